This design comes from an exercise in tuning for small area on the open sky130 flow, not from production work. Where RTL was checked, it was by simulation tests only, not by an equivalence proof against the original. The runs stand in the order in which they began. Some may have run side by side, so a run need not build on the results above it, and the first need not be the original design. Some runs may be left out. An edit can pass the tests and still lose a function that they never use. Only the layout flow was run in runs 3 and 4; the RTL was not checked for function there.

==> design.v <==
`timescale 1ns/1ns
module bomber_top
(
	input  logic        clk,
	input  logic        rst,
	input  logic [11:0] paddr_i,
	input  logic        psel_i,
	input  logic        penable_i,
	input  logic        pwrite_i,
	input  logic [31:0] pwdata_i,
	output logic [31:0] prdata_o,
	output logic        pready_o,
	output logic        pslverr_o
);
	localparam logic [6:0] T_GRANT = 7'd96;   
	localparam logic [6:0] T_CAP   = 7'd32;   
	function automatic logic cov(input logic [3:0] qr, input logic [3:0] qc,
		input logic [3:0] cr, input logic [3:0] cc, input logic bh, input logic bu, input logic bd);
		logic [4:0] dr, dc;
		logic br, bl, h, v;
		dr = {1'b0, qr} - {1'b0, cr};
		dc = {1'b0, qc} - {1'b0, cc};
		br = bh & !cc[1];
		bl = bh & cc[1];
		h = (dc == 5'd0) | (!cr[0] & ((dc == 5'd1) | (dc == 5'h1f) | ((dc == 5'd2) & !br) | ((dc == 5'h1e) & !bl)));
		v = (dr == 5'd0) | (!cc[0] & ((dr == 5'd1) | (dr == 5'h1f) | ((dr == 5'd2) & !bd) | ((dr == 5'h1e) & !bu)));
		cov = ((dr == 5'd0) & h) | ((dc == 5'd0) & v);
	endfunction
	logic       cmd_v;
	logic       cmd_sel;
	logic [2:0] cmd_op;
	logic       breq;
	logic       bsel;
	logic [3:0] pr [2];
	logic [3:0] pc [2];
	logic       dead [2];
	logic [1:0] dcnt [2];
	logic [6:0] tm [4];
	logic [3:0] sr [4];
	logic [3:0] sc [4];
	logic       sbh [4];
	logic       sbu [4];
	logic       sbd [4];
	logic [8:0] box6;    
	logic [4:0] box5;    
	logic vis [4], live [4], idle [4], fuse [4];
	always_comb begin
		for (int j = 0; j < 4; j++) begin
			vis[j]  = (tm[j] >= 7'd16) && (tm[j] <= 7'd31);
			live[j] = (tm[j] >= 7'd18);
			idle[j] = (tm[j] <= 7'd16);
			fuse[j] = (tm[j] >= 7'd33);
		end
	end
	function automatic logic box_at(input logic [8:0] b6, input logic [4:0] b5,
		input logic [3:0] r, input logic [3:0] c);
		box_at = ((c == 4'd6) && r <= 4'd8 && b6[r]) || ((c == 4'd5) && !r[0] && r <= 4'd8 && b5[r[3:1]]);
	endfunction
	logic access, wr_cmd, in_map, addr_err;
	assign access   = psel_i & penable_i;
	assign wr_cmd   = access & pwrite_i & (paddr_i == 12'h000);
	assign pready_o = 1'b1;
	assign in_map   = paddr_i >= 12'h100 && paddr_i[1:0] == 2'b00 && paddr_i < 12'h2B0;
	always_comb begin
		case (paddr_i)
			12'h000: addr_err = !pwrite_i;
			12'h004, 12'h008, 12'h00C: addr_err = pwrite_i;
			default: addr_err = pwrite_i || !in_map;
		endcase
	end
	assign pslverr_o = addr_err;
	logic [4:0] rd_q;    
	logic [3:0] rd_r, rd_c;
	assign rd_q = paddr_i[8:4] - 5'd16;
	always_comb begin
		rd_r = 4'(rd_q / 5'd3);
		rd_c = {2'(rd_q % 5'd3), paddr_i[3:2]};
	end
	logic [3:0] own_r, own_c, tg_r, tg_c, q_r, q_c;
	logic       at_edge, is_move;
	assign own_r = cmd_sel ? pr[1] : pr[0];
	assign own_c = cmd_sel ? pc[1] : pc[0];
	always_comb begin
		tg_r = own_r;
		tg_c = own_c;
		is_move = 1'b1;
		at_edge = 1'b0;
		case (cmd_op)
			3'd0: if (own_r == 4'd0) at_edge = 1'b1; else tg_r = own_r - 4'd1;
			3'd1: if (own_r == 4'd8) at_edge = 1'b1; else tg_r = own_r + 4'd1;
			3'd2: if (own_c == 4'd0) at_edge = 1'b1; else tg_c = own_c - 4'd1;
			3'd3: if (own_c == 4'd11) at_edge = 1'b1; else tg_c = own_c + 4'd1;
			default: is_move = 1'b0;
		endcase
	end
	assign q_r = cmd_v ? tg_r : rd_r;
	assign q_c = cmd_v ? tg_c : rd_c;
	logic q_blast, q_bub, q_wall, q_box;
	always_comb begin
		q_blast = 1'b0;
		q_bub   = 1'b0;
		for (int j = 0; j < 4; j++) begin
			q_blast = q_blast | (vis[j] & cov(q_r, q_c, sr[j], sc[j], sbh[j], sbu[j], sbd[j]));
			q_bub   = q_bub | (live[j] & (q_r == sr[j]) & (q_c == sc[j]));
		end
		q_wall = q_r[0] & q_c[0];
		q_box  = box_at(box6, box5, q_r, q_c);
	end
	logic [2:0] q_cell;
	assign q_cell = q_blast ? 3'd4 : q_bub ? 3'd3 : q_wall ? 3'd1 : q_box ? 3'd2 : 3'd0;
	always_comb begin
		prdata_o = '0;
		if (paddr_i[9:8] == 2'b00) begin
			case (paddr_i[3:2])
				2'd1: prdata_o[1:0] = {dead[1], dead[0]};
				2'd2: begin prdata_o[3:0] = pc[0]; prdata_o[11:8] = pr[0]; end
				default: begin prdata_o[3:0] = pc[1]; prdata_o[11:8] = pr[1]; end
			endcase
		end else begin
			prdata_o[2:0] = q_cell;
		end
	end
	logic sel_dead, move_ok, drop_ok;
	assign sel_dead = cmd_sel ? dead[1] : dead[0];
	assign move_ok  = is_move & !at_edge & (q_blast | (!q_bub & !q_wall & !q_box));
	assign drop_ok  = cmd_op == 3'd4 && !q_bub;
	always_ff @(posedge clk or posedge rst) begin
		if (rst) begin
			cmd_v <= 1'b0;
			breq  <= 1'b0;
		end else begin
			cmd_v <= wr_cmd;
			breq  <= cmd_v & !sel_dead & drop_ok;
		end
	end
	always_ff @(posedge clk) begin
		if (wr_cmd) begin
			cmd_op  <= pwdata_i[2:0];
			cmd_sel <= pwdata_i[4];
		end
		bsel <= cmd_sel;
	end
	logic p_inb [2];
	always_comb begin
		for (int p = 0; p < 2; p++) begin
			p_inb[p] = 1'b0;
			for (int j = 0; j < 4; j++)
				p_inb[p] = p_inb[p] | (vis[j] & cov(pr[p], pc[p], sr[j], sc[j], sbh[j], sbu[j], sbd[j]));
		end
	end
	always_ff @(posedge clk or posedge rst) begin
		if (rst) begin
			pr[0] <= 4'd0;  pc[0] <= 4'd0;
			pr[1] <= 4'd8;  pc[1] <= 4'd11;
			dead[0] <= 1'b0;
			dead[1] <= 1'b0;
		end else begin
			for (int p = 0; p < 2; p++) begin
				if (cmd_v && cmd_sel == p[0] && !dead[p] && move_ok) begin
					pr[p] <= tg_r;
					pc[p] <= tg_c;
				end
				if (!dead[p] && p_inb[p] && dcnt[p] == 2'd3)
					dead[p] <= 1'b1;
			end
		end
	end
	always_ff @(posedge clk) begin
		for (int p = 0; p < 2; p++) begin
			if (!dead[p]) begin
				if (!p_inb[p])
					dcnt[p] <= 2'd0;
				else if (dcnt[p] != 2'd3)
					dcnt[p] <= dcnt[p] + 2'd1;
			end
		end
	end
	logic grant [4];
	logic chain [4];
	always_comb begin
		grant[0] = breq & !bsel & idle[0];
		grant[1] = breq & !bsel & !idle[0] & idle[1];
		grant[2] = breq &  bsel & idle[2];
		grant[3] = breq &  bsel & !idle[2] & idle[3];
		for (int i = 0; i < 4; i++) begin
			chain[i] = 1'b0;
			for (int j = 0; j < 4; j++)
				if (j != i)
					chain[i] = chain[i] | (vis[j] & cov(sr[i], sc[i], sr[j], sc[j], sbh[j], sbu[j], sbd[j]));
		end
	end
	always_ff @(posedge clk or posedge rst) begin
		if (rst) begin
			for (int j = 0; j < 4; j++)
				tm[j] <= 7'd0;
		end else begin
			for (int j = 0; j < 4; j++) begin
				if (grant[j])
					tm[j] <= T_GRANT;
				else if (fuse[j] && chain[j])
					tm[j] <= T_CAP;
				else if (tm[j] != 7'd0)
					tm[j] <= tm[j] - 7'd1;
			end
		end
	end
	always_ff @(posedge clk) begin
		for (int j = 0; j < 4; j++) begin
			if (grant[j]) begin
				sr[j] <= bsel ? pr[1] : pr[0];
				sc[j] <= bsel ? pc[1] : pc[0];
			end
			if (!vis[j]) begin
				sbh[j] <= ((sc[j] == 4'd4 || sc[j] == 4'd6) && !sr[j][0] && box5[sr[j][3:1]]) ||
				          ((sc[j] == 4'd5 || sc[j] == 4'd7) && box6[sr[j]]);
				sbu[j] <= (sc[j] == 4'd6) && sr[j] != 4'd0 && box6[sr[j] - 4'd1];
				sbd[j] <= (sc[j] == 4'd6) && sr[j] < 4'd8 && box6[sr[j] + 4'd1];
			end
		end
	end
	always_ff @(posedge clk or posedge rst) begin
		if (rst) begin
			box6 <= 9'h1ff;
			box5 <= 5'h1f;
		end else begin
			for (int r = 0; r < 9; r++) begin
				for (int j = 0; j < 4; j++) begin
					if (vis[j] && cov(4'(r), 4'd6, sr[j], sc[j], sbh[j], sbu[j], sbd[j]))
						box6[r] <= 1'b0;
					if (r % 2 == 0 && vis[j] && cov(4'(r), 4'd5, sr[j], sc[j], sbh[j], sbu[j], sbd[j]))
						box5[r / 2] <= 1'b0;
				end
			end
		end
	end
endmodule
==> run.sh <==
#!/bin/bash
# synth_recipe.tcl (not shown) runs the flow's synth.tcl, then flattens the netlist and writes it again
# the make line also repeats each setting of config.mk as NAME=value (left out here)
make -C /OpenROAD-flow-scripts/flow DESIGN_CONFIG=/design/flow/config.mk WORK_HOME=/design/flow/orfs CLKGATE_MAP_FILE= SYNTH_SCRIPT=/design/flow/synth_recipe.tcl finish
==> config.mk <==
export PLATFORM = sky130hd
export DESIGN_NAME = bomber_top
export DESIGN_NICKNAME = bomber_top
export VERILOG_FILES = /design/flow/design.v
export SDC_FILE = /design/flow/constraint.sdc
export NUM_CORES = 8
export LEC_CHECK = 0
export CAP_MARGIN = 20
export CORE_MARGIN = 2
export CORE_UTILIZATION = 30
export SLEW_MARGIN = 20
==> constraint.sdc <==
create_clock -name core_clock -period 12.0 [get_ports {clk}]
set_input_delay 2.4000 -clock core_clock [delete_from_list [all_inputs] [get_ports {clk}]]
set_output_delay 2.4000 -clock core_clock [all_outputs]
set_load 0.01 [all_outputs]
==> results of run 1 <==
## registers in the layout (all words and copies together), names as in the netlist
| register | cells |
|---|---|
| sbh | 4 |
| tm | 28 |
| cmd_op | 3 |
| pr | 8 |
| sbu | 4 |
| pc | 8 |
| dead | 2 |
| bsel | 1 |
| sr | 16 |
| dcnt | 4 |
| box5 | 5 |
| box6 | 9 |
| cmd_v | 1 |
| cmd_sel | 1 |
| sc | 16 |
| sbd | 4 |
| breq | 1 |
## worst max-delay path, delay by kind of cell
kind | cells | cell delay (ns)
buffers and inverters | 7 | 1.88
AOI/OAI and AO/OA | 7 | 1.60
and+or+nand+nor | 6 | 1.37
adders and majority gates | 4 | 1.15
muxes | 2 | 0.51
## cells in the mapped netlist (23+ instances only)
master | instances | area share
a2111oi_0 | 25 | 0.010
a211oi_1 | 45 | 0.016
a21o_1 | 73 | 0.026
a21oi_1 | 224 | 0.053
a31oi_1 | 40 | 0.012
and3_1 | 23 | 0.0068
buf_4 | 25 | 0.0089
clkbuf_1 | 94 | 0.017
dfrtp_1 | 44 | 0.052
edfxtp_1 | 52 | 0.074
fa_1 | 48 | 0.046
ha_1 | 285 | 0.17
inv_1 | 175 | 0.031
mux2i_1 | 60 | 0.029
nand2_1 | 192 | 0.034
nand2b_1 | 46 | 0.014
nand3_1 | 68 | 0.016
nand4_1 | 34 | 0.010
nor2_1 | 169 | 0.030
nor2b_1 | 41 | 0.012
nor3_1 | 100 | 0.024
nor4_1 | 27 | 0.0080
o21ai_0 | 158 | 0.038
o22ai_1 | 26 | 0.0077
xnor2_1 | 53 | 0.022
xor2_1 | 55 | 0.023
## through the flow
| stage | instance area, sq um | std cells | setup WS [ns] | hold WS, ns |
|---|---|---|---|---|
| floorplan | 21200 | 2659 | 2.11 | 0.371 |
| global placement | 22400 | 3550 | 0.671 | 0.510 |
| detailed placement | 22400 | 3550 | 0.686 | 0.516 |
| CTS | 23000 | 3582 | 0.644 | 0.531 |
| global route | 23100 | 3582 | 0.110 | 0.552 |
| finish | 23100 | 3582 | 0.676 | 0.544 |
## area by class of cell
class	count	area, sq um
flip-flops and latches	115	3160
clock inverters	14	186
clock buffers	18	429
multi-input cells	2227	16700
repair buffers	86	718
inverters	182	683
well taps	940	1180
fillers	7303	46700
## metal layers
layer / track usage / part of all wire / up-vias
li1: - / - / 9803
met1: 0.285 / 0.42 / 9851
met2: 0.342 / 0.44 / 1029
met3: 0.0279 / 0.088 / 198
met4: 0.118 / 0.057 / 0
met5: 0 / 0 / -
## logic make-up after synthesis
family / Yosys count / synth area share
other: 2 / 0.000356
flip-flops: 115 / 0.150
buffers and inverters: 317 / 0.0625
adder cells (fa/ha/maj): 333 / 0.215
multiplexers: 106 / 0.0646
AO/OA/AOI/OAI: 819 / 0.258
XOR/XNOR: 108 / 0.0449
AND/OR/NAND/NOR: 836 / 0.205
## worst min-delay path by stage
stage	depth (start not counted)	from	endpoint
2_1_floorplan	0	cmd_sel	bsel
3_3_place_gp	2	box5[1]	box5[1]
3_5_place_dp	2	box5[1]	box5[1]
4_1_cts	2	box5[0]	box5[0]
5_1_grt	2	box5[0]	box5[0]
6_report	2	box5[0]	box5[0]
==> metrics list, run 1 <==
* Status: finished clean
- At the pin with the least slew margin, the transition time is 1.12 ns.
- STA puts the critical path data required time at 9.60 ns.
- Critical register-to-register path startpoint: pr[0][1]
- Worst Setup SP: paddr_i[8]
- Share of post-route cells with drive strength above 1: 0.0719
- Commonest non-fill, non-tap cell in the layout: ha_1
- Clock-pin slew was measured on the worst setup and hold paths at 0.06 ns.
- The routed design could run at a clock period as short as 11.32 ns.
- Peak Freq: ~88 MHz
- Input and output buffers added on the ports amount to 29.
- Pin count of the biggest net entering global routing: 63
- Arrival time of the worst setup path: ~8.9 ns
- Setup repair after global routing missed its margin: false
- Dividing the detail-routed wire length by the instance count gives 22.0 microns.
- FF-to-FF setup slack: roughly 5.8 ns
- The routed layout has about 21k vias.
* Die W: approximately 270 microns
- After synthesis, the netlist uses 108 different library cells.
* TritonCTS clock tree: done
- CTS HTree Levels: 4
- After detailed routing, the number of remaining DRC violations is 0.
- Startpoint Class: input port
* Critical-path cell with the highest stage delay: or4b_2
- The endpoint identified for the worst register-to-register timing path is pc[0][2].
* Avg Synthesized Cell Area: 7.99 sq um
- The worst pin sits at a relative slew slack of 0.245.
- The max-slew violation total from the final report was 0.
* CTS Hold Buffers Added: 0
- The repair_antennas step left the layout with diodes totalling 0.
- # rows: 97
- Ys Warns: 18
- In the synthesized netlist the async set-or-reset flop fraction comes to 0.539.
- The worst setup path is captured at an output pin.
* Pre-antenna DRT Iters: 6
- After synthesis the netlist holds a flip-flop and latch count of 115.
- Gate Count Post-Synth: 2636
* Cts bufs inserted: 17
- Once the clock tree was built, the setup fixing pass inserted 0 buffers.
- The number of antenna violations at the first check in global routing came to 0.
- The number of failing hold endpoints at the final stage is 0.
- In the finished design, the share of the clock period the worst path needs comes to 0.944.
* Placer's final routability congestion estimate: 0.956
- Among all flip-flop cells after synthesis, the most frequent one is edfxtp_1.
- In this run, the number of DRC markers left after iteration 0 of detailed routing was 2244.
- The total area inside the core boundary comes to 0.0698 sq mm.
- Final sum of negative setup slack: 0 ns
- Clock Sinks: 115
- Clk Tree Root Cell: clkbuf_16
- Die Y: 269 microns
- Count of max-cap constraint violations: 0
- In this design, the stage delay of the slowest critical-path cell is 0.66 ns.
- Mapped cell area: 0.0211 sq mm
* Final Setup Violations: 0
- Gates resized during post-CTS repair numbered 0.
- The detail route stage leaves a number of antenna-violating nets equal to 0.
* Total Die Area: 0.0724 sq mm
* Total congestion overflow: 0
- Sequential-to-total area share from yosys stat: 0.150
* Worst Skew: roughly 0.012 ns
* WL final: between 70 and 80 mm
- Maximum net fanout on the critical path: 18
* EDFF count, synth: 52
* Final Util: 0.330
- Most frequent cells in the layout: ha_1, a21oi_1, nand2_1
- Count of cells along the worst register-to-register path: 14
- Wire length of the first global-routing pass: 118 mm
- Vias per std cell: 5.83
- Top-level port count: 83
- Across every metal layer, demand over resource in global routing totals 0.216.
* Class of the tightest hold or removal check: reg -> reg
- Clock latency on the worst-skew pair, taken at its later pin, is 0.45 ns.
- For this configuration, the core starts out at a cell density of 0.302.
- Relative area change from synthesis to final layout: 9.42%
- After legalization and detailed placement, the total HPWL measured 56.6 mm.
- The number of global-route vias before repair was 19.1k.
- Capturing instance or port of the critical path: prdata_o[2]
- The clock passes through at most 2 buffers.
- Nets: 3011
* Kind of critical path: in -> out
Power of run 1 is not shown: the default activity estimate is doubtful for this run.
==> run 2: changes to the inputs <==
--- a/design.v
+++ b/design.v
@@ -16,13 +16,34 @@
 	localparam logic [6:0] T_CAP   = 7'd32;   
-	function automatic logic cov(input logic [3:0] qr, input logic [3:0] qc,
-		input logic [3:0] cr, input logic [3:0] cc, input logic bh, input logic bu, input logic bd);
-		logic [4:0] dr, dc;
-		logic br, bl, h, v;
-		dr = {1'b0, qr} - {1'b0, cr};
-		dc = {1'b0, qc} - {1'b0, cc};
-		br = bh & !cc[1];
-		bl = bh & cc[1];
-		h = (dc == 5'd0) | (!cr[0] & ((dc == 5'd1) | (dc == 5'h1f) | ((dc == 5'd2) & !br) | ((dc == 5'h1e) & !bl)));
-		v = (dr == 5'd0) | (!cc[0] & ((dr == 5'd1) | (dr == 5'h1f) | ((dr == 5'd2) & !bd) | ((dr == 5'h1e) & !bu)));
-		cov = ((dr == 5'd0) & h) | ((dc == 5'd0) & v);
+	localparam logic [2:0] R_FAR  = 3'b000;
+	localparam logic [2:0] R_NEAR = 3'b001;   
+	localparam logic [2:0] R_UP   = 3'b100;   
+	localparam logic [2:0] R_DOWN = 3'b101;
+	localparam logic [2:0] R_LEFT = 3'b110;
+	localparam logic [2:0] R_RGHT = 3'b111;
+	function automatic logic [2:0] rel(input logic [3:0] er, input logic [3:0] ec,
+		input logic row_odd, input logic col_odd);
+		logic zr, zc;
+		zr = (er == 4'd0);
+		zc = (ec == 4'd0);
+		rel = R_FAR;
+		if (zr && zc)
+			rel = R_NEAR;
+		else if (zr && !row_odd && (ec == 4'd1 || ec == 4'd15))
+			rel = R_NEAR;
+		else if (zc && !col_odd && (er == 4'd1 || er == 4'd15))
+			rel = R_NEAR;
+		else if (zr && !row_odd && ec == 4'd14)
+			rel = R_LEFT;
+		else if (zr && !row_odd && ec == 4'd2)
+			rel = R_RGHT;
+		else if (zc && !col_odd && er == 4'd14)
+			rel = R_UP;
+		else if (zc && !col_odd && er == 4'd2)
+			rel = R_DOWN;
+	endfunction
+	function automatic logic [2:0] flip(input logic [2:0] c);
+		flip = {c[2:1], c[0] ^ c[2]};
+	endfunction
+	function automatic logic dec(input logic [2:0] c, input logic [3:0] open);
+		dec = (c == R_NEAR) || (c[2] && open[c[1:0]]);
 	endfunction
@@ -43,2 +64,4 @@
 	logic       sbd [4];
+	logic [2:0] pcode [2][4];    
+	logic [2:0] ccode [4][4];    
 	logic [8:0] box6;    
@@ -46,2 +69,4 @@
 	logic vis [4], live [4], idle [4], fuse [4];
+	logic [3:0] open [4];
+	logic [8:0] rowhot [4];
 	always_comb begin
@@ -52,8 +77,7 @@
 			fuse[j] = (tm[j] >= 7'd33);
-		end
-	end
-	function automatic logic box_at(input logic [8:0] b6, input logic [4:0] b5,
-		input logic [3:0] r, input logic [3:0] c);
-		box_at = ((c == 4'd6) && r <= 4'd8 && b6[r]) || ((c == 4'd5) && !r[0] && r <= 4'd8 && b5[r[3:1]]);
-	endfunction
+			open[j] = {!(sbh[j] & !sc[j][1]), !(sbh[j] & sc[j][1]), !sbd[j], !sbu[j]};
+			for (int r = 0; r < 9; r++)
+				rowhot[j][r] = sr[j] == 4'(r);
+		end
+	end
 	logic access, wr_cmd, in_map, addr_err;
@@ -71,8 +95,12 @@
 	assign pslverr_o = addr_err;
-	logic [4:0] rd_q;    
 	logic [3:0] rd_r, rd_c;
-	assign rd_q = paddr_i[8:4] - 5'd16;
-	always_comb begin
-		rd_r = 4'(rd_q / 5'd3);
-		rd_c = {2'(rd_q % 5'd3), paddr_i[3:2]};
+	always_comb begin
+		rd_r = 'x;
+		rd_c[1:0] = paddr_i[3:2];
+		rd_c[3:2] = 'x;
+		for (int w = 16; w < 43; w++)
+			if (paddr_i[9:4] == 6'(w)) begin
+				rd_r = 4'((w - 16) / 3);
+				rd_c[3:2] = 2'((w - 16) % 3);
+			end
 	end
@@ -97,2 +125,3 @@
 	assign q_c = cmd_v ? tg_c : rd_c;
+	logic [2:0] qcode [4];
 	logic q_blast, q_bub, q_wall, q_box;
@@ -102,7 +131,12 @@
 		for (int j = 0; j < 4; j++) begin
-			q_blast = q_blast | (vis[j] & cov(q_r, q_c, sr[j], sc[j], sbh[j], sbu[j], sbd[j]));
-			q_bub   = q_bub | (live[j] & (q_r == sr[j]) & (q_c == sc[j]));
+			logic [3:0] er, ec;
+			er = q_r - sr[j];
+			ec = q_c - sc[j];
+			qcode[j] = rel(er, ec, q_r[0], q_c[0]);
+			q_blast  = q_blast | (vis[j] & dec(qcode[j], open[j]));
+			q_bub    = q_bub | (live[j] & (er == 4'd0) & (ec == 4'd0));
 		end
 		q_wall = q_r[0] & q_c[0];
-		q_box  = box_at(box6, box5, q_r, q_c);
+		q_box  = (q_c == 4'd6 && |(box6 & (9'd1 << q_r))) ||
+		         (q_c == 4'd5 && !q_r[0] && |(box5 & (5'd1 << q_r[3:1])));
 	end
@@ -123,2 +157,3 @@
 	logic sel_dead, move_ok, drop_ok;
+	logic moved [2];
 	assign sel_dead = cmd_sel ? dead[1] : dead[0];
@@ -126,2 +161,4 @@
 	assign drop_ok  = cmd_op == 3'd4 && !q_bub;
+	assign moved[0] = cmd_v & !cmd_sel & !dead[0] & move_ok;
+	assign moved[1] = cmd_v &  cmd_sel & !dead[1] & move_ok;
 	always_ff @(posedge clk or posedge rst) begin
@@ -147,3 +184,3 @@
 			for (int j = 0; j < 4; j++)
-				p_inb[p] = p_inb[p] | (vis[j] & cov(pr[p], pc[p], sr[j], sc[j], sbh[j], sbu[j], sbd[j]));
+				p_inb[p] = p_inb[p] | (vis[j] & dec(pcode[p][j], open[j]));
 		end
@@ -158,3 +195,3 @@
 			for (int p = 0; p < 2; p++) begin
-				if (cmd_v && cmd_sel == p[0] && !dead[p] && move_ok) begin
+				if (moved[p]) begin
 					pr[p] <= tg_r;
@@ -177,2 +214,4 @@
 	end
+	logic [2:0] ppcode;
+	assign ppcode = rel(pr[1] - pr[0], pc[1] - pc[0], pr[1][0], pc[1][0]);
 	logic grant [4];
@@ -184,7 +223,9 @@
 		grant[3] = breq &  bsel & !idle[2] & idle[3];
+		for (int i = 0; i < 4; i++)
+			chain[i] = 1'b0;
 		for (int i = 0; i < 4; i++) begin
-			chain[i] = 1'b0;
-			for (int j = 0; j < 4; j++)
-				if (j != i)
-					chain[i] = chain[i] | (vis[j] & cov(sr[i], sc[i], sr[j], sc[j], sbh[j], sbu[j], sbd[j]));
+			for (int j = i + 1; j < 4; j++) begin
+				chain[i] = chain[i] | (vis[j] & dec(ccode[i][j], open[j]));
+				chain[j] = chain[j] | (vis[i] & dec(flip(ccode[i][j]), open[i]));
+			end
 		end
@@ -213,7 +254,51 @@
 			if (!vis[j]) begin
-				sbh[j] <= ((sc[j] == 4'd4 || sc[j] == 4'd6) && !sr[j][0] && box5[sr[j][3:1]]) ||
-				          ((sc[j] == 4'd5 || sc[j] == 4'd7) && box6[sr[j]]);
-				sbu[j] <= (sc[j] == 4'd6) && sr[j] != 4'd0 && box6[sr[j] - 4'd1];
-				sbd[j] <= (sc[j] == 4'd6) && sr[j] < 4'd8 && box6[sr[j] + 4'd1];
-			end
+				sbh[j] <= ((sc[j] == 4'd4 || sc[j] == 4'd6) && |(rowhot[j] & {box5[4], 1'b0, box5[3], 1'b0, box5[2], 1'b0, box5[1], 1'b0, box5[0]})) ||
+				          ((sc[j] == 4'd5 || sc[j] == 4'd7) && |(rowhot[j] & box6));
+				sbu[j] <= (sc[j] == 4'd6) && |(rowhot[j][8:1] & box6[7:0]);
+				sbd[j] <= (sc[j] == 4'd6) && |(rowhot[j][7:0] & box6[8:1]);
+			end
+		end
+		for (int p = 0; p < 2; p++)
+			for (int j = 0; j < 4; j++) begin
+				if (grant[j])
+					pcode[p][j] <= (p == j / 2) ? R_NEAR : (p == 1) ? ppcode : flip(ppcode);
+				else if (moved[p])
+					pcode[p][j] <= qcode[j];
+			end
+		for (int i = 0; i < 4; i++)
+			for (int j = i + 1; j < 4; j++) begin
+				if (grant[i])
+					ccode[i][j] <= pcode[i / 2][j];
+				else if (grant[j])
+					ccode[i][j] <= flip(pcode[j / 2][i]);
+			end
+	end
+	logic [8:0] rhot [4];     
+	logic       hit6 [4];     
+	logic       hit5 [4];
+	logic       on6 [4];      
+	logic [8:0] clr6;
+	logic [4:0] clr5;
+	always_comb begin
+		for (int j = 0; j < 4; j++) begin
+			rhot[j] = vis[j] ? rowhot[j] : 9'd0;
+			hit6[j] = sc[j] == 4'd5 || sc[j] == 4'd7 || sc[j] == 4'd8 || (sc[j] == 4'd4 && !sbh[j]);
+			hit5[j] = sc[j] == 4'd3 || sc[j] == 4'd4 || sc[j] == 4'd6 || (sc[j] == 4'd7 && !sbh[j]);
+			on6[j]  = sc[j] == 4'd6;
+		end
+		for (int r = 0; r < 9; r++) begin
+			clr6[r] = 1'b0;
+			for (int j = 0; j < 4; j++) begin
+				if (r % 2 == 0)
+					clr6[r] = clr6[r] | (rhot[j][r] & hit6[j]);
+				if (r >= 1) clr6[r] = clr6[r] | (on6[j] & rhot[j][r - 1]);
+				if (r <= 7) clr6[r] = clr6[r] | (on6[j] & rhot[j][r + 1]);
+				if (r >= 2) clr6[r] = clr6[r] | (on6[j] & rhot[j][r - 2] & !sbd[j]);
+				if (r <= 6) clr6[r] = clr6[r] | (on6[j] & rhot[j][r + 2] & !sbu[j]);
+			end
+		end
+		for (int k = 0; k < 5; k++) begin
+			clr5[k] = 1'b0;
+			for (int j = 0; j < 4; j++)
+				clr5[k] = clr5[k] | (rhot[j][2 * k] & hit5[j]);
 		end
@@ -225,10 +310,4 @@
 		end else begin
-			for (int r = 0; r < 9; r++) begin
-				for (int j = 0; j < 4; j++) begin
-					if (vis[j] && cov(4'(r), 4'd6, sr[j], sc[j], sbh[j], sbu[j], sbd[j]))
-						box6[r] <= 1'b0;
-					if (r % 2 == 0 && vis[j] && cov(4'(r), 4'd5, sr[j], sc[j], sbh[j], sbu[j], sbd[j]))
-						box5[r / 2] <= 1'b0;
-				end
-			end
+			box6 <= box6 & ~clr6;
+			box5 <= box5 & ~clr5;
 		end
--- a/config.mk
+++ b/config.mk
@@ -7,2 +7,3 @@
 export LEC_CHECK = 0
+export ABC_AREA = 1
 export CAP_MARGIN = 20
==> run 2 against run 1 <==
  * Sequential cell count increased by 42
  * First-iteration DRC count decreased by 33%
  * Clock-buffer cell count increased by 4
  * Clock skew increased by 0.0023 ns
  * Worst setup slack improved by 0.63 ns
  * Register-to-register slack got worse by 0.18 ns
  * Die area decreased by 34%
  * Via count decreased by 32%
  * Global-route usage decreased by 0.20 points
==> metrics list, run 2 <==
- Leading area contributor after synthesis: edfxtp_1
- TritonCTS clock tree: done
- Once detailed placement completed, the half-perimeter wirelength came to just under 40 mm.
- Mapped cell area: 0.0137 sq mm
- Xor/xnor share of the synthesized area: 0.0192
- Clk Tree Root Cell: clkbuf_16
- Routability-driven placement finished with a final weighted congestion of about 1.
- Entering global routing, the biggest net connects 63 pins.
* Mux share of post-synthesis cell area: 0.00164
- Port Buffers: 29
* Slowest cell delay on critical path: around 0.64 ns
- Kind of cell adding the most delay to the critical path: simple AND/OR/NAND/NOR gates
* Number of max-slew violations in the final report: 0
* Clock latency on the worst-skew pair: 0.46 ns
- Post-CTS Resized: 0
* Die W: 218 microns
- In this run the vertical extent of the chip is 218 microns.
- Final antenna-violating net count: 0
- # rows: 78
* EDFF count, synth: 82
* Avg Synthesized Cell Area: approximately 6.9 sq um
- In this run, the number of DRC markers left after iteration 0 of detailed routing was 1496.
- Measured against its own limit, the worst slew margin works out to 0.225.
* Ys flop type: edfxtp_1
* Top cells by instance count after synthesis: nand2_1, inv_1, nor2_1, o21ai_0, nand3_1
- Top register by number of flip-flops: tm
- Counting flops and latches in the post-synthesis netlist gives about 160.
* Cell repeated most along the worst path: nand2_1
- Worst Skew: 0.0138 ns
- CTS Hold Buffers Added: 0
* Placeable core area: between 0.04 and 0.05 sq mm
- CTS HTree Levels: 4
- Shortest period the worst path allows: 10.70 ns
- Clock tree synthesis inserted a total of 17 buffers.
* Endpoint class of the critical path: output pin
- The cell count after synthesis came out at 1994.
- The first global-routing pass estimated 77.3 mm of wire.
* Adder and majority gate portion of the synthesized area: 0.0694
* Number of vias in the routed layout: 14.1k
- Arrival time of the worst setup path: 8.30 ns
- The register with the most flip-flops in the layout has 28 of them.
- Share of synthesized registers carrying an async set or reset: 0.395
* Startpoint Class: input port
- Dividing the detail-routed wire length by the instance count gives 19.1 microns.
- Slew at the pin with the worst max-slew slack: 1.15 ns
- Deepest clock path buffer count: 2
- Combinational family with the most area after synthesis: simple AND/OR/NAND/NOR gates
- In the final layout, the share of cells above drive strength 1 is 0.0468.
- Most frequent cells in the layout: nand2_1, inv_1, nor2_1
- GRT Util Overall: 0.214
- For this configuration, the core starts out at a cell density of 0.303.
- Total congestion overflow: 0
- The tool flagged a number of max-cap violations equal to 0.
* Number of buffers inserted to repair setup after CTS: 0
- The number of antenna diodes in the final layout is 0.
- Clock transition at the registers of the reported paths: ~0.070 ns
- For this design, the slowest cell found on the critical path is o21ai_0.
- The first detailed-routing pass ran for 6 iterations.
- For the worst setup path, the data required time is 9.60 ns.
* Regs by FF count: tm (28), pcode (24), ccode (18)
* Simple logic cell fraction of the synthesized area: 0.285
- Total Die Area: 0.0474 sq mm
* Maximum net fanout on the critical path: 6
* Clock Sinks: 157
- Pin placement for this block handled 83 I/O pins.
* Number of global-route vias before repair: 13.5k
* Sequential-to-total area share from yosys stat: 0.314
- Vias per std cell: about 5.4
- The final layout contains 2136 nets.
* Final sum of negative setup slack: 0 ns
- Relative to the synthesized area, the layout overhead comes to 10.5%.
- Leaving out fill and tap cells, the most frequent cell in the layout is nand2_1.
- Ranked by total cell area, the synthesized netlist is headed by edfxtp_1, nand2_1, inv_1, dfrtp_1, nor2_1.
- Final Setup Violations: 0
- The number of antenna violations at the first check in global routing was 0.
- Kind of critical path: in -> out
* Fin. Hold Viols: 0
- Together, buffers and inverters on the worst path number 6.
- WL final: 50.2 mm
- For this run, design rule violations remaining after detail routing come to 0.
- The number of different library cells used by synthesis comes to 64.
- Class of the tightest hold or removal check: reg -> reg
- Peak Freq: approximately 93 MHz
* Most frequently used cell type in the post-synthesis netlist: nand2_1
* Setup repair after global routing missed its margin: false
- Ys Warns: 28
* Post-route fraction of the period consumed by the critical path: 0.891
- The share of synthesized area in the top cell type comes to 0.180.
- The post-synthesis compound-gate area fraction came to 0.189.
* Status: finished clean
## run 2: layer usage
layer / global-route usage / up-vias / part of all wire
met1: 0.282 / 6627 / 0.43
met2: 0.340 / 623 / 0.44
li1: - / 6745 / -
met5: 0 / - / 0
met4: 0.101 / 0 / 0.045
met3: 0.0364 / 119 / 0.076
## run 2: worst paths after layout
| check | from | to | slack (ns) | depth (start not counted) |
|---|---|---|---|---|
| worst max-delay path | paddr_i[4] | prdata_o[1] | 1.30 | 30 |
| worst min-delay path | pc[1][1] | pc[1][1] | 0.52 | 2 |
| worst max register to register | cmd_sel | pcode[5][0] | 5.62 | 32 |
| worst min register to register | pc[1][1] | pc[1][1] | 0.52 | 2 |
| max in group asynchronous | rst | tm[0][5] | 8.90 | 3 |
| min in group asynchronous | rst | tm[2][1] | 2.53 | 3 |
## run 2: metrics by stage
| step | setup WS (ns) | instances | utilization | instance area (sq um) | hold WS (ns) |
|---|---|---|---|---|---|
| after floorplan | 3.54 | 2017 | - | 13800 | 0.471 |
| after global placement | 1.49 | 2598 | 0.322 | 14600 | 0.504 |
| after detailed placement | 1.40 | 2598 | 0.322 | 14600 | 0.510 |
| after CTS | 1.36 | 2630 | 0.335 | 15100 | 0.521 |
| after global routing | 0.778 | 2630 | 0.335 | 15100 | 0.556 |
| final | 1.30 | 2630 | 0.335 | 15100 | 0.518 |
## run 2: area by class of cell
type                       count  area [sq um]
tap                          600           751
clock buffer                  22           475
multi-input combinational   1452          7830
inverter                     349          1310
timing repair buffer          40           373
clock inverter                10           101
fill                        4910         30000
sequential                   157          4300
## run 2: cell families after synthesis
kind of cell | count (synthesis)
xor+xnor | 30
compound gates | 414
flops | 157
simple gates | 911
fa+ha+maj | 70
buf+inv | 408
mux | 2
other cells | 2
## run 2: tightest hold or removal path, cell delays in order, from the launching register on
cell and delay (ns):
dfstp_2 0.40, nand2_1 0.06, o21ai_1 0.05
Power of run 2 is not shown: the default activity estimate is doubtful for this run.
==> run 3: changes to the inputs <==
--- a/design.v
+++ b/design.v
@@ -14,4 +14,2 @@
 );
-	localparam logic [6:0] T_GRANT = 7'd96;   
-	localparam logic [6:0] T_CAP   = 7'd32;   
 	localparam logic [2:0] R_FAR  = 3'b000;
@@ -58,3 +56,4 @@
 	logic [1:0] dcnt [2];
-	logic [6:0] tm [4];
+	logic       tb [4];
+	logic [5:0] tc [4];
 	logic [3:0] sr [4];
@@ -68,3 +67,3 @@
 	logic [4:0] box5;    
-	logic vis [4], live [4], idle [4], fuse [4];
+	logic vis [4], live [4], idle [4], fuse [4], fexp [4], cap [4];
 	logic [3:0] open [4];
@@ -73,6 +72,8 @@
 		for (int j = 0; j < 4; j++) begin
-			vis[j]  = (tm[j] >= 7'd16) && (tm[j] <= 7'd31);
-			live[j] = (tm[j] >= 7'd18);
-			idle[j] = (tm[j] <= 7'd16);
-			fuse[j] = (tm[j] >= 7'd33);
+			vis[j]  = tb[j] & !tc[j][5] & !tc[j][4];
+			live[j] = !tb[j] | (!tc[j][5] & (tc[j][4] | tc[j][3:1] != 3'd0));
+			idle[j] = tb[j] & (tc[j][5] | tc[j] == 6'd0);
+			fuse[j] = !tb[j];
+			fexp[j] = !tb[j] & (tc[j] == 6'd0);
+			cap[j]  = tb[j] & (tc[j] == 6'd16);
 			open[j] = {!(sbh[j] & !sc[j][1]), !(sbh[j] & sc[j][1]), !sbd[j], !sbu[j]};
@@ -173,7 +174,5 @@
 	always_ff @(posedge clk) begin
-		if (wr_cmd) begin
-			cmd_op  <= pwdata_i[2:0];
-			cmd_sel <= pwdata_i[4];
-		end
-		bsel <= cmd_sel;
+		cmd_op  <= pwdata_i[2:0];
+		cmd_sel <= pwdata_i[4];
+		bsel    <= cmd_sel;
 	end
@@ -234,12 +233,16 @@
 		if (rst) begin
-			for (int j = 0; j < 4; j++)
-				tm[j] <= 7'd0;
+			for (int j = 0; j < 4; j++) begin
+				tb[j] <= 1'b1;
+				tc[j] <= 6'd63;
+			end
 		end else begin
 			for (int j = 0; j < 4; j++) begin
-				if (grant[j])
-					tm[j] <= T_GRANT;
-				else if (fuse[j] && chain[j])
-					tm[j] <= T_CAP;
-				else if (tm[j] != 7'd0)
-					tm[j] <= tm[j] - 7'd1;
+				if (grant[j]) begin
+					tb[j] <= 1'b0;
+					tc[j] <= 6'd63;
+				end else if (fuse[j] && (chain[j] || fexp[j])) begin
+					tb[j] <= 1'b1;
+					tc[j] <= 6'd16;
+				end else if (!tb[j] || !tc[j][5])
+					tc[j] <= tc[j] - 6'd1;
 			end
==> flow/run.sh (new file) <==
#!/bin/bash
set -euo pipefail
here=$(pwd)
{
	head -n 1 synth_recipe.tcl
	cat <<EOT
proc abc {args} {
  set i [lsearch \$args -script]
  if {\$i >= 0} { set args [lreplace \$args \$i [expr {\$i + 1}] -script $here/flow/area.abc] }
  yosys abc {*}\$args
}
EOT
	tail -n +2 synth_recipe.tcl
} > area_synth.tcl
sed "s#SYNTH_SCRIPT=[^ ]*#SYNTH_SCRIPT=$here/area_synth.tcl#" standard.sh > area_standard.sh
grep -q "SYNTH_SCRIPT=$here/area_synth.tcl" area_standard.sh
bash area_standard.sh > flow.log 2>&1
==> flow/area.abc (new file) <==
strash
&get -n
&fraig -x
&put
scorr
dc2
dretime
strash
&get -n
&dch -f
&nf -R 1000 -p
&put
==> standard.sh (new file) <==
#!/bin/bash
# synth_recipe.tcl (not shown) runs the flow's synth.tcl, then flattens the netlist and writes it again
# the make line also repeats each setting of config.mk as NAME=value (left out here)
make -C /OpenROAD-flow-scripts/flow DESIGN_CONFIG=/design/flow/config.mk WORK_HOME=/design/flow/orfs CLKGATE_MAP_FILE= SYNTH_SCRIPT=/design/flow/synth_recipe.tcl "${@:-finish}"
removed: run.sh
==> run 3 against run 2 <==
  * Critical endpoint is now prdata_o[0]
  * Worst setup slack got worse by 0.042 ns
  * Die area fell by 11%
  * Via count fell by 16%
  * Critical path depth fell by 7
  * Design area fell by 8.9%
  * Core utilization rose by 1.1 points
  * Non-clock buffer count rose by 9
  * Global-route usage fell by 1.9 points
  * Sequential cell count did not move
  * Hold slack got worse by 0.022 ns
  * Cell count fell by 22%
  * Register-to-register slack got worse by 0.90 ns
==> metrics list, run 3 <==
- The top cell types in the final layout, fill and taps aside, are nand2_1, nor2_1, o21ai_0.
* Clock Sinks: 157
- Deepest clock path buffer count: 2
- From left edge to right edge, the die measures just over 200 microns.
- Distinct cells, synth: 63
- The HPWL after detailed placement is 30.6 mm.
- Clock latency on the worst-skew pair: ~0.45 ns
- The initial utilization of the core area, before any placement, comes to 0.306.
* Final Setup Violations: 0
* Maximum net fanout on the critical path: 9
* CTS HTree Levels: 4
* Critical-path cell with the highest stage delay: clkdlybuf4s50_1
- In the routed layout, each cell is associated on average with a via count of approximately 5.8.
- Commonest non-fill, non-tap cell in the layout: nand2_1
- The number of failing hold endpoints at the final stage was 0.
- Avg Synthesized Cell Area: 8.38 sq um
* Number of remaining DRC errors: 0
- The critical path contains buffers and inverters numbering 3 combined.
* Die Y: 206 microns
- STA classifies the critical path startpoint as an input port.
* Share of synthesized registers carrying an async set or reset: 0.395
* CTS Hold Buffers Added: 0
- Final sum of negative setup slack: 0 ns
- For this run, the leading register cell type out of synthesis is edfxtp_1.
- Fraction of post-synthesis cell area in the top cell type by area: 0.192
* Relative area change from synthesis to final layout: 13.0%
- Once the clock tree was built, the resizer swapped 0 gates to a different size.
- Initial antenna violation count: 0
* Nets: 1625
* WL final: 40.6 mm
* Number of buffers inserted to repair setup after CTS: 0
- The mapped netlist covers 0.0122 sq mm.
* Largest cells by area after synthesis: edfxtp_1, dfstp_2, nand2_1, ha_1, o21ai_0
* Ordered cell list for the critical path: clkdlybuf4s50_1, nor2b_1, nand3_1, nor2b_1, nand4b_1, o22a_1, clkinv_1, fa_1, xnor2_1, nor2_1, nand4_1, nand2b_1, o2111ai_1, a21oi_1, o21ai_0, o31ai_1, a32o_1, nand2_1, nand3_1, nor2_1, nand2_1, o21ai_0, clkdlybuf4s50_1
- Peak Freq: 93.1 MHz
* Class of the tightest hold or removal check: reg -> reg
- Number of vias in the routed layout: 11.9k
* Number of max-slew violations in the final report: 0
- After clock tree synthesis, the clock-pin slew on the worst setup and hold paths is 0.07 ns.
- Total congestion overflow: 0
- The largest registers in the layout are pcode (24), tc (24), ccode (18).
- Wire length of the first global-routing pass: 63.6 mm
* Clk Tree Root Cell: clkbuf_16
- Post-route fraction of the period consumed by the critical path: 0.895
- The floorplan step defined a die boundary enclosing 0.0423 sq mm.
- Synthesis-stage register bit count: 157
* Port Buffers: 29
- The number of global-route vias before repair came to 11.4k.
* Number of antenna cells inserted: 0
- The worst path in the final design needs a cycle of 10.74 ns, including I/O delays and setup.
- Leading area contributor after synthesis: edfxtp_1
- The floorplan step defined a core boundary enclosing 0.0399 sq mm.
- STA puts the critical path data required time at 9.60 ns.
* Status: finished clean
- Top cells by instance count after synthesis: nand2_1, nor2_1, o21ai_0, a21oi_1, clkinv_1
- Final worst setup slack: 1.26 ns
* Slew at the pin with the worst max-slew slack: about 1.2 ns
- Entering global routing, the biggest net connects 63 pins.
- Post-placement worst setup slack: 1.37 ns
- GRT Util Overall: 0.194
- In the final layout, the share of cells above drive strength 1 is 0.0730.
- After technology mapping, the gate count stands at 1456.
- Ys Warns: 31
- The critical path is of the in -> out type.
- Top-level port count: 83
- Most frequently used cell type in the post-synthesis netlist: nand2_1
- Routed length per placed instance: 19.7 microns
- Setup repair after global routing missed its margin: false
* Kind of cell adding the most delay to the critical path: simple AND/OR/NAND/NOR gates
- Before antenna repair, the detailed router went through 7 iterations.
- STA classifies the critical path endpoint as an output pin.
- Slowest cell delay on critical path: 0.59 ns
- In this run the core area contains 73 standard-cell rows.
- Between clock sinks in the finished design, the worst skew comes to 0.0155 ns.
- Placer's final routability congestion estimate: 0.941
- In this run the remaining antenna-violating nets after routing total 0.
- The tool flagged a number of max-cap violations equal to 0.
- TritonCTS built the clock tree.
- Clock tree synthesis inserted a total of 17 buffers.
- Headroom to the max-slew limit came out at 0.216.
- Yosys mapped a number of flops with a built-in enable equal to 78.
- For this block, the initial DRC count from the detailed router was 1138.
- Sequential-to-total area share from yosys stat: 0.352
- Arrival time of the worst setup path: between 8 and 9 ns
run 3: cell types whose count changed in the layout (fill, tap and decap cells not counted), sizes merged, moves of 42 or more:
cell	delta
nand3	-57
clkinv	+82
nor2	-128
o21ai	-42
inv	-342
nand2	-185
run 3: metrics by stage:
| step | hold slack [ns] | utilization | instance area, sq um | instances |
|---|---|---|---|---|
| 2_1_floorplan | 0.453 | - | 12300 | 1479 |
| 3_3_place_gp | 0.477 | 0.331 | 13200 | 2028 |
| 3_5_place_dp | 0.485 | 0.331 | 13200 | 2028 |
| 4_1_cts | 0.497 | 0.346 | 13800 | 2060 |
| 5_1_grt | 0.528 | 0.346 | 13800 | 2060 |
| 6_report | 0.497 | 0.346 | 13800 | 2060 |
run 3: kinds of logic after synthesis:
logic type      synth area share
xor+xnor                  0.0387
fa+ha+maj                 0.0615
simple gates               0.242
mux                       0.0450
buf+inv                   0.0415
flops                      0.352
other cells             0.000615
compound gates             0.219
run 3: path summary, 6_finish.rpt:
check	from	endpoint	slack (ns)	depth (start not counted)
min reg2reg	tc[2][1]	tc[2][1]	0.50	2
min in group asynchronous	rst	pc[0][1]	2.55	3
max	paddr_i[8]	prdata_o[0]	1.26	23
max in group asynchronous	rst	pr[0][1]	8.87	3
min	tc[2][1]	tc[2][1]	0.50	2
max reg2reg	cmd_sel	pcode[4][1]	4.72	21
run 3: worst reg2reg max path: cells and delay by family, from the launching register on:
kind / cells / cell delay (ns)
flops: 1 / 0.72
buf+inv: 1 / 0.41
fa+ha+maj: 1 / 0.49
simple gates: 8 / 2.17
compound gates: 9 / 2.38
xor+xnor: 1 / 0.15
mux: 1 / 0.64
run 3: area by class of cell:
type	count	area (sq um)
sequential	157	4290
inverter	85	319
tap	525	657
fill	4114	26100
clock buffer	17	425
timing repair buffer	49	440
multi-input combinational	1212	7510
clock inverter	15	154
run 3: metal layers:
metal  routed length, microns  global-route usage
met5                        0                   0
met4                     1500              0.0827
met3                     2940              0.0283
met2                    18400               0.311
met1                    17700               0.262
Power of run 3 is not shown: the default activity estimate is doubtful for this run.
==> run 4: changes to the inputs <==
--- a/design.v
+++ b/design.v
@@ -14,2 +14,4 @@
 );
+	localparam logic [6:0] T_GRANT = 7'd96;   
+	localparam logic [6:0] T_CAP   = 7'd32;   
 	localparam logic [2:0] R_FAR  = 3'b000;
@@ -56,4 +58,3 @@
 	logic [1:0] dcnt [2];
-	logic       tb [4];
-	logic [5:0] tc [4];
+	logic [6:0] tm [4];
 	logic [3:0] sr [4];
@@ -72,8 +73,8 @@
 		for (int j = 0; j < 4; j++) begin
-			vis[j]  = tb[j] & !tc[j][5] & !tc[j][4];
-			live[j] = !tb[j] | (!tc[j][5] & (tc[j][4] | tc[j][3:1] != 3'd0));
-			idle[j] = tb[j] & (tc[j][5] | tc[j] == 6'd0);
-			fuse[j] = !tb[j];
-			fexp[j] = !tb[j] & (tc[j] == 6'd0);
-			cap[j]  = tb[j] & (tc[j] == 6'd16);
+			vis[j]  = (tm[j] >= 7'd16) && (tm[j] <= 7'd31);
+			live[j] = (tm[j] >= 7'd18);
+			idle[j] = (tm[j] <= 7'd16);
+			fuse[j] = (tm[j] >= 7'd33);
+			fexp[j] = (tm[j] == 7'd33);
+			cap[j]  = (tm[j] == 7'd32);
 			open[j] = {!(sbh[j] & !sc[j][1]), !(sbh[j] & sc[j][1]), !sbd[j], !sbu[j]};
@@ -233,16 +234,12 @@
 		if (rst) begin
-			for (int j = 0; j < 4; j++) begin
-				tb[j] <= 1'b1;
-				tc[j] <= 6'd63;
-			end
+			for (int j = 0; j < 4; j++)
+				tm[j] <= 7'd0;
 		end else begin
 			for (int j = 0; j < 4; j++) begin
-				if (grant[j]) begin
-					tb[j] <= 1'b0;
-					tc[j] <= 6'd63;
-				end else if (fuse[j] && (chain[j] || fexp[j])) begin
-					tb[j] <= 1'b1;
-					tc[j] <= 6'd16;
-				end else if (!tb[j] || !tc[j][5])
-					tc[j] <= tc[j] - 6'd1;
+				if (grant[j])
+					tm[j] <= T_GRANT;
+				else if (fuse[j] && chain[j])
+					tm[j] <= T_CAP;
+				else if (tm[j] != 7'd0)
+					tm[j] <= tm[j] - 7'd1;
 			end
--- a/flow/run.sh
+++ b/flow/run.sh
@@ -6,2 +6,3 @@
 	cat <<EOT
+proc extract_fa {args} { }
 proc abc {args} {
--- a/flow/area.abc
+++ b/flow/area.abc
@@ -12 +12,6 @@
 &put
+strash
+&get -n
+&dch -f
+&nf -R 1000 -p
+&put
--- a/config.mk
+++ b/config.mk
@@ -11,2 +11,3 @@
 export CORE_UTILIZATION = 30
+export CTS_BUF_LIST = sky130_fd_sc_hd__clkbuf_8
 export SLEW_MARGIN = 20
==> run 4 against run 3 <==
  * Largest cell class unchanged
  * Critical path type unchanged
  * First-iteration DRC count rose by 32%
  * Hold slack lost 0.044 ns
  * Still clean
  * Maximum frequency shrank 1.9%
  * Global-route usage up 1.2 points
  * Highest routed layer unchanged
==> metrics list, run 4 <==
- The run finished with no timing, DRC or antenna violations.
- Measured in cells, the most critical reg-to-reg path has a length of 27.
- Each instance of the synthesized netlist takes up on average 8.17 sq um.
- Top-level port count: a little over 80
- Peak Freq: 91.4 MHz
- Setup slack on the worst reg-to-reg path comes out at 4.32 ns.
- The number of different library cells used by synthesis comes to 59.
- Top cells by instance count after synthesis: nand2_1, nor2_1, o21ai_0, a21oi_1, edfxtp_1
* Worst Setup SP: paddr_i[5]
* Startpoint Class: input port
- Capturing instance or port of the critical path: prdata_o[1]
- Arrival time of the worst setup path: between 8 and 9 ns
* Commonest non-fill, non-tap cell in the layout: nand2_1
- The Yosys step of the flow raised 30 warnings.
* Multi-input logic area: 0.00693 sq mm
* Detail Placement HPWL: 29.6 mm
- After clock tree synthesis, the setup repair step added 0 buffers.
- Dividing the final minimum period by the clock period gives 0.912.
- Wire length of the first global-routing pass: about 62 mm
* Class of the tightest hold or removal check: reg -> reg
- Largest cells by area after synthesis: edfxtp_1, dfrtp_1, nand2_1, nor2_1, o21ai_0
- Total area of sequential cells: 0.00426 sq mm
- The clock arrives with 0.0260 ns of skew.
- Pin count of the biggest net entering global routing: 63
- The worst setup path is of the in -> out kind.
- Vias per std cell: 5.81
- Before antenna repair, the detailed router went through 17 iterations.
* Data required time of the worst path: roughly 9.6 ns
- The die is 199 microns wide.
- Post-layout instance area: 0.0128 sq mm
* Final Setup Violations: 0
* Placer's final routability congestion estimate: between 0.9 and 1
- The synthesized netlist occupies a cell area of 0.0114 sq mm.
* Share of post-route cells with drive strength above 1: 0.0515
- CTS Hold Buffers Added: 0
- Worst r2r dst: pr[0][3]
- WL final: 40.2 mm
- Slew at the pin with the worst max-slew slack: between 1 and 1.5 ns
* Number of max-slew violations in the final report: 0
* Endpoint class of the critical path: output pin
* Deepest clock path buffer count: 2
- The number of global-route vias before repair was 10.7k.
- The count of nets left with antenna violations once routing finished came out at 0.
* Number of vias in the routed layout: around 12k
- Setup repair after global routing left no endpoint under its margin.
- Fraction of post-synthesis cell area in the top cell type by area: 0.205
- Most frequent cells in the layout: nand2_1, nor2_1, o21ai_0
* Placeable core area: 0.0376 sq mm
* Gate Count Post-Synth: 1396
* Fin. Hold Viols: 0
- The synthesized design contains between 150 and 200 register bits.
- Counting the buffers created by CTS gives 17.
- The largest total area in the synthesized netlist belongs to edfxtp_1.
- For this block, the initial DRC count from the detailed router was 1501.
- Relative area change from synthesis to final layout: 12.2%
* Top register by number of flip-flops: tm
- At the later pin of the worst-skew pair, clock insertion delay measures 0.51 ns.
* GRT Util Overall: 0.206
- Routed length per placed instance: 20.3 microns
- Yosys instantiated no cell more often than nand2_1.
- Maximum net fanout on the critical path: 16
- During placement, the flow inserted port buffers numbering 29.
- Placed instance area: 0.0124 sq mm
* # rows: 71
* Initial antenna violation count: 0
* Die Y: 199 microns
- In this run, post-CTS repair resized a total of 0 instances.
- The tree is rooted in a clkbuf_8.
- TritonCTS clock tree: done
- Yosys mapped a number of flops with a built-in enable equal to 78.
* Sequential-to-total area share from yosys stat: 0.373
- Headroom to the max-slew limit came out at 0.246.
* Number of fill cells in the layout: between 3k and 4k
- Clock transition at the registers of the reported paths: roughly 0.10 ns
* Total Die Area: 0.0396 sq mm
- Nets: between 1.5k and 2k
- For the finished layout, the period the worst path requires is roughly 11 ns.
* Ys flop type: edfxtp_1
- The register with the most flip-flops in the layout has 28 of them.
* Final sum of negative setup slack: 0 ns
* Critical register-to-register path startpoint: cmd_sel
* Number of remaining DRC errors: 0
* Share of synthesized registers carrying an async set or reset: 0.395
* Starting density of the core: 0.304
- The clock net in this run drives a total of 157 sinks.
- The tool flagged a number of max-cap violations equal to 0.
* Total congestion overflow: 0
* Regs by FF count: tm (28), pcode (24), ccode (18)
- CTS HTree Levels: 4
run 4: changes by cell type in the layout (fill, tap and decap cells not counted), sizes merged, moves of 17 or more:
cell / change
clkinv: -51
ha: -44
dfrtp: +28
dfstp: -28
nor2: +22
nand3: -17
run 4: worst max-delay path, cell delays in order:
cell and delay [ns]:
clkdlybuf4s50_1 0.55, nor2_1 0.34, nand2b_1 0.24, nor3_1 0.07
a311oi_1 0.37, a32o_1 0.23, buf_4 0.26, nand2_1 0.13
nand2_1 0.07, o21ai_0 0.16, nor2_1 0.13, o21ai_0 0.10
xnor2_1 0.20, nor4_1 0.37, nand2_1 0.12, a21oi_1 0.48
a211o_1 0.28, a211oi_1 0.10, a21oi_1 0.20, nor2_1 0.07
or4_1 0.62, nand2b_1 0.21, o22ai_1 0.23, clkdlybuf4s50_1 0.58
run 4: logic make-up (layout without fill, tap and decap cells):
kind of cell | count (synthesis) | after routing | share of synthesized area
AND/OR/NAND/NOR | 639 | 639 | 0.259
AO/OA/AOI/OAI | 411 | 411 | 0.232
flip-flops | 157 | 157 | 0.373
XOR/XNOR | 86 | 86 | 0.0660
buffers and inverters | 61 | 117 | 0.0283
multiplexers | 31 | 31 | 0.0329
adder cells (fa/ha/maj) | 9 | 9 | 0.00790
other | 2 | 26 | 0.000658
run 4: worst min-delay path by stage:
stage               startpoint        to  cells past startpoint
floorplan             tm[0][0]  tm[0][0]                      1
global placement      tm[0][0]  tm[0][0]                      1
detailed placement    tm[0][0]  tm[0][0]                      1
CTS                   tm[0][0]  tm[0][0]                      1
global route          tm[0][0]  tm[0][0]                      1
finish                tm[0][0]  tm[0][0]                      1
run 4: per-stage QoR:
step	cells	hold slack (ns)	utilization	worst slack, ns
floorplan	1419	0.418	-	2.72
global placement	1953	0.437	0.330	1.13
detailed placement	1953	0.439	0.330	1.17
CTS	1985	0.462	0.340	1.10
global route	1986	0.481	0.341	0.518
finish	1987	0.452	0.341	1.05
run 4: layout make-up:
type / count / share of cell area
Multi-Input combinational cell: 1201 / 0.542
Sequential cell: 157 / 0.333
Tap cell: 511 / 0.0500
Timing Repair Buffer: 49 / 0.0344
Clock buffer: 19 / 0.0204
Inverter: 36 / 0.0106
Clock inverter: 13 / 0.0101
Antenna cell: 1 / 0.000196
run 4: routing by layer:
layer  track usage  routed length, microns
met4        0.0945                    1590
met5             0                       0
met2         0.326                   18100
met1         0.273                   17000
met3        0.0370                    3580
Power of run 4 is not shown: the default activity estimate is doubtful for this run.
==> run 5: changes to the inputs <==
--- a/design.v
+++ b/design.v
@@ -58,3 +58,6 @@
 	logic [1:0] dcnt [2];
+	logic [2:0] tm_hi [4];
+	logic [3:0] tm_lo [4];
 	logic [6:0] tm [4];
+	always_comb for (int j = 0; j < 4; j++) tm[j] = {tm_hi[j], tm_lo[j]};
 	logic [3:0] sr [4];
@@ -232,2 +235,15 @@
 	end
+	logic [6:0] tm_d [4];
+	always_comb begin
+		for (int j = 0; j < 4; j++) begin
+			if (grant[j])
+				tm_d[j] = T_GRANT;
+			else if (fuse[j] && chain[j])
+				tm_d[j] = T_CAP;
+			else if (tm[j] != 7'd0)
+				tm_d[j] = tm[j] - 7'd1;
+			else
+				tm_d[j] = tm[j];
+		end
+	end
 	always_ff @(posedge clk or posedge rst) begin
@@ -235,14 +251,12 @@
 			for (int j = 0; j < 4; j++)
-				tm[j] <= 7'd0;
+				tm_hi[j] <= 3'd0;
 		end else begin
-			for (int j = 0; j < 4; j++) begin
-				if (grant[j])
-					tm[j] <= T_GRANT;
-				else if (fuse[j] && chain[j])
-					tm[j] <= T_CAP;
-				else if (tm[j] != 7'd0)
-					tm[j] <= tm[j] - 7'd1;
-			end
+			for (int j = 0; j < 4; j++)
+				tm_hi[j] <= tm_d[j][6:4];
 		end
 	end
+	always_ff @(posedge clk) begin
+		for (int j = 0; j < 4; j++)
+			tm_lo[j] <= tm_d[j][3:0];
+	end
 	always_ff @(posedge clk) begin
==> run 5 against run 4 <==
  * Critical path depth unchanged
  * Hold slack better by 0.017 ns
  * Die area down 0.46%
  * Design area up 0.45%
  * Register-to-register slack better by 0.37 ns
  * Critical path type unchanged
  * Sequential cell count unchanged
==> metrics list, run 5 <==
- Data required time of the worst path: 9.60 ns
* Top register by number of flip-flops: pcode
* GRT Util Overall: 0.200
* Share of post-route cells with drive strength above 1: 0.0648
* Clock transition at the registers of the reported paths: about 0.090 ns
* Wire length of the first global-routing pass: about 61 mm
* CTS HTree Levels: 4
- The run finished with no timing, DRC or antenna violations.
- After floorplanning, the core was sized to cover 0.0375 sq mm.
- CTS Hold Buffers Added: 0
- In the routed layout, each cell is associated on average with a via count of 5.81.
- Grt met1 use: 0.268
- Detailed placement ended at an HPWL of 29.2 mm.
* Total area of sequential cells: about 0.0042 sq mm
* WL final: 39.2 mm
- Initial detailed-routing violation count: 1367
- During I/O placement, the number of pins put on the boundary was 83.
* Relative area change from synthesis to final layout: 13.2%
* Routed length per placed instance: 20.0 microns
- Fin. Hold Viols: 0
- In the synthesized netlist the dominant register cell turns out to be edfxtp_1.
- Peak Freq: 90.8 MHz
- The tree built by TritonCTS fans out to 157 sinks.
- Cell repeated most along the worst path: a21oi_1
* Multi-input logic area: 0.00694 sq mm
- Number of flip-flops under the largest register name: 24
* Regs by FF count: pcode (24), ccode (18)
- Cts bufs inserted: 17
* Global Route met2 Usage: 0.321
- Ordered cell list for the critical path: clkdlybuf4s50_1, nor2b_1, and2_0, clkinv_1, o21ai_0, nor4_1, a21oi_1, buf_4, nor2b_1, maj3_1, maj3_1, xnor2_1, nand3_1, or3_1, nor3b_1, a21oi_1, or4b_1, a21oi_1, a21oi_1, o22ai_1, a21oi_1, nand2_1, o22ai_1, clkdlybuf4s50_1
- The die is between 150 and 200 microns tall.
- The worst hold path belongs to the class reg -> reg.
- Synthesis-stage register bit count: approximately 160
* Worst hold slack after final layout: 0.470 ns
- Leaving out fill and tap cells, the most frequent cells in the layout are nand2_1, nor2_1, a21oi_1.
* Kind of critical path: in -> out
- Top cells by instance count after synthesis: nand2_1, nor2_1, a21oi_1, o21ai_0, edfxtp_1
- nand2_1 is the most common cell in the netlist.
* Nets: 1486
- Total Die Area: 0.0394 sq mm
- Deepest clock path buffer count: 2
- Avg Synthesized Cell Area: 8.35 sq um
- Number of global-route vias before repair: 10.6k
- TritonCTS built the clock tree.
- Clock latency on the worst-skew pair: 0.50 ns
- Kind of cell adding the most delay to the critical path: simple AND/OR/NAND/NOR gates
* Worst slew margin: 0.207
* Slowest cell delay on critical path: between 0.5 and 0.6 ns
- From left edge to right edge, the die measures 199 microns.
- Setup repair after global routing missed its margin: false
- Summed over all instances, the cell type with the most area after synthesis is edfxtp_1.
- Mapped cell area: between 0.01 and 0.015 sq mm
- Startpoint Class: input port
- Final antenna-violating net count: 0
- Placer's final routability congestion estimate: 0.948
- In the routed design, unresolved DRC markers number 0.
- Total congestion overflow: 0
- Pin count of the biggest net entering global routing: 47
- In this run the clock root is driven by a clkbuf_8.
* Arrival time of the worst setup path: 8.62 ns
- Logic depth of the worst setup path including buffers: 24
* Count of cells along the worst register-to-register path: 24
* Number of vias in the routed layout: 11.4k
* Sequential-to-total area share from yosys stat: 0.368
* Initial antenna violation count: 0
- The slowest stage of the critical path is the clkdlybuf4s50_1 cell.
* Fraction of post-synthesis cell area in the top cell type by area: 0.206
- Global-route track usage on met3: 0.0292
- Share of synthesized registers carrying an async set or reset: 0.293
* Port Buffers: 29
- Distinct cells, synth: 60
* Commonest non-fill, non-tap cell in the layout: nand2_1
- Slew at the pin with the worst max-slew slack: around 1.2 ns
- Number of antenna cells inserted: 0
- The max-slew violation total from the final report came to 0.
* Final Setup Violations: 0
- The tool flagged a number of max-cap violations equal to 0.
- Clock skew on the completed layout was measured at approximately 0.033 ns.
- Counting the fill cells in the layout gives 3940.
- The worst hold path passes through 2 cells.
* Ys Warns: 33
* Post-route fraction of the period consumed by the critical path: 0.918
* # rows: 71
- STA classifies the critical path endpoint as an output pin.
- Shortest period the worst path allows: 11.02 ns
- After routing, the total negative slack on setup checks comes to 0 ns.
- Largest cells by area after synthesis: edfxtp_1, nand2_1, dfrtp_1, dfxtp_1, a21oi_1
* Post-CTS Resized: 0
- The initial utilization of the core area, before any placement, comes to 0.303.
* EDFF count, synth: 78
- Buffers added to address setup during post-CTS repair amount to 0.
- Pre-antenna DRT Iters: 10
- Along the worst path, the maximum fanout reaches 15.
- Synthesis produced a netlist whose cell count is 1360.
* Most heavily used metal layer in global routing: met2
* Worst path buffer plus inverter count: 4
run 5: changes by cell type after synthesis, sizes merged, moves of 7 or more:
| cell | change |
|---|---|
| nor2 | -31 |
| nand2 | -21 |
| nor3 | -19 |
| dfrtp | -16 |
| dfxtp | +16 |
| nor2b | +16 |
| nand3 | +13 |
| o21ai | -12 |
| o22ai | -10 |
| xnor2 | -10 |
| a32o | -9 |
| a211oi | -7 |
run 5: worst min-delay path, cell delays in order (launching register included):
cell and delay, ns:
dfxtp_1 0.32, nand2_1 0.05, a21oi_1 0.05
run 5: stage by stage:
stage	instances	cell area [sq um]	utilization	worst slack, ns
after detailed placement	1929	12400	0.331	1.08
after global placement	1929	12400	0.331	1.09
final	1961	12900	0.343	0.984
after CTS	1961	12800	0.343	1.07
after global routing	1961	12900	0.343	0.544
after floorplan	1383	11400	-	2.50
run 5: worst paths after layout:
kind,startpoint,end,slack [ns]
setup / recovery,paddr_i[8],prdata_o[0],0.98
hold / removal,tm_lo[2][3],tm_lo[2][3],0.47
setup reg to reg,cmd_sel,pcode[3][0],4.69
hold reg to reg,tm_lo[2][3],tm_lo[2][3],0.47
max in group asynchronous,rst,tm_hi[2][0],9.09
min in group asynchronous,rst,tm_hi[0][2],2.42
run 5: area by class of cell:
| cell class | instances | area share |
|---|---|---|
| inverter | 40 | 0.0117 |
| sequential | 157 | 0.325 |
| clock inverter | 15 | 0.0147 |
| tap | 511 | 0.0497 |
| multi-input combinational | 1161 | 0.540 |
| timing repair buffer | 60 | 0.0407 |
| clock buffer | 17 | 0.0182 |
run 5: logic make-up after synthesis:
logic type | count (synthesis) | synth area share
muxes | 42 | 0.0484
DFF | 157 | 0.368
buffers and inverters | 65 | 0.0297
adders and majority gates | 14 | 0.0123
and+or+nand+nor | 609 | 0.256
xor gates and xnor gates | 78 | 0.0602
AOI/OAI and AO/OA | 393 | 0.225
other | 2 | 0.000661
run 5: routing by layer:
metal  part of all wire  up-vias  wire (microns)
li1                   -     5262               -
met1               0.42     5412           16600
met2               0.45      603           17600
met3              0.086      107            3370
met4              0.042        0            1660
met5                  0        -               0
Power of run 5 is not shown: the default activity estimate is doubtful for this run.
==> run 6: changes to the inputs <==
--- a/design.v
+++ b/design.v
@@ -24,20 +24,12 @@
 		input logic row_odd, input logic col_odd);
-		logic zr, zc;
+		logic zr, zc, r1, c1, h, v;
 		zr = (er == 4'd0);
 		zc = (ec == 4'd0);
-		rel = R_FAR;
-		if (zr && zc)
-			rel = R_NEAR;
-		else if (zr && !row_odd && (ec == 4'd1 || ec == 4'd15))
-			rel = R_NEAR;
-		else if (zc && !col_odd && (er == 4'd1 || er == 4'd15))
-			rel = R_NEAR;
-		else if (zr && !row_odd && ec == 4'd14)
-			rel = R_LEFT;
-		else if (zr && !row_odd && ec == 4'd2)
-			rel = R_RGHT;
-		else if (zc && !col_odd && er == 4'd14)
-			rel = R_UP;
-		else if (zc && !col_odd && er == 4'd2)
-			rel = R_DOWN;
+		r1 = (er == 4'd1) || (er == 4'd15);
+		c1 = (ec == 4'd1) || (ec == 4'd15);
+		h  = zr && !row_odd;    
+		v  = zc && !col_odd;    
+		rel[2] = (h && (ec == 4'd14 || ec == 4'd2)) || (v && (er == 4'd14 || er == 4'd2));
+		rel[1] = h && (ec == 4'd14 || ec == 4'd2);
+		rel[0] = (zr && zc) || (h && c1) || (v && r1) || (h && ec == 4'd2) || (v && er == 4'd2);
 	endfunction
--- a/config.mk
+++ b/config.mk
@@ -10,3 +10,3 @@
 export CORE_MARGIN = 2
-export CORE_UTILIZATION = 30
+export CORE_UTILIZATION = 50
 export CTS_BUF_LIST = sky130_fd_sc_hd__clkbuf_8
==> run 6 against run 5 <==
  * Die area shrank 39%
  * Critical path depth did not move
  * Core utilization grew 21 points
==> metrics list, run 6 <==
* Worst path buffer plus inverter count: 2
* Mapped cell area: 0.0113 sq mm
- For this design, the sink count on the clock tree is 157.
* Deepest clock path buffer count: 2
- Share of synthesized registers carrying an async set or reset: 0.293
- Count of max-cap constraint violations: 0
- Buffers inserted during clock tree synthesis total 17.
* Avg Synthesized Cell Area: 8.03 sq um
* Post-CTS Resized: 0
- Die W: 154 microns
- Number of global-route vias before repair: about 10k
* EDFF count, synth: 78
* Number of antenna cells inserted: 0
- Across all layers, the routed design uses 11.5k vias.
- The max-slew violation total from the final report was 0.
* Fin. Hold Viols: 0
* Setup repair after global routing missed its margin: false
- Clock latency on the worst-skew pair: 0.48 ns
- In this run the number of H-tree levels came out at 4.
- Leading area contributor after synthesis: edfxtp_1
- Routed length per placed instance: around 22 microns
- In this run the tightest slew margin relative to its limit is 0.171.
* Share of post-route cells with drive strength above 1: 0.0485
- Gate Count Post-Synth: 1410
- Critical-path cell with the highest stage delay: a211oi_1
- Endpoint class of the critical path: output pin
- Startpoint Class: input port
- # rows: 55
* Final Setup Violations: 0
* Top-level port count: just over 80
* Vias per std cell: 6.51
- Peak Freq: 91.0 MHz
* Number of remaining DRC errors: 0
* Total congestion overflow: 0
- By area the synthesized netlist is led by edfxtp_1, nand2_1, dfrtp_1, dfxtp_1, nor2_1.
- Class of the tightest hold or removal check: reg -> reg
- The first TritonRoute pass finished after 8 iterations.
- Most frequent cells in the layout: nand2_1, nor2_1, o21ai_0
* Starting density of the core: 0.505
- Initial antenna violation count: 0
* Kind of critical path: in -> out
- Sequential-to-total area share from yosys stat: 0.369
- Summed over all nets, the half-perimeter wirelength after detailed placement is between 20 and 30 mm.
- After the last flow step, the layout net total stands at 1522.
- After detailed routing, the total wire length is slightly below 40 mm.
* Total Die Area: approximately 0.024 sq mm
- Maximum net fanout on the critical path: 14
* Shortest period the worst path allows: 10.99 ns
* Distinct cells, synth: 61
* Arrival time of the worst setup path: 8.59 ns
* Number of flip-flops under the largest register name: 24
- Top cells by instance count after synthesis: nand2_1, nor2_1, o21ai_0, a21oi_1, edfxtp_1
- Final antenna-violating net count: 0
* FF-to-FF setup slack: 3.84 ns
- The largest registers in the layout are pcode (24), ccode (18).
- Pin count of the biggest net entering global routing: 47
* Slew at the pin with the worst max-slew slack: about 1.2 ns
- Number of fill cells in the layout: 2104
* Post-route fraction of the period consumed by the critical path: 0.916
* Ordered cell list for the critical path: clkdlybuf4s50_1, nor2b_1, nand2_1, o21bai_1, a21oi_1, o2111ai_1, nand2_1, nor2_1, o21a_1, maj3_1, xnor2_1, or2_0, nor3_1, nand2_1, o21ai_0, a211oi_1, a21oi_1, a31oi_1, nor2_1, o21a_1, a211oi_1, nand2_1, o22ai_1, clkdlybuf4s50_1
- Initial detailed-routing violation count: 1254
* Clk Tree Root Cell: clkbuf_8
* Wire length of the first global-routing pass: slightly below 60 mm
- For this design, the CTS-stage hold fixing added 0 buffers.
- Die Y: 154 microns
* Slowest cell delay on critical path: 0.83 ns
- For this run, the total global-route usage over all layers was measured as 0.325.
- After clock tree synthesis, the clock-pin slew on the worst setup and hold paths is approximately 0.1 ns.
- Fraction of post-synthesis cell area in the top cell type by area: 0.207
- For this run, the leading register cell type out of synthesis is edfxtp_1.
- Setup total negative slack on the finished layout was measured at 0 ns.
- The most common cell in the synthesized netlist is nand2_1.
- TritonCTS built the clock tree.
- The region available for standard cell placement spans 0.0224 sq mm.
- Ys Warns: 33
* Placer's final routability congestion estimate: 0.942
* Kind of cell adding the most delay to the critical path: compound AO/OA/AOI/OAI gates
- Relative to the synthesized area, the layout overhead comes to 9.66%.
* Data required time of the worst path: 9.60 ns
- In this run the post-CTS setup repair buffer count came out at 0.
* Commonest non-fill, non-tap cell in the layout: nand2_1
* Top register by number of flip-flops: pcode
- Port Buffers: 29
* Cell repeated most along the worst path: nand2_1
- Worst Skew: about 0.022 ns
* Synthesis-stage register bit count: 157
* Status: finished clean
-- run 6: worst paths after layout --
| check | endpoint | from | depth (start not counted) |
|---|---|---|---|
| max | prdata_o[0] | paddr_i[7] | 24 |
| min | tm_lo[2][3] | tm_lo[2][3] | 2 |
| max reg2reg | pcode[4][2] | cmd_sel | 29 |
| min reg2reg | tm_lo[2][3] | tm_lo[2][3] | 2 |
| max in group asynchronous | pr[0][0] | rst | 3 |
| min in group asynchronous | tm_hi[0][1] | rst | 3 |
-- run 6: through the flow --
stage	hold WS [ns]	util	worst slack (ns)	std cells	cell area, sq um
after floorplan	0.428	-	3.01	1433	11400
after global placement	0.446	0.535	1.23	1739	12000
after detailed placement	0.451	0.535	1.19	1739	12000
after CTS	0.474	0.553	1.17	1771	12400
after global routing	0.494	0.553	0.409	1771	12400
final	0.470	0.553	1.01	1771	12400
-- run 6: routing by layer --
metal  routed length, microns  GRT usage  share of wire  up-vias
li1                         -          -              -     5378
met1                    16300      0.448           0.42     5445
met2                    17500      0.509           0.45      608
met3                     3790     0.0628          0.097       97
met4                     1370      0.126          0.035        0
met5                        0          0              0        -
-- run 6: layout make-up --
cell class                      instances  area (sq um)  share of cell area
Inverter                               42           158              0.0127
Multi-Input combinational cell       1209          6900               0.556
Clock inverter                         15           169              0.0136
Tap cell                              285           357              0.0287
Clock buffer                           17           234              0.0188
Timing Repair Buffer                   46           418              0.0337
Sequential cell                       157          4180               0.336
-- run 6: cells by family (layout without fill, tap and decap cells) --
group,count (synthesis),in the layout,synth area share
xor+xnor,72,72,0.0557
compound gates,435,435,0.246
mux,28,28,0.0271
other cells,2,25,0.000663
buf+inv,67,120,0.0305
simple gates,640,640,0.263
flops,157,157,0.369
fa+ha+maj,9,9,0.00796
-- run 6: worst register-to-register path, delay by kind of cell (launching register included) --
kind	cells	cell delay [ns]
flops	1	0.72
compound gates	12	3.11
mux	1	0.38
fa+ha+maj	1	0.37
simple gates	14	3.08
xor+xnor	1	0.19
Power of run 6 is not shown: the default activity estimate is doubtful for this run.
==> run 7: changes to the inputs <==
--- a/config.mk
+++ b/config.mk
@@ -8,6 +8,7 @@
 export ABC_AREA = 1
-export CAP_MARGIN = 20
+export CAP_MARGIN = 5
 export CORE_MARGIN = 2
-export CORE_UTILIZATION = 50
+export CORE_UTILIZATION = 30
 export CTS_BUF_LIST = sky130_fd_sc_hd__clkbuf_8
-export SLEW_MARGIN = 20
+export GPL_TIMING_DRIVEN = 0
+export SLEW_MARGIN = 5
==> run 7 against run 6 <==
  * Still clean
  * Critical path depth decreased by 1
  * Hold slack got worse by 0.0025 ns
  * Cell count increased by 13%
  * Core utilization decreased by 21 points
  * Wire length increased by 0.87%
  * Design area increased by 3.2%
  * Global-route usage decreased by 12 points
  * First-iteration DRC count increased by 2.3%
  * Sequential share of layout area decreased by 1.0 points
  * Highest routed layer unchanged
==> metrics list, run 7 <==
- The flow ran to the end and the layout has no timing, DRC or antenna violations.
- Of the total synthesized cell area, the portion taken by full adders, half adders and majority gates is 0.00796.
- Measured against its own limit, the worst slew margin works out to 0.178.
- Starting density of the core: 0.303
* Total Die Area: just under 0.04 sq mm
- Final antenna-violating net count: 0
- TritonCTS clock tree: done
* Total area of sequential cells: 0.00418 sq mm
- Mapped cell area: approximately 0.011 sq mm
- The number of cells on the worst reg-to-reg path is 27.
- Cell repeated most along the worst path: nand2_1
- For the final routed database, the setup TNS stands at 0 ns.
- Setup violations remaining at the end of the flow were counted as 0.
- GRT Util Overall: 0.202
* WL final: 39.3 mm
- Tracing the worst setup path back leads to its startpoint at paddr_i[7].
- Clock-pin slew was measured on the worst setup and hold paths at about 0.1 ns.
* Peak Freq: 87.3 MHz
- The tool flagged a number of max-cap violations equal to 0.
- Clk Tree Root Cell: clkbuf_8
- Setup repair after global routing left no endpoint under its margin.
- The largest registers in the layout are pcode (24), ccode (18).
* Leading area contributor after synthesis: edfxtp_1
- Of the cells placed in the final design, the portion with a size suffix greater than 1 is 0.0548.
- The number of global-route vias before repair came to ~10k.
- For this run, the number of Yosys warnings is 33.
- Nets: 1533
- The startpoint identified for the worst register-to-register timing path is cmd_sel.
- In this run the worst hold path is classified as reg -> reg.
- Distinct cells, synth: between 60 and 70
* Maximum net fanout on the critical path: 16
- Most frequently used cell type in the post-synthesis netlist: nand2_1
* Simple logic cell fraction of the synthesized area: 0.263
* Top register by number of flip-flops: pcode
- STA classifies the critical path endpoint as an output pin.
- The filler cells instantiated in the layout total 3914.
- Total congestion overflow: 0
* Sequential-to-total area share from yosys stat: 0.369
- Startpoint Class: input port
* Commonest non-fill, non-tap cell in the layout: nand2_1
- Number of flip-flops under the largest register name: 24
* Placer's final routability congestion estimate: 0.918
* Arrival time of the worst setup path: 9.05 ns
- After detailed routing, the average wire length per cell comes to 19.5 microns.
* CTS HTree Levels: 4
- The max-slew violation total from the final report was 0.
- The clock arrives with 0.0235 ns of skew.
- Port Buffers: 29
- Across all layers, the routed design uses 11.4k vias.
- In this run, the number of DRC markers left after iteration 0 of detailed routing was 1283.
- Clock tree synthesis found a total of 157 sinks.
- Clock latency on the worst-skew pair, taken at its later pin, is 0.51 ns.
- Fin. Hold Viols: 0
* Detail Placement HPWL: 29.6 mm
* Shortest period the worst path allows: 11.45 ns
- TritonCTS created 17 clock buffers.
- Compared with the post-synthesis result, the final layout area differs by 13.1%.
* Die W: 198 microns
- Share of synthesized registers carrying an async set or reset: 0.293
* Capturing instance or port of the critical path: prdata_o[0]
- On the worst path, the slowest cell contributes a delay of 0.78 ns.
* Gate Count Post-Synth: 1410
* Vias per std cell: between 5 and 6
* Initial antenna violation count: 0
- In the routed design, unresolved DRC markers number 0.
- Of the post-synthesis cell area, the dominant cell type holds 0.207.
- Data required time of the worst path: 9.60 ns
- During I/O placement, the number of pins put on the boundary was 83.
- Xor/xnor share of the synthesized area: 0.0557
* Mux share of post-synthesis cell area: 0.0271
* Most frequent cells in the layout: nand2_1, nor2_1, o21ai_0
* Ys flop type: edfxtp_1
- Post-route fraction of the period consumed by the critical path: 0.955
- The post-synthesis compound-gate area fraction was 0.246.
* Deepest clock path buffer count: 2
* Kind of critical path: in -> out
- Combinational family with the most area after synthesis: simple AND/OR/NAND/NOR gates
- After synthesis, the mean cell area works out to 8.03 sq um.
- The worst register-to-register path ends at pcode[5][1].
- Wire length of the first global-routing pass: 60.2 mm
* Largest cells by area after synthesis: edfxtp_1, nand2_1, dfrtp_1, dfxtp_1, nor2_1
- Summing all multi-input logic gate instances after layout gives 0.00690 sq mm.
* EDFF count, synth: 78
* Critical-path cell with the highest stage delay: a32o_1
* Pre-antenna DRT Iters: 6
- The synthesized design contains 157 register bits.
* FF-to-FF setup slack: 4.00 ns
* Top cells by instance count after synthesis: nand2_1, nor2_1, o21ai_0, a21oi_1, edfxtp_1
* Slew at the pin with the worst max-slew slack: 1.22 ns
- Die Y: 198 microns
- Placeable core area: approximately 0.037 sq mm
- The signal on the critical path passes through clkdlybuf4s50_1, nor2_1, and2_0, nor2b_1, nor3b_1, a32o_1, nand2_1, o21a_1, maj3_1, xnor2_1, or2_0, nor3_1, nand2_1, o21ai_0, a211oi_1, a21oi_1, a31oi_1, nor2_1, o21a_1, a211oi_1, nand2_1, o22ai_1, clkdlybuf4s50_1.
- After clock tree synthesis, the flow added hold-fix buffers numbering 0.
- The initialized floorplan defines 71 standard-cell rows.
- Pin count of the biggest net entering global routing: 42
run 7: cell counts after synthesis:
No cell type changed its count.
run 7: timing repair:
item	CTS	global route
gates resized for setup	0	1
setup endpoints to repair	0	2
setup buffers	0	0
run 7: worst min-delay path by stage:
stage,start,end,slack (ns),depth (start not counted)
floorplan,tm_lo[0][0],tm_lo[0][0],0.43,1
global placement,tm_lo[0][0],tm_lo[0][0],0.44,1
detailed placement,tm_lo[1][0],tm_lo[1][0],0.45,1
CTS,tm_lo[3][3],tm_lo[3][3],0.47,2
global route,tm_lo[3][0],tm_lo[3][0],0.49,1
finish,tm_lo[3][3],tm_lo[3][3],0.47,2
run 7: layer usage:
metal,part of all wire,up-vias,GRT usage
met2,0.44,548,0.316
li1,-,5393,-
met3,0.087,85,0.0424
met1,0.43,5370,0.267
met5,0,-,0
met4,0.040,0,0.0930
run 7: logic make-up after synthesis:
logic type,count (synthesis)
simple gates,640
compound gates,435
flops,157
xor+xnor,72
buf+inv,67
mux,28
fa+ha+maj,9
other cells,2
run 7: worst max-delay path, delay by kind of cell:
family	cells	cell delay [ns]
fa+ha+maj	1	0.37
xor+xnor	1	0.22
simple gates	10	1.72
buf+inv	2	1.25
compound gates	9	3.08
run 7: cell type report:
cell class,instances,share of cell area
multi-input combinational,1209,0.538
sequential,157,0.326
tap,511,0.0499
clock buffer,17,0.0183
antenna,1,0.000195
timing repair buffer,32,0.0263
buffer,25,0.0147
inverter,42,0.0124
clock inverter,15,0.0136
run 7: metrics by stage:
| step | std cells | area [sq um] | worst slack [ns] | hold WS (ns) | utilization |
|---|---|---|---|---|---|
| detailed placement | 1976 | 12400 | 0.352 | 0.453 | 0.331 |
| CTS | 2008 | 12800 | 0.312 | 0.473 | 0.342 |
| global route | 2008 | 12800 | 0.103 | 0.491 | 0.342 |
| global placement | 1973 | 12300 | 0.251 | 0.441 | 0.330 |
| floorplan | 1433 | 11400 | 3.01 | 0.428 | - |
| finish | 2009 | 12800 | 0.546 | 0.468 | 0.342 |
Power of run 7 is not shown: the default activity estimate is doubtful for this run.
==> run 8: changes to the inputs <==
--- a/config.mk
+++ b/config.mk
@@ -11,4 +11,5 @@
 export CORE_UTILIZATION = 30
-export CTS_BUF_LIST = sky130_fd_sc_hd__clkbuf_8
-export GPL_TIMING_DRIVEN = 0
+export CTS_BUF_LIST = sky130_fd_sc_hd__clkbuf_16
+export CTS_CLUSTER_DIAMETER = 150
+export CTS_CLUSTER_SIZE = 40
 export SLEW_MARGIN = 5
==> run 8 against run 7 <==
  * Global-route usage increased by 0.31 points
  * Clock-buffer cell count is the same
  * Area after synthesis unchanged
  * Maximum frequency increased by 6.0%
  * Clock skew shrank 0.0056 ns
  * Worst setup slack improved by 0.65 ns
  * Design area increased by 0.45%
  * Non-clock buffer count down 11
  * Via count rose by 1.8%
==> metrics list, run 8 <==
- Of the synthesized area, sequential elements account for 0.369.
- Port Buffers: 29
- Total Die Area: 0.0393 sq mm
* Class of the tightest hold or removal check: reg -> reg
* Die W: 198 microns
- Worst Setup SP: paddr_i[6]
- Derived from the worst setup path, the maximum achievable clock frequency is ~93 MHz.
* Data required time of the worst path: 9.60 ns
- The biggest area contributor in the post-synthesis netlist is edfxtp_1.
- The number of antenna violations at the first check in global routing was 0.
- Among all stages on the critical path, the largest delay is contributed by or4_1.
- Before CTS, the worst setup slack after placement is 1.26 ns.
* Shortest period the worst path allows: 10.80 ns
- In the final design database the tool counted 1522 nets.
- Of the cells placed in the final design, the portion with a size suffix greater than 1 is 0.0458.
* Worst slew margin: 0.245
* Top cells by instance count after synthesis: nand2_1, nor2_1, o21ai_0, a21oi_1, edfxtp_1
* FF-to-FF setup slack: 4.36 ns
- Regs by FF count: pcode (24), ccode (18)
* Number of remaining DRC errors: 0
- Detailed placement finished with a half-perimeter wire length of 29.5 mm.
- At the pin with the least slew margin, the transition time is between 1 and 1.5 ns.
* Startpoint of the worst hold path: tm_lo[3][3]
- For the worst-skew pair, the clock arrives at the later sink with an insertion delay of ~0.44 ns.
- Hold EP: tm_lo[3][3]
* Startpoint Class: input port
* Total congestion overflow: 0
* Final Setup Violations: 0
- GRT Util Overall: 0.205
- Arrival time of the worst setup path: between 8 and 9 ns
- The congestion estimate from routability-driven global placement came to 0.949.
- By area the synthesized netlist is led by edfxtp_1, nand2_1, dfrtp_1, dfxtp_1, nor2_1.
* Vias per std cell: 5.81
- Post-CTS Resized: 0
- Number of fill cells in the layout: 3909
- For the final routed database, the setup TNS stands at 0 ns.
* Slowest cell delay on critical path: ~0.72 ns
* Avg Synthesized Cell Area: 8.03 sq um
- Clock transition at the registers of the reported paths: ~0.060 ns
- By startpoint and endpoint, the worst setup path is classified as in -> out.
* Number of max-slew violations in the final report: 0
* Die Y: 198 microns
- Of the available clock period, the critical path in the final layout requires 0.900.
- Wires add up to 39.9 mm.
* Ordered cell list for the critical path: clkdlybuf4s50_1, nor2_1, and2_0, nor2b_1, nor3b_1, a32o_1, nand2_1, nand2_1, o21ai_0, maj3_1, xnor2_1, nor3_1, nand2_1, or4_1, a311oi_1, a211o_1, o21ai_0, a211oi_1, buf_4, nand2_1, o22ai_1, clkdlybuf4s50_1
- Worst r2r dst: pcode[2][1]
* Pin count of the biggest net entering global routing: 47
- Synthesis produced 1410 cells.
- 0 antenna diodes ended up in the layout.
- Placeable core area: between 0.03 and 0.04 sq mm
- Across the routed clock network, the largest skew measured is 0.0179 ns.
- Count of cells along the worst register-to-register path: 26
- Distinct cells, synth: 61
- Critical register-to-register path startpoint: cmd_sel
* Top-level port count: between 80 and 90
* Most frequent cells in the layout: nand2_1, nor2_1, o21ai_0
* Fin. Hold Viols: 0
* Worst hold slack after final layout: 0.468 ns
* Ys flop type: edfxtp_1
- Summing over every cut layer, the via total after detailed routing is between 10k and 15k.
- CTS Hold Buffers Added: 0
- After synthesis, the share of flip-flops with an asynchronous set or reset is 0.293.
- Routed length per placed instance: 20.0 microns
* Clock Sinks: 157
* Setup repair after global routing missed its margin: false
* Cts bufs inserted: 17
- The register with the most flip-flops in the layout has 24 of them.
- Once the clock tree was built, the setup fixing pass inserted 0 buffers.
- The number of buffers and inverters on the critical path is 3.
- Commonest non-fill, non-tap cell in the layout: nand2_1
* Final worst setup slack: 1.20 ns
- In this run the deepest clock path goes through 2 buffers.
* Final Util: 0.344
- The number of global-route vias before repair is 10.9k.
- Starting density of the core: 0.303
- Most frequently used cell type in the post-synthesis netlist: nand2_1
- Status: finished clean
* Fraction of post-synthesis cell area in the top cell type by area: 0.207
- The kind of cell with the highest combined delay along the critical path is simple AND/OR/NAND/NOR gates.
- The initialized floorplan defines 71 standard-cell rows.
- The most numerous cell type found on the critical path is nand2_1.
- EDFF count, synth: 78
* TritonCTS clock tree: done
- Of all nets on the critical path, the largest fanout is 10.
- Mapped cell area: 0.0113 sq mm
- From synthesis to final layout, the design area changed by 13.6%.
- The worst hold path was traced through 2 stages.
- Final antenna-violating net count: 0
* Endpoint class of the critical path: output pin
- For this run, the detailed router's first-pass iteration total came to 8.
- The first global-routing pass estimated 61.6 mm of wire.
- Synthesis-stage register bit count: 157
- Initial detailed-routing violation count: 1306
- Clk Tree Root Cell: clkbuf_16
- Top register by number of flip-flops: pcode
* Ys Warns: 33
* CTS HTree Levels: 4
- Max-cap violations in this run came to 0.
-- run 8: cell counts after synthesis --
Identical to the previous run, type by type.
-- run 8: area by class of cell --
| class | instances | area (sq um) | share of cell area |
|---|---|---|---|
| Multi-Input combinational cell | 1209 | 6880 | 0.535 |
| Sequential cell | 157 | 4180 | 0.325 |
| Tap cell | 511 | 639 | 0.0497 |
| Clock buffer | 17 | 425 | 0.0331 |
| Timing Repair Buffer | 46 | 418 | 0.0325 |
| Clock inverter | 15 | 161 | 0.0125 |
| Inverter | 42 | 158 | 0.0123 |
-- run 8: cells by family (layout without fill, tap and decap cells) --
group	Yosys count	after routing	synth area share
AND/OR/NAND/NOR	640	640	0.263
AO/OA/AOI/OAI	435	435	0.246
flip-flops	157	157	0.369
XOR/XNOR	72	72	0.0557
buffers and inverters	67	120	0.0305
multiplexers	28	28	0.0271
adder cells (fa/ha/maj)	9	9	0.00796
other	2	25	0.000663
-- run 8: how the worst max path moves through the flow --
stage,cells past startpoint,end,slack [ns]
after floorplan,19,prdata_o[0],3.01
after global placement,22,prdata_o[0],1.37
after detailed placement,22,prdata_o[0],1.26
after CTS,22,prdata_o[0],1.24
after global routing,25,prdata_o[0],0.77
final,22,prdata_o[0],1.20
-- run 8: routing by layer --
layer	vias up	part of all wire	GRT usage
li1	5372	-	-
met1	5468	0.43	0.284
met2	670	0.44	0.313
met3	87	0.098	0.0361
met4	0	0.037	0.0891
met5	-	0	0
-- run 8: through the flow --
stage | area (sq um) | std cells
4_1_cts | 12900 | 1997
6_report | 12900 | 1997
5_1_grt | 12900 | 1997
2_1_floorplan | 11400 | 1433
3_3_place_gp | 12300 | 1965
3_5_place_dp | 12300 | 1965
-- run 8: worst min-delay path: stages (launching register included) --
cell	delay (ns)
dfxtp_1	0.32
nand2_1	0.05
a21oi_1	0.05
Power of run 8 is not shown: the default activity estimate is doubtful for this run.
==> run 9: changes to the inputs <==
--- a/config.mk
+++ b/config.mk
@@ -11,5 +11,3 @@
 export CORE_UTILIZATION = 30
-export CTS_BUF_LIST = sky130_fd_sc_hd__clkbuf_16
-export CTS_CLUSTER_DIAMETER = 150
-export CTS_CLUSTER_SIZE = 40
+export CTS_BUF_LIST = sky130_fd_sc_hd__clkbuf_8
 export SLEW_MARGIN = 5
==> run 9 against run 8 <==
  * Clock-buffer cell count did not move
  * Critical endpoint unchanged
  * Synthesized cell count did not move
  * Worst setup slack improved by 0.061 ns
  * Maximum frequency rose by 0.56%
  * Global-route usage barely moved
  * Register-to-register slack improved by 0.05 ns
  * Still clean
  * Hold slack got worse by 0.00088 ns
  * Non-clock buffer count did not move
  * Sequential cell count did not move
==> metrics list, run 9 <==
- Maximum net fanout on the critical path: 10
- Of the post-synthesis cell area, the dominant cell type holds 0.207.
- Based on the critical path, the design can be clocked at up to 93.1 MHz.
- STA puts the critical path data required time at 9.60 ns.
* Vias per std cell: 5.86
- Number of remaining DRC errors: 0
* Fin. Hold Viols: 0
* Largest cells by area after synthesis: edfxtp_1, nand2_1, dfrtp_1, dfxtp_1, nor2_1
- After clock tree synthesis, the clock-pin slew on the worst setup and hold paths is 0.08 ns.
* Post-CTS Resized: 0
- Top register by number of flip-flops: pcode
* Die W: between 150 and 200 microns
- After detailed routing, the average wire length per cell comes to between 20 and 25 microns.
- In the final layout, the registers with the most flip-flops are pcode (24), ccode (18).
- Ys Warns: 33
- The number of antenna violations at the first check in global routing was 0.
* Global Route met2 Usage: 0.317
- For this run the aggregate overflow at the end of global routing stands at 0.
- In this design, the critical path's most frequently occurring cell is nand2_1.
- STA puts the critical path data arrival time at ~8.3 ns.
- Dividing the synthesized area by the synthesized cell count gives 8.03 sq um.
- Dividing the final minimum period by the clock period gives 0.895.
* Grt met1 use: 0.284
- Gate Count Post-Synth: 1410
* Wire length of the first global-routing pass: 61.5 mm
- Starting density of the core: 0.303
- The number of global-route vias before repair is 10.8k.
- Sequential-to-total area share from yosys stat: 0.369
- Pre-antenna DRT Iters: 6
* Clock Sinks: approximately 160
- Port Buffers: 29
- The library cell used most frequently in the layout, excluding fill and tap cells, is nand2_1.
- TritonCTS built the clock tree.
* Nets: 1522
* Startpoint Class: input port
* FF-to-FF setup slack: 4.41 ns
- The worst pin sits at a relative slew slack of 0.249.
* Slowest cell delay on critical path: ~0.72 ns
- Final Setup Violations: 0
- Counting instances, the worst hold path has a depth of 2.
- The max-slew violation total from the final report is 0.
* Kind of critical path: in -> out
- The floorplan step defined a core boundary enclosing 0.0374 sq mm.
- In this run the remaining antenna-violating nets after routing total 0.
* Number of vias in the routed layout: 11.7k
- The commonest cells after synthesis are nand2_1, nor2_1, o21ai_0, a21oi_1, edfxtp_1.
- Slew at the pin with the worst max-slew slack: 1.13 ns
- Distinct cells, synth: 61
- Startpoint of the worst hold path: tm_lo[3][3]
- Deepest clock path buffer count: 2
- The H-tree was split into 4 levels.
- Clock tree synthesis inserted a total of 17 buffers.
- Number of flip-flops under the largest register name: 24
- The initialized floorplan defines 71 standard-cell rows.
* Endpoint class of the critical path: output pin
- Clock latency on the worst-skew pair: 0.48 ns
* Number of antenna cells inserted: 0
- Routability-driven placement finished with a final weighted congestion of 0.949.
- The path class of the tightest hold or removal check is reg -> reg.
- Detail Placement HPWL: about 29 mm
- Counting flops with a built-in enable in the synthesized netlist gives around 80.
- Setup repair after global routing left no endpoint under its margin.
* Global-route track usage on met3: 0.0330
* Die Y: 198 microns
- Of the cells placed in the final design, the portion with a size suffix greater than 1 is 0.0458.
- Ordered cell list for the critical path: clkdlybuf4s50_1, nor2_1, and2_0, nor2b_1, nor3b_1, a32o_1, nand2_1, nand2_1, o21ai_0, maj3_1, xnor2_1, nor3_1, nand2_1, or4_1, a311oi_1, a211o_1, o21ai_0, a211oi_1, buf_4, nand2_1, o22ai_1, clkdlybuf4s50_1
* Hold EP: tm_lo[3][3]
- In the global route stage, overall resource usage came out at 0.205.
- Relative area change from synthesis to final layout: 11.9%
- After layout, the minimum clock period comes to 10.74 ns.
- Total Die Area: 0.0393 sq mm
- Counting flops with an async set or reset pin after synthesis yields a share of 0.293.
* Critical register-to-register path startpoint: cmd_sel
* Clk Tree Root Cell: clkbuf_8
- Wires add up to 40.0 mm.
- Number of buffers inserted to repair setup after CTS: 0
* Count of max-cap constraint violations: 0
- Most frequent cells in the layout: nand2_1, nor2_1, o21ai_0
- In this run, synthesis produced a sequential element count of 157.
* Worst r2r dst: pcode[2][2]
* Status: finished clean
- In this run the cell area of the synthesized design comes to 0.0113 sq mm.
* Ys flop type: edfxtp_1
* Count of cells along the worst register-to-register path: 26
- Most frequently used cell type in the post-synthesis netlist: nand2_1
- Top-level port count: 83
- The largest individual stage delay along the critical path comes from the cell or4_1.
* Final sum of negative setup slack: 0 ns
- Pin count of the biggest net entering global routing: 47
* Initial detailed-routing violation count: 1354
* Worst Skew: 0.0243 ns
- CTS Hold Buffers Added: 0
- After global routing, the most crowded layer is met2.
- The biggest area contributor in the post-synthesis netlist is edfxtp_1.
-- run 9: cell counts after synthesis --
No cell type changed its count.
-- run 9: worst max-delay path by stage --
stage	startpoint	to	slack [ns]	cells after the start
floorplan	paddr_i[9]	prdata_o[0]	3.01	19
global placement	paddr_i[7]	prdata_o[0]	1.37	22
detailed placement	paddr_i[7]	prdata_o[0]	1.26	22
CTS	paddr_i[7]	prdata_o[0]	1.24	22
global route	paddr_i[7]	prdata_o[0]	0.74	25
finish	paddr_i[7]	prdata_o[0]	1.26	22
-- run 9: cell type report --
type                    instances  area, sq um
well taps                     511          639
flip-flops and latches        157         4180
repair buffers                 46          418
clock buffers                  17          234
inverters                      42          158
multi-input cells            1209         6880
fillers                      3943        24700
clock inverters                15          161
-- run 9: cells by family (layout without fill, tap and decap cells) --
logic type,after synthesis,in the layout,synth area share
and+or+nand+nor,640,640,0.263
buffers and inverters,67,120,0.0305
other,2,25,0.000663
xor gates and xnor gates,72,72,0.0557
AOI/OAI and AO/OA,435,435,0.246
DFF,157,157,0.369
muxes,28,28,0.0271
adders and majority gates,9,9,0.00796
-- run 9: metal layers --
layer	wire length, microns	part of all wire	vias up
met5	0	0	-
met4	1490	0.037	0
met3	3710	0.093	93
met2	17500	0.44	650
met1	17300	0.43	5581
li1	-	-	5369
-- run 9: critical path, delay by kind of cell --
kind,cells,cell delay (ns)
buffers and inverters,3,1.46
AOI/OAI and AO/OA,7,1.71
xor gates and xnor gates,1,0.17
adders and majority gates,1,0.39
and+or+nand+nor,10,2.20
-- run 9: through the flow --
stage / utilization / worst slack (ns) / instances / instance area, sq um / hold WS (ns)
4_1_cts: 0.339 / 1.24 / 1997 / 12700 / 0.471
2_1_floorplan: - / 3.01 / 1433 / 11400 / 0.428
3_5_place_dp: 0.328 / 1.26 / 1965 / 12300 / 0.456
5_1_grt: 0.339 / 0.740 / 1997 / 12700 / 0.501
3_3_place_gp: 0.328 / 1.37 / 1965 / 12300 / 0.443
6_report: 0.339 / 1.26 / 1997 / 12700 / 0.467
Power of run 9 is not shown: the default activity estimate is doubtful for this run.
==> run 10: changes to the inputs <==
--- a/flow/run.sh
+++ b/flow/run.sh
@@ -15,3 +15,3 @@
 } > area_synth.tcl
-sed "s#SYNTH_SCRIPT=[^ ]*#SYNTH_SCRIPT=$here/area_synth.tcl#" standard.sh > area_standard.sh
+sed "s#SYNTH_SCRIPT=[^ ]*#SYNTH_SCRIPT=$here/area_synth.tcl SKIP_REPAIR_TIE_FANOUT=1#" standard.sh > area_standard.sh
 grep -q "SYNTH_SCRIPT=$here/area_synth.tcl" area_standard.sh
--- a/flow/area.abc
+++ b/flow/area.abc
@@ -6,3 +6,6 @@
 dc2
-dretime
+strash
+&get -n
+&deepsyn -T 120
+&put
 strash
@@ -17 +20,6 @@
 &put
+strash
+&get -n
+&dch -f
+&nf -R 1000 -p
+&put
==> run 10 against run 9 <==
  * Still clean
  * First-iteration DRC count decreased by 18%
  * Critical path depth decreased by 3
  * Maximum frequency increased by 1.9%
  * Synthesized cell count decreased by 5.5%
  * Hold slack about the same
==> metrics list, run 10 <==
- Number of buffers inserted to repair setup after CTS: 0
- Worst Skew: 0.0201 ns
* Relative area change from synthesis to final layout: 11.5%
* Number of global-route vias before repair: just over 10k
- After the first detailed-routing iteration, the DRC count stood at 1110.
- Yosys printed 33 warnings.
- The routed design uses 2.63 mm of met3 wire.
* Number of max-slew violations in the final report: 0
- Mapped cell area: between 0.01 and 0.015 sq mm
* Number of vias in the routed layout: 10.8k
- Setup repair after global routing missed its margin: false
- Nets: 1421
- The congestion estimate from routability-driven global placement came to 0.945.
* Ordered cell list for the critical path: clkdlybuf4s50_1, nor3b_1, a21oi_1, nor2b_1, a21oi_1, a32oi_1, and4_1, o21ai_0, mux2_1, or2_0, or3_1, nor3b_1, a22oi_1, nor2_1, nor3_1, a211oi_1, nand3_1, o21ai_0, clkdlybuf4s50_1
- The floorplan step set the die width to 195 microns.
- The first TritonRoute pass finished after 5 iterations.
* Slowest cell delay on critical path: about 0.98 ns
- For this run, the leading register cell type out of synthesis is edfxtp_1.
* TritonCTS clock tree: done
- Top-level port count: a little over 80
- # rows: slightly below 70
- Data required time of the worst path: between 9 and 10 ns
- Total congestion overflow: 0
- Number of flip-flops under the largest register name: 24
* Clock transition at the registers of the reported paths: about 0.09 ns
- After filler insertion, the fill cell instance count of the layout stands at 3763.
- The critical path is of the in -> out type.
* Routed length per placed instance: 20.2 microns
- Detail Placement HPWL: approximately 28 mm
- For the worst flop-to-flop path, the logic depth is 26.
- Regs by FF count: pcode (24), ccode (18)
* Uppermost metal layer occupied by signal nets: met4
- Wire length of the first global-routing pass: 58.0 mm
- Clock Sinks: 157
* Gate Count Post-Synth: 1332
- The worst hold path belongs to the class reg -> reg.
* Number of antenna cells inserted: 0
- Together, buffers and inverters on the worst path number 2.
* Commonest non-fill, non-tap cell in the layout: nand2_1
- Counting flops and latches in the post-synthesis netlist gives 157.
* Total Die Area: 0.0379 sq mm
- Top register by number of flip-flops: pcode
* Final sum of negative setup slack: 0 ns
* CTS Hold Buffers Added: 0
* Hold EP: tm_lo[1][0]
* Sequential-to-total area share from yosys stat: 0.383
- Dividing the synthesized area by the synthesized cell count gives 8.20 sq um.
- Worst hold path depth: 1
* Wire length on met2: 17.2 mm
- Die Y: about 190 microns
- Startpoint Class: input port
- Number of remaining DRC errors: 0
- The count of buffers added on input and output ports is 29.
- Final hold analysis gives a worst-case slack of 0.467 ns.
- Cts bufs inserted: 17
- Startpoint of the worst hold path: tm_lo[1][0]
- Fin. Hold Viols: 0
- The worst setup path is captured at an output pin.
- Critical-path cell with the highest stage delay: a32oi_1
- For this run, asynchronously set or reset flops after synthesis account for 0.293.
- Final antenna-violating net count: 0
- Of the cells placed in the final design, the portion with a size suffix greater than 1 is 0.0505.
* Worst r2r dst: pcode[1][0]
* Clock latency on the worst-skew pair: 0.48 ns
- The worst register-to-register path has a setup slack of 4.78 ns.
- Detailed-routing wirelength on met1: 16.5 mm
* Maximum net fanout on the critical path: 10
* Post-CTS Resized: 0
- STA puts the critical path data arrival time at 8.14 ns.
* Starting density of the core: 0.305
* Final Util: 0.340
- Most frequent cells in the layout: nand2_1, nor2_1, a21oi_1
- EDFF count, synth: 78
- Static timing analysis puts the maximum clock frequency at roughly 95 MHz.
- In the finished design, the share of the clock period the worst path needs comes to 0.878.
* Status: finished clean
- Setup violations remaining at the end of the flow were counted as 0.
* GRT Util Overall: 0.196
- Clk Tree Root Cell: clkbuf_8
* Most frequently used cell type in the post-synthesis netlist: nand2_1
* Slew at the pin with the worst max-slew slack: 1.19 ns
- Largest cells by area after synthesis: edfxtp_1, nand2_1, dfrtp_1, dfxtp_1, nor2_1
- Leading area contributor after synthesis: edfxtp_1
* Placeable core area: ~0.036 sq mm
- Vias per std cell: 5.85
- Entering global routing, the biggest net connects 47 pins.
- Counting distinct cell types in the post-synthesis netlist gives 61.
- For this block, the routed nets add up to 37.3 mm of wire.
- CTS HTree Levels: 4
- Logic depth of the worst setup path including buffers: 19
- Measured against its own limit, the worst slew margin works out to 0.207.
* Initial antenna violation count: 1
- The longest clock path from root to sink contains 2 buffers.
- Count of max-cap constraint violations: 0
* Shortest period the worst path allows: ~11 ns
- Fraction of post-synthesis cell area in the top cell type by area: 0.215
- Top cells by instance count after synthesis: nand2_1, nor2_1, a21oi_1, o21ai_0, edfxtp_1
- Critical register-to-register path startpoint: cmd_sel
- The kind of cell with the highest combined delay along the critical path is compound AO/OA/AOI/OAI gates.
run 10: cell types whose count changed after synthesis, moves of 10 or more:
| cell | previous run | this run |
|---|---|---|
| nand2_1 | 228 | 197 |
| clkinv_1 | 42 | 24 |
| a22oi_1 | 38 | 20 |
| nor2b_1 | 19 | 34 |
| o211ai_1 | 17 | 7 |
| xnor2_1 | 47 | 35 |
| mux2_1 | 11 | 25 |
| a221oi_1 | 17 | 7 |
run 10: cells by family (layout without fill, tap and decap cells):
group / after synthesis / count (layout) / synth area share
muxes: 46 / 46 / 0.0450
DFF: 157 / 157 / 0.383
and+or+nand+nor: 616 / 616 / 0.265
buffers and inverters: 49 / 102 / 0.0254
AOI/OAI and AO/OA: 402 / 402 / 0.233
other: 2 / 2 / 0.000688
xor gates and xnor gates: 60 / 60 / 0.0481
run 10: metal layers:
metal	vias up	track usage
li1	5060	-
met1	5204	0.263
met2	464	0.316
met3	74	0.0342
met4	0	0.0687
met5	-	0
run 10: final cells by class:
type / instances / area [sq um] / area share
sequential: 157 / 4180 / 0.343
timing repair buffer: 46 / 418 / 0.0343
tap: 461 / 577 / 0.0474
inverter: 24 / 90.1 / 0.00740
clock buffer: 17 / 234 / 0.0192
clock inverter: 15 / 200 / 0.0165
multi-input combinational: 1126 / 6470 / 0.532
run 10: how the worst max path moves through the flow:
stage / startpoint / endpoint / slack [ns]
floorplan: paddr_i[8] / prdata_o[0] / 3.36
global placement: paddr_i[7] / prdata_o[0] / 1.58
detailed placement: paddr_i[9] / prdata_o[0] / 1.57
CTS: paddr_i[9] / prdata_o[0] / 1.53
global route: paddr_i[9] / prdata_o[0] / 0.94
finish: paddr_i[6] / prdata_o[0] / 1.46
run 10: worst reg2reg max path, cell delays in order, from the launching register on:
cell and delay, ns:
dfxtp_1 0.75, mux2_1 0.45, or4_1 0.43, mux2_1 0.33, a21oi_1 0.18, mux2i_1 0.32
nand2_1 0.08, o21ai_0 0.12, buf_4 0.23, xor2_1 0.24, xor2_1 0.22, o21ai_0 0.10
mux2_1 0.30, or2_0 0.24, or3_1 0.33, nor3b_1 0.47, a22oi_1 0.17, nor2_1 0.12
nor3_1 0.08, a211oi_1 0.64, o21ai_0 0.23, o2111ai_1 0.24, nor3_2 0.15, buf_4 0.26
nand2b_1 0.21, nor2_1 0.13, a31oi_1 0.05
run 10: through the flow:
step	cells	instance area, sq um	worst slack (ns)
global route	1846	12200	0.938
global placement	1814	11700	1.58
finish	1846	12200	1.46
CTS	1846	12200	1.53
detailed placement	1814	11700	1.57
floorplan	1332	10900	3.36
Power of run 10 is not shown: the default activity estimate is doubtful for this run.
==> run 11: changes to the inputs <==
--- a/flow/run.sh
+++ b/flow/run.sh
@@ -15,3 +15,3 @@
 } > area_synth.tcl
-sed "s#SYNTH_SCRIPT=[^ ]*#SYNTH_SCRIPT=$here/area_synth.tcl SKIP_REPAIR_TIE_FANOUT=1#" standard.sh > area_standard.sh
+sed "s#SYNTH_SCRIPT=[^ ]*#SYNTH_SCRIPT=$here/area_synth.tcl#" standard.sh > area_standard.sh
 grep -q "SYNTH_SCRIPT=$here/area_synth.tcl" area_standard.sh
==> run 11 against run 10 <==
  * Highest routed layer unchanged
  * Critical path depth is 1 lower
  * Clock-buffer cell count is 1 higher
  * Sequential cell count stayed put
  * Die area stayed put
  * Cell count is 1.1% higher
  * Clock skew hardly changed
  * Synthesized cell count stayed put
==> metrics list, run 11 <==
- Entering global routing, the biggest net connects 47 pins.
- After clock tree synthesis, the clock-pin slew on the worst setup and hold paths is 0.09 ns.
- By startpoint and endpoint, the worst setup path is classified as in -> out.
* Deepest clock path buffer count: 2
- Count of cells along the worst register-to-register path: 23
- The number of clock buffers added by TritonCTS is 17.
- Post-route fraction of the period consumed by the critical path: 0.877
- For the worst setup path, the data required time is 9.60 ns.
- Setup repair after global routing left no endpoint under its margin.
* Ys Warns: 33
* Status: finished clean
- Multi-input logic area: 0.00656 sq mm
- Slew at the pin with the worst max-slew slack: ~1.1 ns
* Gate Count Post-Synth: roughly 1.3k
- The register with the most flip-flops in the layout has 24 of them.
- Die Y: 195 microns
- Total Die Area: 0.0379 sq mm
* Wire length of the first global-routing pass: around 57 mm
* CTS HTree Levels: 4
- The number of global-route vias before repair came to 9994.
- The region available for standard cell placement spans 0.0357 sq mm.
- EDFF count, synth: 78
* Number of fill cells in the layout: ~3.7k
- Total congestion overflow: 0
- Relative to the synthesized area, the layout overhead comes to 11.7%.
- Number of vias in the routed layout: about 11k
- Top register by number of flip-flops: pcode
- Across the run, the number of max-cap violations was 0.
- The commonest cells after synthesis are nand2_1, nor2_1, a21oi_1, o21ai_0, edfxtp_1.
- Startpoint of the worst hold path: tm_lo[0][0]
- In the layout the commonest cells are nand2_1, nor2_1, a21oi_1.
- In this run the remaining antenna-violating nets after routing total 0.
- Number of max-slew violations in the final report: 0
* Sequential-to-total area share from yosys stat: 0.383
- Buffers placed on the I/O ports in this run total 29.
- Measured against its own limit, the worst slew margin works out to 0.252.
* Avg Synthesized Cell Area: between 8 and 9 sq um
* Vias per std cell: just under 6
- Dividing the detail-routed wire length by the instance count gives between 15 and 20 microns.
- Arrival time of the worst setup path: 8.13 ns
- In the synthesized netlist the dominant register cell turns out to be edfxtp_1.
* Final worst setup slack: 1.47 ns
* Worst Skew: approximately 0.02 ns
- Final sum of negative setup slack: 0 ns
- Of all nets on the critical path, the largest fanout is 10.
- The later pin in the worst-skew pair is clocked with a latency of 0.49 ns.
- Synthesis-stage register bit count: 157
- Placed cell count: 1833
- For hold timing, the worst endpoint is tm_lo[0][0].
- GRT Util Overall: 0.193
* Nets: 1440
- The largest registers in the layout are pcode (24), ccode (18).
* Mapped cell area: roughly 0.011 sq mm
- WL final: 37.1 mm
* Commonest non-fill, non-tap cell in the layout: nand2_1
* Top-level port count: 83
* Fraction of post-synthesis cell area in the top cell type by area: 0.215
- For this configuration, the core starts out at a cell density of 0.305.
- For the finished layout, the period the worst path requires is 10.53 ns.
* Die W: 195 microns
* Total area of sequential cells: approximately 0.0042 sq mm
- Leading area contributor after synthesis: edfxtp_1
* Post-placement worst setup slack: 1.55 ns
- After the first detailed-routing iteration, the DRC count stood at 1058.
- Worst r2r dst: pcode[5][0]
* Final Setup Violations: 0
- Peak Freq: approximately 95 MHz
- The number of hold buffers added after CTS was 0.
- In the post-synthesis netlist, the biggest area contributors are edfxtp_1, nand2_1, dfrtp_1, dfxtp_1, nor2_1.
- Worst hold path depth: 1
* Detail Placement HPWL: 27.5 mm
* Clock Sinks: between 150 and 200
- STA classifies the critical path startpoint as an input port.
- At the end of routability-driven placement, the weighted congestion stood at 0.993.
* Worst hold slack after final layout: around 0.47 ns
- # rows: 69
- Pre-antenna DRT Iters: 5
* Most frequently used cell type in the post-synthesis netlist: nand2_1
* Share of post-route cells with drive strength above 1: 0.0463
- TritonCTS clock tree: done
- FF-to-FF setup slack: 4.82 ns
* Number of buffers inserted to repair setup after CTS: 0
- In the routed design, unresolved DRC markers number 0.
- Initial antenna violation count: 1
- In this run the critical register-to-register path is launched from cmd_sel.
- The number of failing hold endpoints at the final stage was 0.
- After the flow finishes, the layout carries non-filler instances totaling roughly 1.9k.
- Clk Tree Root Cell: clkbuf_8
- The number of gates resized after CTS was 0.
- For this run, asynchronously set or reset flops after synthesis account for 0.293.
- Distinct cells, synth: about 60
* Class of the tightest hold or removal check: reg -> reg
- The worst setup path is captured at an output pin.
## run 11: cell counts after synthesis
Identical to the previous run, type by type.
## run 11: per-stage QoR
stage	utilization	instance area (sq um)
finish	0.341	12200
global route	0.341	12200
CTS	0.341	12200
detailed placement	0.330	11800
global placement	0.330	11800
floorplan	-	11000
## run 11: kinds of logic (layout without fill, tap and decap cells)
| logic type | Yosys count | after routing | share of synthesized area |
|---|---|---|---|
| buffers and inverters | 49 | 98 | 0.0254 |
| multiplexers | 46 | 46 | 0.0450 |
| flip-flops | 157 | 157 | 0.383 |
| other | 2 | 26 | 0.000688 |
| XOR/XNOR | 60 | 60 | 0.0481 |
| AO/OA/AOI/OAI | 402 | 402 | 0.233 |
| AND/OR/NAND/NOR | 616 | 616 | 0.265 |
## run 11: how the worst max path moves through the flow
stage / start / depth (start not counted) / to
after global routing: paddr_i[7] / 21 / prdata_o[0]
after CTS: paddr_i[7] / 21 / prdata_o[0]
after floorplan: paddr_i[8] / 19 / prdata_o[0]
after detailed placement: paddr_i[7] / 18 / prdata_o[0]
final: paddr_i[7] / 18 / prdata_o[0]
after global placement: paddr_i[7] / 21 / prdata_o[0]
## run 11: cell type report
type / count / area share
Timing Repair Buffer: 42 / 0.0318
Tap cell: 461 / 0.0473
Clock buffer: 18 / 0.0203
Antenna cell: 1 / 0.000205
Inverter: 24 / 0.00738
Clock inverter: 14 / 0.0129
Sequential cell: 157 / 0.342
Multi-Input combinational cell: 1149 / 0.538
## run 11: worst max-delay path: stages
cell             delay, ns
clkdlybuf4s50_1       0.53
or2_0                 0.33
a21oi_1               0.28
nor2b_1               0.29
a22o_1                0.51
nand2b_1              0.20
a311oi_1              0.36
mux2_1                0.37
or2_0                 0.24
or3_1                 0.34
nor3b_1               0.46
a22oi_1               0.17
nor2_1                0.12
nor3_1                0.08
a211oi_1              0.63
nand3_1               0.13
o21ai_0               0.13
clkdlybuf4s50_1       0.57
## run 11: routing by layer
metal,vias to the layer above,wire (microns),GRT usage
met5,-,0,0
met4,0,1170,0.0693
met3,82,2690,0.0314
met2,476,16900,0.310
met1,5215,16400,0.262
li1,5080,-,-
Power of run 11 is not shown: the default activity estimate is doubtful for this run.
==> run 12: changes to the inputs <==
--- a/flow/run.sh
+++ b/flow/run.sh
@@ -17,2 +17,4 @@
 grep -q "SYNTH_SCRIPT=$here/area_synth.tcl" area_standard.sh
+export BUFFER_PORTS_ARGS="-buffer_cell sky130_fd_sc_hd__buf_1"
+export CTS_ARGS="-sink_clustering_enable -repair_clock_nets -buf_list sky130_fd_sc_hd__clkbuf_8 -dont_use_dummy_load"
 bash area_standard.sh > flow.log 2>&1
==> run 12 against run 11 <==
  * Wire length down 0.31%
  * Critical path depth up 3
  * Largest cell class unchanged
  * Area after synthesis unchanged
  * Global-route usage about the same
  * Core utilization down 0.97 points
  * Design area down 2.9%
  * Hold slack about the same
  * Clock skew up 0.033 ns
  * Die area unchanged
  * Critical path type unchanged
  * Still clean
  * Cell count down 0.80%
  * Clock-buffer cell count down 1
==> metrics list, run 12 <==
- Leading area contributor after synthesis: edfxtp_1
- Summed over all failing endpoints, the final setup total negative slack is 0 ns.
- Most frequently used cell type in the post-synthesis netlist: nand2_1
- Data on the critical path is required at its endpoint by approximately 9.6 ns.
* Synthesis-stage register bit count: 157
* Post-route fraction of the period consumed by the critical path: 0.818
- TritonCTS created 17 clock buffers.
- Final Setup Violations: 0
* Sequential-to-total area share from yosys stat: 0.383
* Pre-antenna DRT Iters: 6
- Worst Setup SP: paddr_i[7]
- Kind of critical path: in -> out
* Ys Warns: 33
- From synthesis to final layout, the design area changed by 8.55%.
* Arrival time of the worst setup path: 7.42 ns
* Total Die Area: around 0.038 sq mm
- Fin. Hold Viols: 0
- The critical path goes through buf_1, or2_0, a21oi_1, nor2b_1, a22o_1, clkinv_1, nor2_1, a21oi_1, a21oi_1, a31oi_1, nor3_1, nand2_1, nor3_1, nor2_1, nor3_1, a21o_1, o22ai_1, a211oi_1, nand3_1, o21ai_0, buf_1.
* Maximum net fanout on the critical path: 10
- In this run the tightest slew margin relative to its limit is 0.391.
- Most frequent cells in the layout: nand2_1, nor2_1, a21oi_1
* Distinct cells, synth: 61
- The die is between 150 and 200 microns wide.
* Starting density of the core: 0.305
- Sorting the synthesized cells by how often they occur yields nand2_1, nor2_1, a21oi_1, o21ai_0, edfxtp_1.
* Peak Freq: ~100 MHz
- Count of max-cap constraint violations: 0
- Class of the tightest hold or removal check: reg -> reg
- CTS HTree Levels: 4
- Clock latency on the worst-skew pair, taken at its later pin, is 0.50 ns.
- The max-slew violation total from the final report came to 0.
* Top register by number of flip-flops: pcode
* Share of post-route cells with drive strength above 1: 0.0374
* Vias per std cell: 5.80
* Ys flop type: edfxtp_1
* Number of global-route vias before repair: just over 10k
* Mapped cell area: 0.0109 sq mm
- In this run the vertical extent of the chip is 195 microns.
- The worst hold path begins at tm_lo[2][0].
- The worst path needs between 9 and 10 ns of the cycle, external delays included.
- # rows: 69
* Commonest non-fill, non-tap cell in the layout: nand2_1
* Port Buffers: 29
* Clock transition at the registers of the reported paths: 0.07 ns
* Wire length of the first global-routing pass: 57.0 mm
- After detailed routing, the total wire length is 37.0 mm.
- Post-CTS Resized: 0
- Post-placement worst setup slack: roughly 2.3 ns
- Detail Placement HPWL: 27.9 mm
- The clock net in this run drives a total of 157 sinks.
* Regs by FF count: pcode (24), ccode (18)
* Number of remaining DRC errors: 0
- Nets: 1441
- For this run, the total global-route usage over all layers was measured as 0.193.
- Entering global routing, the biggest net connects 47 pins.
- The share of synthesized area in the top cell type comes to 0.215.
- Setup repair after global routing missed its margin: false
- In this run the post-CTS setup repair buffer count came out at 0.
* EDFF count, synth: 78
- Routed length per placed instance: 20.0 microns
* Avg Synthesized Cell Area: 8.20 sq um
* Top-level port count: between 80 and 90
- Critical register-to-register path startpoint: cmd_sel
- Gate Count Post-Synth: roughly 1.3k
- The slowest stage of the critical path is the a211oi_1 cell.
- In this design, the stage delay of the slowest critical-path cell is around 0.69 ns.
- CTS placed an instance of clkbuf_8 at the clock tree root.
- Final antenna-violating net count: 0
- Summed over all layers, the global routing overflow is 0.
* CTS Hold Buffers Added: 0
- The routed layout has ~11k vias.
- The clock passes through at most 2 buffers.
* Startpoint Class: input port
- Number of fill cells in the layout: 3805
* Share of synthesized registers carrying an async set or reset: 0.293
- Ranked by total cell area, the synthesized netlist is headed by edfxtp_1, nand2_1, dfrtp_1, dfxtp_1, nor2_1.
* Slew at the pin with the worst max-slew slack: 0.890 ns
- The number of antenna violations at the first check in global routing came to 0.
* Endpoint class of the critical path: output pin
* Final worst setup slack: between 2 and 2.5 ns
- In this run, the number of DRC markers left after iteration 0 of detailed routing was 995.
* Worst Skew: 0.0528 ns
- The register with the most flip-flops in the layout has 24 of them.
* Placeable core area: 0.0357 sq mm
- TritonCTS clock tree: done
- Number of antenna cells inserted: 0
* Status: finished clean
* Placer's final routability congestion estimate: 1.00
-- run 12: final cells by class --
| class | instances | area (sq um) | area share |
|---|---|---|---|
| Timing Repair Buffer | 43 | 214 | 0.0181 |
| Tap cell | 461 | 577 | 0.0487 |
| Multi-Input combinational cell | 1149 | 6560 | 0.554 |
| Sequential cell | 157 | 4180 | 0.352 |
| Inverter | 24 | 90.1 | 0.00760 |
| Clock buffer | 17 | 234 | 0.0197 |
-- run 12: logic make-up after synthesis --
logic type,synth area share
XOR/XNOR,0.0481
other,0.000688
buffers and inverters,0.0254
AO/OA/AOI/OAI,0.233
flip-flops,0.383
multiplexers,0.0450
AND/OR/NAND/NOR,0.265
-- run 12: metal layers --
metal	track usage	vias to the layer above	wire (microns)
li1	-	5057	-
met1	0.255	5115	16400
met2	0.311	487	16700
met3	0.0307	79	2620
met4	0.0826	0	1280
met5	0	-	0
-- run 12: per-stage QoR --
stage	hold WS [ns]	cells	util	area [sq um]
detailed placement	0.454	1834	0.325	11600
global placement	0.441	1834	0.325	11600
finish	0.469	1851	0.332	11900
CTS	0.472	1851	0.332	11900
global route	0.504	1851	0.332	11900
floorplan	0.428	1355	-	11000
-- run 12: path summary, 6_finish.rpt --
check	end	slack, ns	cells past startpoint
hold reg to reg	tm_lo[2][0]	0.47	1
setup / recovery	prdata_o[0]	2.18	21
max in group asynchronous	pr[0][1]	9.41	3
min in group asynchronous	tm_hi[1][0]	2.08	3
hold / removal	tm_lo[2][0]	0.47	1
setup reg to reg	pcode[2][0]	4.83	24
-- run 12: worst max-delay path: cells and delay by family --
kind,cells,cell delay [ns]
compound gates,9,2.21
simple gates,9,1.97
buf+inv,3,0.84
Power of run 12 is not shown: the default activity estimate is doubtful for this run.
==> run 13: changes to the inputs <==
--- a/design.v
+++ b/design.v
@@ -45,3 +45,2 @@
 	logic       breq;
-	logic       bsel;
 	logic [3:0] pr [2];
@@ -170,5 +169,5 @@
 	always_ff @(posedge clk) begin
-		cmd_op  <= pwdata_i[2:0];
-		cmd_sel <= pwdata_i[4];
-		bsel    <= cmd_sel;
+		cmd_op <= pwdata_i[2:0];
+		if (wr_cmd)
+			cmd_sel <= pwdata_i[4];
 	end
@@ -214,6 +213,6 @@
 	always_comb begin
-		grant[0] = breq & !bsel & idle[0];
-		grant[1] = breq & !bsel & !idle[0] & idle[1];
-		grant[2] = breq &  bsel & idle[2];
-		grant[3] = breq &  bsel & !idle[2] & idle[3];
+		grant[0] = breq & !cmd_sel & idle[0];
+		grant[1] = breq & !cmd_sel & !idle[0] & idle[1];
+		grant[2] = breq &  cmd_sel & idle[2];
+		grant[3] = breq &  cmd_sel & !idle[2] & idle[3];
 		for (int i = 0; i < 4; i++)
@@ -256,4 +255,4 @@
 			if (grant[j]) begin
-				sr[j] <= bsel ? pr[1] : pr[0];
-				sc[j] <= bsel ? pc[1] : pc[0];
+				sr[j] <= cmd_sel ? pr[1] : pr[0];
+				sc[j] <= cmd_sel ? pc[1] : pc[0];
 			end
==> run 13 against run 12 <==
  * Still clean on timing, DRC and antenna
  * Area after synthesis shrank 1.6%
  * Sequential cell count shrank 1
  * Cell count shrank 0.70%
  * Non-clock buffer count shrank 6
  * Core utilization shrank 0.34 points
  * Die area shrank 1.6%
  * Worst setup slack lost 0.049 ns
  * Clock skew shrank 0.014 ns
  * Maximum frequency shrank 0.50%
  * Wire length shrank 2.0%
  * Design area shrank 2.0%
  * First-iteration DRC count grew 12%
  * Highest routed layer unchanged
==> metrics list, run 13 <==
* Post-synthesis compound-gate area fraction: 0.246
* Starting density of the core: 0.303
- In this run the standard cell core region covers 0.0354 sq mm.
* Avg Synthesized Cell Area: 8.10 sq um
* Worst hold path depth: 1
* Total congestion overflow: 0
* CTS HTree Levels: 4
* Mux share of post-synthesis cell area: 0.0317
* Clk Tree Root Cell: clkbuf_8
- In this run the most used layer during global routing was met2.
* Worst Setup SP: paddr_i[8]
- The final route contains around 11k vias.
- Die Y: 193 microns
- Fill cells in the final layout number 3744.
- The library cell used most frequently in the layout, excluding fill and tap cells, is nand2_1.
- After clock tree synthesis, the clock-pin slew on the worst setup and hold paths is 0.05 ns.
- Sequential-to-total area share from yosys stat: 0.388
* Final Setup Violations: 0
- Data required time of the worst path: 9.60 ns
- Number of antenna cells inserted: 0
- EDFF count, synth: 79
* Number of global-route vias before repair: approximately 10k
- CTS saw between 150 and 200 sinks.
- Kind of critical path: in -> out
- Final antenna-violating net count: 0
- In this run the cell area of the synthesized design comes to about 0.011 sq mm.
- Port buffering added 29 buffers.
* Share of post-route cells with drive strength above 1: 0.0327
* Worst r2r dst: pcode[3][1]
- Class of the tightest hold or removal check: reg -> reg
* Count of cells along the worst register-to-register path: 20
* Global Route met2 Usage: 0.302
- For this run, the number of Yosys warnings is 33.
- Maximum net fanout on the critical path: 6
- Nets: 1428
* Startpoint Class: input port
- Total area of sequential cells: 0.00417 sq mm
* Largest cells by area after synthesis: edfxtp_1, nand2_1, dfrtp_1, dfxtp_1, nor2_1
- The flow ran to the end and the layout has no timing, DRC or antenna violations.
* Number of remaining DRC errors: 0
- Clock latency on the worst-skew pair: 0.49 ns
* Slew at the pin with the worst max-slew slack: ~0.95 ns
- Relative area change from synthesis to final layout: 8.18%
- The initialized floorplan defines 69 standard-cell rows.
- Placer's final routability congestion estimate: 0.965
- Across the run, the number of max-cap violations was 0.
* Leading area contributor after synthesis: edfxtp_1
- After detailed routing, the average wire length per cell comes to 19.7 microns.
* Pre-antenna DRT Iters: 6
- Post-route fraction of the period consumed by the critical path: 0.822
- Top cells by instance count after synthesis: nand2_1, nor2_1, o21ai_0, a21oi_1, edfxtp_1
* Fraction of post-synthesis cell area in the top cell type by area: 0.221
- Entering global routing, the biggest net connects 47 pins.
- Grt met1 use: 0.250
- After synthesis, the largest family of logic cells by area is simple AND/OR/NAND/NOR gates.
* Deepest clock path buffer count: 2
- Gate Count Post-Synth: about 1.3k
- Among all stages on the critical path, the largest delay is contributed by a21oi_1.
- Fin. Hold Viols: 0
- Summed over all layers, the routed wires come to 36.2 mm.
- The largest registers in the layout are pcode (24), ccode (18).
* FF-to-FF setup slack: roughly 4.3 ns
- After detailed routing, the number of vias per cell comes to 5.82.
- Wire length of the first global-routing pass: around 56 mm
* Most frequently used cell type in the post-synthesis netlist: nand2_1
- For this design the top-level I/O count stands at 83.
* Global-route track usage on met3: 0.0323
- Data arrives at the worst endpoint at 7.47 ns.
* Cts bufs inserted: 17
* Ordered cell list for the critical path: buf_1, nor2b_1, nor2b_1, o21ai_0, a21oi_1, mux2i_1, nor2_1, a21oi_1, xor2_1, a21oi_1, a21o_1, o21ai_0, nand3_1, or4b_1, o21ai_0, o21ai_0, nor3b_1, a211oi_1, or4_1, nor2_1, nand2_1, o21ai_0, buf_1
- TritonCTS built the clock tree.
* Distinct cells, synth: 61
* Worst Skew: 0.0388 ns
- In the global route stage, overall resource usage came out at 0.190.
- Headroom to the max-slew limit came out at 0.364.
- STA classifies the critical path endpoint as an output pin.
- Share of synthesized registers carrying an async set or reset: 0.295
* Number of flip-flops under the largest register name: 24
* Die W: 193 microns
* Shortest period the worst path allows: 9.87 ns
* Most frequent cells in the layout: nand2_1, nor2_1, o21ai_0
* Detail Placement HPWL: 27.2 mm
- CTS Hold Buffers Added: 0
- Number of buffers inserted to repair setup after CTS: 0
* Initial detailed-routing violation count: 1114
- Simple logic cell fraction of the synthesized area: 0.261
* Final sum of negative setup slack: 0 ns
* Number of max-slew violations in the final report: 0
- Once the clock tree was built, the resizer swapped 0 gates to a different size.
- Ranked by flip-flop count, first place goes to pcode.
- Xor/xnor share of the synthesized area: 0.0440
- Timing would allow up to 101 MHz.
- Hold EP: tm_lo[3][0]
- Initial antenna violation count: 0
* Cell repeated most along the worst path: o21ai_0
- Total Die Area: 0.0373 sq mm
- Multi-input logic area: 0.00635 sq mm
- Critical register-to-register path startpoint: cmd_sel
* Ys flop type: edfxtp_1
- Setup repair after global routing missed its margin: false
- For this run, the slowest stage of the critical path takes approximately 0.67 ns.
- Of the total synthesized cell area, the portion taken by full adders, half adders and majority gates is 0.
- Startpoint of the worst hold path: tm_lo[3][0]
- Synthesis-stage register bit count: 156
## run 13: changes by cell type after synthesis, moves of 8 or more
cell	previous run	this run
a211oi_1	5	13
mux2_1	25	14
nand2_1	197	209
nand2b_1	38	30
o211ai_1	7	21
o21ai_0	101	112
o22ai_1	36	28
or2_0	16	8
## run 13: cell type report
| type | instances | share of cell area |
|---|---|---|
| clock buffer | 17 | 0.0201 |
| inverter | 31 | 0.0100 |
| multi-input combinational | 1136 | 0.547 |
| sequential | 156 | 0.359 |
| tap | 461 | 0.0496 |
| timing repair buffer | 37 | 0.0145 |
## run 13: layer usage
metal	part of all wire	wire (microns)	vias to the layer above
li1	-	-	5006
met1	0.42	15200	5040
met2	0.46	16700	536
met3	0.076	2770	110
met4	0.044	1590	0
met5	0	0	-
## run 13: worst max-delay path: cells and delay by family
kind	cells	cell delay (ns)
AO/OA/AOI/OAI	10	2.03
buffers and inverters	2	0.38
XOR/XNOR	1	0.27
AND/OR/NAND/NOR	9	2.21
multiplexers	1	0.16
## run 13: worst max path at each step
| stage | end | slack [ns] |
|---|---|---|
| final | prdata_o[1] | 2.13 |
| after global routing | prdata_o[1] | 1.67 |
| after CTS | prdata_o[1] | 2.18 |
| after detailed placement | prdata_o[1] | 2.19 |
| after global placement | prdata_o[1] | 2.24 |
| after floorplan | prdata_o[1] | 3.21 |
## run 13: stage by stage
step                       util  worst slack (ns)  hold slack, ns  cell area (sq um)  cells
after floorplan               -              3.21           0.408              10800   1348
after CTS                 0.328              2.18           0.436              11600   1838
after global placement    0.322              2.24           0.420              11400   1821
final                     0.328              2.13           0.433              11600   1838
after detailed placement  0.322              2.19           0.429              11400   1821
after global routing      0.328              1.67           0.471              11600   1838
## run 13: cell families after synthesis
logic type,count (synthesis)
flops,156
buf+inv,56
other cells,2
xor+xnor,54
compound gates,419
mux,31
simple gates,607
Power of run 13 is not shown: the default activity estimate is doubtful for this run.
==> run 14: changes to the inputs <==
--- a/config.mk
+++ b/config.mk
@@ -12,2 +12,3 @@
 export CTS_BUF_LIST = sky130_fd_sc_hd__clkbuf_8
+export GPL_TIMING_DRIVEN = 0
 export SLEW_MARGIN = 5
==> run 14 against run 13 <==
  * Area after synthesis rose by 0.85%
  * Global-route usage rose by 0.60 points
  * Clock skew fell by 0.0067 ns
  * Worst setup slack improved by 0.11 ns
  * Core utilization rose by 0.75 points
  * Via count rose by 1.5%
  * Register-to-register slack got worse by 0.12 ns
  * Sequential share of layout area fell by 0.97 points
  * Die area rose by 0.84%
  * First-iteration DRC count fell by 6.0%
  * Design area rose by 2.8%
  * Critical endpoint is now prdata_o[0]
==> metrics list, run 14 <==
- The tightest min-delay check is of the reg -> reg type.
- Peak Freq: roughly 100 MHz
- Status: finished clean
* Kind of critical path: in -> out
* Number of vias in the routed layout: 10.9k
- Total Die Area: about 0.038 sq mm
- Initial antenna violation count: 2
- After detailed placement, the total cell area comes to between 0.01 and 0.015 sq mm.
- The worst setup path is launched from an input port.
* Largest cells by area after synthesis: edfxtp_1, dfrtp_1, nand2_1, a21oi_1, nor2_1
* Endpoint class of the critical path: output pin
* WL final: around 37 mm
* Number of buffers inserted to repair setup after CTS: 0
- CTS Hold Buffers Added: 0
- 0 antenna diodes ended up in the layout.
- OpenSTA, run right after detailed placement, puts the worst setup slack at 2.31 ns.
- The number of global-route vias before repair was between 10k and 15k.
- The first global-routing pass estimated 57.8 mm of wire.
* Setup repair after global routing missed its margin: false
- Summed over all layers, the global routing overflow is 0.
- Final Setup Violations: 0
- The largest total area in the synthesized netlist belongs to edfxtp_1.
- EDFF count, synth: 79
- Slew at the pin with the worst max-slew slack: 1.16 ns
* Pre-antenna DRT Iters: 6
- Post-CTS Resized: 0
* Shortest period the worst path allows: about 9.8 ns
- The first routing iteration left 1047 violations.
- Data required time of the worst path: between 9 and 10 ns
- Die Y: 194 microns
- Leaving out fill and tap cells, the most frequent cell in the layout is nand2_1.
- Fraction of post-synthesis cell area in the top cell type by area: 0.219
- Clk Tree Root Cell: clkbuf_8
- Pin count of the biggest net entering global routing: 39
- Counting every instance in the synthesized netlist gives about 1.3k.
* Vias per std cell: 5.82
- Ranked by flip-flop count, first place goes to pcode.
- Arrival time of the worst setup path: 7.36 ns
- By instance count, the leading cell after synthesis is nand2_1.
- At the end of the flow, the number of nets in the layout was 1456.
- Routed length per placed instance: 20.1 microns
- Headroom to the max-slew limit came out at 0.217.
* Ys Warns: 33
* Number of remaining DRC errors: 0
* Number of max-slew violations in the final report: 0
- Count of cells along the worst register-to-register path: 23
- Summing all flip-flop and latch instances after layout gives 0.00417 sq mm.
- Row generation in the floorplan step produced slightly below 70 rows.
- Post-route fraction of the period consumed by the critical path: 0.813
* Multi-input logic area: 0.00644 sq mm
- Most frequent cells in the layout: nand2_1, nor2_1, a21oi_1
* GRT Util Overall: 0.196
* Ys flop type: edfxtp_1
* Deepest clock path buffer count: 2
* Regs by FF count: pcode (24), ccode (18)
* Number of flip-flops under the largest register name: 24
- Worst hold path depth: 1
- The synthesized design contains about 160 register bits.
* Maximum net fanout on the critical path: 12
- In the final layout, the share of cells above drive strength 1 is 0.0527.
- Relative area change from synthesis to final layout: 10.3%
- In this run the standard cell core region covers 0.0356 sq mm.
- The clock arrives with around 0.032 ns of skew.
- For the worst-skew pair, the clock arrives at the later sink with an insertion delay of around 0.47 ns.
- Clock transition at the registers of the reported paths: 0.10 ns
- Synthesis instantiated 64 different standard cells from the library.
- The share of the Yosys chip area taken by registers is 0.385.
* Post-layout instance area: around 0.012 sq mm
- By count the netlist is led by nand2_1, nor2_1, a21oi_1, o21ai_0, edfxtp_1.
* Final sum of negative setup slack: 0 ns
* CTS HTree Levels: 4
* Die W: 194 microns
* Placer's final routability congestion estimate: around 0.95
- Starting density of the core: 0.304
- In this run the remaining antenna-violating nets after routing total 0.
- TritonCTS built the clock tree.
- Port Buffers: 29
- The number of failing hold endpoints at the final stage was 0.
* Clock Sinks: 156
- Share of synthesized registers carrying an async set or reset: 0.295
- Once detailed placement completed, the half-perimeter wirelength came to between 20 and 30 mm.
* Final worst setup slack: 2.24 ns
- Mapped cell area: approximately 0.011 sq mm
- Cts bufs inserted: 17
* Count of max-cap constraint violations: 0
- Number of fill cells in the layout: between 3k and 4k
* Avg Synthesized Cell Area: 8.15 sq um
* Top-level port count: 83
## run 14: cell types whose count changed after synthesis, sizes merged, moves of 5 or more
cell / delta
o21ai: -21
nand2b: +12
a21oi: +21
nor2b: -7
o211ai: -9
nor4b: +6
nor4: +8
nand2: -33
o21a: +5
nor2: +5
a221oi: +7
clkinv: +8
a211oi: -9
## run 14: final cells by class
type / count / area share
Clock buffer: 17 / 0.0196
Tap cell: 461 / 0.0483
Timing Repair Buffer: 36 / 0.0155
Sequential cell: 156 / 0.349
Inverter: 39 / 0.0124
Buffer: 25 / 0.0157
Multi-Input combinational cell: 1132 / 0.540
## run 14: layer usage
metal  track usage  vias up  part of all wire
met2         0.306      533              0.45
met5             0        -           0.00032
met4        0.0940        2             0.042
met1         0.262     5132              0.43
met3        0.0370       88             0.080
li1              -     5096                 -
## run 14: cell families after synthesis
family | after synthesis | synth area share
other | 2 | 0.000693
and+or+nand+nor | 602 | 0.264
DFF | 156 | 0.385
xor gates and xnor gates | 55 | 0.0445
AOI/OAI and AO/OA | 425 | 0.250
buffers and inverters | 64 | 0.0308
muxes | 25 | 0.0256
## run 14: path summary, 6_finish.rpt
path                        startpoint           to  slack, ns
max                         paddr_i[8]  prdata_o[0]       2.24
min                        tm_lo[3][0]  tm_lo[3][0]       0.44
max reg2reg                    cmd_sel  pcode[2][2]       4.19
min reg2reg                tm_lo[3][0]  tm_lo[3][0]       0.44
max in group asynchronous          rst      box5[0]       9.55
min in group asynchronous          rst  tm_hi[2][1]       1.83
## run 14: metrics by stage
stage / std cells / hold WS (ns) / util
floorplan: 1352 / 0.408 / -
global placement: 1842 / 0.418 / 0.326
detailed placement: 1849 / 0.429 / 0.329
CTS: 1866 / 0.448 / 0.336
global route: 1866 / 0.470 / 0.336
finish: 1866 / 0.440 / 0.336
## run 14: critical path, cell delays in order
cell and delay, ns:
buf_1 0.11, nand2b_1 0.21, nor2_1 0.20, o22a_1 0.24
nor3_1 0.08, a21o_1 0.22, nand2b_1 0.08, a21oi_1 0.10
a21oi_1 0.89, xnor2_1 0.22, nor4b_1 0.44, nand2_1 0.13
nor4bb_1 0.48, a21oi_1 0.13, mux2i_1 0.18, nor2_1 0.09
or3_1 0.37, nor2_1 0.29, nand2_1 0.12, o22ai_1 0.19
buf_1 0.17
Power of run 14 is not shown: the default activity estimate is doubtful for this run.
==> run 15: changes to the inputs <==
--- a/flow/run.sh
+++ b/flow/run.sh
@@ -18,3 +18,3 @@
 export BUFFER_PORTS_ARGS="-buffer_cell sky130_fd_sc_hd__buf_1"
-export CTS_ARGS="-sink_clustering_enable -repair_clock_nets -buf_list sky130_fd_sc_hd__clkbuf_8 -dont_use_dummy_load"
+export CTS_ARGS="-repair_clock_nets -buf_list sky130_fd_sc_hd__clkbuf_8 -dont_use_dummy_load"
 bash area_standard.sh > flow.log 2>&1
--- a/config.mk
+++ b/config.mk
@@ -12,3 +12,2 @@
 export CTS_BUF_LIST = sky130_fd_sc_hd__clkbuf_8
-export GPL_TIMING_DRIVEN = 0
 export SLEW_MARGIN = 5
==> run 15 against run 14 <==
  * Cell count shrank 1.1%
  * Clock skew is essentially flat
  * Non-clock buffer count down 23
  * Hold slack lost 0.0020 ns
  * Via count about the same
  * Synthesized cell count grew 0.23%
  * Largest cell class unchanged
  * Design area shrank 1.9%
  * Core utilization fell by 0.62 points
  * Critical path depth shrank 2
  * Die area is essentially flat
  * Global-route usage hardly changed
  * Area after synthesis hardly changed
==> metrics list, run 15 <==
* Status: finished clean
- Largest cells by area after synthesis: edfxtp_1, nand2_1, dfrtp_1, dfxtp_1, a21oi_1
* Nets: ~1.4k
- Pin count of the biggest net entering global routing: 47
* Placeable core area: 0.0356 sq mm
* # rows: 69
- Post-CTS Resized: 0
- Synthesis-stage register bit count: 156
* Post-route fraction of the period consumed by the critical path: 0.793
* Placer's final routability congestion estimate: roughly 0.9
* Critical register-to-register path startpoint: cmd_sel
* TritonCTS clock tree: done
* Kind of critical path: in -> out
- Counting every sink on the clock net gives 156.
- In this run, distinct cell masters in the synthesized netlist total 63.
- Top-level port count: 83
* Most frequently used cell type in the post-synthesis netlist: nand2_1
* CTS Hold Buffers Added: 0
- Ys flop type: edfxtp_1
* Count of cells along the worst register-to-register path: 21
* Share of synthesized registers carrying an async set or reset: 0.295
* Vias per std cell: 5.88
- Class of the tightest hold or removal check: reg -> reg
- The H-tree generated during clock tree synthesis spans 4 levels.
- The clock reaches the later pin of the worst-skew pair after 0.48 ns.
* Multi-input logic area: between 0.006 and 0.007 sq mm
* Top register by number of flip-flops: pcode
* Clk Tree Root Cell: clkbuf_8
* Number of vias in the routed layout: between 10k and 15k
- During synthesis, Yosys emitted a total of 33 warnings.
* Cts bufs inserted: 17
* Worst Skew: 0.0322 ns
- The number of antenna diodes in the final layout is 0.
- Port Buffers: 29
- Post-layout instance area: 0.0117 sq mm
- In this run the most critical hold path is launched from tm_lo[3][0].
- Fin cells: approximately 1.8k
- Of the cells placed in the final design, the portion with a size suffix greater than 1 is 0.0347.
* Die W: 194 microns
- Leading area contributor after synthesis: edfxtp_1
* Shortest period the worst path allows: 9.52 ns
* Regs by FF count: pcode (24), ccode (18)
- Setup repair after global routing left no endpoint under its margin.
* Placed instance area: 0.0115 sq mm
- The commonest cells after synthesis are nand2_1, nor2_1, a21oi_1, o21ai_0, edfxtp_1.
- Wire length of the first global-routing pass: 57.8 mm
- The max-slew violation total from the final report was 0.
* Total congestion overflow: 0
- The number of placed instances, taps included, is 1829.
- Initial antenna violation count: 0
- Relative area change from synthesis to final layout: 8.28%
- The path with the worst hold slack has its endpoint at tm_lo[3][0].
* Final Util: 0.329
* Peak Freq: 105 MHz
* Initial detailed-routing violation count: around 1.2k
* EDFF count, synth: 79
- Number of remaining DRC errors: 0
* Gate Count Post-Synth: 1332
- GRT Util Overall: 0.196
- Number of fill cells in the layout: 3776
* Endpoint class of the critical path: output pin
- The floorplan step defined a die boundary enclosing 0.0376 sq mm.
- Once detailed placement completed, the half-perimeter wirelength came to 27.9 mm.
* FF-to-FF setup slack: 4.54 ns
- Once detail routing completed, the nets flagged for antenna violations numbered 0.
- Die Y: approximately 190 microns
- Pre-antenna DRT Iters: 6
- Of the post-synthesis cell area, the dominant cell type holds 0.219.
- The synthesized netlist occupies a cell area of 0.0108 sq mm.
- Most frequent cells in the layout: nand2_1, nor2_1, a21oi_1
- Measured against its own limit, the worst slew margin works out to 0.225.
- Routed length per placed instance: 20.4 microns
* Data required time of the worst path: between 9 and 10 ns
- The average instance in the mapped netlist occupies 8.13 sq um.
* Clock transition at the registers of the reported paths: about 0.060 ns
- Arrival time of the worst setup path: slightly above 7 ns
- Slew at the pin with the worst max-slew slack: about 1.2 ns
- Setup violations remaining at the end of the flow were counted as 0.
* Worst r2r dst: pcode[2][1]
- The clock passes through at most 2 buffers.
- The routed design has 37.6 mm of wire.
- The share of the Yosys chip area taken by registers is 0.385.
* Commonest non-fill, non-tap cell in the layout: nand2_1
* Fin. Hold Viols: 0
- Number of buffers inserted to repair setup after CTS: 0
- Worst hold path depth: 1
- The number of global-route vias before repair came to roughly 10k.
- Startpoint Class: input port
* Starting density of the core: 0.304
- Of all nets on the critical path, the largest fanout is 6.
* Final sum of negative setup slack: 0 ns
- The tool flagged a number of max-cap violations equal to 0.
* Number of flip-flops under the largest register name: 24
- Summing all flip-flop and latch instances after layout gives roughly 0.0042 sq mm.
## run 15: worst max path at each step
stage / startpoint / end / slack [ns] / cells past startpoint
final: paddr_i[9] / prdata_o[1] / 2.48 / 19
after global routing: paddr_i[9] / prdata_o[1] / 2.19 / 19
after CTS: paddr_i[9] / prdata_o[1] / 2.50 / 19
after detailed placement: paddr_i[9] / prdata_o[1] / 2.51 / 18
after global placement: paddr_i[8] / prdata_o[1] / 2.59 / 19
after floorplan: paddr_i[8] / prdata_o[1] / 2.86 / 21
## run 15: layout make-up
class                           instances  share of cell area
Inverter                               36              0.0115
Tap cell                              461              0.0492
Clock buffer                           17              0.0200
Sequential cell                       156               0.356
Multi-Input combinational cell       1138               0.549
Timing Repair Buffer                   38              0.0151
## run 15: critical path, stage by stage
cell	delay (ns)
buf_1	0.23
nand2b_1	0.18
o22a_1	0.27
o21ai_0	0.08
o21a_1	0.20
nand2_1	0.07
o21ai_0	0.89
xor2_1	0.27
a21o_1	0.25
nor4_1	0.76
a21oi_1	0.13
o21ai_0	0.19
a21oi_1	0.05
or3_1	0.41
a21o_1	0.20
nor2_1	0.18
nand2_1	0.08
o21ai_0	0.08
buf_1	0.17
## run 15: logic make-up after synthesis
logic type | share of synthesized area
simple gates | 0.269
compound gates | 0.246
flops | 0.385
buf+inv | 0.0298
xor+xnor | 0.0461
mux | 0.0242
other cells | 0.000694
## run 15: per-stage QoR
step                      hold WS, ns  setup slack, ns
final                           0.438             2.48
after global routing            0.475             2.19
after CTS                       0.435             2.50
after detailed placement        0.427             2.51
after global placement          0.415             2.59
after floorplan                 0.408             2.86
## run 15: per-layer routing
| layer | track usage | up-vias | share of wire | wire length, microns |
|---|---|---|---|---|
| met5 | 0 | - | 0 | 0 |
| met4 | 0.0783 | 0 | 0.034 | 1270 |
| met3 | 0.0339 | 89 | 0.082 | 3070 |
| met2 | 0.316 | 530 | 0.46 | 17200 |
| met1 | 0.262 | 5204 | 0.43 | 16100 |
| li1 | - | 5033 | - | - |
Power of run 15 is not shown: the default activity estimate is doubtful for this run.
==> run 16: changes to the inputs <==
==> flow/run.sh (replaced) <==
#!/bin/bash
set -euo pipefail
here=$(pwd)
{
	head -n 1 synth_recipe.tcl
	echo "set abc_scripts [list $(ls $here/flow/area*.abc | tr '\n' ' ')]"
	cat <<'EOT'
proc extract_fa {args} { }
proc abc {args} {
  global abc_scripts
  set i [lsearch $args -script]
  design -save pre_abc
  set best_area -1
  set best_s ""
  foreach s $abc_scripts {
    design -load pre_abc
    set a $args
    if {$i >= 0} { set a [lreplace $a $i [expr {$i + 1}] -script $s] }
    yosys abc {*}$a
    set out [tee -q -s result.string stat -liberty [lindex $::env(LIB_FILES) 0]]
    set area 0
    regexp {Chip area for module [^:]*: ([0-9.]+)} $out -> area
    puts "abc script $s: area $area"
    if {$best_area < 0 || $area < $best_area} {
      set best_area $area
      set best_s $s
      design -save best_abc
    }
  }
  puts "abc: best script $best_s, area $best_area"
  design -load best_abc
}
EOT
	tail -n +2 synth_recipe.tcl
} > area_synth.tcl
sed "s#SYNTH_SCRIPT=[^ ]*#SYNTH_SCRIPT=$here/area_synth.tcl#" standard.sh > area_standard.sh
grep -q "SYNTH_SCRIPT=$here/area_synth.tcl" area_standard.sh
export BUFFER_PORTS_ARGS="-buffer_cell sky130_fd_sc_hd__buf_1"
export CTS_ARGS="-sink_clustering_enable -repair_clock_nets -buf_list sky130_fd_sc_hd__clkbuf_8 -dont_use_dummy_load"
bash area_standard.sh > flow.log 2>&1
==> flow/area0.abc (new file) <==
strash
&get -n
&fraig -x
&put
scorr
dc2
dretime
strash
&get -n
&dch -f
&nf -R 1000 -p
&put
strash
&get -n
&dch -f
&nf -R 1000 -p
&put
==> flow/area1.abc (new file) <==
strash
&get -n
&fraig -x
&put
scorr
dc2
strash
&get -n
&deepsyn -T 300 -S 17
&put
strash
&get -n
&dch -f
&nf -R 1000 -p
&put
strash
&get -n
&dch -f
&nf -R 1000 -p
&put
strash
&get -n
&dch -f
&nf -R 1000 -p
&put
==> flow/area2.abc (new file) <==
strash
&get -n
&fraig -x
&put
scorr
dc2
strash
&get -n
&deepsyn -T 300 -S 34
&put
strash
&get -n
&dch -f
&nf -R 1000 -p
&put
strash
&get -n
&dch -f
&nf -R 1000 -p
&put
strash
&get -n
&dch -f
&nf -R 1000 -p
&put
==> flow/area3.abc (new file) <==
strash
&get -n
&fraig -x
&put
scorr
dc2
strash
&get -n
&deepsyn -T 300 -S 51
&put
strash
&get -n
&dch -f
&nf -R 1000 -p
&put
strash
&get -n
&dch -f
&nf -R 1000 -p
&put
strash
&get -n
&dch -f
&nf -R 1000 -p
&put
==> flow/area4.abc (new file) <==
strash
&get -n
&fraig -x
&put
scorr
dc2
strash
&get -n
&deepsyn -T 300 -S 68
&put
strash
&get -n
&dch -f
&nf -R 1000 -p
&put
strash
&get -n
&dch -f
&nf -R 1000 -p
&put
strash
&get -n
&dch -f
&nf -R 1000 -p
&put
removed: flow/area.abc
==> run 16 against run 15 <==
  * Register-to-register slack better by 0.37 ns
  * Maximum frequency down 0.18%
  * Sequential cell count unchanged
  * Die area down 1.6%
  * First-iteration DRC count down 15%
  * Sequential share of layout area up 0.50 points
  * Critical path type unchanged
  * Via count down 2.3%
  * Non-clock buffer count up 3
  * Hold slack worse by 0.0014 ns
  * Still clean on timing, DRC and antenna
  * Critical endpoint unchanged
==> metrics list, run 16 <==
- Fin cells: 1824
* Worst slew margin: 0.130
* Starting density of the core: 0.302
* Largest cells by area after synthesis: edfxtp_1, nand2_1, dfrtp_1, dfxtp_1, o21ai_0
* Initial antenna violation count: 0
- Clock tree synthesis selected as its root buffer the cell clkbuf_8.
- EDFF count, synth: 79
- The first global-routing pass estimated 56.3 mm of wire.
- Number of vias in the routed layout: 10.6k
* Number of global-route vias before repair: around 10k
- Vias per std cell: 5.81
- Xor/xnor share of the synthesized area: 0.0551
- Total Die Area: 0.0370 sq mm
- Counting the fill cells in the layout gives about 3.8k.
* Simple logic cell fraction of the synthesized area: 0.257
- The pre-antenna-repair detailed-routing pass consisted of 8 iterations.
* Ys flop type: edfxtp_1
- The net count of the finished layout is 1414.
- Clock latency on the worst-skew pair: between 0.4 and 0.5 ns
* Fin. Hold Viols: 0
- Adder and majority gate portion of the synthesized area: 0
- The cell area that synthesis handed to floorplanning was about 0.011 sq mm.
- In this run the post-CTS setup repair buffer count came out at 0.
- After clock tree synthesis, the clock-pin slew on the worst setup and hold paths is 0.07 ns.
- The critical path runs through a total of 24 cells.
* Placer's final routability congestion estimate: 0.938
- Data required time of the worst path: 9.60 ns
* Total congestion overflow: 0
- Setup repair after global routing missed its margin: false
* Number of antenna cells inserted: 0
- Placeable core area: 0.0352 sq mm
* Share of post-route cells with drive strength above 1: 0.0352
* Ys Warns: 33
- Peak Freq: approximately 100 MHz
* Regs by FF count: pcode (24), ccode (18)
- Max-cap violations in this run came to 0.
* Relative area change from synthesis to final layout: 8.53%
* Slowest cell delay on critical path: 0.64 ns
- Share of synthesized registers carrying an async set or reset: 0.295
- Status: finished clean
- Initial detailed-routing violation count: approximately 1.0k
- Detail Placement HPWL: 26.8 mm
- The library cell used most frequently in the layout, excluding fill and tap cells, is nand2_1.
* CTS Hold Buffers Added: 0
* Number of flip-flops under the largest register name: 24
* Post-synthesis compound-gate area fraction: 0.243
- Port Buffers: 29
- Final worst setup slack: around 2.5 ns
- The share of the Yosys chip area taken by registers is 0.391.
- The clock passes through at most 2 buffers.
- The clock tree synthesis step divided the H-tree into 4 levels.
- Leaving out fill and tap cells, the most frequent cells in the layout are nand2_1, nor2_1, o21ai_0.
* Avg Synthesized Cell Area: 8.15 sq um
- Ordered cell list for the critical path: buf_1, nor2_1, o22ai_1, nand2_1, nor3_1, nor2_1, mux2i_1, nor2_1, a21oi_1, xor2_1, and3_1, o21ai_0, a2bb2oi_1, nor2b_1, nand4_1, nor3_1, a22oi_1, nor2_1, o22ai_1, or3_1, nor2_1, nand2_1, o21ai_0, buf_1
- Post-placement worst setup slack: 2.53 ns
* Fraction of post-synthesis cell area in the top cell type by area: 0.223
- Placed cell count: 1807
- During I/O placement, the number of pins put on the boundary was 83.
- Critical-path cell with the highest stage delay: a21oi_1
- Number of max-slew violations in the final report: 0
- Kind of critical path: in -> out
- Top register by number of flip-flops: pcode
* WL final: 36.2 mm
- Die W: 192 microns
* Final sum of negative setup slack: 0 ns
* Cts bufs inserted: 17
- Setup violations remaining at the end of the flow were counted as 0.
- Together, buffers and inverters on the worst path number 2.
- GRT Util Overall: 0.199
- Combinational family with the most area after synthesis: simple AND/OR/NAND/NOR gates
* Mux share of post-synthesis cell area: 0.0243
- Post-CTS Resized: 0
- Worst Skew: 0.0394 ns
* Pin count of the biggest net entering global routing: between 40 and 50
- Of all nets on the critical path, the largest fanout is 7.
* Worst hold path depth: 1
* Endpoint class of the critical path: output pin
* # rows: a little under 70
- In this run the remaining antenna-violating nets after routing total 0.
- Die Y: 192 microns
- Arrival time of the worst setup path: 7.13 ns
- Leading area contributor after synthesis: edfxtp_1
- Of the available clock period, the critical path in the final layout requires 0.795.
* Shortest period the worst path allows: 9.53 ns
- In this run the worst hold path is classified as reg -> reg.
* Number of remaining DRC errors: 0
- For the pin with the worst max-slew slack, the measured transition is ~1.3 ns.
- The synthesized design contains 156 register bits.
- TritonCTS built the clock tree.
* Clock Sinks: 156
* Startpoint Class: input port
- Kind of cell adding the most delay to the critical path: simple AND/OR/NAND/NOR gates
- Measured in cells, the most critical reg-to-reg path has a length of 23.
* Gate Count Post-Synth: around 1.3k
- In the synthesized netlist, the cells that appear most often are nand2_1, nor2_1, o21ai_0, a21oi_1, edfxtp_1.
- Distinct cells, synth: 65
- Most frequently used cell type in the post-synthesis netlist: nand2_1
* Routed length per placed instance: between 15 and 20 microns
- Among the stages of the critical path, the cell type that occurs most often is nor2_1.
## run 16: cell types whose count changed in the layout (fill, tap and decap cells not counted), moves of 7 or more
cell      change
a21oi_1       -9
a22oi_1      +10
mux2_1        -8
mux2i_1      +11
nand2b_1     -13
nor2_1       -11
nor2b_1       -9
nor3_1        +7
o21ai_0      +29
o22ai_1      -22
xnor2_1      +12
## run 16: routing by layer
layer / GRT usage / routed length, microns
met4: 0.0781 / 1290
met2: 0.329 / 16900
met5: 0 / 0
met3: 0.0316 / 2810
met1: 0.258 / 15200
## run 16: logic make-up (layout without fill, tap and decap cells)
group	after synthesis	count (layout)
compound gates	415	415
flops	156	156
buf+inv	58	91
xor+xnor	67	67
simple gates	584	584
mux	25	25
other cells	2	25
## run 16: layout make-up
type	instances	area (sq um)	area share
clock buffer	17	234	0.0202
tap	461	577	0.0499
inverter	33	124	0.0107
timing repair buffer	41	199	0.0172
sequential	156	4170	0.361
multi-input combinational	1116	6260	0.541
## run 16: worst paths after layout
| check | from | endpoint | slack [ns] |
|---|---|---|---|
| worst max register to register | cmd_sel | pcode[5][0] | 4.91 |
| worst min register to register | tm_lo[3][0] | tm_lo[3][0] | 0.44 |
| worst min-delay path | tm_lo[3][0] | tm_lo[3][0] | 0.44 |
| max in group asynchronous | rst | cmd_v | 9.35 |
| min in group asynchronous | rst | tm_hi[0][0] | 2.12 |
| worst max-delay path | paddr_i[7] | prdata_o[1] | 2.47 |
## run 16: worst register-to-register path, cell delays in order, from the launching register on
cell and delay, ns:
edfxtp_1 0.33, buf_4 0.23, mux2i_1 0.58, clkinv_1 0.39, nand2_1 0.13, o2111ai_1 0.22, or2_0 0.31, nor2_1 0.13
o21ai_0 0.15, a21oi_1 0.68, xor2_1 0.23, and3_1 0.24, o21ai_0 0.14, a2bb2oi_1 0.31, nor2b_1 0.22, nand4_1 0.13
nor3_1 0.32, a22oi_1 0.15, nor2_1 0.12, o22ai_1 0.09, or3_1 0.47, o211ai_1 0.23, or3b_1 0.70, nand2_1 0.26
## run 16: stage by stage
step / instance area, sq um / hold WS (ns) / utilization
after CTS: 11600 / 0.445 / 0.328
after detailed placement: 11300 / 0.435 / 0.321
after global routing: 11600 / 0.460 / 0.328
after floorplan: 10700 / 0.408 / -
final: 11600 / 0.436 / 0.328
after global placement: 11300 / 0.417 / 0.321
Power of run 16 is not shown: the default activity estimate is doubtful for this run.
==> run 17: changes to the inputs <==
--- a/design.v
+++ b/design.v
@@ -38,2 +38,8 @@
 	endfunction
+	function automatic logic row_is(input logic [3:0] r, input int k);
+		row_is = (k == 8) ? r[3] : (!r[3] && r[2:0] == 3'(k));
+	endfunction
+	function automatic logic col_is(input logic [3:0] c, input int k);
+		col_is = (k >= 8) ? (c[3] && c[1:0] == 2'(k)) : (!c[3] && c[2:0] == 3'(k));
+	endfunction
 	function automatic logic dec(input logic [2:0] c, input logic [3:0] open);
@@ -75,3 +81,3 @@
 			for (int r = 0; r < 9; r++)
-				rowhot[j][r] = sr[j] == 4'(r);
+				rowhot[j][r] = row_is(sr[j], r);
 		end
@@ -113,5 +119,5 @@
 			3'd0: if (own_r == 4'd0) at_edge = 1'b1; else tg_r = own_r - 4'd1;
-			3'd1: if (own_r == 4'd8) at_edge = 1'b1; else tg_r = own_r + 4'd1;
+			3'd1: if (own_r[3]) at_edge = 1'b1; else tg_r = own_r + 4'd1;
 			3'd2: if (own_c == 4'd0) at_edge = 1'b1; else tg_c = own_c - 4'd1;
-			3'd3: if (own_c == 4'd11) at_edge = 1'b1; else tg_c = own_c + 4'd1;
+			3'd3: if (col_is(own_c, 11)) at_edge = 1'b1; else tg_c = own_c + 4'd1;
 			default: is_move = 1'b0;
@@ -135,4 +141,8 @@
 		q_wall = q_r[0] & q_c[0];
-		q_box  = (q_c == 4'd6 && |(box6 & (9'd1 << q_r))) ||
-		         (q_c == 4'd5 && !q_r[0] && |(box5 & (5'd1 << q_r[3:1])));
+		q_box  = 1'b0;
+		for (int r = 0; r < 9; r++) begin
+			q_box = q_box | (col_is(q_c, 6) & row_is(q_r, r) & box6[r]);
+			if (r % 2 == 0)
+				q_box = q_box | (col_is(q_c, 5) & row_is(q_r, r) & box5[r / 2]);
+		end
 	end
@@ -259,6 +269,6 @@
 			if (!vis[j]) begin
-				sbh[j] <= ((sc[j] == 4'd4 || sc[j] == 4'd6) && |(rowhot[j] & {box5[4], 1'b0, box5[3], 1'b0, box5[2], 1'b0, box5[1], 1'b0, box5[0]})) ||
-				          ((sc[j] == 4'd5 || sc[j] == 4'd7) && |(rowhot[j] & box6));
-				sbu[j] <= (sc[j] == 4'd6) && |(rowhot[j][8:1] & box6[7:0]);
-				sbd[j] <= (sc[j] == 4'd6) && |(rowhot[j][7:0] & box6[8:1]);
+				sbh[j] <= (!sc[j][3] && sc[j][2] && !sc[j][0] && |(rowhot[j] & {box5[4], 1'b0, box5[3], 1'b0, box5[2], 1'b0, box5[1], 1'b0, box5[0]})) ||
+				          (!sc[j][3] && sc[j][2] && sc[j][0] && |(rowhot[j] & box6));
+				sbu[j] <= col_is(sc[j], 6) && |(rowhot[j][8:1] & box6[7:0]);
+				sbd[j] <= col_is(sc[j], 6) && |(rowhot[j][7:0] & box6[8:1]);
 			end
@@ -289,5 +299,5 @@
 			rhot[j] = vis[j] ? rowhot[j] : 9'd0;
-			hit6[j] = sc[j] == 4'd5 || sc[j] == 4'd7 || sc[j] == 4'd8 || (sc[j] == 4'd4 && !sbh[j]);
-			hit5[j] = sc[j] == 4'd3 || sc[j] == 4'd4 || sc[j] == 4'd6 || (sc[j] == 4'd7 && !sbh[j]);
-			on6[j]  = sc[j] == 4'd6;
+			hit6[j] = col_is(sc[j], 5) || col_is(sc[j], 7) || col_is(sc[j], 8) || (col_is(sc[j], 4) && !sbh[j]);
+			hit5[j] = col_is(sc[j], 3) || col_is(sc[j], 4) || col_is(sc[j], 6) || (col_is(sc[j], 7) && !sbh[j]);
+			on6[j]  = col_is(sc[j], 6);
 		end
==> run 17 against run 16 <==
  * Still clean
  * Via count increased by 0.97%
  * First-iteration DRC count is 9.6% higher
  * Die area grew 0.16%
  * Critical path depth decreased by 2
  * Wire length grew 0.80%
  * Design area barely moved
  * Synthesized cell count increased by 0.15%
  * Maximum frequency down 4.2%
  * Critical path type unchanged
==> metrics list, run 17 <==
* Top-level port count: 83
- Kind of critical path: in -> out
- The mapped netlist covers roughly 0.011 sq mm.
- Pre-antenna DRT Iters: 7
* Most heavily used metal layer in global routing: met2
- By area the synthesized netlist is led by edfxtp_1, dfrtp_1, dfxtp_1, nand2_1, nor2_1.
- Count of cells along the worst register-to-register path: 22
- FF-to-FF setup slack: 4.70 ns
* Post-layout instance area: between 0.01 and 0.015 sq mm
- Total congestion overflow: 0
* Worst r2r dst: pcode[2][1]
- Following the worst setup path forward leads to its endpoint at prdata_o[0].
- Number of fill cells in the layout: 3708
- The number of failing hold endpoints at the final stage came to 0.
- The number of buffers and inverters on the critical path is 3.
* Most frequent cells in the layout: nand2_1, nor2_1, a21oi_1
- Final Util: 0.327
- The H-tree was split into 4 levels.
* Die Y: 193 microns
- The flow ran to the end and the layout has no timing, DRC or antenna violations.
- For this run, design rule violations remaining after detail routing come to 0.
- The final route contains 10.7k vias.
- TritonCTS built the clock tree.
* Post-placement worst setup slack: 2.16 ns
- The initial utilization of the core area, before any placement, comes to 0.302.
* Share of post-route cells with drive strength above 1: 0.0337
- Most frequently used cell type in the post-synthesis netlist: nand2_1
- Setup repair after global routing missed its margin: false
- Counting flops per register, the top entry is pcode.
* Deepest clock path buffer count: 2
- Counting the buffers created by CTS gives 17.
- CTS Hold Buffers Added: 0
* Arrival time of the worst setup path: 7.56 ns
* Number of global-route vias before repair: 10.1k
* Top cells by instance count after synthesis: nand2_1, nor2_1, a21oi_1, o21ai_0, edfxtp_1
- Counting buffers and inverters, the worst setup path is 22 cells deep.
* Slew at the pin with the worst max-slew slack: 1.21 ns
* Final Setup Violations: 0
- Clock transition at the registers of the reported paths: approximately 0.07 ns
- Synthesis-stage register bit count: 156
- Ordered cell list for the critical path: buf_1, nor2b_1, a21oi_1, nor2_1, a22o_1, or3b_1, nor2_1, a221oi_1, buf_4, o21ai_0, nor2b_1, o21ai_0, nand3b_1, xnor2_1, nor2_1, nor3_1, a211oi_1, a21oi_1, o21ai_0, or3_1, o22ai_1, buf_1
* Count of max-cap constraint violations: 0
- The kind of cell with the highest combined delay along the critical path is compound AO/OA/AOI/OAI gates.
- Pin count of the biggest net entering global routing: 47
* Clock latency on the worst-skew pair: 0.48 ns
- Data required time of the worst path: 9.60 ns
- Slowest cell delay on critical path: roughly 0.89 ns
- Final sum of negative setup slack: 0 ns
* Distinct cells, synth: between 50 and 60
- Row generation in the floorplan step produced 69 rows.
- Once the clock tree was built, the resizer swapped 0 gates to a different size.
- For this design, the sink count on the clock tree is 156.
- Post-route fraction of the period consumed by the critical path: 0.830
- Summed over all nets, the half-perimeter wirelength after detailed placement is 27.4 mm.
* Port Buffers: 29
- The core region is 0.0353 sq mm.
- Of all cell types, the one taking the most synthesized area is edfxtp_1.
* Gate Count Post-Synth: between 1k and 1.5k
- The Yosys step of the flow raised 33 warnings.
- The final layout contains 1414 nets.
* Number of buffers inserted to repair setup after CTS: 0
- The worst setup path is captured at an output pin.
- Clk Tree Root Cell: clkbuf_8
- Once placement finished, the instance area stood at about 0.011 sq mm.
- Total Die Area: between 0.03 and 0.04 sq mm
- In the post-route analysis, the smallest setup slack over all paths is 2.04 ns.
- GRT Util Overall: 0.199
- Number of flip-flops under the largest register name: 24
- For this run, the top clock speed supported by timing is 100 MHz.
- Fraction of post-synthesis cell area in the top cell type by area: 0.222
* Avg Synthesized Cell Area: 8.15 sq um
- Worst Setup SP: paddr_i[8]
- The worst setup path is launched from an input port.
- The first global-routing pass estimated 56.8 mm of wire.
- For this run, global-route usage on met2 was measured as 0.324.
- Critical-path cell with the highest stage delay: a221oi_1
- Worst Skew: 0.0474 ns
* Shortest period the worst path allows: 9.96 ns
- In the final layout, the registers with the most flip-flops are pcode (24), ccode (18).
- Share of synthesized registers carrying an async set or reset: 0.295
* Commonest non-fill, non-tap cell in the layout: nand2_1
- For this run, global-route usage on met1 was measured as 0.265.
- From left edge to right edge, the die measures 193 microns.
- The max-slew violation total from the final report is 0.
- For this run, the register share of the synthesized area comes to 0.391.
- The area growth from synthesis to layout is 8.38%.
- Initial antenna violation count: 0
- The detail route stage leaves a number of antenna-violating nets equal to 0.
* Global-route track usage on met3: 0.0327
- In the synthesized netlist the dominant register cell turns out to be edfxtp_1.
- WL final: about 36 mm
- Number of antenna cells inserted: 0
* Vias per std cell: approximately 5.9
- Worst slew margin: 0.183
- Critical register-to-register path startpoint: cmd_sel
- At the end of routability-driven placement, the weighted congestion stood at 0.964.
- Routed length per placed instance: 20.0 microns
- Of all nets on the critical path, the largest fanout is 12.
* EDFF count, synth: approximately 80
* Class of the tightest hold or removal check: reg -> reg
- For this block, the initial DRC count from the detailed router was 1142.
-- run 17: through the flow --
stage / hold slack, ns / instances
4_1_cts: 0.473 / 1824
3_3_place_gp: 0.444 / 1807
3_5_place_dp: 0.454 / 1807
6_report: 0.468 / 1824
2_1_floorplan: 0.429 / 1332
5_1_grt: 0.486 / 1824
-- run 17: cell families (layout without fill, tap and decap cells) --
kind of cell	after synthesis	in the layout	synth area share
compound gates	423	423	0.247
simple gates	570	570	0.250
xor+xnor	63	63	0.0517
other cells	2	25	0.000704
flops	156	156	0.391
buf+inv	68	99	0.0327
mux	27	27	0.0269
-- run 17: worst register-to-register path, cell delays in order, from the launching register on --
cell and delay (ns):
edfxtp_1 0.87, mux2_1 0.55, or3_1 0.42, o31ai_1 0.69, a21oi_1 0.17, xnor2_1 0.28
a21oi_1 0.11, buf_4 0.23, xnor2_1 0.32, nor3_1 0.13, xnor2_1 0.15, nand3_1 0.12
nor3_1 0.07, nor3_1 0.58, o21a_1 0.21, a21oi_1 0.05, a21oi_1 0.16, a21oi_1 0.10
a21oi_1 0.17, o21ai_0 0.15, o311ai_0 0.40, or3_1 0.83, nand2_1 0.24
-- run 17: layer usage --
| layer | vias to the layer above | wire length [microns] |
|---|---|---|
| met5 | - | 0 |
| met4 | 0 | 1170 |
| met3 | 89 | 2740 |
| met2 | 521 | 16700 |
| met1 | 5122 | 15900 |
| li1 | 4972 | - |
-- run 17: layout make-up --
class                           instances  area (sq um)  share of cell area
Clock buffer                           17           234              0.0202
Inverter                               43           161              0.0140
Multi-Input combinational cell       1108          6240               0.540
Sequential cell                       156          4170               0.360
Tap cell                              461           577              0.0499
Timing Repair Buffer                   39           184              0.0159
-- run 17: worst min path at each step --
stage / slack [ns] / startpoint / depth (start not counted) / to
finish: 0.47 / tm_lo[3][0] / 1 / tm_lo[3][0]
global route: 0.49 / tm_lo[0][0] / 1 / tm_lo[0][0]
CTS: 0.47 / tm_lo[3][0] / 1 / tm_lo[3][0]
detailed placement: 0.45 / tm_lo[3][0] / 1 / tm_lo[3][0]
global placement: 0.44 / tm_lo[0][0] / 1 / tm_lo[0][0]
floorplan: 0.43 / tm_lo[0][0] / 1 / tm_lo[0][0]
Power of run 17 is not shown: the default activity estimate is doubtful for this run.
==> run 18: changes to the inputs <==
==> flow/run.sh (replaced) <==
#!/bin/bash
set -euo pipefail
here=$(pwd)
{
	head -n 1 synth_recipe.tcl
	echo "set abc_scripts [list $(ls $here/flow/area*.abc | tr '\n' ' ')]"
	echo "set abc_dir $here/abc_par"
	cat <<'EOT'
proc extract_fa {args} { }
proc abc {args} {
  global abc_scripts abc_dir
  set top $::env(DESIGN_NAME)
  set lib [lindex $::env(LIB_FILES) 0]
  set i [lsearch $args -script]
  file mkdir $abc_dir
  yosys write_rtlil $abc_dir/pre.il
  set jobs {}
  set k 0
  foreach s $abc_scripts {
    set a $args
    if {$i >= 0} { set a [lreplace $a $i [expr {$i + 1}] -script $s] }
    set f [open $abc_dir/job$k.ys w]
    puts $f "read_rtlil $abc_dir/pre.il"
    puts $f "abc $a"
    puts $f "select $top"
    puts $f "write_rtlil -selected $abc_dir/out$k.il"
    puts $f "tee -o $abc_dir/stat$k.txt stat -liberty $lib"
    close $f
    lappend jobs "yosys -q -s $abc_dir/job$k.ys > $abc_dir/job$k.log 2>&1 &"
    incr k
  }
  exec sh -c "[join $jobs { }] wait"
  set best_area -1
  set best_k -1
  for {set j 0} {$j < $k} {incr j} {
    set area -1
    if {[file exists $abc_dir/stat$j.txt]} {
      set fh [open $abc_dir/stat$j.txt r]
      set txt [read $fh]
      close $fh
      regexp {Chip area for module [^:]*: ([0-9.]+)} $txt -> area
    }
    puts "abc candidate $j ([lindex $abc_scripts $j]): area $area"
    if {$area > 0 && ($best_area < 0 || $area < $best_area)} {
      set best_area $area
      set best_k $j
    }
  }
  if {$best_k < 0} { error "no abc candidate finished" }
  puts "abc: best candidate $best_k, area $best_area"
  yosys delete $top
  yosys read_rtlil $abc_dir/out$best_k.il
  yosys hierarchy -top $top
}
EOT
	tail -n +2 synth_recipe.tcl
} > area_synth.tcl
sed "s#SYNTH_SCRIPT=[^ ]*#SYNTH_SCRIPT=$here/area_synth.tcl#" standard.sh > area_standard.sh
grep -q "SYNTH_SCRIPT=$here/area_synth.tcl" area_standard.sh
export BUFFER_PORTS_ARGS="-buffer_cell sky130_fd_sc_hd__buf_1"
export CTS_ARGS="-sink_clustering_enable -repair_clock_nets -buf_list sky130_fd_sc_hd__clkbuf_8 -dont_use_dummy_load"
bash area_standard.sh > flow.log 2>&1
--- a/flow/area0.abc
+++ b/flow/area0.abc
@@ -6,3 +6,6 @@
 dc2
-dretime
+strash
+&get -n
+&deepsyn -T 1000 -S 0
+&put
 strash
@@ -17 +20,6 @@
 &put
+strash
+&get -n
+&dch -f
+&nf -R 1000 -p
+&put
--- a/flow/area1.abc
+++ b/flow/area1.abc
@@ -8,3 +8,3 @@
 &get -n
-&deepsyn -T 300 -S 17
+&deepsyn -T 1000 -S 1
 &put
--- a/flow/area2.abc
+++ b/flow/area2.abc
@@ -8,3 +8,3 @@
 &get -n
-&deepsyn -T 300 -S 34
+&deepsyn -T 1000 -S 2
 &put
--- a/flow/area3.abc
+++ b/flow/area3.abc
@@ -8,3 +8,3 @@
 &get -n
-&deepsyn -T 300 -S 51
+&deepsyn -T 1000 -S 3
 &put
--- a/flow/area4.abc
+++ b/flow/area4.abc
@@ -8,3 +8,3 @@
 &get -n
-&deepsyn -T 300 -S 68
+&deepsyn -T 1000 -S 4
 &put
==> flow/area5.abc (new file) <==
strash
&get -n
&fraig -x
&put
scorr
dc2
strash
&get -n
&deepsyn -T 1000 -S 5
&put
strash
&get -n
&dch -f
&nf -R 1000 -p
&put
strash
&get -n
&dch -f
&nf -R 1000 -p
&put
strash
&get -n
&dch -f
&nf -R 1000 -p
&put
==> flow/area6.abc (new file) <==
strash
&get -n
&fraig -x
&put
scorr
dc2
strash
&get -n
&deepsyn -T 1000 -S 6
&put
strash
&get -n
&dch -f
&nf -R 1000 -p
&put
strash
&get -n
&dch -f
&nf -R 1000 -p
&put
strash
&get -n
&dch -f
&nf -R 1000 -p
&put
==> flow/area7.abc (new file) <==
strash
&get -n
&fraig -x
&put
scorr
dc2
strash
&get -n
&deepsyn -T 1000 -S 7
&put
strash
&get -n
&dch -f
&nf -R 1000 -p
&put
strash
&get -n
&dch -f
&nf -R 1000 -p
&put
strash
&get -n
&dch -f
&nf -R 1000 -p
&put
==> run 18 against run 17 <==
  * Still clean
  * Register-to-register slack got worse by 0.13 ns
  * Sequential share of layout area increased by 0.37 points
  * Synthesized cell count decreased by 2.4%
  * Die area decreased by 1.1%
  * Non-clock buffer count increased by 1
==> metrics list, run 18 <==
- Status: finished clean
- Initial antenna violation count: 0
- For this run, design rule violations remaining after detail routing come to 0.
- Leaving out fill and tap cells, the most frequent cell in the layout is nand2_1.
- The floorplan step defined a core boundary enclosing 0.0346 sq mm.
* Total Die Area: 0.0367 sq mm
- After clock tree synthesis, the setup repair step added 0 buffers.
- Input and output buffers added on the ports amount to 29.
* Critical register-to-register path startpoint: cmd_sel
- In the final layout, the share of cells above drive strength 1 is 0.0360.
* Sequential-to-total area share from yosys stat: 0.395
* Uppermost metal layer occupied by signal nets: met4
- Fin cells: 1788
* Clock transition at the registers of the reported paths: 0.06 ns
- The endpoint identified for the worst register-to-register timing path is pcode[5][1].
* Number of max-slew violations in the final report: 0
- Worst slew margin: 0.430
* Largest cells by area after synthesis: edfxtp_1, dfrtp_1, nand2_1, a21oi_1, dfxtp_1
- Number of antenna cells inserted: 0
- The critical path starts at paddr_i[8].
- Wire length on met2: ~17 mm
- Clk Tree Root Cell: clkbuf_8
- Regs by FF count: pcode (24), ccode (18)
- Logic depth of the worst setup path including buffers: 22
- In this run, post-CTS hold repair placed 0 buffers.
- Count of cells along the worst register-to-register path: 27
* Arrival time of the worst setup path: 7.45 ns
* Number of fill cells in the layout: 3686
- Max-cap violations in this run came to 0.
- GRT Util Overall: 0.201
* WL final: 36.4 mm
- Routed length per placed instance: a little over 20 microns
* Ys Warns: 33
- Post-CTS Resized: 0
- Wire length of the first global-routing pass: 56.2 mm
* Synthesis-stage register bit count: 156
- Pre-antenna DRT Iters: 7
- Dividing the final minimum period by the clock period gives 0.821.
- Setup repair after global routing missed its margin: false
- Detailed routing placed a total of 2.87 mm of wire on met3.
- Worst path buffer plus inverter count: 3
- The tightest min-delay check is of the reg -> reg type.
* Endpoint class of the critical path: output pin
- The signal on the critical path passes through buf_1, nor2b_1, nor3b_1, nor3_1, a221oi_1, o21ai_0, nor2_1, a21oi_1, o31ai_1, buf_4, xor2_1, nand4bb_1, a211oi_1, nand2_1, o21ai_0, a21oi_1, or3_1, a41oi_1, o211ai_1, or2_0, o22ai_1, buf_1.
- The number of global-route vias before repair is 9744.
- Clock Sinks: 156
- Using the TritonRoute via totals, the vias-per-cell ratio works out to 5.80.
- The register with the most flip-flops in the layout has 24 of them.
* Relative area change from synthesis to final layout: 8.47%
- Pin count of the biggest net entering global routing: 47
- Shortest period the worst path allows: ~10 ns
- The H-tree was split into 4 levels.
* Deepest clock path buffer count: 2
- Worst Skew: 0.0371 ns
- FF-to-FF setup slack: 4.57 ns
* Die W: 192 microns
- Final worst setup slack: about 2.1 ns
- At the end of the flow, the number of nets in the layout was 1384.
- Kind of critical path: in -> out
- Final Setup Violations: 0
* Final sum of negative setup slack: 0 ns
- Final antenna-violating net count: 0
- Kind of cell adding the most delay to the critical path: compound AO/OA/AOI/OAI gates
- Startpoint Class: input port
- For this configuration, the core starts out at a cell density of 0.305.
* Gate Count Post-Synth: 1278
* Post-placement worst setup slack: 2.25 ns
* Maximum net fanout on the critical path: 12
- TritonCTS clock tree: done
* Slew at the pin with the worst max-slew slack: 0.852 ns
- # rows: 68
- Peak Freq: between 100 and 150 MHz
- For this run, asynchronously set or reset flops after synthesis account for 0.295.
- From bottom edge to top edge, the die measures between 150 and 200 microns.
- The average instance in the mapped netlist occupies approximately 8.3 sq um.
* Ys flop type: edfxtp_1
- Pin placement for this block handled 83 I/O pins.
- The synthesized design spends more area on one cell type than any other, namely edfxtp_1.
- Of the post-synthesis cell area, the dominant cell type holds 0.225.
- Distinct cells, synth: between 60 and 70
* Fin. Hold Viols: 0
- The final route contains just over 10k vias.
- Most frequent cells in the layout: nand2_1, nor2_1, a21oi_1
* Mapped cell area: 0.0106 sq mm
* Top register by number of flip-flops: pcode
- Clock latency on the worst-skew pair: 0.49 ns
- Capturing instance or port of the critical path: prdata_o[0]
- Total congestion overflow: 0
- Data required time of the worst path: 9.60 ns
- Yosys mapped a number of flops with a built-in enable equal to 79.
- Slowest cell delay on critical path: 0.48 ns
- After the first detailed-routing iteration, the DRC count stood at 906.
- Ranked by instance count, the synthesized netlist is headed by nand2_1, nor2_1, a21oi_1, o21ai_0, edfxtp_1.
- Most frequently used cell type in the post-synthesis netlist: nand2_1
- The congestion estimate from routability-driven global placement came to 0.989.
- Cts bufs inserted: 17
* Detail Placement HPWL: 26.9 mm
- Placed cell count: 1771
* Detailed-routing wirelength on met1: 15.6 mm
* Critical-path cell with the highest stage delay: a221oi_1
==> run 18: changes by cell type after synthesis, moves of 6 or more <==
| cell | delta |
|---|---|
| nand4_1 | -8 |
| o311ai_0 | -6 |
| a22oi_1 | +6 |
| nor2_1 | -21 |
| nand3_1 | -7 |
| a31oi_1 | -8 |
| a221oi_1 | -6 |
| a21oi_1 | +11 |
| o21a_1 | -9 |
| o211ai_1 | +7 |
==> run 18: cell families (layout without fill, tap and decap cells) <==
kind of cell           Yosys count  after routing  share of synthesized area
AND/OR/NAND/NOR                539            539                      0.242
AO/OA/AOI/OAI                  422            422                      0.246
flip-flops                     156            156                      0.395
XOR/XNOR                        68             68                     0.0565
buffers and inverters           63             95                     0.0313
multiplexers                    28             28                     0.0292
other                            2             25                   0.000712
==> run 18: worst min path at each step <==
stage | from | end | slack, ns | depth (start not counted)
floorplan | cmd_op[2] | breq | 0.42 | 2
global placement | tm_lo[3][0] | tm_lo[3][0] | 0.44 | 1
detailed placement | tm_lo[0][0] | tm_lo[0][0] | 0.45 | 1
CTS | tm_lo[0][0] | tm_lo[0][0] | 0.47 | 1
global route | tm_lo[0][0] | tm_lo[0][0] | 0.49 | 1
finish | tm_lo[0][0] | tm_lo[0][0] | 0.46 | 1
==> run 18: layout make-up <==
class / instances / area, sq um / area share
clock buffers: 17 / 234 / 0.0204
inverters: 38 / 143 / 0.0125
multi-input cells: 1082 / 6140 / 0.537
flip-flops and latches: 156 / 4170 / 0.364
well taps: 455 / 569 / 0.0497
repair buffers: 40 / 191 / 0.0167
==> run 18: through the flow <==
stage | instance area, sq um | hold WS (ns) | util
floorplan | 10600 | 0.422 | -
global route | 11400 | 0.492 | 0.330
global placement | 11200 | 0.443 | 0.324
finish | 11400 | 0.459 | 0.330
detailed placement | 11200 | 0.451 | 0.324
CTS | 11400 | 0.466 | 0.330
==> run 18: routing by layer <==
metal	global-route usage	vias up
met5	0	-
met4	0.0828	0
met3	0.0316	71
met2	0.325	501
met1	0.267	4969
li1	-	4825
Power of run 18 is not shown: the default activity estimate is doubtful for this run.

## separate check: timing with driven ports
Ports are ideal in the flow. The routed layouts listed here were re-timed in OpenROAD.
Step 1, drivers: a clkbuf_16 drives clk and a buf_2 each remaining input, both assumed.
Step 2 moves the port delays by t, midway between the first and last clock arrival at a register: inputs arrive t later, outputs are due t later. That takes back most of the time a late clock gives input paths.
Slacks: no drivers / after step 1 / after step 2; pairs: no drivers / after step 1.
run	t (ns)	slack for setup (ns)	latest minus earliest clock arrival (ns)
run 1	0.506	0.676 / 0.647 / 0.647	0.012 / 0.011
run 2	0.504	1.303 / 1.281 / 1.281	0.014 / 0.013
run 3	0.496	1.261 / 1.238 / 1.238	0.016 / 0.015
run 4	0.539	1.055 / 1.033 / 1.033	0.026 / 0.026
run 5	0.526	0.984 / 0.960 / 0.960	0.033 / 0.033
run 6	0.513	1.006 / 0.983 / 0.983	0.022 / 0.022
run 7	0.552	0.546 / 0.524 / 0.524	0.023 / 0.023
run 8	0.484	1.198 / 1.173 / 1.173	0.018 / 0.019
run 9	0.520	1.259 / 1.237 / 1.237	0.025 / 0.024
run 10	0.510	1.459 / 1.434 / 1.434	0.020 / 0.020
run 11	0.522	1.472 / 1.445 / 1.445	0.020 / 0.020
run 12	0.516	2.181 / 2.160 / 2.160	0.052 / 0.053
run 13	0.508	2.131 / 2.111 / 2.111	0.039 / 0.039
run 14	0.504	2.240 / 2.220 / 2.220	0.032 / 0.032
run 15	0.506	2.482 / 2.460 / 2.460	0.032 / 0.033
run 16	0.496	2.465 / 2.436 / 2.436	0.040 / 0.039
run 17	0.496	2.045 / 2.021 / 2.021	0.048 / 0.048
run 18	0.516	2.146 / 2.124 / 2.124	0.037 / 0.037
After both steps every run listed still meets setup and hold.
